This is an optimization exercise on Yosys and OpenROAD, whose aim is a short achievable clock period and few clock cycles, not a production implementation.
Where RTL was checked, it was by simulation tests only, not by an equivalence proof against the original.
The runs stand in the order in which they began. Some may have run side by side, so a run need not build on the results above it, and the first need not be the original design.
The series may have gaps, and a smaller design here may also do less where the tests do not look.
The RTL of runs 5, 8 and 10 to 19 was laid out without a check of its function.

$ cat run.sh
#!/bin/bash
# synth_recipe.tcl (not shown) runs the flow's synth.tcl, then flattens the netlist and writes it again
# the make line also repeats each setting of config.mk as NAME=value (left out here)
make -C /OpenROAD-flow-scripts/flow DESIGN_CONFIG=/design/flow/config.mk WORK_HOME=/design/flow/orfs CLKGATE_MAP_FILE= SYNTH_SCRIPT=/design/flow/synth_recipe.tcl finish
$ cat config.mk
export PLATFORM = sky130hd
export DESIGN_NAME = dmac_top
export DESIGN_NICKNAME = dmac_top
export VERILOG_FILES = /design/flow/design.v
export SDC_FILE = /design/flow/constraint.sdc
export NUM_CORES = 4
export LEC_CHECK = 0
export CAP_MARGIN = 20
export CORE_MARGIN = 2
export CORE_UTILIZATION = 40
export SLEW_MARGIN = 20
$ cat constraint.sdc
create_clock -name core_clock -period 6.0 [get_ports {HCLK}]
set_input_delay 1.2000 -clock core_clock [delete_from_list [all_inputs] [get_ports {HCLK}]]
set_output_delay 1.2000 -clock core_clock [all_outputs]
set_load 0.01 [all_outputs]
$ cat design.v
package dmac_pkg;
   typedef logic [31:0] word_t;
   typedef logic [11:0] reg_offset_t;
   typedef logic [11:0] xfer_size_t;    
   typedef logic [2:0]  burst_code_t;
   typedef logic [4:0]  beat_cnt_t;     
   typedef enum logic [1:0] {
      TRANS_IDLE   = 2'b00,
      TRANS_BUSY   = 2'b01,
      TRANS_NONSEQ = 2'b10,
      TRANS_SEQ    = 2'b11
   } htrans_t;
   typedef enum logic [2:0] {
      BURST_SINGLE = 3'b000,
      BURST_INCR   = 3'b001,
      BURST_INCR4  = 3'b011,
      BURST_INCR8  = 3'b101,
      BURST_INCR16 = 3'b111
   } hburst_t;
   typedef enum logic [2:0] {
      MS_IDLE, MS_REQ, MS_RADDR, MS_RDATA, MS_WADDR, MS_WDATA
   } master_state_t;
endpackage
`timescale 1ns/1ps
module dmac_reg_slave (
   input  logic        HCLK,
   input  logic        HRESETn,
   input  logic        hsel,
   input  logic        hready,
   input  logic        hwrite,
   input  logic [1:0]     htrans,
   input  logic [31:0]       haddr,
   input  logic [31:0]       hwdata,
   input  logic        size_dec,
   input  logic        done,
   output logic [31:0]       hrdata,
   output logic [1:0]  hresp,
   output logic        hreadyout,
   output logic        run,
   output logic [31:0]       src_base,
   output logic [31:0]       dst_base,
   output logic [11:0]  xfer_size,
   output logic [2:0] burst_code,
   output logic        dmacintr
);
   typedef enum logic [1:0] {S_ADDR, S_DATA, S_ERROR} slave_state_t;
   slave_state_t state;
   slave_state_t state_nxt;
   dmac_pkg::reg_offset_t  ofs_q;
   logic         wr_q;
   logic         glb_en;
   logic         ch_en;
   logic         int_mask;
   logic         int_pend;
   logic         addr_valid;
   logic         mapped;
   logic         bad_wr;
   logic         reg_wr;
   logic         wr_ctrl;
   logic         wr_chcfg;
   assign addr_valid = hsel && hready && (htrans == dmac_pkg::TRANS_NONSEQ || htrans == dmac_pkg::TRANS_SEQ);
   always_comb begin
      case (ofs_q)
         12'h030, 12'h100, 12'h104,
         12'h10C, 12'h110: mapped = 1'b1;
         default:                         mapped = 1'b0;
      endcase
   end
   assign bad_wr   = (state == S_DATA) && wr_q && !mapped;    
   assign reg_wr   = (state == S_DATA) && wr_q && mapped && hready;
   assign wr_ctrl  = reg_wr && (ofs_q == 12'h10C);
   assign wr_chcfg = reg_wr && (ofs_q == 12'h110);
   always_comb begin
      state_nxt = state;
      case (state)
         S_DATA: begin
            if (bad_wr)
               state_nxt = S_ERROR;
            else if (hready)
               state_nxt = addr_valid ? S_DATA : S_ADDR;
         end
         S_ADDR, S_ERROR: state_nxt = addr_valid ? S_DATA : S_ADDR;
         default:         state_nxt = S_ADDR;
      endcase
   end
   always_ff @(posedge HCLK or negedge HRESETn) begin
      if (!HRESETn) begin
         state <= S_ADDR;
         ofs_q <= '0;
         wr_q  <= 1'b0;
      end else begin
         state <= state_nxt;
         if (addr_valid) begin
            ofs_q <= haddr[11:0];
            wr_q  <= hwrite;
         end
      end
   end
   always_ff @(posedge HCLK or negedge HRESETn) begin
      if (!HRESETn) begin
         glb_en     <= 1'b0;
         src_base   <= '0;
         dst_base   <= '0;
         xfer_size  <= '0;
         burst_code <= '0;
         ch_en      <= 1'b0;
         int_mask   <= 1'b0;
         int_pend   <= 1'b0;
      end else begin
         if (reg_wr && ofs_q == 12'h030)
            glb_en <= hwdata[0];
         if (reg_wr && ofs_q == 12'h100)
            src_base <= hwdata;
         if (reg_wr && ofs_q == 12'h104)
            dst_base <= hwdata;
         if (wr_ctrl) begin
            xfer_size  <= hwdata[11:0];
            burst_code <= hwdata[14:12];
         end else if (size_dec) begin
            xfer_size <= xfer_size - dmac_pkg::xfer_size_t'(4);
         end
         if (wr_chcfg) begin
            ch_en    <= hwdata[0];
            int_mask <= hwdata[1];
            int_pend <= hwdata[2];
         end else if (done) begin
            ch_en    <= 1'b0;
            int_pend <= 1'b1;
         end
      end
   end
   always_comb begin
      hrdata = '0;
      if (state == S_DATA && !wr_q) begin
         case (ofs_q)
            12'h030: hrdata[0] = glb_en;
            12'h100:    hrdata = src_base;
            12'h104:    hrdata = dst_base;
            12'h10C: begin
               hrdata[11:0]       = xfer_size;
               hrdata[14:12] = burst_code;
            end
            12'h110: begin
               hrdata[0]    = ch_en;
               hrdata[1] = int_mask;
               hrdata[2] = int_pend;
            end
            default: hrdata = '0;    
         endcase
      end
   end
   assign hresp     = (bad_wr || state == S_ERROR) ? 2'b01 : 2'b00;
   assign hreadyout = !bad_wr;
   assign run       = glb_en && ch_en;
   assign dmacintr  = int_pend && int_mask;
endmodule
`timescale 1ns/1ps
module dmac_channel_ctrl (
   input  logic        HCLK,
   input  logic        HRESETn,
   input  logic        run,
   input  logic        hready,
   input  logic        hgrant,
   input  logic [31:0]       src_base,
   input  logic [31:0]       dst_base,
   input  logic [11:0]  xfer_size,
   input  logic [2:0] burst_code,
   output logic        size_dec,
   output logic        done,
   output logic        hbusreq,
   output logic        buf_clear,
   output logic [1:0]     trans,
   output logic [31:0]       addr,
   output logic        write,
   output logic [2:0]     burst
);
   dmac_pkg::master_state_t state;
   logic          grant_q;
   dmac_pkg::word_t         src_addr;
   dmac_pkg::word_t         dst_addr;
   dmac_pkg::beat_cnt_t     rd_cnt;
   dmac_pkg::beat_cnt_t     wr_cnt;
   dmac_pkg::beat_cnt_t     len_q;
   dmac_pkg::hburst_t       burst_q;
   dmac_pkg::beat_cnt_t     prog_len;
   dmac_pkg::hburst_t       prog_burst;
   logic [9:0]    words_left;
   logic          last_rd;
   logic          last_wr;
   assign words_left = xfer_size[11:2];
   assign last_rd    = (rd_cnt == len_q - 5'd1);
   assign last_wr    = (wr_cnt == len_q - 5'd1);
   always_comb begin
      case (burst_code)
         3'd0: begin
            prog_len   = 5'd1;
            prog_burst = dmac_pkg::BURST_SINGLE;
         end
         3'd1: begin
            prog_len   = 5'd4;
            prog_burst = dmac_pkg::BURST_INCR4;
         end
         3'd2: begin
            prog_len   = 5'd8;
            prog_burst = dmac_pkg::BURST_INCR8;
         end
         default: begin
            prog_len   = dmac_pkg::beat_cnt_t'(16);
            prog_burst = dmac_pkg::BURST_INCR16;
         end
      endcase
   end
   always_ff @(posedge HCLK or negedge HRESETn) begin
      if (!HRESETn)
         grant_q <= 1'b0;
      else
         grant_q <= hgrant;
   end
   always_ff @(posedge HCLK or negedge HRESETn) begin
      if (!HRESETn) begin
         state    <= dmac_pkg::MS_IDLE;
         src_addr <= '0;
         dst_addr <= '0;
         rd_cnt   <= '0;
         wr_cnt   <= '0;
         len_q    <= '0;
         burst_q  <= dmac_pkg::BURST_SINGLE;
      end else if (hready) begin
         case (state)
            dmac_pkg::MS_IDLE: begin
               if (run && words_left != '0) begin
                  src_addr <= {src_base[31:2], 2'b00};
                  dst_addr <= {dst_base[31:2], 2'b00};
                  state    <= dmac_pkg::MS_REQ;
               end
            end
            dmac_pkg::MS_REQ: begin
               if (grant_q) begin
                  if (words_left < {5'd0, prog_len}) begin    
                     len_q   <= words_left[4:0];
                     burst_q <= dmac_pkg::BURST_INCR;
                  end else begin
                     len_q   <= prog_len;
                     burst_q <= prog_burst;
                  end
                  rd_cnt <= '0;
                  wr_cnt <= '0;
                  state  <= dmac_pkg::MS_RADDR;
               end
            end
            dmac_pkg::MS_RADDR: begin
               src_addr <= src_addr + dmac_pkg::word_t'(4);
               rd_cnt   <= rd_cnt + 5'd1;
               if (last_rd)
                  state <= dmac_pkg::MS_RDATA;
            end
            dmac_pkg::MS_RDATA: state <= dmac_pkg::MS_WADDR;    
            dmac_pkg::MS_WADDR: begin
               dst_addr <= dst_addr + dmac_pkg::word_t'(4);
               wr_cnt   <= wr_cnt + 5'd1;
               if (last_wr)
                  state <= dmac_pkg::MS_WDATA;
            end
            dmac_pkg::MS_WDATA: state <= (words_left <= 10'd1) ? dmac_pkg::MS_IDLE : dmac_pkg::MS_REQ;
            default:  state <= dmac_pkg::MS_IDLE;
         endcase
      end
   end
   always_comb begin
      trans = dmac_pkg::TRANS_IDLE;
      if (state == dmac_pkg::MS_RADDR)
         trans = (rd_cnt == '0) ? dmac_pkg::TRANS_NONSEQ : dmac_pkg::TRANS_SEQ;
      else if (state == dmac_pkg::MS_WADDR)
         trans = (wr_cnt == '0) ? dmac_pkg::TRANS_NONSEQ : dmac_pkg::TRANS_SEQ;
   end
   assign write     = (state == dmac_pkg::MS_WADDR) || (state == dmac_pkg::MS_WDATA);
   assign addr      = write ? dst_addr : src_addr;
   assign burst     = burst_q;
   assign hbusreq   = (state != dmac_pkg::MS_IDLE);
   assign buf_clear = hready && (state == dmac_pkg::MS_REQ) && grant_q;
   assign size_dec = hready && ((state == dmac_pkg::MS_WADDR && wr_cnt != '0) || state == dmac_pkg::MS_WDATA);
   assign done = hready && ((state == dmac_pkg::MS_WDATA && words_left <= 10'd1) ||
                            (state == dmac_pkg::MS_IDLE && run && words_left == '0));
endmodule
`timescale 1ns/1ps
module dmac_burst_buffer (
   input  logic  HCLK,
   input  logic  HRESETn,
   input  logic  buf_clear,
   input  logic  rd_beat,
   input  logic  wr_beat,
   input  logic [31:0] rd_data,
   output logic [31:0] wr_data
);
   localparam int IDX_W = $clog2(16);
   dmac_pkg::word_t     mem [16];
   dmac_pkg::beat_cnt_t fill_idx;
   dmac_pkg::beat_cnt_t drain_idx;
   always_ff @(posedge HCLK or negedge HRESETn) begin
      if (!HRESETn) begin
         fill_idx  <= '0;
         drain_idx <= '0;
      end else if (buf_clear) begin
         fill_idx  <= '0;
         drain_idx <= '0;
      end else begin
         if (rd_beat)
            fill_idx <= fill_idx + 5'd1;
         if (wr_beat)
            drain_idx <= drain_idx + 5'd1;
      end
   end
   always_ff @(posedge HCLK) begin
      if (rd_beat)
         mem[fill_idx[IDX_W-1:0]] <= rd_data;
   end
   assign wr_data = mem[drain_idx[IDX_W-1:0]];    
endmodule
`timescale 1ns/1ps
module dmac_master_port (
   input  logic    HCLK,
   input  logic    HRESETn,
   input  logic    hready,
   input  logic [1:0] trans,
   input  logic [31:0]   addr,
   input  logic    write,
   input  logic [2:0] burst,
   input  logic [31:0]   hrdata,
   input  logic [31:0]   wr_data,
   output logic [1:0] m_htrans,
   output logic [31:0]   m_haddr,
   output logic    m_hwrite,
   output logic [2:0] m_hburst,
   output logic [31:0]   m_hwdata,
   output logic    rd_beat,
   output logic    wr_beat,
   output logic [31:0]   rd_data
);
   logic dp_valid;    
   logic dp_write;
   assign m_htrans = trans;
   assign m_haddr  = addr;
   assign m_hwrite = write;
   assign m_hburst = burst;
   always_ff @(posedge HCLK or negedge HRESETn) begin
      if (!HRESETn) begin
         dp_valid <= 1'b0;
         dp_write <= 1'b0;
      end else if (hready) begin
         dp_valid <= (trans == dmac_pkg::TRANS_NONSEQ) || (trans == dmac_pkg::TRANS_SEQ);
         dp_write <= write;
      end
   end
   assign rd_beat  = hready && dp_valid && !dp_write;
   assign wr_beat  = hready && dp_valid && dp_write;
   assign rd_data  = hrdata;
   assign m_hwdata = (dp_valid && dp_write) ? wr_data : '0;
endmodule
`timescale 1ns/1ps
module dmac_top (
   input  logic       HCLK,
   input  logic       HRESETn,
   input  logic       hsel,
   input  logic       hready,
   input  logic       hwrite,
   input  logic [1:0]    htrans,
   input  logic [31:0]      haddr,
   input  logic [31:0]      hwdata,
   output logic [31:0]      s_hrdata,
   output logic [1:0] s_hresp,
   output logic       hreadyout,
   input  logic [31:0]      hrdata,
   input  logic       hgrant,
   output logic       hbusreq,
   output logic [1:0]    m_htrans,
   output logic [31:0]      m_haddr,
   output logic       m_hwrite,
   output logic [2:0]    m_hburst,
   output logic [31:0]      m_hwdata,
   output logic       dmacintr
);
   logic        run;
   dmac_pkg::word_t       src_base;
   dmac_pkg::word_t       dst_base;
   dmac_pkg::xfer_size_t  xfer_size;
   dmac_pkg::burst_code_t burst_code;
   logic        size_dec;
   logic        done;
   logic        buf_clear;
   dmac_pkg::htrans_t     trans;
   dmac_pkg::word_t       addr;
   logic        write;
   dmac_pkg::hburst_t     burst;
   logic        rd_beat;
   logic        wr_beat;
   dmac_pkg::word_t       rd_data;
   dmac_pkg::word_t       wr_data;
   dmac_reg_slave u_reg_slave (
      .HCLK       (HCLK),
      .HRESETn    (HRESETn),
      .hsel       (hsel),
      .hready     (hready),
      .hwrite     (hwrite),
      .htrans     (htrans),
      .haddr      (haddr),
      .hwdata     (hwdata),
      .size_dec   (size_dec),
      .done       (done),
      .hrdata     (s_hrdata),
      .hresp      (s_hresp),
      .hreadyout  (hreadyout),
      .run        (run),
      .src_base   (src_base),
      .dst_base   (dst_base),
      .xfer_size  (xfer_size),
      .burst_code (burst_code),
      .dmacintr   (dmacintr)
   );
   dmac_channel_ctrl u_channel_ctrl (
      .HCLK       (HCLK),
      .HRESETn    (HRESETn),
      .run        (run),
      .hready     (hready),
      .hgrant     (hgrant),
      .src_base   (src_base),
      .dst_base   (dst_base),
      .xfer_size  (xfer_size),
      .burst_code (burst_code),
      .size_dec   (size_dec),
      .done       (done),
      .hbusreq    (hbusreq),
      .buf_clear  (buf_clear),
      .trans      (trans),
      .addr       (addr),
      .write      (write),
      .burst      (burst)
   );
   dmac_burst_buffer u_burst_buffer (
      .HCLK      (HCLK),
      .HRESETn   (HRESETn),
      .buf_clear (buf_clear),
      .rd_beat   (rd_beat),
      .wr_beat   (wr_beat),
      .rd_data   (rd_data),
      .wr_data   (wr_data)
   );
   dmac_master_port u_master_port (
      .HCLK     (HCLK),
      .HRESETn  (HRESETn),
      .hready   (hready),
      .trans    (trans),
      .addr     (addr),
      .write    (write),
      .burst    (burst),
      .hrdata   (hrdata),
      .wr_data  (wr_data),
      .m_htrans (m_htrans),
      .m_haddr  (m_haddr),
      .m_hwrite (m_hwrite),
      .m_hburst (m_hburst),
      .m_hwdata (m_hwdata),
      .rd_beat  (rd_beat),
      .wr_beat  (wr_beat),
      .rd_data  (rd_data)
   );
endmodule
==> run notes, run 1 <==
* Final setup fails at 0
* CTS sink count at 702
* GRT overflow at 0
* Initial core utilization at 40.5%
* Crit path max fanout at 36
* First-pass GRT wire length at 115,000 um
* Drt first pass iters at 8
* Row cnt at 100
* Std-Cell Core Area at 74,600 sq um
* Most used cell, CP: mux4_2
* Antenna cells at 0
* RSZ-0062 raised after global routing: false
* Rel. slew slack at 31.5%
* Initial antenna violation count at 3
* CP arrival at 3.57 ns
* CP required at 4.80 ns
* WL final at 75,100 um
* Outcome: finished clean
* Synth unique cells at 73
* Critical path, cell by cell: buf_4, mux4_2, mux4_2, and2_1, clkdlybuf4s50_1
* CTS hold repair buffers at 0
* Slowest stage delay, CP at 0.79 ns
* Setup bufs post-CTS at 0
* Htree depth at 3
* Worst-path clk slew at 0.05 ns
* Number of DRC markers in iteration 0 at 1,617
* Hold crit path type: flop to flop
* Syn_area_per_cell at 15.8 sq um
* Final max-slew violation count at 0
* Cts bufs inserted at 77
* DRT antenna net count at 0
* Post-Synthesis Cells at 1,914
* Final period util at 79.5%
* CP Class: flop to output port
* Post-synthesis sequential area ratio at 66.6%
* Final Hold Fails at 0
* EDFF count, synth at 512
* Clock skew at 0.0447 ns
* Tot GR Track Use at 19.4%
* Post-synth ARST share at 27.1%
* Worst Tran Pin Value at 1.03 ns
* Maximum Capacitance Violations at 0
* F_max at 0.210 GHz
* CTS tree: done
* Seq cells post-synth at 702
* Clk root buf: clkbuf_16
* DR DRC count at 0
* Post-detail-place hpwl at 45,900 um
* Die area at 77,700 sq um
* Drt wl/cell at 24.0 um
* Chip Width at 279 um
* Final core occ at 48.0%
* Tmin final at 4.77 ns
* Drt via density at 5.77
* Die Ht at 279 um
* Total Neg Setup Slack at 0 ns
* Synth Cell Area at 30,200 sq um
* Ports at 211
* Yosys synthesis warning count at 4
* Critical path's slowest cell: dfrtp_4
* Clock latency on the worst-skew pair at 0.63 ns
* Main flop type after synthesis: edfxtp_1
* Startpoint Class: flop
* CP endpoint kind: output port
* Area Overhead vs Synth at 18.4%
* Share of layout cells above drive strength 1 at 20.9%
* Via Count at 18,100
* Post-cts resize count at 0
* CTS max path bufs at 3
* Port bufs at 186
* Largest net degree at the start of global routing at 92
* Final #Nets at 2,224
* Worst Hold Margin at 0.488 ns
* R2R Setup Slk at 2.65 ns
* Vias in the first global route at 18,600
* Routability cong. at 0.842
==> layout by cell type, fill, tap and decap left out, types with 26 or more instances in the layout <==
cell and n:
nor2_1 83, and2_1 40, nand3_1 42, mux2_2 97
o21ai_0 53, nand2_1 166, dfrtp_1 186, mux4_2 160
buf_4 39, nor3_1 26, a21oi_1 79, clkbuf_16 77
edfxtp_1 512, clkdlybuf4s50_1 185
==> synthesized netlist by cell type, types with 8 or more instances <==
cell / instances / share of area (%)
xnor2_1: 9 / 0.26
a31oi_1: 13 / 0.27
and3_1: 12 / 0.25
o21ai_0: 53 / 0.88
edfxtp_1: 512 / 51
a21oi_1: 79 / 1.3
dfrtp_1: 190 / 16
a22oi_1: 21 / 0.52
nand3_1: 42 / 0.70
mux4_2: 160 / 12
nand4_1: 24 / 0.50
inv_1: 19 / 0.24
a2bb2oi_1: 19 / 0.55
buf_2: 15 / 0.25
clkbuf_1: 84 / 1.0
xor2_1: 19 / 0.55
o22ai_1: 19 / 0.39
and2_1: 55 / 1.1
or4_1: 8 / 0.20
nor3_1: 27 / 0.45
mux2_2: 97 / 3.6
a222oi_1: 14 / 0.46
nand2_1: 166 / 2.1
buf_1: 14 / 0.17
ha_1: 18 / 0.75
nand2b_1: 9 / 0.19
nor2_1: 83 / 1.0
nor4_1: 8 / 0.17
==> final timing paths <==
kind / startpoint / end / cells past startpoint
max: u_burst_buffer.drain_idx[1] / m_hwdata[5] / 5
min: u_channel_ctrl.burst_q[1] / u_channel_ctrl.burst_q[1] / 2
max reg2reg: u_channel_ctrl.state[2] / u_channel_ctrl.dst_addr[30] / 5
min reg2reg: u_channel_ctrl.burst_q[1] / u_channel_ctrl.burst_q[1] / 2
max in group asynchronous: HRESETn / u_burst_buffer.drain_idx[0] / 2
min in group asynchronous: HRESETn / u_reg_slave.dst_base[1] / 1
==> critical path: cells and delay by family, from the launching register on <==
| kind | cells | cell delay, ns |
|---|---|---|
| buffers and inverters | 2 | 1.06 |
| flip-flops | 1 | 0.79 |
| AND/OR/NAND/NOR | 1 | 0.18 |
| multiplexers | 2 | 0.91 |
==> routing by layer <==
layer  share of wire, %  GRT usage, %  vias to the layer above  wire (um)
met5              0.029             0                        -         22
li1                   -             -                     7932          -
met3                5.3          3.11                      127       4000
met1                 42          26.2                     9430      31500
met4                2.2          5.49                        4       1680
met2                 50          32.6                      584      37900
==> logic make-up (layout without fill, tap and decap cells) <==
| kind of cell | after synthesis | in the layout | synth area share [%] |
|---|---|---|---|
| AND/OR/NAND/NOR | 478 | 478 | 7.86 |
| adder cells (fa/ha/maj) | 18 | 18 | 0.746 |
| XOR/XNOR | 29 | 29 | 0.886 |
| buffers and inverters | 140 | 387 | 1.93 |
| multiplexers | 259 | 259 | 15.6 |
| other | 1 | 3 | 0.0124 |
| flip-flops | 702 | 702 | 66.6 |
| AO/OA/AOI/OAI | 287 | 287 | 6.32 |
==> sequential cells by signal, summed over array words and instances, names as in the netlist, 2 cells and up <==
register	cells
u_burst_buffer.mem	512
u_reg_slave.dst_base	32
u_reg_slave.src_base	32
u_channel_ctrl.dst_addr	30
u_channel_ctrl.src_addr	30
u_reg_slave.ofs_q	12
u_reg_slave.xfer_size	12
u_channel_ctrl.len_q	5
u_channel_ctrl.rd_cnt	5
u_channel_ctrl.wr_cnt	5
u_burst_buffer.drain_idx	4
u_burst_buffer.fill_idx	4
u_channel_ctrl.burst_q	3
u_channel_ctrl.state	3
u_reg_slave.burst_code	3
u_reg_slave.state	2
==> cell type report <==
type / count / area (sq um)
Clock buffer: 96 / 2060
Tap cell: 969 / 1210
Fill cell: 6307 / 38800
Inverter: 20 / 75.1
Timing Repair Buffer: 227 / 2200
Clock inverter: 44 / 508
Multi-Input combinational cell: 1074 / 9570
Sequential cell: 702 / 20100
==> through the flow <==
stage | cell area [sq um] | std cells | setup WS (ns)
finish | 35800 | 3132 | 1.23
global route | 35800 | 3132 | 1.08
CTS | 35700 | 3132 | 1.14
detailed placement | 33200 | 2992 | 1.68
global placement | 33200 | 2992 | 1.76
floorplan | 30200 | 1916 | 2.39
Testbench counts, summed over its fixed seeds: cycles 26,504.
Power of run 1 is not shown: the default activity estimate is doubtful for this run.
==> inputs of run 2 (changes only) <==
==> design.v (replaced) <==
package dmac_pkg;
   typedef logic [31:0] word_t;
   typedef logic [11:0] reg_offset_t;
   typedef logic [11:0] xfer_size_t;    
   typedef logic [2:0]  burst_code_t;
   typedef logic [4:0]  beat_cnt_t;     
   typedef enum logic [1:0] {
      TRANS_IDLE   = 2'b00,
      TRANS_BUSY   = 2'b01,
      TRANS_NONSEQ = 2'b10,
      TRANS_SEQ    = 2'b11
   } htrans_t;
   typedef enum logic [2:0] {
      BURST_SINGLE = 3'b000,
      BURST_INCR   = 3'b001,
      BURST_INCR4  = 3'b011,
      BURST_INCR8  = 3'b101,
      BURST_INCR16 = 3'b111
   } hburst_t;
   typedef enum logic [2:0] {
      MS_IDLE, MS_REQ, MS_RADDR, MS_RDATA, MS_WADDR, MS_WDATA
   } master_state_t;
endpackage
`timescale 1ns/1ps
module dmac_top (
   input  logic       HCLK,
   input  logic       HRESETn,
   input  logic       hsel,
   input  logic       hready,
   input  logic       hwrite,
   input  logic [1:0]    htrans,
   input  logic [31:0]      haddr,
   input  logic [31:0]      hwdata,
   output logic [31:0]      s_hrdata,
   output logic [1:0] s_hresp,
   output logic       hreadyout,
   input  logic [31:0]      hrdata,
   input  logic       hgrant,
   output logic       hbusreq,
   output logic [1:0]    m_htrans,
   output logic [31:0]      m_haddr,
   output logic       m_hwrite,
   output logic [2:0]    m_hburst,
   output logic [31:0]      m_hwdata,
   output logic       dmacintr
);
   logic rd_cfg_q, rd_src_q, rd_dst_q, rd_ctrl_q, rd_chcfg_q;
   logic wr_cfg_q, wr_src_q, wr_dst_q, wr_ctrl_q, wr_chcfg_q;
   logic bad_q;          
   logic hresp_q;
   logic hready_q;
   logic [31:0] hrdata_q;
   logic        glb_en;
   logic [31:0] src_base;
   logic [31:0] dst_base;
   logic [11:0] xfer_size;
   logic [2:0]  burst_code;
   logic        ch_en;
   logic        int_mask;
   logic        int_pend;
   logic        nz_q;       
   logic        run_q;      
   logic        intr_q;     
   logic        addr_valid;
   logic        a_cfg, a_src, a_dst, a_ctrl, a_chcfg, a_mapped;
   logic        rd_cfg_n, rd_src_n, rd_dst_n, rd_ctrl_n, rd_chcfg_n;
   logic        wr_cfg_n, wr_src_n, wr_dst_n, wr_ctrl_n, wr_chcfg_n;
   logic        bad_n;
   logic        we_cfg, we_src, we_dst, we_ctrl, we_chcfg;
   logic        glb_en_n;
   logic [31:0] src_n;
   logic [31:0] dst_n;
   logic [11:0] size_n;
   logic [2:0]  bc_n;
   logic        ch_en_n, int_mask_n, int_pend_n;
   logic        size_dec;
   logic        done;
   assign addr_valid = hsel && hready && htrans[1];
   assign a_cfg    = (haddr[11:0] == 12'h030);
   assign a_src    = (haddr[11:0] == 12'h100);
   assign a_dst    = (haddr[11:0] == 12'h104);
   assign a_ctrl   = (haddr[11:0] == 12'h10C);
   assign a_chcfg  = (haddr[11:0] == 12'h110);
   assign a_mapped = a_cfg || a_src || a_dst || a_ctrl || a_chcfg;
   always_comb begin
      if (bad_q) begin
         {rd_cfg_n, rd_src_n, rd_dst_n, rd_ctrl_n, rd_chcfg_n} = '0;
         {wr_cfg_n, wr_src_n, wr_dst_n, wr_ctrl_n, wr_chcfg_n} = '0;
         bad_n = 1'b0;
      end else if (addr_valid) begin
         rd_cfg_n   = !hwrite && a_cfg;
         rd_src_n   = !hwrite && a_src;
         rd_dst_n   = !hwrite && a_dst;
         rd_ctrl_n  = !hwrite && a_ctrl;
         rd_chcfg_n = !hwrite && a_chcfg;
         wr_cfg_n   = hwrite && a_cfg;
         wr_src_n   = hwrite && a_src;
         wr_dst_n   = hwrite && a_dst;
         wr_ctrl_n  = hwrite && a_ctrl;
         wr_chcfg_n = hwrite && a_chcfg;
         bad_n      = hwrite && !a_mapped;
      end else begin
         rd_cfg_n   = rd_cfg_q   && !hready;
         rd_src_n   = rd_src_q   && !hready;
         rd_dst_n   = rd_dst_q   && !hready;
         rd_ctrl_n  = rd_ctrl_q  && !hready;
         rd_chcfg_n = rd_chcfg_q && !hready;
         wr_cfg_n   = wr_cfg_q   && !hready;
         wr_src_n   = wr_src_q   && !hready;
         wr_dst_n   = wr_dst_q   && !hready;
         wr_ctrl_n  = wr_ctrl_q  && !hready;
         wr_chcfg_n = wr_chcfg_q && !hready;
         bad_n      = 1'b0;
      end
   end
   assign we_cfg   = wr_cfg_q   && hready;
   assign we_src   = wr_src_q   && hready;
   assign we_dst   = wr_dst_q   && hready;
   assign we_ctrl  = wr_ctrl_q  && hready;
   assign we_chcfg = wr_chcfg_q && hready;
   always_comb begin
      glb_en_n   = we_cfg ? hwdata[0] : glb_en;
      src_n      = we_src ? hwdata : src_base;
      dst_n      = we_dst ? hwdata : dst_base;
      if (we_ctrl) begin
         size_n = hwdata[11:0];
         bc_n   = hwdata[14:12];
      end else begin
         size_n = size_dec ? xfer_size - 12'(4) : xfer_size;
         bc_n   = burst_code;
      end
      if (we_chcfg) begin
         ch_en_n    = hwdata[0];
         int_mask_n = hwdata[1];
         int_pend_n = hwdata[2];
      end else begin
         ch_en_n    = ch_en && !done;
         int_mask_n = int_mask;
         int_pend_n = int_pend || done;
      end
   end
   always_ff @(posedge HCLK or negedge HRESETn) begin
      if (!HRESETn) begin
         {rd_cfg_q, rd_src_q, rd_dst_q, rd_ctrl_q, rd_chcfg_q} <= '0;
         {wr_cfg_q, wr_src_q, wr_dst_q, wr_ctrl_q, wr_chcfg_q} <= '0;
         bad_q      <= 1'b0;
         hresp_q    <= 1'b0;
         hready_q   <= 1'b1;
         hrdata_q   <= '0;
         glb_en     <= 1'b0;
         src_base   <= '0;
         dst_base   <= '0;
         xfer_size  <= '0;
         burst_code <= '0;
         ch_en      <= 1'b0;
         int_mask   <= 1'b0;
         int_pend   <= 1'b0;
         nz_q       <= 1'b0;
         run_q      <= 1'b0;
         intr_q     <= 1'b0;
      end else begin
         {rd_cfg_q, rd_src_q, rd_dst_q, rd_ctrl_q, rd_chcfg_q} <=
            {rd_cfg_n, rd_src_n, rd_dst_n, rd_ctrl_n, rd_chcfg_n};
         {wr_cfg_q, wr_src_q, wr_dst_q, wr_ctrl_q, wr_chcfg_q} <=
            {wr_cfg_n, wr_src_n, wr_dst_n, wr_ctrl_n, wr_chcfg_n};
         bad_q      <= bad_n;
         hresp_q    <= bad_n || bad_q;        
         hready_q   <= !bad_n;
         hrdata_q   <= ({32{rd_cfg_n}}   & {31'd0, glb_en_n}) |
                       ({32{rd_src_n}}   & src_n) |
                       ({32{rd_dst_n}}   & dst_n) |
                       ({32{rd_ctrl_n}}  & {17'd0, bc_n, size_n}) |
                       ({32{rd_chcfg_n}} & {29'd0, int_pend_n, int_mask_n, ch_en_n});
         glb_en     <= glb_en_n;
         src_base   <= src_n;
         dst_base   <= dst_n;
         xfer_size  <= size_n;
         burst_code <= bc_n;
         ch_en      <= ch_en_n;
         int_mask   <= int_mask_n;
         int_pend   <= int_pend_n;
         nz_q       <= (size_n[11:2] != '0);
         run_q      <= glb_en_n && ch_en_n;
         intr_q     <= int_pend_n && int_mask_n;
      end
   end
   assign s_hrdata  = hrdata_q;
   assign s_hresp   = {1'b0, hresp_q};
   assign hreadyout = hready_q;
   assign dmacintr  = intr_q;
   logic        busy_q;       
   logic        wgnt_q;       
   logic [1:0]  trans_q;
   logic [31:2] addr_q;
   logic        write_q;
   logic [2:0]  burst_q;
   logic [4:0]  cnt_q;        
   logic        last_q;       
   logic [4:0]  len_q;        
   logic        l1_q;         
   logic [31:2] rs_q;         
   logic [31:2] ws_q;         
   logic [9:0]  rem_q;        
   logic        dp_q;         
   logic        dpw_q;        
   logic        dpl_q;        
   logic [31:0] rq_q;         
   logic        rv_q;         
   logic [3:0]  fill_q;       
   logic [3:0]  drain_q;      
   logic [31:0] mem [16];
   logic [31:0] wd_q;
   logic        go;
   logic        first;
   logic        acc;
   logic        more;
   logic [4:0]  plen;
   logic [2:0]  pcode;
   logic        tail;
   logic [4:0]  nlen;
   logic [2:0]  ncode;
   logic [31:2] addr_inc;
   logic [31:0] wsrc;
   always_comb begin
      case (burst_code)
         3'd0:    begin plen = 5'd1;  pcode = 3'b000; end    
         3'd1:    begin plen = 5'd4;  pcode = 3'b011; end    
         3'd2:    begin plen = 5'd8;  pcode = 3'b101; end    
         default: begin plen = 5'd16; pcode = 3'b111; end    
      endcase
   end
   assign tail  = (rem_q < {5'd0, plen});
   assign nlen  = tail ? rem_q[4:0] : plen;
   assign ncode = tail ? 3'b001 : pcode;              
   assign more  = (rem_q != '0);
   assign go       = !busy_q && run_q && nz_q;
   assign first    = wgnt_q && hready && hgrant;
   assign acc      = hready && trans_q[1];
   assign addr_inc = addr_q + 30'd1;
   assign size_dec = hready && dp_q && dpw_q;
   assign done     = hready && (dpl_q || (!busy_q && run_q && !nz_q));
   always_ff @(posedge HCLK or negedge HRESETn) begin
      if (!HRESETn) begin
         busy_q  <= 1'b0;
         wgnt_q  <= 1'b0;
         trans_q <= 2'b00;
         addr_q  <= '0;
         write_q <= 1'b0;
         burst_q <= 3'b000;
         cnt_q   <= '0;
         last_q  <= 1'b0;
         len_q   <= '0;
         l1_q    <= 1'b0;
         rs_q    <= '0;
         ws_q    <= '0;
         rem_q   <= '0;
         dp_q    <= 1'b0;
         dpw_q   <= 1'b0;
         dpl_q   <= 1'b0;
      end else begin
         if (go) begin
            busy_q <= 1'b1;
            wgnt_q <= 1'b1;
            addr_q <= src_base[31:2];
            ws_q   <= dst_base[31:2];
            rem_q  <= xfer_size[11:2];
         end else if (first) begin
            wgnt_q  <= 1'b0;
            trans_q <= 2'b10;
            write_q <= 1'b0;
            burst_q <= ncode;
            len_q   <= nlen;
            l1_q    <= (nlen == 5'd1);
            cnt_q   <= nlen;
            last_q  <= (nlen == 5'd1);
            rem_q   <= rem_q - {5'd0, nlen};
         end else if (acc) begin
            if (!last_q) begin
               addr_q  <= addr_inc;
               trans_q <= 2'b11;
               cnt_q   <= cnt_q - 5'd1;
               last_q  <= (cnt_q == 5'd2);
            end else if (!write_q) begin
               rs_q    <= addr_inc;
               addr_q  <= ws_q;
               trans_q <= 2'b10;
               write_q <= 1'b1;
               cnt_q   <= len_q;
               last_q  <= l1_q;
            end else begin
               ws_q    <= addr_inc;
               addr_q  <= rs_q;
               write_q <= 1'b0;
               trans_q <= more ? 2'b10 : 2'b00;
               burst_q <= ncode;
               len_q   <= nlen;
               l1_q    <= (nlen == 5'd1);
               cnt_q   <= nlen;
               last_q  <= (nlen == 5'd1);
               rem_q   <= rem_q - {5'd0, nlen};
            end
         end
         if (done)
            busy_q <= 1'b0;
         if (acc) begin
            dp_q  <= 1'b1;
            dpw_q <= write_q;
            dpl_q <= write_q && last_q && !more;
         end else if (hready) begin
            dp_q  <= 1'b0;
            dpw_q <= 1'b0;
            dpl_q <= 1'b0;
         end
      end
   end
   always_ff @(posedge HCLK or negedge HRESETn) begin
      if (!HRESETn) begin
         rv_q    <= 1'b0;
         fill_q  <= '0;
         drain_q <= '0;
      end else begin
         rv_q <= hready && dp_q && !dpw_q;
         if (go) begin
            fill_q  <= '0;
            drain_q <= '0;
         end else begin
            if (rv_q)
               fill_q <= fill_q + 4'd1;
            if (acc && write_q)
               drain_q <= drain_q + 4'd1;
         end
      end
   end
   always_ff @(posedge HCLK) begin
      rq_q <= hrdata;
      if (rv_q)
         mem[fill_q] <= rq_q;
   end
   assign wsrc = l1_q ? hrdata :
                 (rv_q && fill_q == drain_q) ? rq_q : mem[drain_q];
   always_ff @(posedge HCLK or negedge HRESETn) begin
      if (!HRESETn)
         wd_q <= '0;
      else if (acc && write_q)
         wd_q <= wsrc;
   end
   assign hbusreq  = busy_q || (run_q && nz_q);
   assign m_htrans = trans_q;
   assign m_haddr  = {addr_q, 2'b00};
   assign m_hwrite = write_q;
   assign m_hburst = burst_q;
   assign m_hwdata = wd_q;
endmodule
==> run notes, run 2 <==
* WP buf/inv at 0
* Antenna cells at 0
* WL final at 87,200 um
* Largest area contributor in the netlist: edfxtp_1
* Hold path startpoint: dst_base[22]
* Final period util at 68.8%
* Clock latency on the worst-skew pair at 0.67 ns
* GRT overflow at 0
* Drt wl/cell at 23.7 um
* Post-Synthesis Cells at 2,287
* Max FFs per register at 512
* Grt met3 use at 3.05%
* Crit Reg-Reg Startpoint: burst_code[0]
* CP arrival at 4.69 ns
* Crit. Startpoint: burst_code[0]
* Seq cells post-synth at 839
* CTS max path bufs at 3
* Row cnt at 107
* Initial antenna violation count at 1
* Clock skew at 0.0586 ns
* R2R Setup Slk at 1.87 ns
* Drt first pass iters at 5
* DR DRC count at 0
* CTS hold repair buffers at 0
* Startpoint Class: flop
* Final Hold Fails at 0
* Die area at 88,100 sq um
* CTS tree: done
* CP Class: flop to flop
* Most frequent cells in the layout: edfxtp_1, dfrtp_1, a21oi_1
* Fill cells at 7,259
* Final setup fails at 0
* Synth cell count leaders: edfxtp_1, dfrtp_1, a21oi_1, nor2_1, mux4_2
* Syn_area_per_cell at 15.0 sq um
* Yosys synthesis warning count at 1
* Total Neg Setup Slack at 0 ns
* Post-synth ARST share at 35.2%
* Final max-slew violation count at 0
* Die Ht at 297 um
* Worst-path clk slew at 0.06 ns
* First-pass GRT wire length at 133,000 um
* EDFF count, synth at 512
* Most common cell after layout, fill and taps aside: edfxtp_1
* Worst Tran Pin Value at 1.03 ns
* Post-detail-place hpwl at 50,700 um
* Critical path, cell by cell: nor2_1, nand2_1, ha_1, a21o_1, a211o_1, a21oi_2, mux2_2, ha_1, and2_1, a22o_1, nor4_1, o21ai_1, or3_1, a31oi_1
* Vias in the first global route at 21,600
* Chip Width at 297 um
* F_max at 0.242 GHz
* Tot GR Track Use at 19.7%
* Via Count at 20,700
* Htree depth at 3
* Most used cell, CP: ha_1
* Drt via density at 5.61
* RSZ-0062 raised after global routing: false
* M2 GR Usage at 33.9%
* CP endpoint kind: flop
* Largest net degree at the start of global routing at 115
* CTS sink count at 839
* Area Overhead vs Synth at 18.6%
* Setup bufs post-CTS at 0
* CP required at 6.57 ns
* Synth Cell Area at 34,300 sq um
* Clk root buf: clkbuf_16
* Post-cts resize count at 0
* Hold crit path type: flop to flop
* Port bufs at 186
* Crit path max fanout at 7
* DRT antenna net count at 0
* Critical path's slowest cell: dfrtp_1
* Main flop type after synthesis: edfxtp_1
* Initial core utilization at 40.3%
* Tmin final at 4.13 ns
* Number of DRC markers in iteration 0 at 1,844
* Most Crowded Layer GR: met2
* Post-synthesis sequential area ratio at 68.2%
* Multi-input gate area at 10,300 sq um
* Grt met1 use at 26.0%
* Most common cell in the netlist: edfxtp_1
* Slowest stage delay, CP at 0.45 ns
* Maximum Capacitance Violations at 0
* Largest delay share family, worst path: compound AO/OA/AOI/OAI gates
* Outcome: finished clean
* Final #Nets at 2,585
* Synth unique cells at 77
* Routability cong. at 0.839
* Share of layout cells above drive strength 1 at 17.5%
* Cts bufs inserted at 90
* Ports at 211
* Yosys top cell area share at 44.8%
* Sequential cell area at 23,400 sq um
* Worst Hold Margin at 0.483 ns
* Synth area leaders: edfxtp_1, dfrtp_1, mux4_2
* Std-Cell Core Area at 85,100 sq um
* Rel. slew slack at 31.0%
-- run 2: final timing paths --
path	endpoint	cells past startpoint
min in group asynchronous	hrdata_q[17]	1
max in group asynchronous	drain_q[1]	2
worst max-delay path	rem_q[8]	14
worst min register to register	ws_q[22]	1
worst min-delay path	ws_q[22]	1
worst max register to register	rem_q[8]	14
-- run 2: worst reg2reg max path, stage by stage (launching register included) --
cell,delay (ns)
dfrtp_1,0.45
nor2_1,0.16
nand2_1,0.13
ha_1,0.34
a21o_1,0.24
a211o_1,0.37
a21oi_2,0.30
mux2_2,0.43
ha_1,0.37
and2_1,0.20
a22o_1,0.24
nor4_1,0.16
o21ai_1,0.16
or3_1,0.34
a31oi_1,0.17
-- run 2: cell type report --
| type | instances | share of cell area, % |
|---|---|---|
| Clock buffer | 118 | 6.06 |
| Clock inverter | 50 | 1.86 |
| Inverter | 34 | 0.314 |
| Multi-Input combinational cell | 1268 | 25.2 |
| Sequential cell | 839 | 57.5 |
| Tap cell | 1144 | 3.52 |
| Timing Repair Buffer | 231 | 5.48 |
-- run 2: per-stage QoR --
| step | setup WS [ns] | utilization, % | cells | instance area (sq um) |
|---|---|---|---|---|
| after global routing | 1.66 | 47.8 | 3684 | 40700 |
| after CTS | 1.95 | 47.8 | 3684 | 40700 |
| after detailed placement | 1.55 | 44.0 | 3516 | 37500 |
| after global placement | 1.64 | 44.0 | 3516 | 37500 |
| final | 1.87 | 47.8 | 3684 | 40700 |
| after floorplan | 2.43 | - | 2289 | 34300 |
-- run 2: per-layer routing --
metal | up-vias | part of all wire [%]
met1 | 10700 | 41
li1 | 9152 | -
met4 | 2 | 1.7
met5 | - | 0.015
met3 | 104 | 6.2
met2 | 680 | 51
-- run 2: cells by family after synthesis --
kind of cell,synth area share [%]
adders and majority gates,0.620
other,0.0109
buffers and inverters,2.11
and+or+nand+nor,5.97
AOI/OAI and AO/OA,9.75
DFF,68.2
xor gates and xnor gates,1.38
muxes,12.0
Testbench counts for the RTL of run 2, summed over its fixed seeds: cycles 22,325.
Power of run 2 is not shown: the default activity estimate is doubtful for this run.
==> inputs of run 3 (changes only) <==
--- a/config.mk
+++ b/config.mk
@@ -5,7 +5,9 @@
 export SDC_FILE = /design/flow/constraint.sdc
 export NUM_CORES = 4
 export LEC_CHECK = 0
+export ABC_CLOCK_PERIOD_IN_PS = 2500
 export CAP_MARGIN = 20
 export CORE_MARGIN = 2
 export CORE_UTILIZATION = 40
+export SETUP_SLACK_MARGIN = 3.5
 export SLEW_MARGIN = 20
==> run notes, run 3 <==
* Largest net degree at the start of global routing at 109
* Synth area leaders: edfxtp_1, dfrtp_1, mux4_2
* First-pass GRT wire length at 139,000 um
* CP Class: flop to flop
* Final max-slew violation count at 0
* Most Crowded Layer GR: met2
* Seq cells post-synth at 839
* Initial antenna violation count at 3
* Grt met1 use at 27.9%
* WL final at 93,600 um
* Most used cell, CP: a21oi_4
* Post-synth ARST share at 35.2%
* Via Count at 21,600
* Routability cong. at 0.818
* Row cnt at 107
* Cts bufs inserted at 88
* Critical path, cell by cell: a21oi_4, ha_2, or4_4, a211o_1, a21oi_4, mux2_4, ha_4, and2_4, a22o_4, nor4_4, o21ai_1, or3_1, a31oi_1
* Hold path startpoint: dst_base[22]
* Die area at 88,100 sq um
* Slowest stage delay, CP at 0.46 ns
* Rel. slew slack at 30.4%
* Synth Cell Area at 34,300 sq um
* Syn_area_per_cell at 15.0 sq um
* DRT antenna net count at 0
* Final setup fails at 0
* Htree depth at 3
* Crit Reg-Reg Startpoint: burst_code[1]
* Grt met3 use at 3.28%
* Vias in the first global route at 22,300
* Initial core utilization at 40.3%
* EDFF count, synth at 512
* Synth cell count leaders: edfxtp_1, dfrtp_1, a21oi_1, nor2_1, mux4_2
* Hold crit path type: flop to flop
* Yosys top cell area share at 44.8%
* CTS tree: done
* Clock latency on the worst-skew pair at 0.65 ns
* Final #Nets at 2,690
* CTS max path bufs at 3
* Tot GR Track Use at 20.8%
* Outcome: finished clean
* Most common cell after layout, fill and taps aside: edfxtp_1
* Final Hold Fails at 0
* Tmin final at 3.58 ns
* GRT overflow at 0
* Post-Place Worst Slack at 1.73 ns
* Worst-path clk slew at 0.06 ns
* Critical path's slowest cell: dfrtp_2
* Main flop type after synthesis: edfxtp_1
* Largest delay share family, worst path: compound AO/OA/AOI/OAI gates
* Yosys synthesis warning count at 1
* Startpoint Class: flop
* Clock skew at 0.0193 ns
* Crit path max fanout at 5
* Most common cell in the netlist: edfxtp_1
* WP buf/inv at 0
* M2 GR Usage at 34.7%
* Worst Tran Pin Value at 1.04 ns
* Total Neg Setup Slack at 0 ns
* Drt wl/cell at 24.7 um
* DR DRC count at 0
* Drt via density at 5.69
* Largest area contributor in the netlist: edfxtp_1
* Post-synthesis sequential area ratio at 68.2%
* Post-Synthesis Cells at 2,287
* Most frequent cells in the layout: edfxtp_1, dfrtp_1, a21oi_1
* Final period util at 59.6%
* Share of layout cells above drive strength 1 at 26.6%
* Maximum Capacitance Violations at 0
* CTS sink count at 839
* CP arrival at 4.14 ns
* RSZ-0062 raised after global routing: true
* Area Overhead vs Synth at 22.8%
* Crit. Startpoint: burst_code[1]
* CP required at 6.57 ns
* Chip Width at 297 um
* Max FFs per register at 512
* Clk root buf: clkbuf_16
* Ports at 211
* Drt first pass iters at 8
* F_max at 0.280 GHz
* Post-detail-place hpwl at 51,200 um
* Worst Slack Setup Final at 2.42 ns
* Port bufs at 186
* Number of DRC markers in iteration 0 at 1,970
* Synth unique cells at 77
* Std-Cell Core Area at 85,100 sq um
* Die Ht at 297 um
* CP endpoint kind: flop
==> run 3: cell counts after synthesis <==
No cell type changed its count.
==> run 3: worst reg2reg max path: stages, from the launching register on <==
cell,delay [ns]
dfrtp_2,0.46
a21oi_4,0.09
ha_2,0.18
or4_4,0.45
a211o_1,0.34
a21oi_4,0.20
mux2_4,0.35
ha_4,0.26
and2_4,0.14
a22o_4,0.23
nor4_4,0.15
o21ai_1,0.12
or3_1,0.37
a31oi_1,0.17
==> run 3: final timing paths <==
| kind | endpoint | slack, ns | depth (start not counted) |
|---|---|---|---|
| min in group asynchronous | src_base[17] | 0.57 | 1 |
| min | ws_q[22] | 0.48 | 1 |
| max in group asynchronous | burst_code[0] | 4.10 | 2 |
| min reg2reg | ws_q[22] | 0.48 | 1 |
| max | rem_q[8] | 2.42 | 13 |
| max reg2reg | rem_q[8] | 2.42 | 13 |
==> run 3: metrics by stage <==
step,util (%),instance area (sq um),instances,hold WS (ns)
floorplan,-,34500,2289,0.444
global route,49.5,42100,3789,0.503
detailed placement,44.2,37600,3511,0.469
finish,49.5,42100,3789,0.480
global placement,44.2,37600,3511,0.465
CTS,49.1,41800,3763,0.486
==> run 3: timing repair <==
| item | 4_1_cts | 5_1_grt |
|---|---|---|
| setup buffers | 79 | 21 |
| hold buffers | 0 | 0 |
| resized for setup | 442 | 60 |
| pin swaps | 29 | 31 |
| hold endpoints to repair | 0 | 0 |
| gates cloned | 9 | 3 |
| setup endpoints to repair | 334 | 133 |
==> run 3: layer usage <==
metal	vias to the layer above	routed length, um	share of wire, %
met1	11200	38600	41
met5	-	15	0.016
met2	784	46600	50
met4	2	2550	2.7
met3	141	5940	6.3
li1	9393	-	-
==> run 3: cell families after synthesis <==
kind of cell / count (synthesis) / synth area share, %
compound gates: 542 / 9.75
xor+xnor: 54 / 1.38
fa+ha+maj: 17 / 0.620
buf+inv: 182 / 2.11
flops: 839 / 68.2
mux: 239 / 12.0
other cells: 1 / 0.0109
simple gates: 413 / 5.97
==> run 3: area by class of cell <==
cell class	instances	area, sq um
Antenna cell	2	5.00
Clock buffer	122	2470
Clock inverter	42	638
Fill cell	7189	43000
Inverter	34	148
Multi-Input combinational cell	1271	10800
Sequential cell	839	23400
Tap cell	1144	1430
Timing Repair Buffer	331	3100
Timing Repair inverter	4	48.8
Power of run 3 is not shown: the default activity estimate is doubtful for this run.
==> inputs of run 4 (changes only) <==
--- a/config.mk
+++ b/config.mk
@@ -5,9 +5,9 @@
 export SDC_FILE = /design/flow/constraint.sdc
 export NUM_CORES = 4
 export LEC_CHECK = 0
-export ABC_CLOCK_PERIOD_IN_PS = 2500
+export ABC_CLOCK_PERIOD_IN_PS = 1500
 export CAP_MARGIN = 20
 export CORE_MARGIN = 2
 export CORE_UTILIZATION = 40
-export SETUP_SLACK_MARGIN = 3.5
+export SETUP_SLACK_MARGIN = 4.5
 export SLEW_MARGIN = 20
==> run notes, run 4 <==
* Vias in the first global route at 25,100
* CP required at 6.57 ns
* CP Class: flop to flop
* Tmin final at 3.50 ns
* Clock skew at 0.0510 ns
* Syn_area_per_cell at 15.0 sq um
* R2R Setup Slk at 2.50 ns
* Rel. slew slack at 28.5%
* Synth cell count leaders: edfxtp_1, dfrtp_1, a21oi_1, nor2_1, mux4_2
* Antenna cells at 0
* Total Neg Setup Slack at 0 ns
* First-pass GRT wire length at 170,000 um
* Worst-path clk slew at 0.06 ns
* Post-detail-place hpwl at 49,100 um
* Yosys top cell area share at 44.8%
* Yosys synthesis warning count at 1
* Outcome: finished clean
* WL met1 at 45,000 um
* RSZ-0062 raised after global routing: true
* Row cnt at 107
* GRT overflow at 0
* Most frequent cells in the layout: edfxtp_1, dfrtp_1, buf_6
* Share of layout cells above drive strength 1 at 50.9%
* Drt first pass iters at 5
* Tot GR Track Use at 26.0%
* Port bufs at 186
* CTS max path bufs at 3
* Final period util at 58.3%
* Main flop type after synthesis: edfxtp_1
* CP endpoint kind: flop
* Clk root buf: clkbuf_16
* Most common cell in the netlist: edfxtp_1
* Post-synthesis sequential area ratio at 68.2%
* EDFF count, synth at 512
* Largest area contributor in the netlist: edfxtp_1
* Std-Cell Core Area at 85,100 sq um
* Startpoint Class: flop
* Hold crit path type: input pin to async pin
* CP arrival at 4.07 ns
* Chip Width at 297 um
* Post-synth ARST share at 35.2%
* Final max-slew violation count at 0
* Worst Tran Pin Value at 1.07 ns
* Initial core utilization at 40.3%
* Most common cell after layout, fill and taps aside: edfxtp_1
* Synth Cell Area at 34,300 sq um
* Die Ht at 297 um
* Die area at 88,100 sq um
* WL final at 120,000 um
* Post-Synthesis Cells at 2,287
* Drt wl/cell at 28.9 um
* Number of DRC markers in iteration 0 at 2,667
* Drt via density at 5.97
* Clock latency on the worst-skew pair at 0.66 ns
* Initial antenna violation count at 1
* Final Hold Fails at 0
* Final setup fails at 0
* Met3 Routed Length at 11,200 um
* Maximum Capacitance Violations at 0
* F_max at 0.286 GHz
* Htree depth at 3
* Top layer in use: met4
* Via Count at 24,800
* Seq cells post-synth at 839
* CTS tree: done
* Final #Nets at 3,059
* CTS sink count at 839
* CTS hold repair buffers at 0
* Cts bufs inserted at 90
* Max FFs per register at 512
* Area Overhead vs Synth at 47.3%
* Synth area leaders: edfxtp_1, dfrtp_1, mux4_2
* Crit path max fanout at 4
* Synth unique cells at 77
* Largest net degree at the start of global routing at 58
* DR DRC count at 0
* Routability cong. at 0.795
* Met2 wire len at 57,400 um
* DRT antenna net count at 0
* Ports at 211
## run 4: stage by stage
stage                     cell area, sq um  utilization [%]  hold slack [ns]  setup WS, ns  std cells
after CTS                            48400             56.8            0.389          2.56       4064
after floorplan                      35900                -            0.443          2.66       2289
after global routing                 50500             59.3            0.401          2.38       4157
after detailed placement             38300             45.0            0.471          1.92       3499
final                                50500             59.3            0.391          2.50       4157
after global placement               38300             45.0            0.468          1.98       3496
## run 4: kinds of logic (layout without fill, tap and decap cells)
kind of cell	after synthesis	count (layout)	synth area share [%]
mux	239	239	12.0
simple gates	413	434	5.97
fa+ha+maj	17	17	0.620
compound gates	542	543	9.75
xor+xnor	54	54	1.38
buf+inv	182	884	2.11
flops	839	839	68.2
other cells	1	3	0.0109
## run 4: critical path, cell delays in order, from the launching register on
cell and delay [ns]:
dfrtp_2 0.47, a21oi_4 0.10, ha_4 0.17, or4_4 0.42
a211o_1 0.34, a21oi_4 0.21, mux2_4 0.35, ha_4 0.23
and2_4 0.16, a22o_1 0.19, nor4_1 0.17, o21ai_1 0.12
or3_1 0.32, a31oi_1 0.14
## run 4: repair_timing
| item | in CTS | in global routing |
|---|---|---|
| gates cloned | 78 | 5 |
| setup endpoints to repair | 1097 | 804 |
| pin swaps | 169 | 172 |
| setup buffers | 320 | 88 |
| resized for setup | 1059 | 267 |
## run 4: worst paths after layout
path                          startpoint    endpoint  cells after the start
setup / recovery           burst_code[0]    rem_q[8]                     13
hold / removal                   HRESETn  addr_q[17]                      1
setup reg to reg           burst_code[0]    rem_q[8]                     13
hold reg to reg                 len_q[0]    len_q[0]                      2
max in group asynchronous        HRESETn    hready_q                      2
min in group core_clock         len_q[0]    len_q[0]                      2
## run 4: final cells by class
| type | count | area (sq um) |
|---|---|---|
| Fill cell | 6124 | 34600 |
| Tap cell | 1144 | 1430 |
| Clock buffer | 128 | 2470 |
| Inverter | 34 | 153 |
| Timing Repair Buffer | 678 | 8710 |
| Clock inverter | 39 | 463 |
| Timing Repair inverter | 5 | 62.6 |
| Sequential cell | 839 | 23500 |
| Multi-Input combinational cell | 1290 | 13800 |
## run 4: layer usage
| layer | vias to the layer above | GRT usage [%] |
|---|---|---|
| met5 | - | 0 |
| met4 | 0 | 11.5 |
| met3 | 332 | 5.62 |
| met2 | 1428 | 42.3 |
| met1 | 12900 | 33.5 |
| li1 | 10100 | - |
Power of run 4 is not shown: the default activity estimate is doubtful for this run.
==> inputs of run 5 (changes only) <==
--- a/design.v
+++ b/design.v
@@ -73,6 +73,9 @@
    logic [11:0] size_n;
    logic [2:0]  bc_n;
    logic        ch_en_n, int_mask_n, int_pend_n;
+   logic        nz_n, run_q_n;
+   assign nz_n    = (size_n[11:2] != '0);
+   assign run_q_n = glb_en_n && ch_en_n;
    logic        size_dec;
    logic        done;
    assign addr_valid = hsel && hready && htrans[1];
@@ -179,8 +182,8 @@
          ch_en      <= ch_en_n;
          int_mask   <= int_mask_n;
          int_pend   <= int_pend_n;
-         nz_q       <= (size_n[11:2] != '0);
-         run_q      <= glb_en_n && ch_en_n;
+         nz_q       <= nz_n;
+         run_q      <= run_q_n;
          intr_q     <= int_pend_n && int_mask_n;
       end
    end
@@ -189,6 +192,7 @@
    assign hreadyout = hready_q;
    assign dmacintr  = intr_q;
    logic        busy_q;       
+   logic        hbr_q;        
    logic        wgnt_q;       
    logic [1:0]  trans_q;
    logic [31:2] addr_q;
@@ -196,11 +200,18 @@
    logic [2:0]  burst_q;
    logic [4:0]  cnt_q;        
    logic        last_q;       
+   logic        c2_q;         
    logic [4:0]  len_q;        
    logic        l1_q;         
+   logic        l2_q;         
    logic [31:2] rs_q;         
    logic [31:2] ws_q;         
    logic [9:0]  rem_q;        
+   logic [4:0]  nlen_q;
+   logic [2:0]  ncode_q;
+   logic        nl1_q;
+   logic        nl2_q;
+   logic        more_q;       
    logic        dp_q;         
    logic        dpw_q;        
    logic        dpl_q;        
@@ -213,13 +224,16 @@
    logic        go;
    logic        first;
    logic        acc;
-   logic        more;
+   logic        bstart;
    logic [4:0]  plen;
    logic [2:0]  pcode;
-   logic        tail;
-   logic [4:0]  nlen;
-   logic [2:0]  ncode;
+   logic [9:0]  nrem;
+   logic        ntail;
+   logic [4:0]  flen;
+   logic [2:0]  fcode;
    logic [31:2] addr_inc;
+   logic [31:2] addr_acc;
+   logic [1:0]  trans_acc;
    logic [31:0] wsrc;
    always_comb begin
       case (burst_code)
@@ -229,19 +243,30 @@
          default: begin plen = 5'd16; pcode = 3'b111; end    
       endcase
    end
-   assign tail  = (rem_q < {5'd0, plen});
-   assign nlen  = tail ? rem_q[4:0] : plen;
-   assign ncode = tail ? 3'b001 : pcode;              
-   assign more  = (rem_q != '0);
+   assign nrem  = busy_q ? rem_q : xfer_size[11:2];
+   assign ntail = (nrem < {5'd0, plen});
+   assign flen  = ntail ? nrem[4:0] : plen;
+   assign fcode = ntail ? 3'b001 : pcode;              
    assign go       = !busy_q && run_q && nz_q;
    assign first    = wgnt_q && hready && hgrant;
    assign acc      = hready && trans_q[1];
+   assign bstart   = first || (acc && last_q && write_q);
    assign addr_inc = addr_q + 30'd1;
+   assign addr_acc = !last_q ? addr_inc : write_q ? rs_q : ws_q;
+   always_comb begin
+      if (!last_q)
+         trans_acc = 2'b11;
+      else if (!write_q || more_q)
+         trans_acc = 2'b10;
+      else
+         trans_acc = 2'b00;
+   end
    assign size_dec = hready && dp_q && dpw_q;
    assign done     = hready && (dpl_q || (!busy_q && run_q && !nz_q));
    always_ff @(posedge HCLK or negedge HRESETn) begin
       if (!HRESETn) begin
          busy_q  <= 1'b0;
+         hbr_q   <= 1'b0;
          wgnt_q  <= 1'b0;
          trans_q <= 2'b00;
          addr_q  <= '0;
@@ -249,67 +274,71 @@
          burst_q <= 3'b000;
          cnt_q   <= '0;
          last_q  <= 1'b0;
+         c2_q    <= 1'b0;
          len_q   <= '0;
          l1_q    <= 1'b0;
+         l2_q    <= 1'b0;
          rs_q    <= '0;
          ws_q    <= '0;
          rem_q   <= '0;
+         nlen_q  <= '0;
+         ncode_q <= 3'b000;
+         nl1_q   <= 1'b0;
+         nl2_q   <= 1'b0;
+         more_q  <= 1'b0;
          dp_q    <= 1'b0;
          dpw_q   <= 1'b0;
          dpl_q   <= 1'b0;
       end else begin
+         busy_q <= go || (busy_q && !(hready && dpl_q));
+         hbr_q  <= (go || (busy_q && !(hready && dpl_q))) || (run_q_n && nz_n);
+         wgnt_q <= go || (wgnt_q && !(hready && hgrant));
+         nlen_q  <= flen;
+         ncode_q <= fcode;
+         nl1_q   <= (flen == 5'd1);
+         nl2_q   <= (flen == 5'd2);
+         more_q  <= (nrem != '0);
          if (go) begin
-            busy_q <= 1'b1;
-            wgnt_q <= 1'b1;
             addr_q <= src_base[31:2];
-            ws_q   <= dst_base[31:2];
             rem_q  <= xfer_size[11:2];
-         end else if (first) begin
-            wgnt_q  <= 1'b0;
+         end else if (bstart)
+            rem_q  <= rem_q - {5'd0, nlen_q};
+         if (go)
+            ws_q <= dst_base[31:2];
+         else if (trans_q[1] && write_q)
+            ws_q <= addr_inc;
+         if (trans_q[1] && !write_q)
+            rs_q <= addr_inc;
+         if (first) begin
             trans_q <= 2'b10;
-            write_q <= 1'b0;
-            burst_q <= ncode;
-            len_q   <= nlen;
-            l1_q    <= (nlen == 5'd1);
-            cnt_q   <= nlen;
-            last_q  <= (nlen == 5'd1);
-            rem_q   <= rem_q - {5'd0, nlen};
          end else if (acc) begin
-            if (!last_q) begin
-               addr_q  <= addr_inc;
-               trans_q <= 2'b11;
-               cnt_q   <= cnt_q - 5'd1;
-               last_q  <= (cnt_q == 5'd2);
-            end else if (!write_q) begin
-               rs_q    <= addr_inc;
-               addr_q  <= ws_q;
-               trans_q <= 2'b10;
-               write_q <= 1'b1;
-               cnt_q   <= len_q;
-               last_q  <= l1_q;
+            trans_q <= trans_acc;
+            addr_q  <= addr_acc;
+            write_q <= write_q ^ last_q;
+         end
+         if (bstart) begin
+            burst_q <= ncode_q;
+            len_q   <= nlen_q;
+            l1_q    <= nl1_q;
+            l2_q    <= nl2_q;
+            cnt_q   <= nlen_q;
+            last_q  <= nl1_q;
+            c2_q    <= nl2_q;
+         end else if (acc) begin
+            if (last_q) begin
+               cnt_q  <= len_q;
+               last_q <= l1_q;
+               c2_q   <= l2_q;
             end else begin
-               ws_q    <= addr_inc;
-               addr_q  <= rs_q;
-               write_q <= 1'b0;
-               trans_q <= more ? 2'b10 : 2'b00;
-               burst_q <= ncode;
-               len_q   <= nlen;
-               l1_q    <= (nlen == 5'd1);
-               cnt_q   <= nlen;
-               last_q  <= (nlen == 5'd1);
-               rem_q   <= rem_q - {5'd0, nlen};
+               cnt_q  <= cnt_q - 5'd1;
+               last_q <= c2_q;
+               c2_q   <= (cnt_q == 5'd3);
             end
          end
-         if (done)
-            busy_q <= 1'b0;
-         if (acc) begin
-            dp_q  <= 1'b1;
-            dpw_q <= write_q;
-            dpl_q <= write_q && last_q && !more;
-         end else if (hready) begin
-            dp_q  <= 1'b0;
-            dpw_q <= 1'b0;
-            dpl_q <= 1'b0;
+         if (hready) begin
+            dp_q  <= trans_q[1];
+            dpw_q <= trans_q[1] && write_q;
+            dpl_q <= trans_q[1] && write_q && last_q && !more_q;
          end
       end
    end
@@ -344,7 +373,7 @@
       else if (acc && write_q)
          wd_q <= wsrc;
    end
-   assign hbusreq  = busy_q || (run_q && nz_q);
+   assign hbusreq  = hbr_q;
    assign m_htrans = trans_q;
    assign m_haddr  = {addr_q, 2'b00};
    assign m_hwrite = write_q;
==> run notes, run 5 <==
* Final period util at 43.8%
* CTS sink count at 853
* CTS tree: done
* Hold path startpoint: ncode_q[0]
* Simple-gate area share of the yosys netlist at 6.90%
* Post-synth ARST share at 36.2%
* Startpoint Class: input pin
* Die area at 89,000 sq um
* Routability cong. at 0.800
* Clock skew at 0.0544 ns
* CP Class: input pin to flop
* Crit. Startpoint: hready
* Htree depth at 3
* Synth cell count leaders: edfxtp_1, dfrtp_1, nand2_1, mux4_2, nor2_1
* Row cnt at 107
* Worst-path clk slew at 0.06 ns
* Main combinational cell family by area after synthesis: multiplexers
* Dpl cells at 3,453
* Post-Synthesis Cells at 2,217
* Die Ht at 298 um
* Yosys top cell area share at 44.4%
* Std-Cell Core Area at 85,500 sq um
* Total Neg Setup Slack at 0 ns
* CP required at 6.57 ns
* R2R depth at 8
* Clk root buf: clkbuf_16
* Vias in the first global route at 24,600
* Port bufs at 186
* Chip Width at 298 um
* Synth area leaders: edfxtp_1, dfrtp_1, mux4_2
* Yosys synthesis warning count at 1
* Seq cells post-synth at 853
* CP arrival at 3.20 ns
* Tmin final at 2.63 ns
* Most common cell in the netlist: edfxtp_1
* Clock latency on the worst-skew pair at 0.69 ns
* Final Hold Fails at 0
* Share of layout cells above drive strength 1 at 47.7%
* Main flop type after synthesis: edfxtp_1
* CTS max path bufs at 3
* Number of DRC markers in iteration 0 at 3,016
* First-pass GRT wire length at 166,000 um
* Area Overhead vs Synth at 47.7%
* Drt wl/cell at 29.6 um
* Rel. slew slack at 42.5%
* Post-synthesis sequential area ratio at 68.6%
* Drt via density at 5.96
* Final max-slew violation count at 0
* Tot GR Track Use at 25.4%
* Placed cell area at 38,500 sq um
* Worst Tran Pin Value at 0.862 ns
* Crit path max fanout at 4
* Synth Cell Area at 34,600 sq um
* Max FFs per register at 512
* Maximum Capacitance Violations at 0
* Final setup fails at 0
* Syn_area_per_cell at 15.6 sq um
* R2R Setup Slk at 3.39 ns
* Post-route cell area at 51,200 sq um
* Most frequent cells in the layout: edfxtp_1, dfrtp_1, buf_4
* Post-synthesis xor/xnor area fraction at 1.09%
* WL final at 123,000 um
* Crit Reg-Reg Startpoint: xfer_size[3]
* Drt first pass iters at 7
* RSZ-0062 raised after global routing: true
* Adder-Cell Fraction of Synth Area at 0.672%
* Outcome: finished clean
* Most common cell after layout, fill and taps aside: edfxtp_1
* Initial antenna violation count at 1
* Ports at 211
* Initial core utilization at 40.5%
* Final core occ at 59.8%
* Synth unique cells at 65
* Mux share of post-synthesis cell area at 14.6%
* EDFF count, synth at 512
* Antenna cells at 0
* Post-detail-place hpwl at 50,000 um
* DR DRC count at 0
* Complex-gate fraction of the synthesized area at 6.21%
* CP endpoint kind: flop
* Final #Nets at 3,066
* Cts bufs inserted at 91
* F_max at 0.380 GHz
* Final std cells w/o fill at 4,166
* GRT overflow at 0
* DRT antenna net count at 0
* CTS hold repair buffers at 0
* Hold crit path type: flop to flop
* CP Capture Point: hbr_q
* Via Count at 24,800
* Largest area contributor in the netlist: edfxtp_1
* R2R Path End: hbr_q
* Largest net degree at the start of global routing at 112
## run 5: through the flow
stage	hold WS (ns)	worst slack (ns)
2_1_floorplan	0.414	3.10
3_3_place_gp	0.431	1.68
3_5_place_dp	0.430	1.68
4_1_cts	0.445	3.45
5_1_grt	0.469	3.37
6_report	0.440	3.37
## run 5: repair_timing
action,CTS,global route
setup endpoints to repair,1118,942
gates cloned,82,23
pin swaps,126,131
resized for setup,1091,275
setup buffers,306,131
## run 5: routing by layer
| layer | GRT usage [%] | vias up | wire length [um] |
|---|---|---|---|
| li1 | - | 10100 | - |
| met1 | 32.3 | 12900 | 44200 |
| met2 | 42.3 | 1532 | 61000 |
| met4 | 10.5 | 2 | 7110 |
| met3 | 5.55 | 388 | 11200 |
| met5 | 0 | - | 12 |
## run 5: worst min-delay path by stage
stage | slack [ns] | endpoint | cells after the start
final | 0.44 | burst_q[0] | 2
after global routing | 0.47 | burst_q[2] | 2
after CTS | 0.44 | burst_q[0] | 2
after detailed placement | 0.43 | burst_q[0] | 2
after global placement | 0.43 | burst_q[0] | 2
after floorplan | 0.41 | burst_q[0] | 2
## run 5: worst max-delay path: stages
cell and delay, ns:
buf_12 0.09, buf_8 0.10, nand4_1 0.16, o31ai_1 0.36, a31oi_2 0.16, or3_4 0.43
or4_4 0.50, a21o_1 0.18
## run 5: logic make-up after synthesis
group                      count (synthesis)
DFF                                      853
and+or+nand+nor                          504
AOI/OAI and AO/OA                        330
muxes                                    294
buffers and inverters                    174
xor gates and xnor gates                  43
adders and majority gates                 18
other                                      1
## run 5: layout make-up
| cell class | count | area, sq um |
|---|---|---|
| Tap cell | 1144 | 1430 |
| Clock inverter | 49 | 410 |
| Multi-Input combinational cell | 1205 | 12700 |
| Fill cell | 5942 | 34400 |
| Inverter | 37 | 150 |
| Sequential cell | 853 | 23800 |
| Timing Repair Buffer | 756 | 10100 |
| Clock buffer | 122 | 2500 |
Power of run 5 is not shown: the default activity estimate is doubtful for this run.
==> inputs of run 6 (changes only) <==
--- a/design.v
+++ b/design.v
@@ -74,7 +74,8 @@
    logic [2:0]  bc_n;
    logic        ch_en_n, int_mask_n, int_pend_n;
    logic        nz_n, run_q_n;
-   assign nz_n    = (size_n[11:2] != '0);
+   assign nz_n    = we_ctrl  ? (hwdata[11:2] != '0) :
+                    size_dec ? (xfer_size[11:2] != 10'd1) : nz_q;
    assign run_q_n = glb_en_n && ch_en_n;
    logic        size_dec;
    logic        done;
@@ -291,7 +292,7 @@
          dpl_q   <= 1'b0;
       end else begin
          busy_q <= go || (busy_q && !(hready && dpl_q));
-         hbr_q  <= (go || (busy_q && !(hready && dpl_q))) || (run_q_n && nz_n);
+         hbr_q  <= (go || (busy_q && !(hready && dpl_q))) || (run_q_n && nz_q);
          wgnt_q <= go || (wgnt_q && !(hready && hgrant));
          nlen_q  <= flen;
          ncode_q <= fcode;
--- a/config.mk
+++ b/config.mk
@@ -5,7 +5,7 @@
 export SDC_FILE = /design/flow/constraint.sdc
 export NUM_CORES = 4
 export LEC_CHECK = 0
-export ABC_CLOCK_PERIOD_IN_PS = 1500
+export ABC_CLOCK_PERIOD_IN_PS = 800
 export CAP_MARGIN = 20
 export CORE_MARGIN = 2
 export CORE_UTILIZATION = 40
==> run notes, run 6 <==
* WL final at 129,000 um
* Fill cells at 6,135
* Worst Tran Pin Value at 0.718 ns
* Vias in the first global route at 25,300
* Seq cells post-synth at 853
* Largest delay share family, worst path: flip-flops
* Syn_area_per_cell at 14.8 sq um
* Std-Cell Core Area at 86,800 sq um
* Final setup fails at 0
* Most common cell after layout, fill and taps aside: edfxtp_1
* Port bufs at 186
* EDFF count, synth at 512
* Post-route cell area at 51,700 sq um
* Final Hold Fails at 0
* Clock latency on the worst-skew pair at 0.69 ns
* Post-Synthesis Cells at 2,371
* Die area at 89,900 sq um
* DRT antenna net count at 0
* Placed cell area at 39,300 sq um
* CTS hold repair buffers at 0
* Initial core utilization at 40.4%
* Number of DRC markers in iteration 0 at 2,828
* Final max-slew violation count at 0
* Max FFs per register at 512
* Synth unique cells at 85
* DR DRC count at 0
* CP endpoint kind: output port
* Ports at 211
* First-pass GRT wire length at 171,000 um
* CP arrival at 1.31 ns
* Post-Place Worst Slack at 2.43 ns
* Critical path, cell by cell: buf_6
* Startpoint Class: flop
* Yosys synthesis warning count at 1
* CP Class: flop to output port
* Main flop type after synthesis: edfxtp_1
* Drt wl/cell at 30.1 um
* CP required at 4.80 ns
* Post-detail-place hpwl at 52,300 um
* Synth area leaders: edfxtp_1, dfrtp_1, mux4_2
* Maximum Capacitance Violations at 0
* Synth cell count leaders: edfxtp_1, dfrtp_1, nand2_1, mux2i_1, o21ai_0
* Htree depth at 3
* Tot GR Track Use at 26.0%
* Yosys top cell area share at 43.9%
* Die Ht at 300 um
* Final #Nets at 3,161
* Most common cell in the netlist: edfxtp_1
* Drt first pass iters at 7
* Initial antenna violation count at 2
* CTS max path bufs at 3
* Drt via density at 6.01
* Worst-path clk slew at 0.06 ns
* Final period util at 41.8%
* Worst Hold Margin at 0.414 ns
* GRT overflow at 0
* WP buf/inv at 1
* Rel. slew slack at 52.1%
* Hold crit path type: input pin to async pin
* Outcome: finished clean
* Clock skew at 0.0790 ns
* CTS tree: done
* Worst Slack Setup Final at 3.49 ns
* Chip Width at 300 um
* Cts bufs inserted at 90
* Post-synth ARST share at 36.2%
* Most frequent cells in the layout: edfxtp_1, dfrtp_1, nand2_1
* RSZ-0062 raised after global routing: true
* Row cnt at 108
* Slowest stage delay, CP at 0.52 ns
* Largest area contributor in the netlist: edfxtp_1
* Via Count at 25,700
* Share of layout cells above drive strength 1 at 45.3%
* F_max at 0.398 GHz
* CTS sink count at 853
* Clk root buf: clkbuf_16
* Area Overhead vs Synth at 47.6%
* Largest net degree at the start of global routing at 95
* Routability cong. at 0.833
* Post-synthesis sequential area ratio at 67.8%
* Synth Cell Area at 35,000 sq um
* Crit path max fanout at 2
* Critical path's slowest cell: dfrtp_4
* Tmin final at 2.51 ns
* Total Neg Setup Slack at 0 ns
==> run 6: logic make-up after synthesis <==
kind of cell             Yosys count  share of synthesized area [%]
flip-flops                       853                           67.8
adder cells (fa/ha/maj)           19                          0.700
XOR/XNOR                          57                           1.45
AO/OA/AOI/OAI                    457                           8.64
other                              1                         0.0107
AND/OR/NAND/NOR                  494                           7.16
multiplexers                     312                           11.9
buffers and inverters            178                           2.32
==> run 6: routing by layer <==
metal	vias to the layer above	wire (um)	track usage, %
li1	10500	-	-
met1	13100	46100	32.8
met2	1621	62100	43.4
met3	467	12200	5.17
met4	4	8230	11.7
met5	-	31	0
==> run 6: worst reg2reg max path, delay by kind of cell, from the launching register on <==
family	cells	cell delay [ns]
buffers and inverters	2	0.22
muxes	1	0.27
AOI/OAI and AO/OA	3	0.48
DFF	1	0.49
and+or+nand+nor	2	0.65
adders and majority gates	1	0.22
==> run 6: stage by stage <==
stage / cells / utilization (%)
3_3_place_gp: 3605 / 45.3
5_1_grt: 4270 / 59.5
4_1_cts: 4142 / 56.3
2_1_floorplan: 2373 / -
6_report: 4271 / 59.5
3_5_place_dp: 3605 / 45.3
==> run 6: final cells by class <==
class | count | area, sq um | area share [%]
clock buffer | 120 | 2570 | 4.97
sequential | 853 | 23800 | 46.1
clock inverter | 49 | 616 | 1.19
antenna | 1 | 2.50 | 0.00484
timing repair buffer | 707 | 9410 | 18.2
tap | 1155 | 1450 | 2.80
inverter | 27 | 114 | 0.220
multi-input combinational | 1359 | 13700 | 26.5
==> run 6: final timing paths <==
kind | start | end | slack (ns) | depth (start not counted)
setup reg to reg | busy_q | nl2_q | 3.59 | 9
min in group core_clock | dst_base[2] | ws_q[2] | 0.46 | 2
max in group asynchronous | HRESETn | last_q | 4.76 | 2
hold / removal | HRESETn | rs_q[30] | 0.41 | 1
hold reg to reg | dst_base[2] | ws_q[2] | 0.46 | 2
setup / recovery | write_q | m_hwrite | 3.49 | 1
==> run 6: what timing repair did <==
action                     4_1_cts  5_1_grt
gates resized for setup       1063      277
setup endpoints to repair     1134     1068
setup buffers                  289       94
pin swaps                      132      128
cloned                          79       34
Testbench counts for the RTL of run 6, summed over its fixed seeds: cycles 22,325.
Power of run 6 is not shown: the default activity estimate is doubtful for this run.
==> inputs of run 7 (changes only) <==
--- a/config.mk
+++ b/config.mk
@@ -5,9 +5,8 @@
 export SDC_FILE = /design/flow/constraint.sdc
 export NUM_CORES = 4
 export LEC_CHECK = 0
-export ABC_CLOCK_PERIOD_IN_PS = 800
 export CAP_MARGIN = 20
 export CORE_MARGIN = 2
-export CORE_UTILIZATION = 40
+export CORE_UTILIZATION = 65
 export SETUP_SLACK_MARGIN = 4.5
 export SLEW_MARGIN = 20
==> run notes, run 7 <==
* CTS sink count at 853
* Synth unique cells at 85
* Dpl cells at 3,145
* Cts bufs inserted at 84
* Syn_area_per_cell at 14.8 sq um
* Row cnt at 85
* Yosys top cell area share at 43.9%
* CTS max path bufs at 3
* Routability cong. at 0.882
* GRT worst endpoint: m_hwrite
* Chip Width at 236 um
* EDFF count, synth at 512
* Initial core utilization at 65.4%
* Outcome: did not finish
* Yosys synthesis warning count at 1
* Synth cell count leaders: edfxtp_1, dfrtp_1, nand2_1, mux2i_1, o21ai_0
* Placed cell area at 38,700 sq um
* Synth area leaders: edfxtp_1, dfrtp_1, mux4_2
* Synth Cell Area at 35,000 sq um
* Post-synthesis sequential area ratio at 67.8%
* Post-Synthesis Cells at 2,371
* Largest area contributor in the netlist: edfxtp_1
* Log Error: [ERROR GRT-0232] Routing congestion too high. Check the congestion heatmap in the GUI.
* Port bufs at 186
* Seq cells post-synth at 853
* Largest net degree at the start of global routing at 77
* Clk root buf: clkbuf_16
* GRT overflow at 2,645
* Post-synth ARST share at 36.2%
* Tot GR Track Use at 101%
* Ports at 211
* Stopped at: global routing (5_1_grt)
* Htree depth at 3
* Post-detail-place hpwl at 48,900 um
* Worst EP Category: primary output
* Most common cell in the netlist: edfxtp_1
* Main flop type after synthesis: edfxtp_1
* Die Ht at 236 um
## run 7: cell families after synthesis
kind of cell             count (synthesis)  share of synthesized area, %
AO/OA/AOI/OAI                          457                          8.64
other                                    1                        0.0107
multiplexers                           312                          11.9
flip-flops                             853                          67.8
adder cells (fa/ha/maj)                 19                         0.700
AND/OR/NAND/NOR                        494                          7.16
XOR/XNOR                                57                          1.45
buffers and inverters                  178                          2.32
## run 7: worst max-delay path by stage
stage                              to  startpoint  slack (ns)  cells after the start
after CTS                    m_hwrite     write_q        3.50                      1
after floorplan           hrdata_q[1]   htrans[1]        3.49                      9
after global placement       wd_q[25]      hready        2.26                      6
after detailed placement     wd_q[15]      hready        2.16                      6
## run 7: per-stage QoR
stage | setup WS, ns | hold slack, ns
after floorplan | 3.49 | 0.421
after global placement | 2.26 | 0.437
after detailed placement | 2.16 | 0.429
after CTS | 3.50 | 0.441
## run 7: timing repair
item                                    4_1_cts
endpoints found under the setup margin     1121
pin swaps                                   134
gates resized for setup                    1091
setup buffers                               273
hold buffers                                  0
gates cloned                                 84
## run 7: metal layers
metal | track usage [%] | overflow
met5 | 74.9 | 23
met4 | 107 | 704
met3 | 89.9 | 92
met2 | 114 | 1719
met1 | 95.3 | 107
==> inputs of run 8 (changes only) <==
==> design.v (replaced) <==
package dmac_pkg;
   typedef logic [31:0] word_t;
   typedef logic [11:0] reg_offset_t;
   typedef logic [11:0] xfer_size_t;    
   typedef logic [2:0]  burst_code_t;
   typedef logic [4:0]  beat_cnt_t;     
   typedef enum logic [1:0] {
      TRANS_IDLE   = 2'b00,
      TRANS_BUSY   = 2'b01,
      TRANS_NONSEQ = 2'b10,
      TRANS_SEQ    = 2'b11
   } htrans_t;
   typedef enum logic [2:0] {
      BURST_SINGLE = 3'b000,
      BURST_INCR   = 3'b001,
      BURST_INCR4  = 3'b011,
      BURST_INCR8  = 3'b101,
      BURST_INCR16 = 3'b111
   } hburst_t;
   typedef enum logic [2:0] {
      MS_IDLE, MS_REQ, MS_RADDR, MS_RDATA, MS_WADDR, MS_WDATA
   } master_state_t;
endpackage
`timescale 1ns/1ps
module dmac_top (
   input  logic       HCLK,
   input  logic       HRESETn,
   input  logic       hsel,
   input  logic       hready,
   input  logic       hwrite,
   input  logic [1:0]    htrans,
   input  logic [31:0]      haddr,
   input  logic [31:0]      hwdata,
   output logic [31:0]      s_hrdata,
   output logic [1:0] s_hresp,
   output logic       hreadyout,
   input  logic [31:0]      hrdata,
   input  logic       hgrant,
   output logic       hbusreq,
   output logic [1:0]    m_htrans,
   output logic [31:0]      m_haddr,
   output logic       m_hwrite,
   output logic [2:0]    m_hburst,
   output logic [31:0]      m_hwdata,
   output logic       dmacintr
);
   logic rd_cfg_q, rd_src_q, rd_dst_q, rd_ctrl_q, rd_chcfg_q;
   logic wr_cfg_q, wr_src_q, wr_dst_q, wr_ctrl_q, wr_chcfg_q;
   logic bad_q;          
   logic hresp_q;
   logic hready_q;
   logic [31:0] hrdata_q;
   logic        glb_en;
   logic [31:0] src_base;
   logic [31:0] dst_base;
   logic [11:0] xfer_size;
   logic [2:0]  burst_code;
   logic        ch_en;
   logic        int_mask;
   logic        int_pend;
   logic        nz_q;       
   logic        run_q;      
   logic        intr_q;     
   logic        sel;
   logic        a_cfg, a_src, a_dst, a_ctrl, a_chcfg, a_mapped;
   logic        rs_cfg, rs_src, rs_dst, rs_ctrl, rs_chcfg;
   logic        ws_cfg, ws_src, ws_dst, ws_ctrl, ws_chcfg;
   logic        bad_sel;
   logic        glb_r;
   logic [31:0] src_r;
   logic [31:0] dst_r;
   logic [11:0] size_r;
   logic [2:0]  bc_r;
   logic        ch_en_r, int_mask_r, int_pend_r;
   logic        nz_r;
   logic [31:0] rdata_r;
   logic        wbeat;      
   logic        fin;        
   assign sel      = hsel && htrans[1] && !bad_q;
   assign a_cfg    = (haddr[11:0] == 12'h030);
   assign a_src    = (haddr[11:0] == 12'h100);
   assign a_dst    = (haddr[11:0] == 12'h104);
   assign a_ctrl   = (haddr[11:0] == 12'h10C);
   assign a_chcfg  = (haddr[11:0] == 12'h110);
   assign a_mapped = a_cfg || a_src || a_dst || a_ctrl || a_chcfg;
   assign rs_cfg   = sel && !hwrite && a_cfg;
   assign rs_src   = sel && !hwrite && a_src;
   assign rs_dst   = sel && !hwrite && a_dst;
   assign rs_ctrl  = sel && !hwrite && a_ctrl;
   assign rs_chcfg = sel && !hwrite && a_chcfg;
   assign ws_cfg   = sel && hwrite && a_cfg;
   assign ws_src   = sel && hwrite && a_src;
   assign ws_dst   = sel && hwrite && a_dst;
   assign ws_ctrl  = sel && hwrite && a_ctrl;
   assign ws_chcfg = sel && hwrite && a_chcfg;
   assign bad_sel  = sel && hwrite && !a_mapped;
   always_comb begin
      glb_r = wr_cfg_q ? hwdata[0] : glb_en;
      src_r = wr_src_q ? hwdata : src_base;
      dst_r = wr_dst_q ? hwdata : dst_base;
      if (wr_ctrl_q) begin
         size_r = hwdata[11:0];
         bc_r   = hwdata[14:12];
         nz_r   = (hwdata[11:2] != '0);
      end else begin
         size_r = wbeat ? xfer_size - 12'(4) : xfer_size;
         bc_r   = burst_code;
         nz_r   = wbeat ? (xfer_size[11:2] != 10'd1) : nz_q;
      end
      if (wr_chcfg_q) begin
         ch_en_r    = hwdata[0];
         int_mask_r = hwdata[1];
         int_pend_r = hwdata[2];
      end else begin
         ch_en_r    = ch_en && !fin;
         int_mask_r = int_mask;
         int_pend_r = int_pend || fin;
      end
      rdata_r = ({32{rs_cfg}}   & {31'd0, glb_r}) |
                ({32{rs_src}}   & src_r) |
                ({32{rs_dst}}   & dst_r) |
                ({32{rs_ctrl}}  & {17'd0, bc_r, size_r}) |
                ({32{rs_chcfg}} & {29'd0, int_pend_r, int_mask_r, ch_en_r});
   end
   always_ff @(posedge HCLK or negedge HRESETn) begin
      if (!HRESETn) begin
         {rd_cfg_q, rd_src_q, rd_dst_q, rd_ctrl_q, rd_chcfg_q} <= '0;
         {wr_cfg_q, wr_src_q, wr_dst_q, wr_ctrl_q, wr_chcfg_q} <= '0;
         bad_q      <= 1'b0;
         hresp_q    <= 1'b0;
         hready_q   <= 1'b1;
         glb_en     <= 1'b0;
         src_base   <= '0;
         dst_base   <= '0;
         xfer_size  <= '0;
         burst_code <= '0;
         ch_en      <= 1'b0;
         int_mask   <= 1'b0;
         int_pend   <= 1'b0;
         nz_q       <= 1'b0;
         run_q      <= 1'b0;
         intr_q     <= 1'b0;
      end else if (hready) begin
         {rd_cfg_q, rd_src_q, rd_dst_q, rd_ctrl_q, rd_chcfg_q} <=
            {rs_cfg, rs_src, rs_dst, rs_ctrl, rs_chcfg};
         {wr_cfg_q, wr_src_q, wr_dst_q, wr_ctrl_q, wr_chcfg_q} <=
            {ws_cfg, ws_src, ws_dst, ws_ctrl, ws_chcfg};
         bad_q      <= bad_sel;
         hresp_q    <= bad_sel || bad_q;      
         hready_q   <= !bad_sel;
         glb_en     <= glb_r;
         src_base   <= src_r;
         dst_base   <= dst_r;
         xfer_size  <= size_r;
         burst_code <= bc_r;
         ch_en      <= ch_en_r;
         int_mask   <= int_mask_r;
         int_pend   <= int_pend_r;
         nz_q       <= nz_r;
         run_q      <= glb_r && ch_en_r;
         intr_q     <= int_pend_r && int_mask_r;
      end else begin
         {rd_cfg_q, rd_src_q, rd_dst_q, rd_ctrl_q, rd_chcfg_q} <=
            {rd_cfg_q, rd_src_q, rd_dst_q, rd_ctrl_q, rd_chcfg_q} & {5{!bad_q}};
         {wr_cfg_q, wr_src_q, wr_dst_q, wr_ctrl_q, wr_chcfg_q} <=
            {wr_cfg_q, wr_src_q, wr_dst_q, wr_ctrl_q, wr_chcfg_q} & {5{!bad_q}};
         bad_q      <= 1'b0;
         hresp_q    <= bad_q;
         hready_q   <= 1'b1;
      end
   end
   always_ff @(posedge HCLK)
      if (hready)
         hrdata_q <= rdata_r;
   assign s_hrdata  = hrdata_q;
   assign s_hresp   = {1'b0, hresp_q};
   assign hreadyout = hready_q;
   assign dmacintr  = intr_q;
   logic        busy_q;       
   logic        hbr_q;        
   logic        wgnt_q;       
   logic [1:0]  trans_q;
   logic [31:2] addr_q;
   logic        write_q;
   logic        pwr_q;        
   logic [2:0]  burst_q;
   logic [4:0]  cnt_q;        
   logic        last_q;       
   logic        c2_q;         
   logic [4:0]  len_q;        
   logic        l1_q;         
   logic        l2_q;         
   logic [31:2] rs_q;         
   logic [31:2] ws_q;         
   logic [9:0]  rem_q;        
   logic [4:0]  nlen_q;
   logic [2:0]  ncode_q;
   logic        nl1_q;
   logic        nl2_q;
   logic [9:0]  nrem_q;       
   logic        more_q;       
   logic        dp_q;         
   logic        dpw_q;        
   logic        dpl_q;        
   logic [31:0] rq_q;         
   logic        rv_q;         
   logic [3:0]  fill_q;       
   logic [3:0]  drain_q;      
   logic [31:0] mem [16];
   logic [31:0] wd_q;
   logic [31:2] addr_o;       
   logic        write_o;
   logic        go;
   logic        zgo;
   logic        gnt;
   logic        bend;         
   logic [4:0]  plen;
   logic [2:0]  pcode;
   logic        ftail;
   logic [4:0]  flen;
   logic [2:0]  fcode;
   logic [31:2] addr_inc;
   logic [31:2] addr_acc;
   logic [1:0]  trans_acc;
   logic [1:0]  trans_r;
   logic        write_r;
   logic [31:0] wsrc;
   always_comb begin
      case (burst_code)
         3'd0:    begin plen = 5'd1;  pcode = 3'b000; end    
         3'd1:    begin plen = 5'd4;  pcode = 3'b011; end    
         3'd2:    begin plen = 5'd8;  pcode = 3'b101; end    
         default: begin plen = 5'd16; pcode = 3'b111; end    
      endcase
   end
   assign ftail = (rem_q < {5'd0, plen});
   assign flen  = ftail ? rem_q[4:0] : plen;
   assign fcode = ftail ? 3'b001 : pcode;              
   assign go       = !busy_q && run_q && nz_q;
   assign zgo      = !busy_q && run_q && !nz_q;         
   assign gnt      = wgnt_q && hgrant;
   assign bend     = trans_q[1] && write_q && last_q;
   assign addr_inc = addr_q + 30'd1;
   assign addr_acc = !last_q ? addr_inc : write_q ? rs_q : ws_q;
   always_comb begin
      if (!last_q)
         trans_acc = 2'b11;
      else if (!write_q || more_q)
         trans_acc = 2'b10;
      else
         trans_acc = 2'b00;
      if (gnt)
         trans_r = 2'b10;
      else if (trans_q[1])
         trans_r = trans_acc;
      else
         trans_r = trans_q;
      write_r = write_q ^ (trans_q[1] && last_q);
   end
   assign wbeat = dp_q && dpw_q;
   assign fin   = dpl_q || zgo;
   always_ff @(posedge HCLK or negedge HRESETn) begin
      if (!HRESETn) begin
         busy_q  <= 1'b0;
         hbr_q   <= 1'b0;
         wgnt_q  <= 1'b0;
         trans_q <= 2'b00;
         addr_q  <= '0;
         write_q <= 1'b0;
         pwr_q   <= 1'b0;
         cnt_q   <= '0;
         last_q  <= 1'b0;
         c2_q    <= 1'b0;
         len_q   <= '0;
         l1_q    <= 1'b0;
         l2_q    <= 1'b0;
         rs_q    <= '0;
         ws_q    <= '0;
         rem_q   <= '0;
         nlen_q  <= '0;
         ncode_q <= 3'b000;
         nl1_q   <= 1'b0;
         nl2_q   <= 1'b0;
         nrem_q  <= '0;
         more_q  <= 1'b0;
         dp_q    <= 1'b0;
         dpw_q   <= 1'b0;
         dpl_q   <= 1'b0;
      end else begin
         nlen_q  <= flen;
         ncode_q <= fcode;
         nl1_q   <= (flen == 5'd1);
         nl2_q   <= (flen == 5'd2);
         nrem_q  <= rem_q - {5'd0, flen};
         more_q  <= (rem_q != '0);
         if (go)
            ws_q <= dst_base[31:2];
         else if (trans_q[1] && write_q)
            ws_q <= addr_inc;
         if (trans_q[1] && !write_q)
            rs_q <= addr_inc;
         if (!busy_q)
            rem_q <= xfer_size[11:2];
         else if (hready && (gnt || bend))
            rem_q <= nrem_q;
         if (go) begin
            busy_q <= 1'b1;
            hbr_q  <= 1'b1;
            wgnt_q <= 1'b1;
            addr_q <= src_base[31:2];
         end else if (hready) begin
            busy_q  <= busy_q && !dpl_q;
            hbr_q   <= (busy_q && !dpl_q) || (glb_r && ch_en_r && nz_q);
            wgnt_q  <= wgnt_q && !hgrant;
            trans_q <= trans_r;
            write_q <= write_r;
            pwr_q   <= trans_r[1] && write_r;
            if (trans_q[1])
               addr_q <= addr_acc;
            if (gnt || bend) begin
               len_q  <= nlen_q;
               l1_q   <= nl1_q;
               l2_q   <= nl2_q;
               cnt_q  <= nlen_q;
               last_q <= nl1_q;
               c2_q   <= nl2_q;
            end else if (trans_q[1]) begin
               if (last_q) begin
                  cnt_q  <= len_q;
                  last_q <= l1_q;
                  c2_q   <= l2_q;
               end else begin
                  cnt_q  <= cnt_q - 5'd1;
                  last_q <= c2_q;
                  c2_q   <= (cnt_q == 5'd3);
               end
            end
            dp_q  <= trans_q[1];
            dpw_q <= trans_q[1] && write_q;
            dpl_q <= bend && !more_q;
         end else begin
            hbr_q <= busy_q || (run_q && nz_q);
         end
      end
   end
   always_ff @(posedge HCLK or negedge HRESETn) begin
      if (!HRESETn) begin
         rv_q    <= 1'b0;
         fill_q  <= '0;
         drain_q <= '0;
      end else begin
         rv_q <= hready && dp_q && !dpw_q;
         if (go) begin
            fill_q  <= '0;
            drain_q <= '0;
         end else begin
            if (rv_q)
               fill_q <= fill_q + 4'd1;
            if (hready && pwr_q)
               drain_q <= drain_q + 4'd1;
         end
      end
   end
   always_ff @(posedge HCLK) begin
      rq_q <= hrdata;
      if (rv_q)
         mem[fill_q] <= rq_q;
   end
   assign wsrc = l1_q ? hrdata :
                 (rv_q && fill_q == drain_q) ? rq_q : mem[drain_q];
   always_ff @(posedge HCLK) begin
      if (go) begin
         addr_o  <= src_base[31:2];
         write_o <= 1'b0;
      end else if (hready) begin
         if (trans_q[1])
            addr_o <= addr_acc;
         write_o <= write_r;
      end
      if (hready && (gnt || bend))
         burst_q <= ncode_q;
      if (hready && pwr_q)
         wd_q <= wsrc;
   end
   assign hbusreq  = hbr_q;
   assign m_htrans = trans_q;
   assign m_haddr  = {addr_o, 2'b00};
   assign m_hwrite = write_o;
   assign m_hburst = burst_q;
   assign m_hwdata = wd_q;
endmodule
--- a/config.mk
+++ b/config.mk
@@ -5,8 +5,9 @@
 export SDC_FILE = /design/flow/constraint.sdc
 export NUM_CORES = 4
 export LEC_CHECK = 0
+export ABC_CLOCK_PERIOD_IN_PS = 1500
 export CAP_MARGIN = 20
 export CORE_MARGIN = 2
-export CORE_UTILIZATION = 65
+export CORE_UTILIZATION = 40
 export SETUP_SLACK_MARGIN = 4.5
 export SLEW_MARGIN = 20
==> run notes, run 8 <==
* CTS max path bufs at 3
* Row cnt at 112
* Final #Nets at 3,286
* Critical path, cell by cell: a21o_1, inv_1, ha_2, nand4b_1, o221a_4, or4_4, nand2_4, ha_4, inv_4, ha_4, o311a_4, buf_4, nor2_4, xnor2_1
* Initial core utilization at 40.4%
* Outcome: finished clean
* R2R Path End: nrem_q[4]
* First-pass GRT wire length at 184,000 um
* Clock skew at 0.0523 ns
* Htree depth at 3
* Startpoint Class: flop
* Slowest stage delay, CP at 0.49 ns
* Hold Path End: burst_q[0]
* CTS sink count at 890
* Post-Synthesis Cells at 2,497
* Worst-path clk slew at 0.06 ns
* Tot GR Track Use at 25.7%
* F_max at 0.313 GHz
* Port bufs at 186
* Drt first pass iters at 6
* Multi-input gate area at 15,500 sq um
* Vias in the first global route at 27,000
* CP required at 6.61 ns
* Clk root buf: clkbuf_16
* Cts bufs inserted at 95
* Maximum Capacitance Violations at 0
* Std-Cell Core Area at 93,500 sq um
* Yosys top cell area share at 48.5%
* Final period util at 53.3%
* Antenna cells at 0
* Share of layout cells above drive strength 1 at 48.7%
* CTS tree: done
* Final max-slew violation count at 0
* CP endpoint kind: flop
* Hold crit path type: flop to flop
* Via Count at 27,500
* Post-synth ARST share at 27.9%
* CP arrival at 3.81 ns
* Largest area contributor in the netlist: edfxtp_1
* Total Neg Setup Slack at 0 ns
* GRT overflow at 0
* Fill cells at 6,672
* Number of DRC markers in iteration 0 at 3,416
* Rel. slew slack at 50.0%
* Post-detail-place hpwl at 54,800 um
* Max FFs per register at 512
* Final setup fails at 0
* Hold path startpoint: ncode_q[0]
* Clock latency on the worst-skew pair at 0.71 ns
* CTS hold repair buffers at 0
* Most common cell after layout, fill and taps aside: edfxtp_1
* Post-route cell area at 54,800 sq um
* Seq cells post-synth at 890
* Most frequent cells in the layout: edfxtp_1, dfrtp_1, buf_4
* Initial antenna violation count at 0
* Final Hold Fails at 0
* Post-synthesis sequential area ratio at 66.7%
* R2R Setup Slk at 2.80 ns
* Synth cell count leaders: edfxtp_1, dfrtp_1, nand2_1, mux2i_1, mux4_2
* Most common cell in the netlist: edfxtp_1
* Hold Path Depth at 0
* DR DRC count at 0
* Main flop type after synthesis: edfxtp_1
* Synth Cell Area at 37,700 sq um
* WL final at 135,000 um
* R2R depth at 14
* CP Class: flop to flop
* Sequential cell area at 25,200 sq um
* Synth area leaders: edfxtp_1, dfrtp_1, mux4_2
* Drt wl/cell at 30.1 um
* Tmin final at 3.20 ns
* Routability cong. at 0.826
* Chip Width at 311 um
* Most used cell, CP: ha_4
* Crit Reg-Reg Startpoint: burst_code[1]
* Area Overhead vs Synth at 45.1%
* Worst Tran Pin Value at 0.750 ns
* EDFF count, synth at 609
* Crit path max fanout at 6
* Drt via density at 6.10
* Die area at 96,800 sq um
* Syn_area_per_cell at 15.1 sq um
* DRT antenna net count at 0
* Yosys synthesis warning count at 1
* Critical path's slowest cell: dfrtp_2
* Placed cell area at 41,900 sq um
* Die Ht at 311 um
* Synth unique cells at 81
* Largest net degree at the start of global routing at 99
* Ports at 211
* RSZ-0062 raised after global routing: true
==> run 8: cell types whose count changed after synthesis, sizes merged, moves of 23 or more <==
cell / previous run / this run
a211oi: 6 / 71
a221o: 3 / 32
a221oi: 63 / 3
a22oi: 32 / 4
a31oi: 42 / 14
clkbuf: 83 / 106
dfrtp: 308 / 247
edfxtp: 512 / 609
mux4: 75 / 128
nand2: 233 / 161
nand3: 25 / 61
nand3b: 35 / 6
o221ai: 32 / 7
o22ai: 2 / 26
==> run 8: how the worst max path moves through the flow <==
| stage | startpoint | to | slack [ns] | depth (start not counted) |
|---|---|---|---|---|
| after floorplan | burst_code[0] | nrem_q[8] | 3.04 | 13 |
| after global placement | haddr[6] | hrdata_q[1] | 1.92 | 6 |
| after detailed placement | haddr[6] | hrdata_q[1] | 1.88 | 6 |
| after CTS | burst_code[1] | nrem_q[8] | 2.94 | 13 |
| after global routing | burst_code[1] | nrem_q[8] | 2.74 | 13 |
| final | burst_code[1] | nrem_q[4] | 2.80 | 14 |
==> run 8: kinds of logic after synthesis <==
group,Yosys count,synth area share (%)
compound gates,435,7.65
xor+xnor,56,1.30
buf+inv,204,2.27
other cells,1,0.00994
fa+ha+maj,18,0.597
mux,375,14.5
flops,890,66.7
simple gates,518,7.01
==> run 8: cell type report <==
cell class | instances | share of cell area [%]
clock inverter | 53 | 1.22
timing repair inverter | 6 | 0.192
timing repair buffer | 703 | 16.2
multi-input combinational | 1438 | 28.4
inverter | 30 | 0.276
sequential | 890 | 46.1
tap | 1254 | 2.87
clock buffer | 127 | 4.74
==> run 8: per-stage QoR <==
stage | hold WS [ns] | utilization, % | worst slack (ns) | std cells
floorplan | 0.401 | - | 3.04 | 2499
global placement | 0.413 | 44.8 | 1.92 | 3794
detailed placement | 0.404 | 44.8 | 1.88 | 3794
CTS | 0.418 | 55.9 | 2.94 | 4397
global route | 0.436 | 58.6 | 2.74 | 4501
finish | 0.417 | 58.6 | 2.80 | 4501
==> run 8: critical path: cells and delay by family, from the launching register on <==
family          cells  cell delay, ns
compound gates      3            0.85
fa+ha+maj           3            0.63
flops               1            0.49
simple gates        4            0.79
buf+inv             3            0.25
xor+xnor            1            0.11
==> run 8: routing by layer <==
| metal | wire length (um) | GRT usage [%] | part of all wire [%] | vias to the layer above |
|---|---|---|---|---|
| met5 | 0 | 0 | 0 | - |
| met2 | 64300 | 41.3 | 47 | 1787 |
| li1 | - | - | - | 11100 |
| met1 | 50000 | 33.5 | 37 | 14100 |
| met3 | 13300 | 5.76 | 9.8 | 490 |
| met4 | 7740 | 11.7 | 5.7 | 0 |
==> run 8: timing repair <==
action | 4_1_cts | 5_1_grt
gates resized for setup | 1097 | 312
gates cloned | 87 | 16
setup endpoints to repair | 1122 | 1010
setup buffers | 336 | 88
pin swaps | 196 | 147
Power of run 8 is not shown: the default activity estimate is doubtful for this run.
==> inputs of run 9 (changes only) <==
==> design.v: back to that of run 6 <==
==> run notes, run 9 <==
* Adder-Cell Fraction of Synth Area at 0.700%
* Syn_area_per_cell at 14.8 sq um
* Worst-path clk slew at 0.06 ns
* Critical path's slowest cell: dfrtp_4
* CTS sink count at 853
* First-pass GRT wire length at 171,000 um
* Outcome: finished clean
* CP required at 4.80 ns
* WL final at 129,000 um
* Drt wl/cell at 30.1 um
* Mux share of post-synthesis cell area at 11.9%
* Post-detail-place hpwl at 52,300 um
* Final period util at 41.8%
* Port bufs at 186
* Ports at 211
* GRT overflow at 0
* Initial core utilization at 40.4%
* Main flop type after synthesis: edfxtp_1
* Synth unique cells at 85
* Grt met1 use at 32.8%
* Yosys top cell area share at 43.9%
* Share of layout cells above drive strength 1 at 45.3%
* Rel. slew slack at 52.1%
* Clock latency on the worst-skew pair at 0.69 ns
* Final Hold Fails at 0
* Row cnt at 108
* Largest delay share family, worst path: flip-flops
* Most Crowded Layer GR: met2
* Vias in the first global route at 25,300
* Post-synthesis sequential area ratio at 67.8%
* Drt first pass iters at 7
* Yosys synthesis warning count at 1
* F_max at 0.398 GHz
* Maximum Capacitance Violations at 0
* Slowest stage delay, CP at 0.52 ns
* Die Ht at 300 um
* RSZ-0062 raised after global routing: true
* Post-synthesis xor/xnor area fraction at 1.45%
* Worst Tran Pin Value at 0.718 ns
* Synth area leaders: edfxtp_1, dfrtp_1, mux4_2
* Grt met3 use at 5.17%
* Tmin final at 2.51 ns
* Largest net degree at the start of global routing at 95
* Final #Nets at 3,161
* Crit path max fanout at 2
* Std-Cell Core Area at 86,800 sq um
* Final max-slew violation count at 0
* Post-synth ARST share at 36.2%
* Most common cell in the netlist: edfxtp_1
* Total Neg Setup Slack at 0 ns
* DR DRC count at 0
* Htree depth at 3
* Post-Synthesis Cells at 2,371
* Initial antenna violation count at 2
* Die area at 89,900 sq um
* Seq cells post-synth at 853
* Startpoint Class: flop
* Simple-gate area share of the yosys netlist at 7.16%
* Cts bufs inserted at 90
* Most frequent cells in the layout: edfxtp_1, dfrtp_1, nand2_1
* Synth Cell Area at 35,000 sq um
* DRT antenna net count at 0
* CP endpoint kind: output port
* WP buf/inv at 1
* Clock skew at 0.0790 ns
* Clk root buf: clkbuf_16
* Number of DRC markers in iteration 0 at 2,828
* Main combinational cell family by area after synthesis: multiplexers
* Routability cong. at 0.833
* Area Overhead vs Synth at 47.6%
* CP Class: flop to output port
* CTS tree: done
* Via Count at 25,700
* Largest area contributor in the netlist: edfxtp_1
* CTS max path bufs at 3
* Critical path, cell by cell: buf_6
* Final setup fails at 0
* CP arrival at 1.31 ns
* Drt via density at 6.01
* Max FFs per register at 512
* M2 GR Usage at 43.4%
* EDFF count, synth at 512
* Complex-gate fraction of the synthesized area at 8.64%
* Tot GR Track Use at 26.0%
* Chip Width at 300 um
* Hold crit path type: input pin to async pin
* Most common cell after layout, fill and taps aside: edfxtp_1
* Synth cell count leaders: edfxtp_1, dfrtp_1, nand2_1, mux2i_1, o21ai_0
==> run 9: final timing paths <==
kind | startpoint | to | slack, ns | depth (start not counted)
setup / recovery | write_q | m_hwrite | 3.49 | 1
hold / removal | HRESETn | rs_q[30] | 0.41 | 1
setup reg to reg | busy_q | nl2_q | 3.59 | 9
hold reg to reg | dst_base[2] | ws_q[2] | 0.46 | 2
max in group asynchronous | HRESETn | last_q | 4.76 | 2
min in group core_clock | dst_base[2] | ws_q[2] | 0.46 | 2
==> run 9: area by class of cell <==
class / count / area (sq um)
Sequential cell: 853 / 23800
Fill cell: 6135 / 35100
Clock inverter: 49 / 616
Multi-Input combinational cell: 1359 / 13700
Clock buffer: 120 / 2570
Timing Repair Buffer: 707 / 9410
Inverter: 27 / 114
Antenna cell: 1 / 2.50
Tap cell: 1155 / 1450
==> run 9: kinds of logic after synthesis <==
kind of cell,count (synthesis)
other,1
DFF,853
adders and majority gates,19
xor gates and xnor gates,57
muxes,312
AOI/OAI and AO/OA,457
buffers and inverters,178
and+or+nand+nor,494
==> run 9: repair_timing <==
item | CTS | global route
resized for setup | 1063 | 277
endpoints found under the setup margin | 1134 | 1068
setup buffers | 289 | 94
cloned | 79 | 34
hold buffers | 0 | 0
pin swaps | 132 | 128
==> run 9: per-layer routing <==
layer | up-vias | part of all wire (%)
met5 | - | 0.024
met4 | 4 | 6.4
met3 | 467 | 9.5
met2 | 1621 | 48
met1 | 13100 | 36
li1 | 10500 | -
==> run 9: worst reg2reg max path: stages (launching register included) <==
cell,delay (ns)
dfrtp_4,0.49
mux2i_4,0.27
inv_2,0.08
ha_4,0.22
o21a_1,0.17
o211ai_1,0.23
a31oi_2,0.08
nor3_4,0.33
inv_2,0.14
nor4b_4,0.32
==> run 9: per-stage QoR <==
step / cell area [sq um] / cells / setup slack (ns) / utilization, % / hold WS (ns)
5_1_grt: 51700 / 4270 / 3.48 / 59.5 / 0.421
6_report: 51700 / 4271 / 3.49 / 59.5 / 0.414
3_5_place_dp: 39300 / 3605 / 2.43 / 45.3 / 0.439
4_1_cts: 48800 / 4142 / 3.48 / 56.3 / 0.464
3_3_place_gp: 39300 / 3605 / 2.45 / 45.3 / 0.441
2_1_floorplan: 36700 / 2373 / 3.49 / - / 0.421
Testbench counts for the RTL of run 9, summed over its fixed seeds: cycles 22,325.
Power of run 9 is not shown: the default activity estimate is doubtful for this run.
==> inputs of run 10 (changes only) <==
==> design.v (replaced) <==
package dmac_pkg;
   typedef logic [31:0] word_t;
   typedef logic [11:0] reg_offset_t;
   typedef logic [11:0] xfer_size_t;    
   typedef logic [2:0]  burst_code_t;
   typedef logic [4:0]  beat_cnt_t;     
   typedef enum logic [1:0] {
      TRANS_IDLE   = 2'b00,
      TRANS_BUSY   = 2'b01,
      TRANS_NONSEQ = 2'b10,
      TRANS_SEQ    = 2'b11
   } htrans_t;
   typedef enum logic [2:0] {
      BURST_SINGLE = 3'b000,
      BURST_INCR   = 3'b001,
      BURST_INCR4  = 3'b011,
      BURST_INCR8  = 3'b101,
      BURST_INCR16 = 3'b111
   } hburst_t;
   typedef enum logic [2:0] {
      MS_IDLE, MS_REQ, MS_RADDR, MS_RDATA, MS_WADDR, MS_WDATA
   } master_state_t;
endpackage
`timescale 1ns/1ps
module dmac_top (
   input  logic       HCLK,
   input  logic       HRESETn,
   input  logic       hsel,
   input  logic       hready,
   input  logic       hwrite,
   input  logic [1:0]    htrans,
   input  logic [31:0]      haddr,
   input  logic [31:0]      hwdata,
   output logic [31:0]      s_hrdata,
   output logic [1:0] s_hresp,
   output logic       hreadyout,
   input  logic [31:0]      hrdata,
   input  logic       hgrant,
   output logic       hbusreq,
   output logic [1:0]    m_htrans,
   output logic [31:0]      m_haddr,
   output logic       m_hwrite,
   output logic [2:0]    m_hburst,
   output logic [31:0]      m_hwdata,
   output logic       dmacintr
);
   logic rd_cfg_q, rd_src_q, rd_dst_q, rd_ctrl_q, rd_chcfg_q;
   logic wr_cfg_q, wr_src_q, wr_dst_q, wr_ctrl_q, wr_chcfg_q;
   logic bad_q;          
   logic hresp_q;
   logic hready_q;
   logic [31:0] hrdata_q;
   logic        glb_en;
   logic [31:0] src_base;
   logic [31:0] dst_base;
   logic [11:0] xfer_size;
   logic [2:0]  burst_code;
   logic        ch_en;
   logic        int_mask;
   logic        int_pend;
   logic        nz_q;       
   logic        run_q;      
   logic        intr_q;     
   logic        sel;
   logic        a_cfg, a_src, a_dst, a_ctrl, a_chcfg, a_mapped;
   logic        rs_cfg, rs_src, rs_dst, rs_ctrl, rs_chcfg;
   logic        ws_cfg, ws_src, ws_dst, ws_ctrl, ws_chcfg;
   logic        bad_sel;
   logic        glb_r;
   logic [31:0] src_r;
   logic [31:0] dst_r;
   logic [11:0] size_r;
   logic [2:0]  bc_r;
   logic        ch_en_r, int_mask_r, int_pend_r;
   logic        nz_r;
   logic [31:0] rdata_r;
   logic        wbeat;      
   logic        fin;        
   assign sel      = hsel && htrans[1] && !bad_q;
   assign a_cfg    = (haddr[11:0] == 12'h030);
   assign a_src    = (haddr[11:0] == 12'h100);
   assign a_dst    = (haddr[11:0] == 12'h104);
   assign a_ctrl   = (haddr[11:0] == 12'h10C);
   assign a_chcfg  = (haddr[11:0] == 12'h110);
   assign a_mapped = a_cfg || a_src || a_dst || a_ctrl || a_chcfg;
   assign rs_cfg   = sel && !hwrite && a_cfg;
   assign rs_src   = sel && !hwrite && a_src;
   assign rs_dst   = sel && !hwrite && a_dst;
   assign rs_ctrl  = sel && !hwrite && a_ctrl;
   assign rs_chcfg = sel && !hwrite && a_chcfg;
   assign ws_cfg   = sel && hwrite && a_cfg;
   assign ws_src   = sel && hwrite && a_src;
   assign ws_dst   = sel && hwrite && a_dst;
   assign ws_ctrl  = sel && hwrite && a_ctrl;
   assign ws_chcfg = sel && hwrite && a_chcfg;
   assign bad_sel  = sel && hwrite && !a_mapped;
   always_comb begin
      glb_r = wr_cfg_q ? hwdata[0] : glb_en;
      src_r = wr_src_q ? hwdata : src_base;
      dst_r = wr_dst_q ? hwdata : dst_base;
      if (wr_ctrl_q) begin
         size_r = hwdata[11:0];
         bc_r   = hwdata[14:12];
         nz_r   = (hwdata[11:2] != '0);
      end else begin
         size_r = wbeat ? xfer_size - 12'(4) : xfer_size;
         bc_r   = burst_code;
         nz_r   = wbeat ? (xfer_size[11:2] != 10'd1) : nz_q;
      end
      if (wr_chcfg_q) begin
         ch_en_r    = hwdata[0];
         int_mask_r = hwdata[1];
         int_pend_r = hwdata[2];
      end else begin
         ch_en_r    = ch_en && !fin;
         int_mask_r = int_mask;
         int_pend_r = int_pend || fin;
      end
      rdata_r = ({32{rs_cfg}}   & {31'd0, glb_r}) |
                ({32{rs_src}}   & src_r) |
                ({32{rs_dst}}   & dst_r) |
                ({32{rs_ctrl}}  & {17'd0, bc_r, size_r}) |
                ({32{rs_chcfg}} & {29'd0, int_pend_r, int_mask_r, ch_en_r});
   end
   always_ff @(posedge HCLK or negedge HRESETn) begin
      if (!HRESETn) begin
         {rd_cfg_q, rd_src_q, rd_dst_q, rd_ctrl_q, rd_chcfg_q} <= '0;
         {wr_cfg_q, wr_src_q, wr_dst_q, wr_ctrl_q, wr_chcfg_q} <= '0;
         bad_q      <= 1'b0;
         hresp_q    <= 1'b0;
         hready_q   <= 1'b1;
         glb_en     <= 1'b0;
         src_base   <= '0;
         dst_base   <= '0;
         xfer_size  <= '0;
         burst_code <= '0;
         ch_en      <= 1'b0;
         int_mask   <= 1'b0;
         int_pend   <= 1'b0;
         nz_q       <= 1'b0;
         run_q      <= 1'b0;
         intr_q     <= 1'b0;
      end else if (hready) begin
         {rd_cfg_q, rd_src_q, rd_dst_q, rd_ctrl_q, rd_chcfg_q} <=
            {rs_cfg, rs_src, rs_dst, rs_ctrl, rs_chcfg};
         {wr_cfg_q, wr_src_q, wr_dst_q, wr_ctrl_q, wr_chcfg_q} <=
            {ws_cfg, ws_src, ws_dst, ws_ctrl, ws_chcfg};
         bad_q      <= bad_sel;
         hresp_q    <= bad_sel || bad_q;      
         hready_q   <= !bad_sel;
         glb_en     <= glb_r;
         src_base   <= src_r;
         dst_base   <= dst_r;
         xfer_size  <= size_r;
         burst_code <= bc_r;
         ch_en      <= ch_en_r;
         int_mask   <= int_mask_r;
         int_pend   <= int_pend_r;
         nz_q       <= nz_r;
         run_q      <= glb_r && ch_en_r;
         intr_q     <= int_pend_r && int_mask_r;
      end else begin
         {rd_cfg_q, rd_src_q, rd_dst_q, rd_ctrl_q, rd_chcfg_q} <=
            {rd_cfg_q, rd_src_q, rd_dst_q, rd_ctrl_q, rd_chcfg_q} & {5{!bad_q}};
         {wr_cfg_q, wr_src_q, wr_dst_q, wr_ctrl_q, wr_chcfg_q} <=
            {wr_cfg_q, wr_src_q, wr_dst_q, wr_ctrl_q, wr_chcfg_q} & {5{!bad_q}};
         bad_q      <= 1'b0;
         hresp_q    <= bad_q;
         hready_q   <= 1'b1;
      end
   end
   always_ff @(posedge HCLK or negedge HRESETn)
      if (!HRESETn)
         hrdata_q <= '0;
      else if (hready)
         hrdata_q <= rdata_r;
   assign s_hrdata  = hrdata_q;
   assign s_hresp   = {1'b0, hresp_q};
   assign hreadyout = hready_q;
   assign dmacintr  = intr_q;
   logic        busy_q;       
   logic        hbr_q;        
   logic        wgnt_q;       
   logic [1:0]  trans_q;
   logic [31:2] addr_q;
   logic        write_q;
   logic        pwr_q;        
   logic [2:0]  burst_q;
   logic [4:0]  cnt_q;        
   logic        last_q;       
   logic        c2_q;         
   logic [4:0]  len_q;        
   logic        l1_q;         
   logic        l2_q;         
   logic [31:2] rs_q;         
   logic [31:2] ws_q;         
   logic [9:0]  rem_q;        
   logic [4:0]  nlen_q;
   logic [2:0]  ncode_q;
   logic        nl1_q;
   logic        nl2_q;
   logic [9:0]  nrem_q;       
   logic        more_q;       
   logic        dp_q;         
   logic        dpw_q;        
   logic        dpl_q;        
   logic [31:0] rq_q;         
   logic        rv_q;         
   logic [3:0]  fill_q;       
   logic [3:0]  drain_q;      
   logic [31:0] mem [16];
   logic [31:0] wd_q;
   logic [31:2] addr_o;       
   logic        write_o;
   logic        go;
   logic        zgo;
   logic        gnt;
   logic        bend;         
   logic [4:0]  plen;
   logic [2:0]  pcode;
   logic        ftail;
   logic [4:0]  flen;
   logic [2:0]  fcode;
   logic [31:2] addr_inc;
   logic [31:2] addr_acc;
   logic [1:0]  trans_acc;
   logic [1:0]  trans_r;
   logic        write_r;
   logic [31:0] wsrc;
   always_comb begin
      case (burst_code)
         3'd0:    begin plen = 5'd1;  pcode = 3'b000; end    
         3'd1:    begin plen = 5'd4;  pcode = 3'b011; end    
         3'd2:    begin plen = 5'd8;  pcode = 3'b101; end    
         default: begin plen = 5'd16; pcode = 3'b111; end    
      endcase
   end
   assign ftail = (rem_q < {5'd0, plen});
   logic [9:0] rem_sub;       
   always_comb begin
      case (burst_code)
         3'd0:    rem_sub = rem_q - 10'd1;
         3'd1:    rem_sub = {rem_q[9:2] - 8'd1, rem_q[1:0]};
         3'd2:    rem_sub = {rem_q[9:3] - 7'd1, rem_q[2:0]};
         default: rem_sub = {rem_q[9:4] - 6'd1, rem_q[3:0]};
      endcase
   end
   assign flen  = ftail ? rem_q[4:0] : plen;
   assign fcode = ftail ? 3'b001 : pcode;              
   assign go       = !busy_q && run_q && nz_q;
   assign zgo      = !busy_q && run_q && !nz_q;         
   assign gnt      = wgnt_q && hgrant;
   assign bend     = trans_q[1] && write_q && last_q;
   assign addr_inc = addr_q + 30'd1;
   assign addr_acc = !last_q ? addr_inc : write_q ? rs_q : ws_q;
   always_comb begin
      if (!last_q)
         trans_acc = 2'b11;
      else if (!write_q || more_q)
         trans_acc = 2'b10;
      else
         trans_acc = 2'b00;
      if (gnt)
         trans_r = 2'b10;
      else if (trans_q[1])
         trans_r = trans_acc;
      else
         trans_r = trans_q;
      write_r = write_q ^ (trans_q[1] && last_q);
   end
   assign wbeat = dp_q && dpw_q;
   assign fin   = dpl_q || zgo;
   always_ff @(posedge HCLK or negedge HRESETn) begin
      if (!HRESETn) begin
         busy_q  <= 1'b0;
         hbr_q   <= 1'b0;
         wgnt_q  <= 1'b0;
         trans_q <= 2'b00;
         addr_q  <= '0;
         write_q <= 1'b0;
         pwr_q   <= 1'b0;
         cnt_q   <= '0;
         last_q  <= 1'b0;
         c2_q    <= 1'b0;
         len_q   <= '0;
         l1_q    <= 1'b0;
         l2_q    <= 1'b0;
         rs_q    <= '0;
         ws_q    <= '0;
         rem_q   <= '0;
         nlen_q  <= '0;
         ncode_q <= 3'b000;
         nl1_q   <= 1'b0;
         nl2_q   <= 1'b0;
         nrem_q  <= '0;
         more_q  <= 1'b0;
         dp_q    <= 1'b0;
         dpw_q   <= 1'b0;
         dpl_q   <= 1'b0;
      end else begin
         nlen_q  <= flen;
         ncode_q <= fcode;
         nl1_q   <= (flen == 5'd1);
         nl2_q   <= (flen == 5'd2);
         nrem_q  <= ftail ? '0 : rem_sub;
         more_q  <= (rem_q != '0);
         if (go)
            ws_q <= dst_base[31:2];
         else if (trans_q[1] && write_q)
            ws_q <= addr_inc;
         if (trans_q[1] && !write_q)
            rs_q <= addr_inc;
         if (!busy_q)
            rem_q <= xfer_size[11:2];
         else if (hready && (gnt || bend))
            rem_q <= nrem_q;
         if (!busy_q)
            addr_q <= src_base[31:2];
         else if (hready && trans_q[1])
            addr_q <= addr_acc;
         if (go) begin
            busy_q <= 1'b1;
            hbr_q  <= 1'b1;
            wgnt_q <= 1'b1;
         end else if (hready) begin
            busy_q  <= busy_q && !dpl_q;
            hbr_q   <= (busy_q && !dpl_q) || (glb_r && ch_en_r && nz_q);
            wgnt_q  <= wgnt_q && !hgrant;
            trans_q <= trans_r;
            write_q <= write_r;
            pwr_q   <= trans_r[1] && write_r;
            if (gnt || bend) begin
               len_q  <= nlen_q;
               l1_q   <= nl1_q;
               l2_q   <= nl2_q;
               cnt_q  <= nlen_q;
               last_q <= nl1_q;
               c2_q   <= nl2_q;
            end else if (trans_q[1]) begin
               if (last_q) begin
                  cnt_q  <= len_q;
                  last_q <= l1_q;
                  c2_q   <= l2_q;
               end else begin
                  cnt_q  <= cnt_q - 5'd1;
                  last_q <= c2_q;
                  c2_q   <= (cnt_q == 5'd3);
               end
            end
            dp_q  <= trans_q[1];
            dpw_q <= trans_q[1] && write_q;
            dpl_q <= bend && !more_q;
         end else begin
            hbr_q <= busy_q || (run_q && nz_q);
         end
      end
   end
   always_ff @(posedge HCLK or negedge HRESETn) begin
      if (!HRESETn) begin
         rv_q    <= 1'b0;
         fill_q  <= '0;
         drain_q <= '0;
      end else begin
         rv_q <= hready && dp_q && !dpw_q;
         if (go) begin
            fill_q  <= '0;
            drain_q <= '0;
         end else begin
            if (rv_q)
               fill_q <= fill_q + 4'd1;
            if (hready && pwr_q)
               drain_q <= drain_q + 4'd1;
         end
      end
   end
   always_ff @(posedge HCLK) begin
      rq_q <= hrdata;
      if (rv_q)
         mem[fill_q] <= rq_q;
   end
   assign wsrc = l1_q ? hrdata :
                 (rv_q && fill_q == drain_q) ? rq_q : mem[drain_q];
   always_ff @(posedge HCLK or negedge HRESETn) begin
      if (!HRESETn) begin
         addr_o  <= '0;
         write_o <= 1'b0;
         burst_q <= 3'b000;
         wd_q    <= '0;
      end else begin
         if (go) begin
            addr_o  <= src_base[31:2];
            write_o <= 1'b0;
         end else if (hready) begin
            if (trans_q[1])
               addr_o <= addr_acc;
            write_o <= write_r;
         end
         if (hready && (gnt || bend))
            burst_q <= ncode_q;
         if (hready && pwr_q)
            wd_q <= wsrc;
      end
   end
   assign hbusreq  = hbr_q;
   assign m_htrans = trans_q;
   assign m_haddr  = {addr_o, 2'b00};
   assign m_hwrite = write_o;
   assign m_hburst = burst_q;
   assign m_hwdata = wd_q;
endmodule
==> run notes, run 10 <==
* Tot GR Track Use at 28.2%
* Final #Nets at 3,603
* CP arrival at 1.31 ns
* Post-synthesis sequential area ratio at 64.1%
* Number of DRC markers in iteration 0 at 3,092
* Final core occ at 59.6%
* Hold crit path type: input pin to async pin
* Clk root buf: clkbuf_16
* Final setup fails at 0
* Drt via density at 6.15
* Largest delay share family, worst path: flip-flops
* Complex-gate fraction of the synthesized area at 10.1%
* Final std cells w/o fill at 4,825
* Via Count at 29,700
* Post-synthesis xor/xnor area fraction at 1.02%
* Most common cell in the netlist: edfxtp_1
* Critical path, cell by cell: buf_2
* Initial antenna violation count at 4
* First-pass GRT wire length at 203,000 um
* Multi-input gate area at 17,000 sq um
* Tmin final at 2.51 ns
* DR DRC count at 0
* M2 GR Usage at 45.8%
* Yosys synthesis warning count at 1
* WL final at 146,000 um
* Std-Cell Core Area at 95,200 sq um
* Clock latency on the worst-skew pair at 0.69 ns
* Initial core utilization at 40.5%
* Share of layout cells above drive strength 1 at 48.5%
* EDFF count, synth at 512
* Die area at 98,700 sq um
* Clock skew at 0.0227 ns
* Max FFs per register at 512
* GRT overflow at 0
* Vias in the first global route at 29,300
* Crit path max fanout at 2
* CTS tree: done
* Outcome: finished clean
* Maximum Capacitance Violations at 0
* Sequential cell area at 24,800 sq um
* RSZ-0062 raised after global routing: true
* Synth cell count leaders: edfxtp_1, dfrtp_1, nor2_1, nand2_1, mux2_2
* Final period util at 41.8%
* Area Overhead vs Synth at 47.4%
* Worst Tran Pin Value at 0.902 ns
* Grt met3 use at 5.70%
* Worst-path clk slew at 0.06 ns
* Largest area contributor in the netlist: edfxtp_1
* CP required at 4.80 ns
* Most Crowded Layer GR: met2
* Synth Cell Area at 38,500 sq um
* Adder-Cell Fraction of Synth Area at 0.553%
* DRT antenna net count at 0
* Post-Place Worst Slack at 2.50 ns
* Drt wl/cell at 30.3 um
* Rel. slew slack at 39.4%
* Main flop type after synthesis: edfxtp_1
* CP Class: flop to output port
* Grt met1 use at 35.7%
* Worst Slack Setup Final at 3.49 ns
* Synth unique cells at 78
* Final Hold Fails at 0
* Routability cong. at 0.827
* Synth area leaders: edfxtp_1, dfrtp_1, mux4_2
* Seq cells post-synth at 890
* Mux share of post-synthesis cell area at 13.4%
* WP buf/inv at 1
* Most common cell after layout, fill and taps aside: edfxtp_1
* Startpoint Class: flop
* CP endpoint kind: output port
* Final max-slew violation count at 0
* Syn_area_per_cell at 13.7 sq um
* Critical path's slowest cell: dfrtp_1
* Slowest stage delay, CP at 0.46 ns
* Post-Synthesis Cells at 2,820
* CTS hold repair buffers at 0
* CTS max path bufs at 3
* Row cnt at 113
* CTS sink count at 890
* Largest net degree at the start of global routing at 95
* Main combinational cell family by area after synthesis: multiplexers
* Cts bufs inserted at 94
* Ports at 211
* Port bufs at 186
* Yosys top cell area share at 39.9%
* Fill cells at 6,895
* Simple-gate area share of the yosys netlist at 8.34%
* Post-synth ARST share at 38.9%
* F_max at 0.399 GHz
* Die Ht at 314 um
* Total Neg Setup Slack at 0 ns
* Htree depth at 3
* Dpl cells at 4,113
* Most frequent cells in the layout: edfxtp_1, dfrtp_1, buf_4
* Chip Width at 314 um
* Drt first pass iters at 6
* Post-detail-place hpwl at 58,800 um
==> run 10: metal layers <==
metal  vias to the layer above  routed length, um  share of wire, %
met2                      1825              70000                48
met5                         -                 41             0.028
met4                         6               9400               6.4
met3                       515              14000               9.6
met1                     15100              52700                36
li1                      12200                  -                 -
==> run 10: worst register-to-register path, delay by kind of cell (launching register included) <==
kind,cells,cell delay [ns]
AOI/OAI and AO/OA,4,0.63
buffers and inverters,4,0.57
DFF,1,0.56
and+or+nand+nor,1,0.33
==> run 10: through the flow <==
step / instance area, sq um / hold WS [ns]
floorplan: 40700 / 0.439
global placement: 43000 / 0.456
detailed placement: 43000 / 0.464
CTS: 54200 / 0.447
global route: 56800 / 0.478
finish: 56800 / 0.445
==> run 10: cells by family (layout without fill, tap and decap cells) <==
family,count (synthesis),after routing
flops,890,890
simple gates,679,698
compound gates,576,576
mux,367,367
buf+inv,245,963
xor+xnor,45,45
fa+ha+maj,17,17
other cells,1,4
==> run 10: path summary, 6_finish.rpt <==
kind	from	endpoint	slack, ns	cells past startpoint
max	hrdata_q[2]	s_hrdata[2]	3.49	1
min	HRESETn	hrdata_q[20]	0.44	1
max reg2reg	burst_code[0]	nrem_q[3]	3.79	9
min reg2reg	ncode_q[1]	burst_q[1]	0.47	1
max in group asynchronous	HRESETn	addr_q[22]	4.60	2
min in group core_clock	ncode_q[1]	burst_q[1]	0.47	1
==> run 10: repair_timing <==
item                                    in CTS  in global routing
setup buffers                              333                 83
endpoints found under the setup margin    1213               1083
gates cloned                               106                 16
pin swaps                                  238                163
resized for setup                         1249                303
==> run 10: final cells by class <==
type / count / share of cell area [%]
Inverter: 40 / 0.335
Antenna cell: 1 / 0.00441
Timing Repair Buffer: 747 / 17.4
Clock buffer: 131 / 4.73
Sequential cell: 890 / 43.7
Tap cell: 1265 / 2.79
Timing Repair inverter: 3 / 0.0441
Clock inverter: 42 / 1.12
Multi-Input combinational cell: 1706 / 30.0
Power of run 10 is not shown: the default activity estimate is doubtful for this run.
==> inputs of run 11 (changes only) <==
--- a/config.mk
+++ b/config.mk
@@ -5,9 +5,10 @@
 export SDC_FILE = /design/flow/constraint.sdc
 export NUM_CORES = 4
 export LEC_CHECK = 0
-export ABC_CLOCK_PERIOD_IN_PS = 1500
 export CAP_MARGIN = 20
 export CORE_MARGIN = 2
 export CORE_UTILIZATION = 40
+export CTS_CLUSTER_DIAMETER = 60
+export CTS_CLUSTER_SIZE = 20
 export SETUP_SLACK_MARGIN = 4.5
 export SLEW_MARGIN = 20
==> run notes, run 11 <==
* Yosys synthesis warning count at 1
* CP Class: flop to output port
* CTS hold repair buffers at 0
* Synth Cell Area at 38,500 sq um
* Synth cell count leaders: edfxtp_1, dfrtp_1, nor2_1, nand2_1, mux2_2
* Clk root buf: clkbuf_16
* Final Hold Fails at 0
* Final #Nets at 3,609
* Worst Tran Pin Value at 0.828 ns
* Slowest stage delay, CP at 0.46 ns
* Drt wl/cell at 30.4 um
* Largest delay share family, worst path: flip-flops
* Clock skew at 0.0388 ns
* Final period util at 42.0%
* RSZ-0062 raised after global routing: true
* Area Overhead vs Synth at 46.0%
* Initial core utilization at 40.5%
* Htree depth at 3
* Worst-path clk slew at 0.08 ns
* Ports at 211
* Post-synthesis sequential area ratio at 64.1%
* CP required at 4.80 ns
* Synth unique cells at 78
* Tmin final at 2.52 ns
* Die area at 98,700 sq um
* Hold crit path type: input pin to async pin
* Share of layout cells above drive strength 1 at 48.5%
* CTS tree: done
* Largest net degree at the start of global routing at 95
* Fill cells at 6,923
* DRT antenna net count at 0
* Initial antenna violation count at 3
* Maximum Capacitance Violations at 0
* Outcome: finished clean
* Drt via density at 6.18
* Most common cell after layout, fill and taps aside: edfxtp_1
* Chip Width at 314 um
* Post-Synthesis Cells at 2,820
* Syn_area_per_cell at 13.7 sq um
* Cts bufs inserted at 78
* Std-Cell Core Area at 95,200 sq um
* Clock latency on the worst-skew pair at 0.70 ns
* Vias in the first global route at 28,900
* Number of DRC markers in iteration 0 at 3,519
* Port bufs at 186
* Startpoint Class: flop
* Critical path's slowest cell: dfrtp_1
* DR DRC count at 0
* F_max at 0.396 GHz
* Final setup fails at 0
* Yosys top cell area share at 39.9%
* Final max-slew violation count at 0
* Die Ht at 314 um
* WP buf/inv at 1
* First-pass GRT wire length at 200,000 um
* Via Count at 29,800
* CP endpoint kind: output port
* CTS sink count at 890
* CP arrival at 1.32 ns
* Total Neg Setup Slack at 0 ns
* Crit Reg-Reg Startpoint: burst_code[0]
* Post-detail-place hpwl at 58,800 um
* GRT overflow at 0
* Crit path max fanout at 2
* EDFF count, synth at 512
* Routability cong. at 0.827
* Row cnt at 113
* Crit. Startpoint: addr_o[8]
* Drt first pass iters at 9
* Most frequent cells in the layout: edfxtp_1, dfrtp_1, buf_4
* Post-synth ARST share at 38.9%
* Rel. slew slack at 44.4%
* Main flop type after synthesis: edfxtp_1
* Max FFs per register at 512
* Tot GR Track Use at 27.8%
* CTS max path bufs at 3
* Seq cells post-synth at 890
* WL final at 147,000 um
* Largest area contributor in the netlist: edfxtp_1
* Most common cell in the netlist: edfxtp_1
* Synth area leaders: edfxtp_1, dfrtp_1, mux4_2
* Critical path, cell by cell: buf_2
-- run 11: cell types whose count changed in the layout (fill, tap and decap cells not counted), moves of 10 or more --
cell | before | now
bufinv_16 | 14 | 4
clkbuf_8 | 15 | 4
clkbuf_1 | 20 | 7
clkbuf_16 | 106 | 91
buf_4 | 211 | 221
buf_12 | 96 | 108
inv_6 | 2 | 13
-- run 11: stage by stage --
stage	setup WS, ns	utilization (%)	hold WS [ns]	area (sq um)	instances
detailed placement	2.50	45.2	0.464	43000	4113
global route	3.46	59.1	0.479	56200	4819
CTS	3.47	56.1	0.460	53400	4682
global placement	2.56	45.2	0.456	43000	4113
floorplan	3.59	-	0.439	40700	2822
finish	3.48	59.1	0.447	56200	4820
-- run 11: final timing paths --
kind / slack [ns] / end / cells after the start
worst min register to register: 0.48 / burst_q[1] / 1
worst max register to register: 3.80 / nlen_q[0] / 8
worst max-delay path: 3.48 / m_haddr[8] / 1
min in group core_clock: 0.48 / burst_q[1] / 1
worst min-delay path: 0.45 / hrdata_q[22] / 1
max in group asynchronous: 4.58 / addr_o[28] / 2
-- run 11: per-layer routing --
metal  routed length [um]  up-vias  global-route usage [%]
li1                     -    12200                       -
met1                53100    15100                    35.4
met3                14500      544                    5.54
met5                   32        -                       0
met2                69600     1923                    45.1
met4                 9470        6                    14.5
-- run 11: kinds of logic (layout without fill, tap and decap cells) --
kind of cell             after synthesis  after routing  synth area share [%]
XOR/XNOR                              45             45                  1.02
other                                  1              4               0.00974
flip-flops                           890            890                  64.1
adder cells (fa/ha/maj)               17             17                 0.553
multiplexers                         367            367                  13.4
buffers and inverters                245            953                  2.51
AO/OA/AOI/OAI                        576            576                  10.1
AND/OR/NAND/NOR                      679            703                  8.34
-- run 11: repair_timing --
action                                   CTS  global route
endpoints found under the setup margin  1217          1109
gates resized for setup                 1210           320
gates cloned                             108            21
pin swaps                                211           190
setup buffers                            315           116
-- run 11: area by class of cell --
cell class                      count  area, sq um  share of cell area, %
Clock buffer                       88         2030                   3.61
Antenna cell                        1         2.50                0.00445
Multi-Input combinational cell   1711        16900                   30.0
Clock inverter                     58          686                   1.22
Timing Repair Buffer              764        10100                   17.9
Tap cell                         1265         1580                   2.82
Timing Repair inverter              3         25.0                 0.0445
Inverter                           40          180                  0.320
Sequential cell                   890        24800                   44.1
Power of run 11 is not shown: the default activity estimate is doubtful for this run.
==> inputs of run 12 (changes only) <==
--- a/config.mk
+++ b/config.mk
@@ -7,8 +7,7 @@
 export LEC_CHECK = 0
 export CAP_MARGIN = 20
 export CORE_MARGIN = 2
-export CORE_UTILIZATION = 40
-export CTS_CLUSTER_DIAMETER = 60
-export CTS_CLUSTER_SIZE = 20
+export CORE_UTILIZATION = 50
+export PLACE_DENSITY = 0.75
 export SETUP_SLACK_MARGIN = 4.5
 export SLEW_MARGIN = 20
==> run notes, run 12 <==
* WL met1 at 51,100 um
* Worst Tran Pin Value at 1.09 ns
* Initial core utilization at 50.6%
* Worst Slack Setup Final at 3.40 ns
* Post-Synthesis Cells at 2,820
* Synth Cell Area at 38,500 sq um
* WP buf/inv at 1
* Vias in the first global route at 31,800
* Synth cell count leaders: edfxtp_1, dfrtp_1, nor2_1, nand2_1, mux2_2
* WL final at 170,000 um
* Critical path, cell by cell: buf_6
* Largest delay share family, worst path: flip-flops
* Hold crit path type: input pin to async pin
* Most frequent cells in the layout: edfxtp_1, dfrtp_1, buf_4
* Row cnt at 101
* First-pass GRT wire length at 211,000 um
* Drt first pass iters at 10
* DR DRC count at 0
* Total Neg Setup Slack at 0 ns
* Rel. slew slack at 27.0%
* Synth area leaders: edfxtp_1, dfrtp_1, mux4_2
* Routability cong. at 0.865
* CTS sink count at 890
* Largest net degree at the start of global routing at 75
* Drt via density at 7.16
* Initial antenna violation count at 8
* CP required at 4.80 ns
* Sequential cell area at 24,800 sq um
* Largest area contributor in the netlist: edfxtp_1
* Worst-path clk slew at 0.07 ns
* Tmin final at 2.60 ns
* Std-Cell Core Area at 76,100 sq um
* Syn_area_per_cell at 13.7 sq um
* Final setup fails at 0
* Final Hold Fails at 0
* Fill cells at 3,862
* Met3 Routed Length at 25,500 um
* CTS tree: done
* Worst Hold Margin at 0.383 ns
* Ports at 211
* Multi-input gate area at 17,000 sq um
* Final period util at 43.3%
* Chip Width at 281 um
* Final #Nets at 3,658
* Post-synthesis sequential area ratio at 64.1%
* Cts bufs inserted at 91
* Max FFs per register at 512
* RSZ-0062 raised after global routing: true
* Top layer in use: met5
* Yosys synthesis warning count at 1
* Via Count at 33,300
* Clk root buf: clkbuf_16
* DRT antenna net count at 0
* CP arrival at 1.40 ns
* Share of layout cells above drive strength 1 at 48.5%
* Post-detail-place hpwl at 57,700 um
* Port bufs at 186
* Most common cell after layout, fill and taps aside: edfxtp_1
* Area Overhead vs Synth at 46.7%
* CTS max path bufs at 3
* Startpoint Class: flop
* CTS hold repair buffers at 0
* Synth unique cells at 78
* Tot GR Track Use at 36.5%
* CP Class: flop to output port
* Yosys top cell area share at 39.9%
* Outcome: finished clean
* Main flop type after synthesis: edfxtp_1
* Slowest stage delay, CP at 0.50 ns
* Maximum Capacitance Violations at 0
* Clock latency on the worst-skew pair at 0.75 ns
* EDFF count, synth at 512
* Most common cell in the netlist: edfxtp_1
* Clock skew at 0.0772 ns
* Post-synth ARST share at 38.9%
* Crit path max fanout at 2
* F_max at 0.385 GHz
* Die Ht at 281 um
* Post-Place Worst Slack at 2.29 ns
* Drt wl/cell at 36.5 um
* Number of DRC markers in iteration 0 at 6,013
* CP endpoint kind: output port
* Die area at 79,200 sq um
* GRT overflow at 0
* Met2 wire len at 74,100 um
* Critical path's slowest cell: dfrtp_2
* Final max-slew violation count at 0
* Htree depth at 3
* Seq cells post-synth at 890
[run 12: cell counts after synthesis]
Identical to the previous run, type by type.
[run 12: kinds of logic after synthesis]
family | Yosys count | synth area share, %
flip-flops | 890 | 64.1
AND/OR/NAND/NOR | 679 | 8.34
AO/OA/AOI/OAI | 576 | 10.1
multiplexers | 367 | 13.4
buffers and inverters | 245 | 2.51
XOR/XNOR | 45 | 1.02
adder cells (fa/ha/maj) | 17 | 0.553
other | 1 | 0.00974
[run 12: worst paths after layout]
| kind | start | endpoint | slack [ns] | cells after the start |
|---|---|---|---|---|
| worst max-delay path | addr_o[3] | m_haddr[3] | 3.40 | 1 |
| worst min-delay path | HRESETn | addr_q[16] | 0.38 | 1 |
| worst max register to register | addr_q[18] | addr_o[30] | 3.55 | 9 |
| worst min register to register | ncode_q[2] | burst_q[2] | 0.47 | 1 |
| max in group asynchronous | HRESETn | cnt_q[4] | 4.63 | 2 |
| min in group core_clock | ncode_q[2] | burst_q[2] | 0.47 | 1 |
[run 12: area by class of cell]
| class | instances | area share, % |
|---|---|---|
| timing repair inverter | 2 | 0.0288 |
| multi-input combinational | 1712 | 30.0 |
| sequential | 890 | 43.9 |
| tap | 1030 | 2.28 |
| timing repair buffer | 800 | 17.9 |
| inverter | 40 | 0.330 |
| clock inverter | 30 | 0.760 |
| antenna | 7 | 0.0310 |
| clock buffer | 141 | 4.77 |
[run 12: routing by layer]
layer,GRT usage [%],vias to the layer above
met5,0,-
met4,24.6,8
met3,10.1,1355
met2,58.2,3609
met1,43.5,16100
li1,-,12300
[run 12: per-stage QoR]
stage	instances	cell area (sq um)	utilization, %
6_report	4652	56500	74.2
4_1_cts	4492	53400	70.1
3_3_place_gp	3874	42700	56.1
3_5_place_dp	3875	42700	56.1
2_1_floorplan	2822	40700	-
5_1_grt	4646	56400	74.2
[run 12: what timing repair did]
action | CTS | global route
endpoints found under the setup margin | 1198 | 930
setup buffers | 349 | 125
pin swaps | 247 | 168
gates cloned | 97 | 28
gates resized for setup | 1217 | 297
[run 12: worst register-to-register path, cell delays in order (launching register included)]
cell     delay (ns)
dfrtp_1        0.40
buf_6          0.12
nand4_1        0.21
buf_4          0.27
nor4_4         0.34
buf_4          0.18
nand4_1        0.21
buf_4          0.24
nor4b_4        0.29
nor3_2         0.07
Power of run 12 is not shown: the default activity estimate is doubtful for this run.
==> inputs of run 13 (changes only) <==
--- a/design.v
+++ b/design.v
@@ -169,11 +169,17 @@
          hready_q   <= 1'b1;
       end
    end
+   logic [31:0] rdata_s;
+   assign rdata_s = ({32{rd_cfg_q}}   & {31'd0, glb_en}) |
+                    ({32{rd_src_q}}   & src_base) |
+                    ({32{rd_dst_q}}   & dst_base) |
+                    ({32{rd_ctrl_q}}  & {17'd0, burst_code, xfer_size}) |
+                    ({32{rd_chcfg_q}} & {29'd0, int_pend, int_mask, ch_en});
    always_ff @(posedge HCLK or negedge HRESETn)
       if (!HRESETn)
          hrdata_q <= '0;
-      else if (hready)
-         hrdata_q <= rdata_r;
+      else
+         hrdata_q <= hready ? rdata_r : rdata_s;
    assign s_hrdata  = hrdata_q;
    assign s_hresp   = {1'b0, hresp_q};
    assign hreadyout = hready_q;
@@ -387,14 +393,8 @@
          burst_q <= 3'b000;
          wd_q    <= '0;
       end else begin
-         if (go) begin
-            addr_o  <= src_base[31:2];
-            write_o <= 1'b0;
-         end else if (hready) begin
-            if (trans_q[1])
-               addr_o <= addr_acc;
-            write_o <= write_r;
-         end
+         addr_o  <= (hready && trans_q[1]) ? addr_acc : addr_q;
+         write_o <= hready ? write_r : write_q;
          if (hready && (gnt || bend))
             burst_q <= ncode_q;
          if (hready && pwr_q)
--- a/config.mk
+++ b/config.mk
@@ -5,9 +5,9 @@
 export SDC_FILE = /design/flow/constraint.sdc
 export NUM_CORES = 4
 export LEC_CHECK = 0
+export ABC_CLOCK_PERIOD_IN_PS = 1500
 export CAP_MARGIN = 20
 export CORE_MARGIN = 2
-export CORE_UTILIZATION = 50
-export PLACE_DENSITY = 0.75
+export CORE_UTILIZATION = 40
 export SETUP_SLACK_MARGIN = 4.5
 export SLEW_MARGIN = 20
==> run notes, run 13 <==
* Outcome: finished clean
* Post-detail-place hpwl at 61,500 um
* Yosys synthesis warning count at 1
* Clock skew at 0.0875 ns
* EDFF count, synth at 512
* Post-synthesis xor/xnor area fraction at 1.10%
* Antenna cells at 0
* Startpoint Class: flop
* R2R Path End: hrdata_q[31]
* Slowest stage delay, CP at 0.47 ns
* Crit Reg-Reg Startpoint: bad_q
* Final max-slew violation count at 0
* Synth Cell Area at 38,100 sq um
* Number of DRC markers in iteration 0 at 3,653
* Complex-gate fraction of the synthesized area at 10.9%
* Main flop type after synthesis: edfxtp_1
* Tot GR Track Use at 28.2%
* Final setup fails at 0
* CTS sink count at 895
* CP Class: flop to output port
* Die area at 97,800 sq um
* Initial antenna violation count at 4
* R2R Setup Slk at 3.72 ns
* Row cnt at 113
* CP arrival at 1.35 ns
* Simple-gate area share of the yosys netlist at 6.74%
* Drt wl/cell at 31.3 um
* CTS max path bufs at 3
* F_max at 0.393 GHz
* Worst-path clk slew at 0.07 ns
* Main combinational cell family by area after synthesis: multiplexers
* First-pass GRT wire length at 202,000 um
* Chip Width at 313 um
* Seq cells post-synth at 895
* Final period util at 42.4%
* Final #Nets at 3,592
* CTS tree: done
* Post-synthesis sequential area ratio at 65.1%
* Die Ht at 313 um
* CP required at 4.80 ns
* Largest net degree at the start of global routing at 105
* Synth cell count leaders: edfxtp_1, dfrtp_1, mux2i_1, o21ai_0, nand2_1
* Std-Cell Core Area at 94,700 sq um
* Largest delay share family, worst path: flip-flops
* WL final at 151,000 um
* Syn_area_per_cell at 14.1 sq um
* Critical path, cell by cell: buf_6
* Most Crowded Layer GR: met2
* Initial core utilization at 40.2%
* Fill cells at 6,638
* Crit. Startpoint: wd_q[0]
* Cts bufs inserted at 96
* Vias in the first global route at 29,600
* DR DRC count at 0
* Tmin final at 2.55 ns
* CTS hold repair buffers at 0
* CP endpoint kind: output port
* Post-synth ARST share at 39.2%
* Routability cong. at 0.836
* Ports at 211
* RSZ-0062 raised after global routing: true
* Share of layout cells above drive strength 1 at 48.9%
* Clock latency on the worst-skew pair at 0.72 ns
* Post-Synthesis Cells at 2,707
* Final Hold Fails at 0
* Area Overhead vs Synth at 50.4%
* Grt met1 use at 34.5%
* Crit path max fanout at 2
* Synth unique cells at 91
* Hold crit path type: input pin to async pin
* GRT overflow at 0
* Port bufs at 186
* Mux share of post-synthesis cell area at 12.9%
* Drt first pass iters at 8
* Synth area leaders: edfxtp_1, dfrtp_1, mux2i_1
* Worst Tran Pin Value at 0.845 ns
* Via Count at 29,800
* WP buf/inv at 1
* Critical path's slowest cell: dfrtp_2
* DRT antenna net count at 0
* Largest area contributor in the netlist: edfxtp_1
* Htree depth at 3
* Most common cell after layout, fill and taps aside: edfxtp_1
* Most frequent cells in the layout: edfxtp_1, dfrtp_1, buf_4
* Maximum Capacitance Violations at 0
* Drt via density at 6.19
* Yosys top cell area share at 40.3%
* Grt met3 use at 5.72%
* Total Neg Setup Slack at 0 ns
* Adder-Cell Fraction of Synth Area at 0.558%
* Max FFs per register at 512
* Clk root buf: clkbuf_16
* R2R depth at 9
* Most common cell in the netlist: edfxtp_1
* M2 GR Usage at 46.0%
* Rel. slew slack at 43.6%
* WP depth at 1
-- run 13: cells by family (layout without fill, tap and decap cells) --
family,Yosys count,count (layout)
other cells,1,3
compound gates,598,599
buf+inv,246,1080
mux,394,394
fa+ha+maj,17,17
flops,895,895
simple gates,508,519
xor+xnor,48,48
-- run 13: repair_timing --
| action | in CTS | in global routing |
|---|---|---|
| pin swaps | 200 | 176 |
| endpoints found under the setup margin | 1220 | 1146 |
| endpoints found under the hold margin | 0 | 0 |
| gates cloned | 88 | 20 |
| setup buffers | 373 | 143 |
| gates resized for setup | 1253 | 382 |
-- run 13: how the worst max path moves through the flow --
| stage | slack (ns) | to |
|---|---|---|
| final | 3.45 | m_hwdata[0] |
| after global routing | 3.45 | hreadyout |
| after CTS | 3.44 | hreadyout |
| after detailed placement | 1.79 | hrdata_q[30] |
| after global placement | 1.71 | hrdata_q[23] |
| after floorplan | 3.11 | hrdata_q[21] |
-- run 13: layout make-up --
cell class / count / area, sq um / area share (%)
clock inverter: 48 / 767 / 1.34
clock buffer: 134 / 2740 / 4.77
sequential: 895 / 24900 / 43.4
inverter: 49 / 223 / 0.388
tap: 1265 / 1580 / 2.76
multi-input combinational: 1580 / 16300 / 28.5
timing repair buffer: 849 / 10800 / 18.8
-- run 13: metrics by stage --
step / instance area, sq um / instances / worst slack (ns) / util (%) / hold slack, ns
after detailed placement: 42500 / 4014 / 1.79 / 44.9 / 0.469
after CTS: 54000 / 4657 / 3.44 / 57.0 / 0.478
after global routing: 57300 / 4820 / 3.45 / 60.5 / 0.477
final: 57300 / 4820 / 3.45 / 60.5 / 0.416
after floorplan: 40000 / 2709 / 3.11 / - / 0.439
after global placement: 42500 / 4012 / 1.71 / 44.8 / 0.456
-- run 13: metal layers --
metal / wire (um) / part of all wire (%) / vias up
li1: - / - / 12100
met1: 53800 / 36 / 15100
met2: 71500 / 47 / 2007
met3: 14500 / 9.6 / 639
met4: 10900 / 7.2 / 2
met5: 23 / 0.015 / -
Power of run 13 is not shown: the default activity estimate is doubtful for this run.
==> inputs of run 14 (changes only) <==
--- a/design.v
+++ b/design.v
@@ -83,6 +83,9 @@
    assign a_ctrl   = (haddr[11:0] == 12'h10C);
    assign a_chcfg  = (haddr[11:0] == 12'h110);
    assign a_mapped = a_cfg || a_src || a_dst || a_ctrl || a_chcfg;
+   logic        a_sd, rs_sd;
+   assign a_sd     = (haddr[11:3] == 9'b0001_0000_0) && (haddr[1:0] == 2'b00);
+   assign rs_sd    = sel && !hwrite && a_sd;
    assign rs_cfg   = sel && !hwrite && a_cfg;
    assign rs_src   = sel && !hwrite && a_src;
    assign rs_dst   = sel && !hwrite && a_dst;
@@ -116,9 +119,8 @@
          int_mask_r = int_mask;
          int_pend_r = int_pend || fin;
       end
-      rdata_r = ({32{rs_cfg}}   & {31'd0, glb_r}) |
-                ({32{rs_src}}   & src_r) |
-                ({32{rs_dst}}   & dst_r) |
+      rdata_r = ({32{rs_sd}}    & (haddr[2] ? dst_r : src_r)) |
+                ({32{rs_cfg}}   & {31'd0, glb_r}) |
                 ({32{rs_ctrl}}  & {17'd0, bc_r, size_r}) |
                 ({32{rs_chcfg}} & {29'd0, int_pend_r, int_mask_r, ch_en_r});
    end
==> run notes, run 14 <==
* Drt wl/cell at 29.6 um
* Synth cell count leaders: edfxtp_1, dfrtp_1, mux2i_1, o21ai_0, nand2_1
* Cts bufs inserted at 95
* RSZ-0062 raised after global routing: true
* WP depth at 1
* Via Count at 29,600
* CTS hold repair buffers at 0
* Worst Tran Pin Value at 0.802 ns
* GRT overflow at 0
* F_max at 0.392 GHz
* Row cnt at 113
* Post-route cell area at 56,300 sq um
* Initial antenna violation count at 0
* Post-Synthesis Cells at 2,757
* Total Neg Setup Slack at 0 ns
* Ports at 211
* CTS tree: done
* Maximum Capacitance Violations at 0
* Synth unique cells at 82
* Fill cells at 6,788
* Final Hold Fails at 0
* DRT antenna net count at 0
* CP arrival at 1.35 ns
* Chip Width at 313 um
* Main flop type after synthesis: edfxtp_1
* Number of DRC markers in iteration 0 at 3,536
* Final #Nets at 3,577
* WP buf/inv at 1
* Clock latency on the worst-skew pair at 0.74 ns
* Tmin final at 2.55 ns
* Port bufs at 186
* Slowest stage delay, CP at 0.47 ns
* Antenna cells at 0
* Most common cell after layout, fill and taps aside: edfxtp_1
* Synth Cell Area at 38,200 sq um
* Synth area leaders: edfxtp_1, dfrtp_1, mux2i_1
* Area Overhead vs Synth at 47.3%
* Post-synth ARST share at 39.2%
* Met2 wire len at 67,300 um
* Routability cong. at 0.890
* First-pass GRT wire length at 200,000 um
* Most frequent cells in the layout: edfxtp_1, dfrtp_1, buf_4
* Syn_area_per_cell at 13.9 sq um
* Yosys synthesis warning count at 1
* Vias in the first global route at 29,300
* CTS max path bufs at 3
* Worst-path clk slew at 0.07 ns
* Die Ht at 313 um
* Share of layout cells above drive strength 1 at 44.5%
* Tot GR Track Use at 27.7%
* Drt via density at 6.17
* Seq cells post-synth at 895
* Top layer in use: met4
* Final max-slew violation count at 0
* WL final at 142,000 um
* Placed cell area at 42,100 sq um
* WL met1 at 52,800 um
* Most common cell in the netlist: edfxtp_1
* Largest delay share family, worst path: flip-flops
* Crit path max fanout at 2
* Outcome: finished clean
* Initial core utilization at 40.3%
* Met3 Routed Length at 12,900 um
* CTS sink count at 895
* R2R depth at 8
* Largest area contributor in the netlist: edfxtp_1
* Largest net degree at the start of global routing at 106
* Final period util at 42.5%
* Post-synthesis sequential area ratio at 64.9%
* CP required at 4.80 ns
* EDFF count, synth at 512
* Drt first pass iters at 6
* Die area at 98,100 sq um
* Post-detail-place hpwl at 59,600 um
* Yosys top cell area share at 40.2%
* DR DRC count at 0
* Std-Cell Core Area at 94,900 sq um
* CP endpoint kind: output port
* Clock skew at 0.0718 ns
* Clk root buf: clkbuf_16
* Hold crit path type: input pin to async pin
* Startpoint Class: flop
* Htree depth at 3
* Final setup fails at 0
* Rel. slew slack at 46.5%
* CP Class: flop to output port
* Critical path's slowest cell: dfrtp_2
* Critical path, cell by cell: buf_6
* Max FFs per register at 512
## run 14: final timing paths
kind | to | slack [ns] | from
min in group core_clock | burst_q[1] | 0.47 | ncode_q[1]
max in group asynchronous | wd_q[27] | 4.58 | HRESETn
max reg2reg | addr_q[13] | 3.78 | addr_q[7]
max | m_hwdata[2] | 3.45 | wd_q[2]
min | ws_q[28] | 0.41 | HRESETn
min reg2reg | burst_q[1] | 0.47 | ncode_q[1]
## run 14: worst register-to-register path, cell delays in order, from the launching register on
cell,delay [ns]
dfrtp_2,0.37
buf_6,0.11
nand4_4,0.13
buf_6,0.18
buf_6,0.11
or3_4,0.39
o311ai_4,0.34
o311ai_4,0.17
mux2_2,0.30
## run 14: per-stage QoR
step | setup WS (ns) | utilization, % | std cells | hold slack, ns
after CTS | 3.45 | 56.6 | 4693 | 0.475
after global placement | 2.07 | 44.3 | 4052 | 0.456
final | 3.45 | 59.4 | 4804 | 0.408
after global routing | 3.45 | 59.4 | 4804 | 0.462
after detailed placement | 2.07 | 44.3 | 4052 | 0.464
after floorplan | 3.33 | - | 2759 | 0.432
## run 14: area by class of cell
class / instances / area, sq um / share of cell area [%]
flip-flops and latches: 895 / 24900 / 44.2
multi-input cells: 1627 / 16100 / 28.5
repair buffers: 790 / 10300 / 18.4
clock buffers: 138 / 2650 / 4.70
well taps: 1265 / 1580 / 2.81
clock inverters: 42 / 573 / 1.02
inverters: 47 / 221 / 0.393
## run 14: what timing repair did
action / CTS / global route
setup buffers: 357 / 106
gates cloned: 104 / 5
resized for setup: 1318 / 341
pin swaps: 216 / 128
endpoints found under the setup margin: 1216 / 1037
## run 14: metal layers
layer | GRT usage, % | up-vias
met3 | 5.26 | 578
met2 | 45.1 | 1955
met5 | 0 | -
met1 | 35.4 | 15000
met4 | 14.1 | 0
li1 | - | 12100
## run 14: kinds of logic (layout without fill, tap and decap cells)
logic type / Yosys count / count (layout) / synth area share [%]
compound gates: 607 / 607 / 10.7
other cells: 1 / 3 / 0.00981
fa+ha+maj: 17 / 17 / 0.556
simple gates: 529 / 544 / 6.87
mux: 403 / 403 / 13.1
flops: 895 / 895 / 64.9
buf+inv: 252 / 1017 / 2.63
xor+xnor: 53 / 53 / 1.21
Power of run 14 is not shown: the default activity estimate is doubtful for this run.
==> inputs of run 15 (changes only) <==
--- a/config.mk
+++ b/config.mk
@@ -5,9 +5,10 @@
 export SDC_FILE = /design/flow/constraint.sdc
 export NUM_CORES = 4
 export LEC_CHECK = 0
-export ABC_CLOCK_PERIOD_IN_PS = 1500
 export CAP_MARGIN = 20
 export CORE_MARGIN = 2
 export CORE_UTILIZATION = 40
+export CTS_CLUSTER_DIAMETER = 100
+export CTS_CLUSTER_SIZE = 30
 export SETUP_SLACK_MARGIN = 4.5
 export SLEW_MARGIN = 20
==> run notes, run 15 <==
* CTS tree: done
* Mux share of post-synthesis cell area at 13.1%
* Most Crowded Layer GR: met2
* Post-synth ARST share at 39.2%
* Initial antenna violation count at 1
* Multi-input gate area at 16,500 sq um
* Seq cells post-synth at 895
* Share of layout cells above drive strength 1 at 45.8%
* Synth Cell Area at 38,200 sq um
* Post-synthesis xor/xnor area fraction at 1.21%
* Worst-path clk slew at 0.12 ns
* Critical path's slowest cell: dfrtp_1
* Area Overhead vs Synth at 44.7%
* Critical path, cell by cell: buf_2
* Syn_area_per_cell at 13.9 sq um
* Largest area contributor in the netlist: edfxtp_1
* Max FFs per register at 512
* Clock skew at 0.0581 ns
* Worst Hold Margin at 0.448 ns
* Rel. slew slack at 45.1%
* GRT overflow at 0
* Most common cell in the netlist: edfxtp_1
* Via Count at 29,300
* Die Ht at 313 um
* Complex-gate fraction of the synthesized area at 10.7%
* Final period util at 41.2%
* F_max at 0.404 GHz
* Drt wl/cell at 30.2 um
* Final Hold Fails at 0
* Synth cell count leaders: edfxtp_1, dfrtp_1, mux2i_1, o21ai_0, nand2_1
* CTS sink count at 895
* Sequential cell area at 24,900 sq um
* Grt met3 use at 4.19%
* Adder-Cell Fraction of Synth Area at 0.556%
* Hold crit path type: input pin to async pin
* WP buf/inv at 1
* Maximum Capacitance Violations at 0
* Post-detail-place hpwl at 59,600 um
* Clock latency on the worst-skew pair at 0.63 ns
* Port bufs at 186
* Synth unique cells at 82
* Chip Width at 313 um
* WL final at 143,000 um
* Most common cell after layout, fill and taps aside: edfxtp_1
* M2 GR Usage at 44.1%
* Final #Nets at 3,552
* Grt met1 use at 35.4%
* CP endpoint kind: output port
* Synth area leaders: edfxtp_1, dfrtp_1, mux2i_1
* Number of DRC markers in iteration 0 at 3,483
* Ports at 211
* Slowest stage delay, CP at 0.46 ns
* Yosys synthesis warning count at 1
* RSZ-0062 raised after global routing: true
* Yosys top cell area share at 40.2%
* Tot GR Track Use at 26.9%
* Tmin final at 2.47 ns
* Worst Tran Pin Value at 0.823 ns
* Final setup fails at 0
* Worst Slack Setup Final at 3.53 ns
* Post-Synthesis Cells at 2,757
* CTS max path bufs at 3
* First-pass GRT wire length at 195,000 um
* Htree depth at 2
* Largest net degree at the start of global routing at 58
* CP arrival at 1.27 ns
* Row cnt at 113
* Startpoint Class: flop
* Final max-slew violation count at 0
* Total Neg Setup Slack at 0 ns
* Routability cong. at 0.890
* CP required at 4.80 ns
* Die area at 98,100 sq um
* DR DRC count at 0
* Drt first pass iters at 8
* Clk root buf: clkbuf_16
* Main combinational cell family by area after synthesis: multiplexers
* Most frequent cells in the layout: edfxtp_1, dfrtp_1, buf_4
* Cts bufs inserted at 38
* Main flop type after synthesis: edfxtp_1
* Simple-gate area share of the yosys netlist at 6.87%
* Crit path max fanout at 2
* Largest delay share family, worst path: flip-flops
* Outcome: finished clean
* Initial core utilization at 40.3%
* Drt via density at 6.21
* CTS hold repair buffers at 0
* Fill cells at 6,940
* CP Class: flop to output port
* Std-Cell Core Area at 94,900 sq um
* Vias in the first global route at 28,300
* DRT antenna net count at 0
* EDFF count, synth at 512
* Post-Place Worst Slack at 2.07 ns
* Post-synthesis sequential area ratio at 64.9%
-- run 15: cell type report --
| class | instances | share of cell area [%] |
|---|---|---|
| Sequential cell | 895 | 45.0 |
| Multi-Input combinational cell | 1626 | 29.9 |
| Timing Repair Buffer | 822 | 19.6 |
| Tap cell | 1265 | 2.86 |
| Clock buffer | 56 | 1.84 |
| Inverter | 47 | 0.432 |
| Clock inverter | 13 | 0.357 |
| Timing Repair inverter | 1 | 0.0158 |
| Antenna cell | 1 | 0.00452 |
-- run 15: path summary, 6_finish.rpt --
kind	cells after the start	from	to	slack [ns]
setup / recovery	1	wd_q[15]	m_hwdata[15]	3.53
hold / removal	1	HRESETn	addr_q[13]	0.45
setup reg to reg	9	burst_code[2]	nlen_q[0]	3.87
hold reg to reg	1	ncode_q[1]	burst_q[1]	0.48
max in group asynchronous	2	HRESETn	wd_q[19]	4.68
min in group core_clock	1	ncode_q[1]	burst_q[1]	0.48
-- run 15: logic make-up after synthesis --
group,count (synthesis)
XOR/XNOR,53
AND/OR/NAND/NOR,529
flip-flops,895
adder cells (fa/ha/maj),17
other,1
buffers and inverters,252
AO/OA/AOI/OAI,607
multiplexers,403
-- run 15: per-layer routing --
metal | up-vias | wire length, um
met1 | 14800 | 52500
met3 | 525 | 13700
li1 | 12000 | -
met5 | - | 19
met2 | 2011 | 67400
met4 | 2 | 9310
-- run 15: repair_timing --
item / 4_1_cts / 5_1_grt
setup endpoints to repair: 1216 / 962
hold endpoints to repair: 0 / 0
cloned: 105 / 17
resized for setup: 1375 / 431
setup buffers: 341 / 141
pin swaps: 193 / 160
-- run 15: stage by stage --
| step | cell area [sq um] | cells | util (%) |
|---|---|---|---|
| 4_1_cts | 51700 | 4567 | 54.5 |
| 3_3_place_gp | 42000 | 4052 | 44.3 |
| 3_5_place_dp | 42100 | 4052 | 44.3 |
| 6_report | 55300 | 4726 | 58.3 |
| 2_1_floorplan | 39400 | 2759 | - |
| 5_1_grt | 55300 | 4725 | 58.3 |
Power of run 15 is not shown: the default activity estimate is doubtful for this run.
==> inputs of run 16 (changes only) <==
--- a/config.mk
+++ b/config.mk
@@ -8,7 +8,5 @@
 export CAP_MARGIN = 20
 export CORE_MARGIN = 2
 export CORE_UTILIZATION = 40
-export CTS_CLUSTER_DIAMETER = 100
-export CTS_CLUSTER_SIZE = 30
-export SETUP_SLACK_MARGIN = 4.5
+export SETUP_SLACK_MARGIN = 3.8
 export SLEW_MARGIN = 20
==> run notes, run 16 <==
* Routability cong. at 0.870
* Die area at 98,100 sq um
* R2R depth at 8
* Worst Hold Margin at 0.478 ns
* DRT antenna net count at 0
* Critical path's slowest cell: dfrtp_1
* CTS tree: done
* Final core occ at 48.3%
* Drt wl/cell at 24.9 um
* Share of layout cells above drive strength 1 at 24.6%
* Tot GR Track Use at 21.6%
* WP buf/inv at 1
* Syn_area_per_cell at 13.9 sq um
* Main flop type after synthesis: edfxtp_1
* Post-synthesis sequential area ratio at 64.9%
* Initial antenna violation count at 0
* Final setup fails at 0
* Seq cells post-synth at 895
* CP endpoint kind: output port
* Synth area leaders: edfxtp_1, dfrtp_1, mux2i_1
* Htree depth at 3
* Area Overhead vs Synth at 19.9%
* Worst Slack Setup Final at 3.50 ns
* Outcome: finished clean
* First-pass GRT wire length at 162,000 um
* Post-Synthesis Cells at 2,757
* Chip Width at 313 um
* CTS max path bufs at 3
* Ports at 211
* Yosys synthesis warning count at 1
* Clock latency on the worst-skew pair at 0.67 ns
* Largest area contributor in the netlist: edfxtp_1
* CP required at 4.80 ns
* Sequential cell area at 24,900 sq um
* Drt via density at 5.89
* Rel. slew slack at 44.6%
* Drt first pass iters at 7
* Slowest stage delay, CP at 0.46 ns
* EDFF count, synth at 512
* Initial core utilization at 40.3%
* DR DRC count at 0
* Multi-input gate area at 13,100 sq um
* Std-Cell Core Area at 94,900 sq um
* Final #Nets at 3,106
* WP depth at 1
* Post-detail-place hpwl at 60,800 um
* F_max at 0.400 GHz
* WL final at 108,000 um
* Antenna cells at 0
* Largest delay share family, worst path: flip-flops
* RSZ-0062 raised after global routing: true
* Worst Tran Pin Value at 0.830 ns
* Port bufs at 186
* CTS hold repair buffers at 0
* Critical path, cell by cell: buf_2
* CTS sink count at 895
* Hold Path Depth at 1
* Worst-path clk slew at 0.06 ns
* Synth unique cells at 82
* Die Ht at 313 um
* Final Hold Fails at 0
* CP Class: flop to output port
* Clock skew at 0.0409 ns
* CP arrival at 1.30 ns
* Cts bufs inserted at 94
* Final max-slew violation count at 0
* Post-Place Worst Slack at 2.24 ns
* Fill cells at 8,098
* Most frequent cells in the layout: edfxtp_1, dfrtp_1, mux2i_1
* Row cnt at 113
* Hold crit path type: flop to flop
* Largest net degree at the start of global routing at 103
* Total Neg Setup Slack at 0 ns
* Startpoint Class: flop
* Number of DRC markers in iteration 0 at 3,005
* Synth Cell Area at 38,200 sq um
* Most common cell after layout, fill and taps aside: edfxtp_1
* GRT overflow at 0
* Yosys top cell area share at 40.2%
* Max FFs per register at 512
* Synth cell count leaders: edfxtp_1, dfrtp_1, mux2i_1, o21ai_0, nand2_1
* Via Count at 25,500
* Tmin final at 2.50 ns
* Post-synth ARST share at 39.2%
* Vias in the first global route at 25,900
* Clk root buf: clkbuf_16
* Maximum Capacitance Violations at 0
* Crit path max fanout at 1
* Final period util at 41.7%
* Most common cell in the netlist: edfxtp_1
-- run 16: cell counts after synthesis --
Identical to the previous run, type by type.
-- run 16: through the flow --
step                instances  area [sq um]
finish                   4329         45800
global route             4329         45800
CTS                      4284         45100
detailed placement       4056         41500
global placement         4056         41500
floorplan                2759         38400
-- run 16: area by class of cell --
class                      count  share of cell area [%]
clock buffer                 153                    6.14
clock inverter                22                   0.748
inverter                      47                   0.423
multi-input combinational   1618                    28.5
sequential                   895                    54.3
tap                         1265                    3.45
timing repair buffer         329                    6.47
-- run 16: path summary, 6_finish.rpt --
kind | from | end | slack, ns
worst min-delay path | wgnt_q | wgnt_q | 0.48
worst max register to register | burst_code[1] | nlen_q[0] | 3.82
worst min register to register | wgnt_q | wgnt_q | 0.48
max in group asynchronous | HRESETn | addr_q[9] | 4.25
worst max-delay path | addr_o[4] | m_haddr[4] | 3.50
min in group asynchronous | HRESETn | dst_base[30] | 0.54
-- run 16: cells by family (layout without fill, tap and decap cells) --
group	after synthesis	count (layout)	share of synthesized area, %
buffers and inverters	252	551	2.63
DFF	895	895	64.9
other	1	3	0.00981
muxes	403	404	13.1
adders and majority gates	17	17	0.556
xor gates and xnor gates	53	53	1.21
AOI/OAI and AO/OA	607	607	10.7
and+or+nand+nor	529	534	6.87
-- run 16: routing by layer --
layer / track usage, % / vias up / part of all wire, %
met5: 0 / - / 0
met4: 8.46 / 0 / 3.6
met3: 3.51 / 262 / 7.3
met2: 35.1 / 1080 / 48
met1: 29.2 / 13000 / 41
li1: - / 11100 / -
-- run 16: timing repair --
action | in CTS | in global routing
gates cloned | 6 | 3
setup buffers | 47 | 42
setup endpoints to repair | 580 | 370
pin swaps | 23 | 27
resized for setup | 588 | 82
Power of run 16 is not shown: the default activity estimate is doubtful for this run.
==> inputs of run 17 (changes only) <==
==> flow/run.sh (new file) <==
#!/bin/bash
# Standard layout, with one extra step after placement (flow/move.tcl).
# Each tool's output goes to a log file of its own in this folder.
set -euo pipefail
export RDIR=$PWD/orfs/results/$FLOW_PLATFORM/dmac_top/base
bash standard.sh synth > log_1_synth.txt 2>&1
bash standard.sh floorplan > log_2_floorplan.txt 2>&1
bash standard.sh place > log_3_place.txt 2>&1
openroad -no_init -exit flow/move.tcl > log_3_move.txt 2>&1
bash standard.sh finish > log_4_finish.txt 2>&1
==> flow/move.tcl (new file) <==
# After global and detailed placement: put each flip-flop that drives an
# output port's buffer right next to that buffer, then legalize again.
source [file join [file dirname [info script]] move_procs.tcl]
set R $::env(RDIR)
read_db $R/3_place.odb
move_out_flops
detailed_placement
check_placement
write_db $R/3_place.odb
==> flow/move_procs.tcl (new file) <==
# Move each flip-flop that drives an output buffer next to that buffer, then legalize.
proc move_out_flops {} {
  set block [ord::get_db_block]
  set n 0
  foreach bt [$block getBTerms] {
    if {[$bt getIoType] != "OUTPUT"} { continue }
    set net [$bt getNet]
    if {$net == "NULL"} { continue }
    # driver of the port net: the output buffer
    set buf ""
    foreach it [$net getITerms] {
      if {[$it isOutputSignal]} { set buf [$it getInst] }
    }
    if {$buf == ""} { continue }
    # the buffer's input net and its driver
    foreach it [$buf getITerms] {
      if {[$it isInputSignal]} { set in_net [$it getNet] }
    }
    if {$in_net == "NULL"} { continue }
    set drv ""
    foreach it [$in_net getITerms] {
      if {[$it isOutputSignal]} { set drv [$it getInst] }
    }
    if {$drv == ""} { continue }
    set m [[$drv getMaster] getName]
    if {![string match "*__df*" $m] && ![string match "*__edf*" $m]} { continue }
    set loc [$buf getLocation]
    $drv setLocation [lindex $loc 0] [lindex $loc 1]
    incr n
  }
  puts "moved $n flip-flops next to their output buffers"
}
==> standard.sh (new file) <==
#!/bin/bash
# synth_recipe.tcl (not shown) runs the flow's synth.tcl, then flattens the netlist and writes it again
# the make line also repeats each setting of config.mk as NAME=value (left out here)
make -C /OpenROAD-flow-scripts/flow DESIGN_CONFIG=/design/flow/config.mk WORK_HOME=/design/flow/orfs CLKGATE_MAP_FILE= SYNTH_SCRIPT=/design/flow/synth_recipe.tcl "${@:-finish}"
--- a/config.mk
+++ b/config.mk
@@ -5,8 +5,9 @@
 export SDC_FILE = /design/flow/constraint.sdc
 export NUM_CORES = 4
 export LEC_CHECK = 0
+export ABC_CLOCK_PERIOD_IN_PS = 1500
 export CAP_MARGIN = 20
 export CORE_MARGIN = 2
 export CORE_UTILIZATION = 40
-export SETUP_SLACK_MARGIN = 3.8
+export SETUP_SLACK_MARGIN = 4.5
 export SLEW_MARGIN = 20
removed: run.sh
==> run notes, run 17 <==
* Outcome: finished clean
* GRT overflow at 0
* Area Overhead vs Synth at 49.6%
* Post-synthesis sequential area ratio at 64.9%
* CTS tree: done
* Post-detail-place hpwl at 59,600 um
* R2R Setup Slk at 3.73 ns
* Final max-slew violation count at 0
* F_max at 0.364 GHz
* Routability cong. at 0.890
* Post-Synthesis Cells at 2,757
* Synth cell count leaders: edfxtp_1, dfrtp_1, mux2i_1, o21ai_0, nand2_1
* DR DRC count at 0
* CP Class: flop to output port
* Clock latency on the worst-skew pair at 0.70 ns
* Clk root buf: clkbuf_16
* First-pass GRT wire length at 203,000 um
* Maximum Capacitance Violations at 0
* Startpoint Class: flop
* Most common cell after layout, fill and taps aside: edfxtp_1
* Syn_area_per_cell at 13.9 sq um
* CP required at 4.80 ns
* DRT antenna net count at 0
* Worst Tran Pin Value at 0.801 ns
* Max FFs per register at 512
* Tmin final at 2.75 ns
* Post-synth ARST share at 39.2%
* Vias in the first global route at 29,500
* Initial core utilization at 40.3%
* WL final at 147,000 um
* Worst-path clk slew at 0.06 ns
* Drt first pass iters at 6
* Seq cells post-synth at 895
* Fill cells at 6,679
* Slowest stage delay, CP at 0.72 ns
* CP arrival at 1.55 ns
* Chip Width at 313 um
* Synth area leaders: edfxtp_1, dfrtp_1, mux2i_1
* WP buf/inv at 1
* Std-Cell Core Area at 94,900 sq um
* Die Ht at 313 um
* Largest net degree at the start of global routing at 106
* Final #Nets at 3,604
* Final setup fails at 0
* Hold crit path type: input pin to async pin
* Share of layout cells above drive strength 1 at 46.4%
* Htree depth at 3
* CTS hold repair buffers at 0
* Critical path, cell by cell: buf_6
* Synth Cell Area at 38,200 sq um
* Most frequent cells in the layout: edfxtp_1, dfrtp_1, buf_4
* Ports at 211
* Final Hold Fails at 0
* Die area at 98,100 sq um
* Port bufs at 186
* Crit path max fanout at 1
* RSZ-0062 raised after global routing: true
* CTS sink count at 895
* Main flop type after synthesis: edfxtp_1
* Total Neg Setup Slack at 0 ns
* Synth unique cells at 82
* Cts bufs inserted at 96
* Most common cell in the netlist: edfxtp_1
* Tot GR Track Use at 28.3%
* Initial antenna violation count at 7
* Final period util at 45.8%
* CTS max path bufs at 3
* Final core occ at 60.3%
* Row cnt at 113
* Number of DRC markers in iteration 0 at 3,551
* Yosys synthesis warning count at 1
* Drt wl/cell at 30.5 um
* Largest delay share family, worst path: flip-flops
* Rel. slew slack at 46.6%
* Largest area contributor in the netlist: edfxtp_1
* Drt via density at 6.17
* EDFF count, synth at 512
* Yosys top cell area share at 40.2%
* Via Count at 29,800
* CP endpoint kind: output port
* Clock skew at 0.0280 ns
* Critical path's slowest cell: dfstp_4
[run 17: cell counts after synthesis]
No cell type changed its count.
[run 17: worst paths after layout]
path                       cells past startpoint          end        from
min in group core_clock                        1   burst_q[1]  ncode_q[1]
max in group asynchronous                      2      write_q     HRESETn
min reg2reg                                    1   burst_q[1]  ncode_q[1]
max                                            1    hreadyout    hready_q
min                                            1     rs_q[28]     HRESETn
max reg2reg                                    7  hrdata_q[4]       bad_q
[run 17: logic make-up after synthesis]
kind of cell / Yosys count / share of synthesized area (%)
mux: 403 / 13.1
simple gates: 529 / 6.87
compound gates: 607 / 10.7
buf+inv: 252 / 2.63
other cells: 1 / 0.00981
xor+xnor: 53 / 1.21
flops: 895 / 64.9
fa+ha+maj: 17 / 0.556
[run 17: layout make-up]
type,instances,area (sq um),area share [%]
multi-input combinational,1629,16900,29.6
clock buffer,128,2580,4.52
tap,1265,1580,2.77
timing repair buffer,812,10300,18.0
clock inverter,49,619,1.08
timing repair inverter,2,25.0,0.0438
antenna,2,5.00,0.00875
inverter,47,240,0.420
sequential,895,24900,43.5
[run 17: repair_timing]
item                                     CTS  global route
gates resized for setup                 1472           347
setup buffers                            381           112
endpoints found under the setup margin  1216          1020
cloned                                    93            12
pin swaps                                173           147
[run 17: metrics by stage]
| step | hold WS (ns) | cells | setup slack, ns | area (sq um) |
|---|---|---|---|---|
| after floorplan | 0.432 | 2759 | 3.33 | 39400 |
| after global placement | 0.456 | 4052 | 2.07 | 42000 |
| after detailed placement | 0.464 | 4052 | 2.07 | 42100 |
| after CTS | 0.481 | 4703 | 3.20 | 54400 |
| after global routing | 0.488 | 4827 | 3.18 | 57200 |
| final | 0.466 | 4829 | 3.25 | 57200 |
[run 17: layer usage]
metal / up-vias / wire length, um / GRT usage [%] / part of all wire [%]
met2: 1912 / 68600 / 45.5 / 47
met1: 15100 / 54600 / 35.8 / 37
met4: 4 / 10100 / 15.0 / 6.9
met3: 590 / 14000 / 6.19 / 9.5
met5: - / 27 / 0 / 0.018
li1: 12200 / - / - / -
Power of run 17 is not shown: the default activity estimate is doubtful for this run.
==> inputs of run 18 (changes only) <==
--- a/design.v
+++ b/design.v
@@ -48,7 +48,6 @@
    logic wr_cfg_q, wr_src_q, wr_dst_q, wr_ctrl_q, wr_chcfg_q;
    logic bad_q;          
    logic hresp_q;
-   logic hready_q;
    logic [31:0] hrdata_q;
    logic        glb_en;
    logic [31:0] src_base;
@@ -130,7 +129,6 @@
          {wr_cfg_q, wr_src_q, wr_dst_q, wr_ctrl_q, wr_chcfg_q} <= '0;
          bad_q      <= 1'b0;
          hresp_q    <= 1'b0;
-         hready_q   <= 1'b1;
          glb_en     <= 1'b0;
          src_base   <= '0;
          dst_base   <= '0;
@@ -149,7 +147,6 @@
             {ws_cfg, ws_src, ws_dst, ws_ctrl, ws_chcfg};
          bad_q      <= bad_sel;
          hresp_q    <= bad_sel || bad_q;      
-         hready_q   <= !bad_sel;
          glb_en     <= glb_r;
          src_base   <= src_r;
          dst_base   <= dst_r;
@@ -168,7 +165,6 @@
             {wr_cfg_q, wr_src_q, wr_dst_q, wr_ctrl_q, wr_chcfg_q} & {5{!bad_q}};
          bad_q      <= 1'b0;
          hresp_q    <= bad_q;
-         hready_q   <= 1'b1;
       end
    end
    logic [31:0] rdata_s;
@@ -177,14 +173,11 @@
                     ({32{rd_dst_q}}   & dst_base) |
                     ({32{rd_ctrl_q}}  & {17'd0, burst_code, xfer_size}) |
                     ({32{rd_chcfg_q}} & {29'd0, int_pend, int_mask, ch_en});
-   always_ff @(posedge HCLK or negedge HRESETn)
-      if (!HRESETn)
-         hrdata_q <= '0;
-      else
-         hrdata_q <= hready ? rdata_r : rdata_s;
+   always_ff @(posedge HCLK)
+      hrdata_q <= hready ? rdata_r : rdata_s;
    assign s_hrdata  = hrdata_q;
    assign s_hresp   = {1'b0, hresp_q};
-   assign hreadyout = hready_q;
+   assign hreadyout = !bad_q;
    assign dmacintr  = intr_q;
    logic        busy_q;       
    logic        hbr_q;        
@@ -218,6 +211,9 @@
    logic [3:0]  drain_q;      
    logic [31:0] mem [16];
    logic [31:0] wd_q;
+   logic [31:0] wd_i;
+   logic [31:0] wd_n;
+   logic [2:0]  bcur;
    logic [31:2] addr_o;       
    logic        write_o;
    logic        go;
@@ -388,20 +384,18 @@
    end
    assign wsrc = l1_q ? hrdata :
                  (rv_q && fill_q == drain_q) ? rq_q : mem[drain_q];
-   always_ff @(posedge HCLK or negedge HRESETn) begin
-      if (!HRESETn) begin
-         addr_o  <= '0;
-         write_o <= 1'b0;
-         burst_q <= 3'b000;
-         wd_q    <= '0;
-      end else begin
-         addr_o  <= (hready && trans_q[1]) ? addr_acc : addr_q;
-         write_o <= hready ? write_r : write_q;
-         if (hready && (gnt || bend))
-            burst_q <= ncode_q;
-         if (hready && pwr_q)
-            wd_q <= wsrc;
-      end
+   assign wd_n = (hready && pwr_q) ? wsrc : wd_i;
+   assign bcur = (len_q == plen) ? pcode : 3'b001;
+   always_ff @(posedge HCLK or negedge HRESETn)
+      if (!HRESETn)
+         wd_i <= '0;
+      else
+         wd_i <= wd_n;
+   always_ff @(posedge HCLK) begin
+      addr_o  <= (hready && trans_q[1]) ? addr_acc : addr_q;
+      write_o <= hready ? write_r : write_q;
+      burst_q <= (hready && (gnt || bend)) ? ncode_q : bcur;
+      wd_q    <= wd_n;
    end
    assign hbusreq  = hbr_q;
    assign m_htrans = trans_q;
==> flow/move_procs.tcl (replaced) <==
# Flip-flops that drive an output port's buffer, directly or through one
# inverter or buffer, are put next to that buffer (then legalized).
proc out_driver {inst} {
  # the instance that drives inst's (single) input pin, or ""
  foreach it [$inst getITerms] {
    if {[$it isInputSignal]} {
      set net [$it getNet]
      if {$net == "NULL"} { return "" }
      foreach d [$net getITerms] {
        if {[$d isOutputSignal]} { return [$d getInst] }
      }
    }
  }
  return ""
}

proc is_flop {inst} {
  return [string match "*__*df*" [[$inst getMaster] getName]]
}

proc is_inv_or_buf {inst} {
  set m [[$inst getMaster] getName]
  return [expr {[string match "*__inv_*" $m] || [string match "*__buf_*" $m] || [string match "*__clkbuf_*" $m]}]
}

proc move_out_flops {} {
  set block [ord::get_db_block]
  set n 0
  foreach bt [$block getBTerms] {
    if {[$bt getIoType] != "OUTPUT"} { continue }
    set net [$bt getNet]
    if {$net == "NULL"} { continue }
    set buf ""
    foreach it [$net getITerms] {
      if {[$it isOutputSignal]} { set buf [$it getInst] }
    }
    if {$buf == ""} { continue }
    set drv [out_driver $buf]
    if {$drv == ""} { continue }
    set loc [$buf getLocation]
    if {[is_flop $drv]} {
      $drv setLocation [lindex $loc 0] [lindex $loc 1]
      incr n
    } elseif {[is_inv_or_buf $drv]} {
      set ff [out_driver $drv]
      if {$ff != "" && [is_flop $ff]} {
        $drv setLocation [lindex $loc 0] [lindex $loc 1]
        $ff setLocation [lindex $loc 0] [lindex $loc 1]
        incr n
      }
    }
  }
  puts "moved $n flip-flops next to their output buffers"
}
--- a/config.mk
+++ b/config.mk
@@ -5,9 +5,8 @@
 export SDC_FILE = /design/flow/constraint.sdc
 export NUM_CORES = 4
 export LEC_CHECK = 0
-export ABC_CLOCK_PERIOD_IN_PS = 1500
 export CAP_MARGIN = 20
 export CORE_MARGIN = 2
 export CORE_UTILIZATION = 40
-export SETUP_SLACK_MARGIN = 4.5
+export SETUP_SLACK_MARGIN = 3.8
 export SLEW_MARGIN = 20
==> run notes, run 18 <==
* Worst-path clk slew at 0.06 ns
* Max FFs per register at 512
* Drt wl/cell at 25.3 um
* Total Neg Setup Slack at 0 ns
* Most frequent cells in the layout: edfxtp_1, dfrtp_1, mux2i_1
* Most common cell in the netlist: edfxtp_1
* WL final at 111,000 um
* Die area at 99,100 sq um
* Main combinational cell family by area after synthesis: multiplexers
* Chip Width at 315 um
* Final #Nets at 3,160
* Post-route cell area at 47,700 sq um
* Via Count at 25,700
* Met3 Routed Length at 6680 um
* Startpoint Class: flop
* Final Hold Fails at 0
* CP arrival at 1.34 ns
* Seq cells post-synth at 926
* GRT overflow at 0
* Std-Cell Core Area at 96,300 sq um
* Share of layout cells above drive strength 1 at 29.7%
* Placed cell area at 42,300 sq um
* Vias in the first global route at 26,200
* R2R Setup Slk at 3.66 ns
* Post-Synthesis Cells at 2,806
* CP Class: flop to output port
* Die Ht at 315 um
* Synth area leaders: edfxtp_1, dfrtp_1, dfxtp_1
* Top layer in use: met5
* Number of DRC markers in iteration 0 at 2,637
* Final max-slew violation count at 0
* Yosys top cell area share at 39.8%
* EDFF count, synth at 512
* CTS max path bufs at 3
* CTS tree: done
* Adder-Cell Fraction of Synth Area at 0.550%
* Hold path startpoint: rs_q[19]
* CTS sink count at 926
* WL met1 at 46,600 um
* Maximum Capacitance Violations at 0
* Simple-gate area share of the yosys netlist at 7.32%
* Synth cell count leaders: edfxtp_1, dfrtp_1, mux2i_1, nand2_1, o21ai_0
* Initial core utilization at 40.1%
* Rel. slew slack at 47.0%
* Met2 wire len at 54,600 um
* Area Overhead vs Synth at 23.4%
* Clock latency on the worst-skew pair at 0.68 ns
* Drt via density at 5.84
* Complex-gate fraction of the synthesized area at 10.8%
* Synth unique cells at 82
* CP endpoint kind: output port
* Tmin final at 2.54 ns
* Final setup fails at 0
* Post-synthesis sequential area ratio at 64.9%
* Htree depth at 3
* Tot GR Track Use at 22.0%
* Crit Reg-Reg Startpoint: bad_q
* Main flop type after synthesis: edfxtp_1
* Crit path max fanout at 2
* Dpl cells at 4,114
* Post-detail-place hpwl at 60,500 um
* Routability cong. at 0.879
* F_max at 0.394 GHz
* Initial antenna violation count at 6
* Drt first pass iters at 6
* Clk root buf: clkbuf_16
* RSZ-0062 raised after global routing: true
* Outcome: finished clean
* Row cnt at 114
* DR DRC count at 0
* CTS hold repair buffers at 0
* First-pass GRT wire length at 165,000 um
* Post-synth ARST share at 30.7%
* Syn_area_per_cell at 13.8 sq um
* Yosys synthesis warning count at 1
* Largest area contributor in the netlist: edfxtp_1
* CP required at 4.80 ns
* Largest net degree at the start of global routing at 110
* Port bufs at 186
* Crit. Startpoint: trans_q[1]
* Worst Tran Pin Value at 0.795 ns
* Ports at 211
* Synth Cell Area at 38,600 sq um
* Final std cells w/o fill at 4,402
* Final period util at 42.3%
* Cts bufs inserted at 99
* Post-synthesis xor/xnor area fraction at 1.25%
* Hold crit path type: flop to flop
* Most common cell after layout, fill and taps aside: edfxtp_1
* Mux share of post-synthesis cell area at 12.8%
* Clock skew at 0.0297 ns
* DRT antenna net count at 0
==> run 18: cells by family (layout without fill, tap and decap cells) <==
family                   Yosys count  in the layout
multiplexers                     394            394
flip-flops                       926            926
buffers and inverters            237            546
AO/OA/AOI/OAI                    607            608
other                              1              4
XOR/XNOR                          55             55
adder cells (fa/ha/maj)           17             17
AND/OR/NAND/NOR                  569            576
==> run 18: stage by stage <==
step | hold slack (ns) | setup slack [ns] | utilization [%]
2_1_floorplan | 0.417 | 3.13 | -
3_3_place_gp | 0.444 | 2.17 | 43.9
3_5_place_dp | 0.456 | 2.11 | 43.9
4_1_cts | 0.479 | 3.42 | 48.3
5_1_grt | 0.496 | 3.42 | 49.5
6_report | 0.476 | 3.46 | 49.5
==> run 18: worst paths after layout <==
check	endpoint	depth (start not counted)
min reg2reg	rs_q[19]	2
min	rs_q[19]	2
max reg2reg	hrdata_q[4]	9
min in group asynchronous	src_base[21]	1
max in group asynchronous	drain_q[1]	2
max	m_htrans[1]	2
==> run 18: routing by layer <==
| metal | vias up | track usage, % |
|---|---|---|
| met4 | 2 | 7.78 |
| met3 | 215 | 3.12 |
| met2 | 991 | 36.9 |
| met5 | - | 0 |
| li1 | 11300 | - |
| met1 | 13200 | 29.1 |
==> run 18: worst max-delay path: stages (launching register included) <==
cell     delay, ns
dfrtp_1       0.40
buf_12        0.13
buf_8         0.13
==> run 18: cell type report <==
type | count | area [sq um]
Tap cell | 1276 | 1600
Sequential cell | 926 | 25200
Fill cell | 8146 | 48600
Inverter | 35 | 148
Antenna cell | 1 | 2.50
Clock inverter | 58 | 552
Multi-Input combinational cell | 1653 | 14200
Timing Repair Buffer | 324 | 3350
Clock buffer | 129 | 2640
==> run 18: repair_timing <==
action,CTS,global route
gates cloned,12,3
setup buffers,52,33
gates resized for setup,698,204
pin swaps,36,35
setup endpoints to repair,716,327
Power of run 18 is not shown: the default activity estimate is doubtful for this run.
==> inputs of run 19 (changes only) <==
==> run.sh (new file) <==
#!/bin/bash
# synth_recipe.tcl (not shown) runs the flow's synth.tcl, then flattens the netlist and writes it again
# the make line also repeats each setting of config.mk as NAME=value (left out here)
make -C /OpenROAD-flow-scripts/flow DESIGN_CONFIG=/design/flow/config.mk WORK_HOME=/design/flow/orfs CLKGATE_MAP_FILE= SYNTH_SCRIPT=/design/flow/synth_recipe.tcl finish
removed: flow/run.sh
removed: flow/move.tcl
removed: flow/move_procs.tcl
removed: standard.sh
==> run notes, run 19 <==
* Tot GR Track Use at 21.6%
* Drt via density at 5.84
* CP required at 4.80 ns
* R2R Path End: hrdata_q[13]
* CP Class: flop to output port
* DRT antenna net count at 0
* Hold path startpoint: ncode_q[2]
* Yosys top cell area share at 39.8%
* Die area at 99,100 sq um
* Most frequent cells in the layout: edfxtp_1, dfrtp_1, mux2i_1
* GRT overflow at 0
* Cts bufs inserted at 97
* Hold crit path type: flop to flop
* Initial antenna violation count at 4
* Post-synth ARST share at 30.7%
* Worst Tran Pin Value at 0.801 ns
* Crit path max fanout at 2
* Synth area leaders: edfxtp_1, dfrtp_1, dfxtp_1
* Final period util at 42.0%
* Drt first pass iters at 6
* Final core occ at 49.2%
* Die Ht at 315 um
* Share of layout cells above drive strength 1 at 28.3%
* Largest area contributor in the netlist: edfxtp_1
* F_max at 0.396 GHz
* Most common cell in the netlist: edfxtp_1
* R2R depth at 8
* Rel. slew slack at 46.6%
* Syn_area_per_cell at 13.8 sq um
* Yosys synthesis warning count at 1
* Area Overhead vs Synth at 22.5%
* Port bufs at 186
* Final Hold Fails at 0
* Final max-slew violation count at 0
* Maximum Capacitance Violations at 0
* Routability cong. at 0.879
* Synth cell count leaders: edfxtp_1, dfrtp_1, mux2i_1, nand2_1, o21ai_0
* Row cnt at 114
* Clock skew at 0.0235 ns
* Hold Path End: burst_q[2]
* Post-detail-place hpwl at 60,500 um
* CP arrival at 1.32 ns
* Drt wl/cell at 24.9 um
* R2R Setup Slk at 3.66 ns
* Via Count at 25,600
* Startpoint Class: flop
* Most common cell after layout, fill and taps aside: edfxtp_1
* CTS hold repair buffers at 0
* Post-Synthesis Cells at 2,806
* Final setup fails at 0
* Crit Reg-Reg Startpoint: bad_q
* First-pass GRT wire length at 163,000 um
* Main flop type after synthesis: edfxtp_1
* Number of DRC markers in iteration 0 at 2,454
* CTS tree: done
* Seq cells post-synth at 926
* Antenna cells at 0
* Ports at 211
* Vias in the first global route at 26,400
* EDFF count, synth at 512
* Total Neg Setup Slack at 0 ns
* CP endpoint kind: output port
* Synth Cell Area at 38,600 sq um
* RSZ-0062 raised after global routing: true
* CTS sink count at 926
* Clk root buf: clkbuf_16
* Outcome: finished clean
* Clock latency on the worst-skew pair at 0.68 ns
* DR DRC count at 0
* Chip Width at 315 um
* Initial core utilization at 40.1%
* Post-synthesis sequential area ratio at 64.9%
* Final #Nets at 3,149
* Std-Cell Core Area at 96,300 sq um
* Worst-path clk slew at 0.06 ns
* WL final at 109,000 um
* Max FFs per register at 512
* Synth unique cells at 82
* Largest net degree at the start of global routing at 110
* Htree depth at 3
* CTS max path bufs at 3
* Hold Path Depth at 2
* Tmin final at 2.52 ns
run 19: kinds of logic (layout without fill, tap and decap cells):
kind of cell             Yosys count  in the layout  synth area share, %
AO/OA/AOI/OAI                    607            608                 10.8
flip-flops                       926            926                 64.9
XOR/XNOR                          55             55                 1.25
AND/OR/NAND/NOR                  569            575                 7.32
buffers and inverters            237            533                 2.43
adder cells (fa/ha/maj)           17             17                0.550
other                              1              3              0.00970
multiplexers                     394            394                 12.8
run 19: worst max-delay path by stage:
stage,from,endpoint,slack (ns)
after detailed placement,htrans[1],hrdata_q[18],2.11
after floorplan,haddr[0],hrdata_q[0],3.13
final,trans_q[1],m_htrans[1],3.48
after global routing,trans_q[1],m_htrans[1],3.43
after CTS,trans_q[1],m_htrans[1],3.43
after global placement,htrans[1],hrdata_q[22],2.17
run 19: cell type report:
class / instances / area (sq um)
clock buffer: 137 / 2700
multi-input combinational: 1652 / 13900
sequential: 926 / 25200
timing repair buffer: 316 / 3150
fill: 8200 / 49000
tap: 1276 / 1600
clock inverter: 45 / 628
inverter: 35 / 148
run 19: metal layers:
metal	global-route usage [%]	part of all wire, %	vias to the layer above
met5	0	0.012	-
met4	7.23	2.7	2
met3	3.00	6.0	194
met2	36.8	50	966
met1	28.4	41	13200
li1	-	-	11300
run 19: critical path, cell delays in order, from the launching register on:
cell	delay, ns
dfrtp_1	0.39
buf_12	0.13
buf_8	0.13
run 19: timing repair:
item,in CTS,in global routing
gates resized for setup,713,122
gates cloned,10,3
setup buffers,48,30
endpoints found under the setup margin,691,344
pin swaps,43,18
run 19: per-stage QoR:
stage / instance area (sq um) / std cells / setup WS (ns) / hold slack [ns]
2_1_floorplan: 39300 / 2808 / 3.13 / 0.417
3_5_place_dp: 42300 / 4114 / 2.11 / 0.456
3_3_place_gp: 42300 / 4114 / 2.17 / 0.444
6_report: 47300 / 4387 / 3.48 / 0.461
5_1_grt: 47300 / 4387 / 3.43 / 0.492
4_1_cts: 46600 / 4354 / 3.43 / 0.470
Power of run 19 is not shown: the default activity estimate is doubtful for this run.
==> inputs of run 20 (changes only) <==
--- a/design.v
+++ b/design.v
@@ -212,6 +212,7 @@
    logic [31:0] mem [16];
    logic [31:0] wd_q;
    logic [31:0] wd_i;
+   logic [1:0]  trans_o;      
    logic [31:0] wd_n;
    logic [2:0]  bcur;
    logic [31:2] addr_o;       
@@ -387,10 +388,13 @@
    assign wd_n = (hready && pwr_q) ? wsrc : wd_i;
    assign bcur = (len_q == plen) ? pcode : 3'b001;
    always_ff @(posedge HCLK or negedge HRESETn)
-      if (!HRESETn)
-         wd_i <= '0;
-      else
-         wd_i <= wd_n;
+      if (!HRESETn) begin
+         wd_i    <= '0;
+         trans_o <= 2'b00;
+      end else begin
+         wd_i    <= wd_n;
+         trans_o <= hready ? trans_r : trans_q;
+      end
    always_ff @(posedge HCLK) begin
       addr_o  <= (hready && trans_q[1]) ? addr_acc : addr_q;
       write_o <= hready ? write_r : write_q;
@@ -398,7 +402,7 @@
       wd_q    <= wd_n;
    end
    assign hbusreq  = hbr_q;
-   assign m_htrans = trans_q;
+   assign m_htrans = trans_o;
    assign m_haddr  = {addr_o, 2'b00};
    assign m_hwrite = write_o;
    assign m_hburst = burst_q;
==> flow/run.sh (new file) <==
#!/bin/bash
# Standard layout, with one extra step after placement (flow/move.tcl).
# Each tool's output goes to a log file of its own in this folder.
set -euo pipefail
export RDIR=$PWD/orfs/results/$FLOW_PLATFORM/dmac_top/base
bash standard.sh synth > log_1_synth.txt 2>&1
bash standard.sh floorplan > log_2_floorplan.txt 2>&1
bash standard.sh place > log_3_place.txt 2>&1
openroad -no_init -exit flow/move.tcl > log_3_move.txt 2>&1
bash standard.sh finish > log_4_finish.txt 2>&1
==> flow/move.tcl (new file) <==
# After global and detailed placement: put each flip-flop that drives an
# output port's buffer right next to that buffer, then legalize again.
source [file join [file dirname [info script]] move_procs.tcl]
set R $::env(RDIR)
read_db $R/3_place.odb
move_out_flops
detailed_placement
check_placement
write_db $R/3_place.odb
==> flow/move_procs.tcl (new file) <==
# Flip-flops that drive an output port's buffer, directly or through one
# inverter or buffer, are put next to that buffer (then legalized).
proc out_driver {inst} {
  # the instance that drives inst's (single) input pin, or ""
  foreach it [$inst getITerms] {
    if {[$it isInputSignal]} {
      set net [$it getNet]
      if {$net == "NULL"} { return "" }
      foreach d [$net getITerms] {
        if {[$d isOutputSignal]} { return [$d getInst] }
      }
    }
  }
  return ""
}

proc is_flop {inst} {
  return [string match "*__*df*" [[$inst getMaster] getName]]
}

proc is_inv_or_buf {inst} {
  set m [[$inst getMaster] getName]
  return [expr {[string match "*__inv_*" $m] || [string match "*__buf_*" $m] || [string match "*__clkbuf_*" $m]}]
}

proc move_out_flops {} {
  set block [ord::get_db_block]
  set n 0
  foreach bt [$block getBTerms] {
    if {[$bt getIoType] != "OUTPUT"} { continue }
    set net [$bt getNet]
    if {$net == "NULL"} { continue }
    set buf ""
    foreach it [$net getITerms] {
      if {[$it isOutputSignal]} { set buf [$it getInst] }
    }
    if {$buf == ""} { continue }
    set drv [out_driver $buf]
    if {$drv == ""} { continue }
    set loc [$buf getLocation]
    if {[is_flop $drv]} {
      $drv setLocation [lindex $loc 0] [lindex $loc 1]
      incr n
    } elseif {[is_inv_or_buf $drv]} {
      set ff [out_driver $drv]
      if {$ff != "" && [is_flop $ff]} {
        $drv setLocation [lindex $loc 0] [lindex $loc 1]
        $ff setLocation [lindex $loc 0] [lindex $loc 1]
        incr n
      }
    }
  }
  puts "moved $n flip-flops next to their output buffers"
}
==> standard.sh (new file) <==
#!/bin/bash
# synth_recipe.tcl (not shown) runs the flow's synth.tcl, then flattens the netlist and writes it again
# the make line also repeats each setting of config.mk as NAME=value (left out here)
make -C /OpenROAD-flow-scripts/flow DESIGN_CONFIG=/design/flow/config.mk WORK_HOME=/design/flow/orfs CLKGATE_MAP_FILE= SYNTH_SCRIPT=/design/flow/synth_recipe.tcl "${@:-finish}"
removed: run.sh
==> run notes, run 20 <==
* Outcome: finished clean
* Rel. slew slack at 42.8%
* Most common cell after layout, fill and taps aside: edfxtp_1
* Largest area contributor in the netlist: edfxtp_1
* Adder-Cell Fraction of Synth Area at 0.555%
* F_max at 0.410 GHz
* CTS tree: done
* Cts bufs inserted at 98
* Synth cell count leaders: edfxtp_1, dfrtp_1, nand2_1, nor2_1, clkbuf_1
* R2R Setup Slk at 3.81 ns
* Yosys synthesis warning count at 1
* Clock latency on the worst-skew pair at 0.71 ns
* Total Neg Setup Slack at 0 ns
* Number of DRC markers in iteration 0 at 2,711
* Hold Path Depth at 1
* Hold crit path type: flop to flop
* Post-detail-place hpwl at 61,500 um
* Crit path max fanout at 2
* Initial antenna violation count at 6
* Post-route cell area at 46,900 sq um
* Yosys top cell area share at 40.1%
* WL final at 110,000 um
* EDFF count, synth at 512
* Final std cells w/o fill at 4,276
* Chip Width at 314 um
* Drt first pass iters at 7
* CTS max path bufs at 3
* Hold Path End: dpl_q
* R2R Path End: nlen_q[2]
* Main flop type after synthesis: edfxtp_1
* CP Class: flop to output port
* Maximum Capacitance Violations at 0
* Drt via density at 5.93
* Die Ht at 314 um
* Placed cell area at 42,000 sq um
* Worst Tran Pin Value at 0.849 ns
* Std-Cell Core Area at 95,000 sq um
* Seq cells post-synth at 928
* Final period util at 40.6%
* Post-synth ARST share at 30.8%
* Mux share of post-synthesis cell area at 13.0%
* Syn_area_per_cell at 14.3 sq um
* R2R depth at 6
* Die area at 98,300 sq um
* Via Count at 25,400
* Ports at 211
* CP arrival at 1.24 ns
* Routability cong. at 0.920
* Tot GR Track Use at 22.0%
* Synth unique cells at 80
* Final Hold Fails at 0
* Post-synthesis sequential area ratio at 65.6%
* Share of layout cells above drive strength 1 at 31.2%
* Clk root buf: clkbuf_16
* Vias in the first global route at 25,300
* Synth Cell Area at 38,300 sq um
* Final max-slew violation count at 0
* First-pass GRT wire length at 163,000 um
* Main combinational cell family by area after synthesis: multiplexers
* Row cnt at 113
* Final setup fails at 0
* DR DRC count at 0
* Dpl cells at 3,983
* Post-Synthesis Cells at 2,675
* Fill cells at 7,992
* Port bufs at 186
* Largest net degree at the start of global routing at 76
* CTS sink count at 928
* DRT antenna net count at 0
* Drt wl/cell at 25.8 um
* Tmin final at 2.44 ns
* Worst Hold Margin at 0.465 ns
* CP endpoint kind: output port
* Synth area leaders: edfxtp_1, dfrtp_1, mux4_2
* Crit Reg-Reg Startpoint: burst_code[2]
* CP required at 4.80 ns
* Worst-path clk slew at 0.06 ns
* Startpoint Class: flop
* Max FFs per register at 512
* Most frequent cells in the layout: edfxtp_1, dfrtp_1, nand2_1
* Most common cell in the netlist: edfxtp_1
* Hold path startpoint: more_q
* Initial core utilization at 40.3%
* Complex-gate fraction of the synthesized area at 9.78%
* Area Overhead vs Synth at 22.3%
* Clock skew at 0.0579 ns
* RSZ-0062 raised after global routing: true
* Htree depth at 3
* Post-synthesis xor/xnor area fraction at 1.28%
* GRT overflow at 0
* Final #Nets at 3,045
* Simple-gate area share of the yosys netlist at 7.32%
-- run 20: changes by cell type after synthesis, sizes merged, moves of 23 or more --
cell,previous run,this run
mux2i,183,58
mux4,64,128
a221oi,56,1
a22oi,54,97
o21bai,29,0
o21ai,162,139
-- run 20: stage by stage --
stage               utilization (%)  setup WS [ns]
finish                         49.3           3.56
global route                   49.3           3.51
CTS                            48.5           3.51
detailed placement             44.2           2.20
global placement               44.2           2.26
floorplan                         -           3.38
-- run 20: logic make-up after synthesis --
group	count (synthesis)
buffers and inverters	233
AND/OR/NAND/NOR	560
flip-flops	928
XOR/XNOR	56
adder cells (fa/ha/maj)	17
other	1
AO/OA/AOI/OAI	558
multiplexers	322
-- run 20: layer usage --
layer	up-vias	global-route usage, %	wire length, um
met5	-	0	0
met4	0	6.48	2640
met3	196	4.12	9430
met2	1193	34.3	51300
met1	13100	31.4	46900
li1	10900	-	-
-- run 20: final cells by class --
cell class	instances	area (sq um)	area share, %
inverters	40	154	0.328
flip-flops and latches	928	25300	53.9
clock buffers	129	2730	5.83
diodes	1	2.50	0.00534
clock inverters	57	579	1.24
multi-input cells	1521	13400	28.5
well taps	1265	1580	3.38
repair buffers	335	3180	6.79
-- run 20: repair_timing --
item | 4_1_cts | 5_1_grt
pin swaps | 45 | 16
setup buffers | 81 | 14
endpoints found under the setup margin | 757 | 267
gates resized for setup | 574 | 163
cloned | 6 | 5
hold buffers | 0 | 0
-- run 20: worst max path at each step --
stage,end,slack (ns),startpoint
after global placement,hrdata_q[3],2.26,haddr[2]
final,hreadyout,3.56,bad_q
after global routing,dmacintr,3.51,intr_q
after CTS,dmacintr,3.51,intr_q
after floorplan,mem[12][0],3.38,fill_q[3]
after detailed placement,hrdata_q[5],2.20,haddr[2]
-- run 20: worst max-delay path, cell delays in order (launching register included) --
cell     delay, ns
dfrtp_2       0.41
inv_2         0.06
buf_6         0.09
Testbench counts for the RTL of run 20, summed over its fixed seeds: cycles 22,325.
Power of run 20 is not shown: the default activity estimate is doubtful for this run.
==> inputs of run 21 (changes only) <==
--- a/design.v
+++ b/design.v
@@ -47,6 +47,7 @@
    logic rd_cfg_q, rd_src_q, rd_dst_q, rd_ctrl_q, rd_chcfg_q;
    logic wr_cfg_q, wr_src_q, wr_dst_q, wr_ctrl_q, wr_chcfg_q;
    logic bad_q;          
+   logic bad_o;          
    logic hresp_q;
    logic [31:0] hrdata_q;
    logic        glb_en;
@@ -128,6 +129,7 @@
          {rd_cfg_q, rd_src_q, rd_dst_q, rd_ctrl_q, rd_chcfg_q} <= '0;
          {wr_cfg_q, wr_src_q, wr_dst_q, wr_ctrl_q, wr_chcfg_q} <= '0;
          bad_q      <= 1'b0;
+         bad_o      <= 1'b0;
          hresp_q    <= 1'b0;
          glb_en     <= 1'b0;
          src_base   <= '0;
@@ -146,6 +148,7 @@
          {wr_cfg_q, wr_src_q, wr_dst_q, wr_ctrl_q, wr_chcfg_q} <=
             {ws_cfg, ws_src, ws_dst, ws_ctrl, ws_chcfg};
          bad_q      <= bad_sel;
+         bad_o      <= hsel && htrans[1] && hwrite && !a_mapped && !bad_o;
          hresp_q    <= bad_sel || bad_q;      
          glb_en     <= glb_r;
          src_base   <= src_r;
@@ -164,7 +167,9 @@
          {wr_cfg_q, wr_src_q, wr_dst_q, wr_ctrl_q, wr_chcfg_q} <=
             {wr_cfg_q, wr_src_q, wr_dst_q, wr_ctrl_q, wr_chcfg_q} & {5{!bad_q}};
          bad_q      <= 1'b0;
+         bad_o      <= 1'b0;
          hresp_q    <= bad_q;
+         intr_q     <= int_pend && int_mask;
       end
    end
    logic [31:0] rdata_s;
@@ -177,7 +182,7 @@
       hrdata_q <= hready ? rdata_r : rdata_s;
    assign s_hrdata  = hrdata_q;
    assign s_hresp   = {1'b0, hresp_q};
-   assign hreadyout = !bad_q;
+   assign hreadyout = !bad_o;
    assign dmacintr  = intr_q;
    logic        busy_q;       
    logic        hbr_q;        
==> run notes, run 21 <==
* Clock skew at 0.0349 ns
* Worst-path clk slew at 0.05 ns
* Final setup fails at 0
* Main flop type after synthesis: edfxtp_1
* Vias in the first global route at 26,200
* Crit. Startpoint: haddr[9]
* Synth unique cells at 86
* Drt via density at 5.87
* Max FFs per register at 512
* Most common cell in the netlist: edfxtp_1
* GRT overflow at 0
* Syn_area_per_cell at 14.0 sq um
* Final #Nets at 3,166
* Most common cell after layout, fill and taps aside: edfxtp_1
* CP Capture Point: hrdata_q[9]
* Rel. slew slack at 32.3%
* F_max at 0.404 GHz
* Seq cells post-synth at 929
* Outcome: finished clean
* Worst Tran Pin Value at 1.01 ns
* Worst Hold Margin at 0.475 ns
* WP depth at 9
* First-pass GRT wire length at 167,000 um
* CTS sink count at 929
* Std-Cell Core Area at 96,400 sq um
* CTS hold repair buffers at 0
* RSZ-0062 raised after global routing: true
* EDFF count, synth at 512
* Total Neg Setup Slack at 0 ns
* Number of DRC markers in iteration 0 at 2,742
* Drt first pass iters at 10
* Tot GR Track Use at 22.2%
* Most frequent cells in the layout: edfxtp_1, dfrtp_1, nand2_1
* Share of layout cells above drive strength 1 at 32.6%
* Initial core utilization at 40.3%
* Chip Width at 316 um
* Initial antenna violation count at 8
* Clock latency on the worst-skew pair at 0.70 ns
* WL final at 113,000 um
* Post-Synthesis Cells at 2,772
* Synth Cell Area at 38,800 sq um
* Maximum Capacitance Violations at 0
* Synth area leaders: edfxtp_1, dfrtp_1, dfxtp_1
* Row cnt at 114
* Die Ht at 316 um
* Tmin final at 2.48 ns
* R2R Path End: wd_i[24]
* Synth cell count leaders: edfxtp_1, dfrtp_1, nand2_1, mux2_2, nor2_1
* Yosys synthesis warning count at 1
* Hold crit path type: flop to flop
* Final period util at 41.3%
* Final max-slew violation count at 0
* CTS max path bufs at 3
* CTS tree: done
* Port bufs at 186
* Clk root buf: clkbuf_16
* CP arrival at 3.04 ns
* Routability cong. at 0.846
* Die area at 99,600 sq um
* Post-detail-place hpwl at 61,300 um
* Largest area contributor in the netlist: edfxtp_1
* Yosys top cell area share at 39.6%
* Cts bufs inserted at 100
* WP buf/inv at 4
* Most used cell, CP: buf_6
* Post-synthesis sequential area ratio at 64.8%
* CP required at 6.57 ns
* Area Overhead vs Synth at 24.6%
* CP endpoint kind: flop
* Ports at 211
* Htree depth at 3
* DR DRC count at 0
* R2R Setup Slk at 3.81 ns
* DRT antenna net count at 0
* Critical path, cell by cell: buf_6, or3_4, buf_6, nor4_4, buf_4, nand3_4, buf_6, a211o_4, a22oi_2
* Final Hold Fails at 0
* Crit path max fanout at 5
* Drt wl/cell at 25.6 um
* Post-synth ARST share at 30.9%
* Crit Reg-Reg Startpoint: drain_q[1]
* Via Count at 25,900
* R2R depth at 6
* Startpoint Class: input pin
* Largest net degree at the start of global routing at 112
* Fill cells at 8,231
* Slowest stage delay, CP at 0.38 ns
* Critical path's slowest cell: or3_4
* CP Class: input pin to flop
* Largest delay share family, worst path: simple AND/OR/NAND/NOR gates
==> run 21: cell count changes after synthesis, moves of 15 or more <==
cell	change
a221oi_1	+32
and3_1	+34
mux2i_1	+47
o22ai_1	+15
o221ai_1	-27
a211oi_1	+26
a221o_1	+22
nor2_1	+20
a31oi_1	-22
mux4_2	-26
a22oi_1	-65
nand3b_1	-32
nor2b_1	+16
mux2_2	+25
==> run 21: metal layers <==
metal | share of wire, % | wire (um) | track usage, % | up-vias
met5 | 0.038 | 43 | 0 | -
met4 | 3.0 | 3390 | 7.27 | 6
met3 | 6.0 | 6810 | 3.24 | 201
met2 | 50 | 56100 | 37.5 | 976
met1 | 41 | 46700 | 29.6 | 13500
li1 | - | - | - | 11300
==> run 21: cells by family after synthesis <==
logic type | after synthesis | share of synthesized area, %
buffers and inverters | 234 | 2.45
XOR/XNOR | 52 | 1.17
other | 1 | 0.00965
flip-flops | 929 | 64.8
adder cells (fa/ha/maj) | 17 | 0.548
AO/OA/AOI/OAI | 563 | 9.94
multiplexers | 368 | 13.3
AND/OR/NAND/NOR | 608 | 7.82
==> run 21: worst min path at each step <==
stage | to | start | depth (start not counted) | slack (ns)
floorplan | bad_o | bad_o | 1 | 0.41
global placement | bad_o | bad_o | 1 | 0.43
detailed placement | bad_o | bad_o | 1 | 0.45
CTS | rs_q[31] | rs_q[31] | 2 | 0.48
global route | dpl_q | more_q | 1 | 0.49
finish | dpl_q | more_q | 1 | 0.47
==> run 21: what timing repair did <==
action	in CTS	in global routing
pin swaps	35	41
setup buffers	61	47
cloned	13	6
gates resized for setup	621	217
setup endpoints to repair	752	309
==> run 21: final cells by class <==
class	count	area [sq um]	area share, %
Multi-Input combinational cell	1616	14100	29.2
Sequential cell	929	25300	52.3
Inverter	43	174	0.359
Clock buffer	127	2740	5.65
Clock inverter	63	744	1.54
Timing Repair Buffer	354	3720	7.70
Antenna cell	2	5.00	0.0103
Timing Repair inverter	1	5.00	0.0103
Tap cell	1276	1600	3.30
==> run 21: stage by stage <==
stage | utilization (%) | std cells | setup WS, ns | cell area, sq um
2_1_floorplan | - | 2774 | 3.28 | 39500
3_3_place_gp | 44.1 | 4092 | 2.25 | 42500
3_5_place_dp | 44.1 | 4092 | 2.19 | 42500
4_1_cts | 48.8 | 4356 | 3.52 | 47000
5_1_grt | 50.2 | 4410 | 3.50 | 48400
6_report | 50.2 | 4411 | 3.52 | 48400
Testbench counts for the RTL of run 21, summed over its fixed seeds: cycles 22,325.
Power of run 21 is not shown: the default activity estimate is doubtful for this run.
==> inputs of run 22 (changes only) <==
==> run.sh (new file) <==
#!/bin/bash
# synth_recipe.tcl (not shown) runs the flow's synth.tcl, then flattens the netlist and writes it again
# the make line also repeats each setting of config.mk as NAME=value (left out here)
make -C /OpenROAD-flow-scripts/flow DESIGN_CONFIG=/design/flow/config.mk WORK_HOME=/design/flow/orfs CLKGATE_MAP_FILE= SYNTH_SCRIPT=/design/flow/synth_recipe.tcl finish
removed: flow/run.sh
removed: flow/move.tcl
removed: flow/move_procs.tcl
removed: standard.sh
==> run notes, run 22 <==
* Synth cell count leaders: edfxtp_1, dfrtp_1, nand2_1, mux2_2, nor2_1
* F_max at 0.417 GHz
* Maximum Capacitance Violations at 0
* Ports at 211
* Worst Tran Pin Value at 1.04 ns
* Std-Cell Core Area at 96,400 sq um
* CTS tree: done
* DR DRC count at 0
* Final Hold Fails at 0
* R2R Setup Slk at 3.84 ns
* Synth Cell Area at 38,800 sq um
* Share of layout cells above drive strength 1 at 31.0%
* Largest delay share family, worst path: flip-flops
* Largest net degree at the start of global routing at 112
* Clk root buf: clkbuf_16
* CP endpoint kind: output port
* Grt met3 use at 3.39%
* Clock latency on the worst-skew pair at 0.67 ns
* Tmin final at 2.40 ns
* Die Ht at 316 um
* DRT antenna net count at 0
* EDFF count, synth at 512
* Worst-path clk slew at 0.06 ns
* Final #Nets at 3,142
* Hold crit path type: flop to flop
* Yosys synthesis warning count at 1
* RSZ-0062 raised after global routing: true
* Drt via density at 5.86
* Area Overhead vs Synth at 22.7%
* CTS max path bufs at 3
* Yosys top cell area share at 39.6%
* Startpoint Class: flop
* Multi-input gate area at 13,900 sq um
* Post-detail-place hpwl at 61,300 um
* WP buf/inv at 2
* Hold path startpoint: ncode_q[2]
* Most common cell after layout, fill and taps aside: edfxtp_1
* Number of DRC markers in iteration 0 at 2,674
* Most common cell in the netlist: edfxtp_1
* Clock skew at 0.0251 ns
* Critical path, cell by cell: inv_1, buf_2
* Most frequent cells in the layout: edfxtp_1, dfrtp_1, nand2_1
* WL final at 110,000 um
* Crit Reg-Reg Startpoint: write_q
* Row cnt at 114
* Synth area leaders: edfxtp_1, dfrtp_1, dfxtp_1
* Largest area contributor in the netlist: edfxtp_1
* Tot GR Track Use at 22.0%
* Total Neg Setup Slack at 0 ns
* Post-synthesis sequential area ratio at 64.8%
* CTS sink count at 929
* Outcome: finished clean
* First-pass GRT wire length at 165,000 um
* Initial core utilization at 40.3%
* Fill cells at 8,345
* Critical path's slowest cell: dfrtp_1
* Drt wl/cell at 25.2 um
* Grt met1 use at 29.0%
* CP required at 4.80 ns
* Syn_area_per_cell at 14.0 sq um
* Hold Path Depth at 2
* Via Count at 25,700
* Main flop type after synthesis: edfxtp_1
* Post-Synthesis Cells at 2,772
* Drt first pass iters at 6
* CP arrival at 1.20 ns
* M2 GR Usage at 36.9%
* Sequential cell area at 25,300 sq um
* CP Class: flop to output port
* Synth unique cells at 86
* GRT overflow at 0
* CTS hold repair buffers at 0
* R2R depth at 5
* Crit path max fanout at 2
* Post-synth ARST share at 30.9%
* Vias in the first global route at 26,200
* Final period util at 40.0%
* Seq cells post-synth at 929
* Most Crowded Layer GR: met2
* Die area at 99,600 sq um
* Hold Path End: burst_q[2]
* Routability cong. at 0.846
* Rel. slew slack at 30.4%
* R2R Path End: addr_q[19]
* Htree depth at 3
* Chip Width at 316 um
* Port bufs at 186
* Final setup fails at 0
* Initial antenna violation count at 6
* Max FFs per register at 512
* Final max-slew violation count at 0
* Cts bufs inserted at 100
* Slowest stage delay, CP at 0.38 ns
run 22: cell counts after synthesis:
No cell type changed its count.
run 22: area by class of cell:
type | count | share of cell area (%)
clock inverter | 43 | 0.982
inverter | 43 | 0.370
multi-input combinational | 1615 | 29.1
sequential | 929 | 53.0
tap | 1276 | 3.35
timing repair inverter | 1 | 0.0105
clock buffer | 145 | 6.09
timing repair buffer | 331 | 7.04
antenna | 3 | 0.0157
run 22: per-stage QoR:
| stage | util, % | instances | setup WS [ns] | area, sq um | hold WS, ns |
|---|---|---|---|---|---|
| 2_1_floorplan | - | 2774 | 3.28 | 39500 | 0.412 |
| 3_3_place_gp | 44.1 | 4092 | 2.25 | 42500 | 0.430 |
| 3_5_place_dp | 44.1 | 4092 | 2.19 | 42500 | 0.451 |
| 4_1_cts | 48.7 | 4352 | 3.56 | 46900 | 0.468 |
| 5_1_grt | 49.4 | 4384 | 3.53 | 47700 | 0.477 |
| 6_report | 49.4 | 4386 | 3.60 | 47700 | 0.459 |
run 22: worst reg2reg max path, stage by stage (launching register included):
cell and delay [ns]:
dfrtp_4 0.67, buf_6 0.34, mux2_2 0.38, a22oi_1 0.17, o311ai_1 0.18, mux2_2 0.30
run 22: cells by family (layout without fill, tap and decap cells):
| logic type | after synthesis | after routing | share of synthesized area (%) |
|---|---|---|---|
| XOR/XNOR | 52 | 52 | 1.17 |
| flip-flops | 929 | 929 | 64.8 |
| adder cells (fa/ha/maj) | 17 | 17 | 0.548 |
| other | 1 | 6 | 0.00965 |
| AND/OR/NAND/NOR | 608 | 611 | 7.82 |
| AO/OA/AOI/OAI | 563 | 564 | 9.94 |
| buffers and inverters | 234 | 563 | 2.45 |
| multiplexers | 368 | 368 | 13.3 |
run 22: worst max-delay path by stage:
| stage | end | depth (start not counted) | from | slack (ns) |
|---|---|---|---|---|
| 2_1_floorplan | hrdata_q[0] | 5 | haddr[1] | 3.28 |
| 3_3_place_gp | hrdata_q[3] | 6 | haddr[2] | 2.25 |
| 3_5_place_dp | hrdata_q[3] | 6 | haddr[2] | 2.19 |
| 4_1_cts | hreadyout | 2 | bad_o | 3.56 |
| 5_1_grt | hreadyout | 2 | bad_o | 3.53 |
| 6_report | hreadyout | 2 | bad_o | 3.60 |
run 22: timing repair:
action / in CTS / in global routing
setup buffers: 59 / 30
cloned: 13 / 1
pin swaps: 33 / 32
endpoints found under the setup margin: 748 / 330
resized for setup: 646 / 122
run 22: metal layers:
layer | part of all wire, % | vias to the layer above
li1 | - | 11200
met1 | 41 | 13300
met5 | 0.011 | -
met4 | 3.8 | 2
met3 | 6.3 | 235
met2 | 49 | 1007
Power of run 22 is not shown: the default activity estimate is doubtful for this run.
==> inputs of run 23 (changes only) <==
--- a/design.v
+++ b/design.v
@@ -83,9 +83,8 @@
    assign a_ctrl   = (haddr[11:0] == 12'h10C);
    assign a_chcfg  = (haddr[11:0] == 12'h110);
    assign a_mapped = a_cfg || a_src || a_dst || a_ctrl || a_chcfg;
-   logic        a_sd, rs_sd;
+   logic        a_sd;
    assign a_sd     = (haddr[11:3] == 9'b0001_0000_0) && (haddr[1:0] == 2'b00);
-   assign rs_sd    = sel && !hwrite && a_sd;
    assign rs_cfg   = sel && !hwrite && a_cfg;
    assign rs_src   = sel && !hwrite && a_src;
    assign rs_dst   = sel && !hwrite && a_dst;
@@ -119,10 +118,10 @@
          int_mask_r = int_mask;
          int_pend_r = int_pend || fin;
       end
-      rdata_r = ({32{rs_sd}}    & (haddr[2] ? dst_r : src_r)) |
-                ({32{rs_cfg}}   & {31'd0, glb_r}) |
-                ({32{rs_ctrl}}  & {17'd0, bc_r, size_r}) |
-                ({32{rs_chcfg}} & {29'd0, int_pend_r, int_mask_r, ch_en_r});
+      rdata_r = ({32{a_sd}}    & (haddr[2] ? dst_r : src_r)) |
+                ({32{a_cfg}}   & {31'd0, glb_r}) |
+                ({32{a_ctrl}}  & {17'd0, bc_r, size_r}) |
+                ({32{a_chcfg}} & {29'd0, int_pend_r, int_mask_r, ch_en_r});
    end
    always_ff @(posedge HCLK or negedge HRESETn) begin
       if (!HRESETn) begin
==> run notes, run 23 <==
* Die area at 98,800 sq um
* Drt first pass iters at 6
* Synth cell count leaders: edfxtp_1, dfrtp_1, nand2_1, clkbuf_1, nor2_1
* Yosys synthesis warning count at 1
* Final period util at 41.5%
* Startpoint Class: flop
* Post-detail-place hpwl at 59,700 um
* WP buf/inv at 1
* DRT antenna net count at 0
* Worst Tran Pin Value at 0.956 ns
* CP endpoint kind: output port
* Final #Nets at 3,080
* Synth Cell Area at 38,500 sq um
* F_max at 0.402 GHz
* Std-Cell Core Area at 95,300 sq um
* Worst-path clk slew at 0.06 ns
* Vias in the first global route at 25,800
* GRT overflow at 0
* Synth unique cells at 80
* Via Count at 25,300
* WP depth at 1
* Main flop type after synthesis: edfxtp_1
* Post-synthesis sequential area ratio at 65.3%
* Clk root buf: clkbuf_16
* CP required at 4.80 ns
* Die Ht at 314 um
* Critical path, cell by cell: buf_6
* Tot GR Track Use at 21.7%
* Rel. slew slack at 36.0%
* CTS tree: done
* Max FFs per register at 512
* Htree depth at 3
* Clock latency on the worst-skew pair at 0.71 ns
* Final setup fails at 0
* R2R depth at 7
* Largest delay share family, worst path: flip-flops
* CTS sink count at 929
* Slowest stage delay, CP at 0.45 ns
* Largest net degree at the start of global routing at 136
* Routability cong. at 0.877
* R2R Setup Slk at 3.73 ns
* Hold crit path type: flop to flop
* RSZ-0062 raised after global routing: true
* Crit path max fanout at 1
* Most frequent cells in the layout: edfxtp_1, dfrtp_1, nand2_1
* Post-synth ARST share at 30.9%
* Synth area leaders: edfxtp_1, dfrtp_1, mux4_2
* Initial core utilization at 40.4%
* Largest area contributor in the netlist: edfxtp_1
* Drt wl/cell at 25.4 um
* CP Capture Point: m_htrans[0]
* Clock skew at 0.0722 ns
* Final max-slew violation count at 0
* Outcome: finished clean
* WL final at 109,000 um
* Most common cell after layout, fill and taps aside: edfxtp_1
* Chip Width at 314 um
* EDFF count, synth at 512
* R2R Path End: wd_i[3]
* CTS hold repair buffers at 0
* Seq cells post-synth at 929
* Final std cells w/o fill at 4,311
* Fill cells at 8,013
* Tmin final at 2.49 ns
* Area Overhead vs Synth at 23.7%
* Crit Reg-Reg Startpoint: drain_q[0]
* DR DRC count at 0
* CP Class: flop to output port
* Cts bufs inserted at 98
* Final Hold Fails at 0
* Crit. Startpoint: trans_o[0]
* Row cnt at 113
* Number of DRC markers in iteration 0 at 2,350
* Ports at 211
* Critical path's slowest cell: dfrtp_2
* Most common cell in the netlist: edfxtp_1
* First-pass GRT wire length at 162,000 um
* Share of layout cells above drive strength 1 at 30.3%
* Total Neg Setup Slack at 0 ns
* Port bufs at 186
* Post-Synthesis Cells at 2,725
* Drt via density at 5.88
* CP arrival at 1.29 ns
* Yosys top cell area share at 39.9%
* CTS max path bufs at 3
* Maximum Capacitance Violations at 0
* Initial antenna violation count at 6
* Syn_area_per_cell at 14.1 sq um
* Dpl cells at 4,026
-- run 23: changes by cell type in the layout (fill, tap and decap cells not counted), sizes merged, moves of 22 or more --
cell / previous run / this run
and3: 54 / 12
inv: 38 / 74
mux2: 161 / 108
mux4: 102 / 128
mux2i: 105 / 64
nand3b: 3 / 33
a22oi: 32 / 10
a22o: 7 / 37
a221oi: 33 / 67
-- run 23: worst min-delay path by stage --
stage	start	to	slack [ns]	cells after the start
after CTS	more_q	dpl_q	0.46	1
final	ncode_q[1]	burst_q[1]	0.45	2
after global routing	ncode_q[2]	burst_q[2]	0.48	2
after floorplan	bad_o	bad_o	0.41	1
after detailed placement	ncode_q[2]	burst_q[2]	0.45	2
after global placement	bad_o	bad_o	0.43	1
-- run 23: through the flow --
step | area [sq um] | setup WS (ns) | hold WS (ns) | utilization, %
after CTS | 46800 | 3.47 | 0.460 | 49.1
final | 47600 | 3.51 | 0.446 | 50.0
after global routing | 47600 | 3.48 | 0.485 | 50.0
after floorplan | 39200 | 3.36 | 0.411 | -
after detailed placement | 42100 | 2.14 | 0.448 | 44.2
after global placement | 42100 | 2.20 | 0.434 | 44.2
-- run 23: kinds of logic after synthesis --
family,Yosys count,synth area share [%]
fa+ha+maj,17,0.552
simple gates,595,7.64
other cells,1,0.00973
mux,300,12.3
buf+inv,273,2.83
flops,929,65.3
xor+xnor,55,1.25
compound gates,555,10.1
-- run 23: what timing repair did --
action,4_1_cts,5_1_grt
endpoints found under the setup margin,741,285
setup buffers,48,30
resized for setup,672,126
pin swaps,24,33
gates cloned,14,6
-- run 23: final cells by class --
cell class	instances	area [sq um]	area share, %
Timing Repair Buffer	329	3550	7.45
Multi-Input combinational cell	1527	13600	28.5
Inverter	73	278	0.583
Timing Repair inverter	1	7.51	0.0158
Antenna cell	1	2.50	0.00525
Sequential cell	929	25300	53.1
Clock buffer	140	2790	5.86
Tap cell	1265	1580	3.32
Clock inverter	46	553	1.16
-- run 23: per-layer routing --
| metal | vias to the layer above | wire, um | track usage [%] |
|---|---|---|---|
| met4 | 4 | 2440 | 6.16 |
| li1 | 11000 | - | - |
| met1 | 13100 | 46200 | 30.0 |
| met5 | - | 21 | 0 |
| met2 | 1038 | 52900 | 35.4 |
| met3 | 169 | 7950 | 3.67 |
Testbench counts for the RTL of run 23, summed over its fixed seeds: cycles 22,325.
Power of run 23 is not shown: the default activity estimate is doubtful for this run.
==> inputs of run 24 (changes only) <==
==> flow/run.sh (new file) <==
#!/bin/bash
# Standard layout, with one extra step after placement (flow/move.tcl).
# Each tool's output goes to a log file of its own in this folder.
set -euo pipefail
export RDIR=$PWD/orfs/results/$FLOW_PLATFORM/dmac_top/base
bash standard.sh synth > log_1_synth.txt 2>&1
bash standard.sh floorplan > log_2_floorplan.txt 2>&1
bash standard.sh place > log_3_place.txt 2>&1
openroad -no_init -exit flow/move.tcl > log_3_move.txt 2>&1
bash standard.sh finish > log_4_finish.txt 2>&1
==> flow/move.tcl (new file) <==
# After global and detailed placement: put each flip-flop that drives an
# output port's buffer right next to that buffer, then legalize again.
source [file join [file dirname [info script]] move_procs.tcl]
set R $::env(RDIR)
read_db $R/3_place.odb
move_out_flops
detailed_placement
check_placement
write_db $R/3_place.odb
==> flow/move_procs.tcl (new file) <==
# Flip-flops that drive an output port's buffer, directly or through one
# inverter or buffer, are put next to that buffer (then legalized).
proc out_driver {inst} {
  # the instance that drives inst's (single) input pin, or ""
  foreach it [$inst getITerms] {
    if {[$it isInputSignal]} {
      set net [$it getNet]
      if {$net == "NULL"} { return "" }
      foreach d [$net getITerms] {
        if {[$d isOutputSignal]} { return [$d getInst] }
      }
    }
  }
  return ""
}

proc is_flop {inst} {
  return [string match "*__*df*" [[$inst getMaster] getName]]
}

proc is_inv_or_buf {inst} {
  set m [[$inst getMaster] getName]
  return [expr {[string match "*__inv_*" $m] || [string match "*__buf_*" $m] || [string match "*__clkbuf_*" $m]}]
}

proc move_out_flops {} {
  set block [ord::get_db_block]
  set n 0
  foreach bt [$block getBTerms] {
    if {[$bt getIoType] != "OUTPUT"} { continue }
    set net [$bt getNet]
    if {$net == "NULL"} { continue }
    set buf ""
    foreach it [$net getITerms] {
      if {[$it isOutputSignal]} { set buf [$it getInst] }
    }
    if {$buf == ""} { continue }
    set drv [out_driver $buf]
    if {$drv == ""} { continue }
    set loc [$buf getLocation]
    if {[is_flop $drv]} {
      $drv setLocation [lindex $loc 0] [lindex $loc 1]
      incr n
    } elseif {[is_inv_or_buf $drv]} {
      set ff [out_driver $drv]
      if {$ff != "" && [is_flop $ff]} {
        $drv setLocation [lindex $loc 0] [lindex $loc 1]
        $ff setLocation [lindex $loc 0] [lindex $loc 1]
        incr n
      }
    }
  }
  puts "moved $n flip-flops next to their output buffers"
}
==> standard.sh (new file) <==
#!/bin/bash
# synth_recipe.tcl (not shown) runs the flow's synth.tcl, then flattens the netlist and writes it again
# the make line also repeats each setting of config.mk as NAME=value (left out here)
make -C /OpenROAD-flow-scripts/flow DESIGN_CONFIG=/design/flow/config.mk WORK_HOME=/design/flow/orfs CLKGATE_MAP_FILE= SYNTH_SCRIPT=/design/flow/synth_recipe.tcl "${@:-finish}"
removed: run.sh
==> run notes, run 24 <==
* Ports at 211
* Yosys top cell area share at 39.9%
* R2R Path End: addr_o[28]
* Std-Cell Core Area at 95,300 sq um
* Mux share of post-synthesis cell area at 12.3%
* Synth cell count leaders: edfxtp_1, dfrtp_1, nand2_1, clkbuf_1, nor2_1
* Number of DRC markers in iteration 0 at 2,622
* Worst-path clk slew at 0.06 ns
* Post-synthesis xor/xnor area fraction at 1.25%
* Synth Cell Area at 38,500 sq um
* Post-Synthesis Cells at 2,725
* Die Ht at 314 um
* Final period util at 40.6%
* EDFF count, synth at 512
* Row cnt at 113
* Main flop type after synthesis: edfxtp_1
* Final max-slew violation count at 0
* Htree depth at 3
* Crit path max fanout at 2
* Tot GR Track Use at 21.8%
* Main combinational cell family by area after synthesis: multiplexers
* Rel. slew slack at 35.5%
* CP required at 4.80 ns
* Seq cells post-synth at 929
* CTS max path bufs at 3
* CTS tree: done
* Area Overhead vs Synth at 23.7%
* Simple-gate area share of the yosys netlist at 7.64%
* Crit Reg-Reg Startpoint: addr_q[2]
* Most frequent cells in the layout: edfxtp_1, dfrtp_1, nand2_1
* WL final at 111,000 um
* Outcome: finished clean
* Die area at 98,800 sq um
* Adder-Cell Fraction of Synth Area at 0.552%
* Final setup fails at 0
* R2R depth at 6
* Final #Nets at 3,084
* Vias in the first global route at 25,700
* Via Count at 25,300
* WP depth at 2
* Yosys synthesis warning count at 1
* Critical path's slowest cell: dfrtp_1
* Most common cell in the netlist: edfxtp_1
* Synth unique cells at 80
* Maximum Capacitance Violations at 0
* Hold crit path type: flop to flop
* Cts bufs inserted at 97
* Tmin final at 2.44 ns
* Clock latency on the worst-skew pair at 0.70 ns
* Post-synthesis sequential area ratio at 65.3%
* Critical path, cell by cell: inv_1, buf_2
* Crit. Startpoint: bad_o
* Drt via density at 5.87
* Final Hold Fails at 0
* Drt first pass iters at 10
* Fill cells at 7,968
* Drt wl/cell at 25.6 um
* Post-detail-place hpwl at 59,700 um
* Routability cong. at 0.877
* Port bufs at 186
* Chip Width at 314 um
* CP endpoint kind: output port
* CP Capture Point: hreadyout
* Clock skew at 0.0492 ns
* Clk root buf: clkbuf_16
* GRT overflow at 0
* CTS hold repair buffers at 0
* Complex-gate fraction of the synthesized area at 10.1%
* Post-synth ARST share at 30.9%
* Max FFs per register at 512
* Largest net degree at the start of global routing at 136
* CTS sink count at 929
* DRT antenna net count at 0
* Syn_area_per_cell at 14.1 sq um
* Share of layout cells above drive strength 1 at 30.4%
* Startpoint Class: flop
* F_max at 0.410 GHz
* Total Neg Setup Slack at 0 ns
* Worst Tran Pin Value at 0.963 ns
* RSZ-0062 raised after global routing: true
* Initial antenna violation count at 9
* WP buf/inv at 2
* Largest delay share family, worst path: flip-flops
* Slowest stage delay, CP at 0.38 ns
* CP arrival at 1.24 ns
* CP Class: flop to output port
* Initial core utilization at 40.4%
* Synth area leaders: edfxtp_1, dfrtp_1, mux4_2
* Most common cell after layout, fill and taps aside: edfxtp_1
* DR DRC count at 0
* Largest area contributor in the netlist: edfxtp_1
* R2R Setup Slk at 3.72 ns
* First-pass GRT wire length at 163,000 um
-- run 24: layout make-up --
cell class                 instances  area, sq um  share of cell area [%]
inverter                          73          278                   0.583
tap                             1265         1580                    3.32
multi-input combinational       1529        13700                    28.7
clock buffer                     137         2710                    5.68
antenna                            1         2.50                 0.00525
sequential                       929        25300                    53.1
timing repair inverter             1         7.51                  0.0158
timing repair buffer             332         3580                    7.51
clock inverter                    47          522                    1.09
-- run 24: metal layers --
layer / vias up / global-route usage (%) / routed length (um)
li1: 11000 / - / -
met1: 13000 / 29.9 / 45700
met2: 1118 / 35.4 / 52900
met3: 203 / 3.73 / 8700
met4: 2 / 7.37 / 3240
met5: - / 0 / 13
-- run 24: cell families after synthesis --
kind of cell | count (synthesis)
adders and majority gates | 17
xor gates and xnor gates | 55
AOI/OAI and AO/OA | 555
and+or+nand+nor | 595
other | 1
DFF | 929
muxes | 300
buffers and inverters | 273
-- run 24: worst min path at each step --
stage,start,endpoint,slack (ns),cells past startpoint
floorplan,bad_o,bad_o,0.41,1
global placement,bad_o,bad_o,0.43,1
detailed placement,ncode_q[2],burst_q[2],0.45,2
CTS,ncode_q[2],burst_q[2],0.46,2
global route,ncode_q[2],burst_q[2],0.49,2
finish,ncode_q[2],burst_q[2],0.46,2
-- run 24: per-stage QoR --
step / utilization [%] / instance area [sq um] / hold WS (ns) / setup WS (ns) / cells
after floorplan: - / 39200 / 0.411 / 3.36 / 2727
after global placement: 44.2 / 42100 / 0.434 / 2.20 / 4026
after detailed placement: 44.2 / 42100 / 0.448 / 2.14 / 4026
after CTS: 48.8 / 46500 / 0.460 / 3.52 / 4274
after global routing: 50.0 / 47700 / 0.489 / 3.51 / 4314
final: 50.0 / 47700 / 0.462 / 3.56 / 4314
-- run 24: worst reg2reg max path, cell delays in order (launching register included) --
cell and delay (ns):
dfrtp_2 0.41, ha_4 0.19, and2_4 0.18, nand4_1 0.33
nor4_4 0.41, nor3b_1 0.09, a2111oi_1 0.50
-- run 24: timing repair --
item                                   in CTS  in global routing
cloned                                     11                  8
endpoints found under the hold margin       0                  0
gates resized for setup                   641                179
setup endpoints to repair                 729                309
setup buffers                              53                 31
pin swaps                                  32                 30
Power of run 24 is not shown: the default activity estimate is doubtful for this run.
==> inputs of run 25 (changes only) <==
--- a/config.mk
+++ b/config.mk
@@ -8,5 +8,7 @@
 export CAP_MARGIN = 20
 export CORE_MARGIN = 2
 export CORE_UTILIZATION = 40
+export CTS_CLUSTER_DIAMETER = 60
+export CTS_CLUSTER_SIZE = 20
 export SETUP_SLACK_MARGIN = 3.8
 export SLEW_MARGIN = 20
==> run notes, run 25 <==
* Synth area leaders: edfxtp_1, dfrtp_1, mux4_2
* Via Count at 25,400
* Yosys synthesis warning count at 1
* Final max-slew violation count at 0
* Most common cell after layout, fill and taps aside: edfxtp_1
* EDFF count, synth at 512
* Slowest stage delay, CP at 0.38 ns
* Outcome: finished clean
* Main flop type after synthesis: edfxtp_1
* RSZ-0062 raised after global routing: true
* Tmin final at 2.41 ns
* Seq cells post-synth at 929
* WP buf/inv at 2
* Post-synthesis sequential area ratio at 65.3%
* Routability cong. at 0.877
* Share of layout cells above drive strength 1 at 31.1%
* F_max at 0.414 GHz
* Row cnt at 113
* Hold Path Depth at 2
* Max FFs per register at 512
* Synth unique cells at 80
* Maximum Capacitance Violations at 0
* Multi-input gate area at 13,900 sq um
* Cts bufs inserted at 78
* CP arrival at 1.21 ns
* Final period util at 40.2%
* Crit Reg-Reg Startpoint: addr_q[5]
* Sequential cell area at 25,300 sq um
* Port bufs at 186
* Chip Width at 314 um
* DR DRC count at 0
* CTS hold repair buffers at 0
* Worst-path clk slew at 0.08 ns
* R2R Setup Slk at 3.67 ns
* Post-synth ARST share at 30.9%
* Tot GR Track Use at 21.6%
* Final setup fails at 0
* Placed cell area at 42,100 sq um
* Final #Nets at 3,089
* Clk root buf: clkbuf_16
* GRT overflow at 0
* First-pass GRT wire length at 161,000 um
* Std-Cell Core Area at 95,300 sq um
* Drt wl/cell at 25.7 um
* CTS max path bufs at 3
* Drt first pass iters at 8
* Rel. slew slack at 33.9%
* Htree depth at 3
* Clock latency on the worst-skew pair at 0.67 ns
* Drt via density at 5.90
* Hold Path End: rs_q[28]
* Critical path's slowest cell: dfrtp_1
* Area Overhead vs Synth at 24.2%
* Most common cell in the netlist: edfxtp_1
* Clock skew at 0.0477 ns
* DRT antenna net count at 0
* Largest net degree at the start of global routing at 136
* R2R depth at 5
* Worst Tran Pin Value at 0.988 ns
* WL final at 110,000 um
* Yosys top cell area share at 39.9%
* Post-detail-place hpwl at 59,700 um
* Critical path, cell by cell: inv_1, buf_2
* Final std cells w/o fill at 4,302
* Most frequent cells in the layout: edfxtp_1, dfrtp_1, nand2_1
* Initial core utilization at 40.4%
* Final Hold Fails at 0
* Synth cell count leaders: edfxtp_1, dfrtp_1, nand2_1, clkbuf_1, nor2_1
* CP endpoint kind: output port
* Die area at 98,800 sq um
* CP Class: flop to output port
* Total Neg Setup Slack at 0 ns
* Post-route cell area at 47,900 sq um
* Fill cells at 7,917
* Die Ht at 314 um
* Largest area contributor in the netlist: edfxtp_1
* Hold path startpoint: rs_q[28]
* CTS sink count at 929
* Vias in the first global route at 25,500
* Syn_area_per_cell at 14.1 sq um
* Dpl cells at 4,026
* Ports at 211
* Hold crit path type: flop to flop
* Number of DRC markers in iteration 0 at 2,552
* Worst Slack Setup Final at 3.59 ns
* Synth Cell Area at 38,500 sq um
* Startpoint Class: flop
* Initial antenna violation count at 7
* CP required at 4.80 ns
* Crit path max fanout at 2
* Largest delay share family, worst path: flip-flops
* Post-Synthesis Cells at 2,725
* Post-Place Worst Slack at 2.14 ns
* CTS tree: done
* R2R Path End: addr_o[28]
## run 25: cell counts after synthesis
Identical to the previous run, type by type.
## run 25: final cells by class
type,count,area share [%]
inverters,73,0.580
repair inverters,1,0.0157
multi-input cells,1528,29.0
clock buffers,94,4.51
well taps,1265,3.31
diodes,3,0.0157
flip-flops and latches,929,52.9
clock inverters,52,1.50
repair buffers,357,8.20
## run 25: repair_timing
action,in CTS,in global routing
pin swaps,33,31
setup endpoints to repair,738,266
setup buffers,72,34
gates cloned,13,8
gates resized for setup,650,200
## run 25: metal layers
metal / global-route usage [%] / up-vias / wire length [um]
met5: 0 / - / 28
met4: 6.36 / 4 / 2930
met3: 4.01 / 208 / 8400
met2: 35.2 / 1068 / 53300
met1: 29.7 / 13100 / 45700
li1: - / 11000 / -
## run 25: worst reg2reg max path: cells and delay by family, from the launching register on
family,cells,cell delay (ns)
AND/OR/NAND/NOR,4,1.16
AO/OA/AOI/OAI,1,0.51
flip-flops,1,0.50
## run 25: worst max path at each step
stage               startpoint    endpoint  slack [ns]  cells after the start
global route             bad_o   hreadyout        3.53                      2
detailed placement      hready    len_q[0]        2.14                      6
floorplan            fill_q[2]  mem[13][0]        3.36                      3
CTS                      bad_o   hreadyout        3.54                      2
global placement        hready        l1_q        2.20                      6
finish                   bad_o   hreadyout        3.59                      2
## run 25: metrics by stage
| stage | hold slack (ns) | util, % |
|---|---|---|
| floorplan | 0.411 | - |
| global placement | 0.434 | 44.2 |
| detailed placement | 0.448 | 44.2 |
| CTS | 0.483 | 48.8 |
| global route | 0.508 | 50.2 |
| finish | 0.475 | 50.2 |
## run 25: cells by family (layout without fill, tap and decap cells)
family	after synthesis	after routing	share of synthesized area, %
buf+inv	273	577	2.83
compound gates	555	555	10.1
simple gates	595	598	7.64
other cells	1	6	0.00973
fa+ha+maj	17	17	0.552
xor+xnor	55	55	1.25
flops	929	929	65.3
mux	300	300	12.3
Power of run 25 is not shown: the default activity estimate is doubtful for this run.

-- afterwards: timing with drivers on the ports --
No port has a modelled driver above. Below, the same layouts with a new extraction and two added sets of constraints. Step 1 assumes that a clkbuf_16 drives the clock port and a buf_2 every other input. Step 2, shift: input delay + t, output delay - t, t = (earliest + latest rising clock arrival at the registers) / 2. This alone moves slack from input paths to output paths. a / b / c = ideal / step 1 / step 2; a / b = the first two.
| run | t, ns | setup slack, ns | slew at the worst register clock pin (ns) | pins driven straight from the clock port |
|---|---|---|---|---|
| run 1 | 0.677 | 1.227 / 1.160 / 1.680 | 0.06 / 0.06 | 1 |
| run 2 | 0.707 | 1.873 / 1.873 / 1.505 | 0.06 / 0.06 | 1 |
| run 3 | 0.705 | 2.422 / 2.422 / 2.422 | 0.07 / 0.07 | 1 |
| run 4 | 0.719 | 2.500 / 2.500 / 2.500 | 0.07 / 0.07 | 1 |
| run 5 | 0.728 | 3.371 / 3.328 / 2.600 | 0.07 / 0.07 | 1 |
| run 6 | 0.727 | 3.490 / 3.420 / 3.076 | 0.07 / 0.07 | 1 |
| run 8 | 0.755 | 2.805 / 2.805 / 2.805 | 0.07 / 0.07 | 1 |
| run 9 | 0.727 | 3.490 / 3.420 / 3.076 | 0.07 / 0.07 | 1 |
| run 10 | 0.750 | 3.491 / 3.420 / 3.064 | 0.07 / 0.07 | 1 |
| run 11 | 0.748 | 3.478 / 3.405 / 3.163 | 0.09 / 0.09 | 1 |
| run 12 | 0.784 | 3.403 / 3.329 / 3.148 | 0.08 / 0.08 | 1 |
| run 13 | 0.754 | 3.453 / 3.383 / 2.791 | 0.07 / 0.07 | 1 |
| run 14 | 0.756 | 3.451 / 3.381 / 3.052 | 0.08 / 0.08 | 1 |
| run 15 | 0.681 | 3.527 / 3.454 / 3.158 | 0.12 / 0.12 | 1 |
| run 16 | 0.718 | 3.500 / 3.437 / 3.120 | 0.06 / 0.06 | 1 |
| run 17 | 0.764 | 3.249 / 3.171 / 2.931 | 0.07 / 0.07 | 1 |
| run 18 | 0.736 | 3.465 / 3.400 / 2.913 | 0.06 / 0.06 | 1 |
| run 19 | 0.734 | 3.477 / 3.413 / 2.872 | 0.07 / 0.07 | 1 |
| run 20 | 0.759 | 3.561 / 3.484 / 3.084 | 0.07 / 0.07 | 1 |
| run 21 | 0.744 | 3.525 / 3.473 / 2.813 | 0.07 / 0.07 | 1 |
| run 22 | 0.729 | 3.602 / 3.533 / 2.915 | 0.06 / 0.06 | 1 |
| run 23 | 0.744 | 3.511 / 3.446 / 3.098 | 0.07 / 0.07 | 1 |
| run 24 | 0.750 | 3.564 / 3.492 / 3.025 | 0.07 / 0.07 | 1 |
| run 25 | 0.718 | 3.585 / 3.515 / 3.019 | 0.08 / 0.08 | 1 |
After both steps setup and hold are still met in every run listed. For run 5, which loses most, drivers alone change the setup slack by -0.043 ns; drivers and shift together by -0.771 ns.
